Context: an optimization exercise on an open-source flow, tuned for small area, a short achievable clock period and few clock cycles per item. The choices shown serve that exercise and are no tape-out recipe. In this exercise RTL edits were held to simulation tests only and were not proved equivalent to the original. Runs are listed by start time; runs that overlapped did not see each other's results, and the first one shown may already differ from the original design. The series may have gaps, and a smaller design here may also do less where the tests do not look. The clock port is modelled as an ideal driver; clocking choices that lean on that would not hold on a real chip. Power is estimated from default activity; no workload was simulated.

==> flow/design.v <==
package ogrf_pkg;
  localparam int MAX_ROWS = 64;
  localparam int MAX_COLS = 64;
  localparam int ROW_AW   = (MAX_ROWS > 1) ? $clog2(MAX_ROWS) : 1;
  localparam int COL_AW   = (MAX_COLS > 1) ? $clog2(MAX_COLS) : 1;
  localparam int FUNC_W  = 2;
  localparam int COORD_W = 6;
  localparam int CELL_W  = 2;
  localparam int SIZE_W  = 7;
  localparam int CFG_IW  = 2;
  localparam logic [FUNC_W-1:0] FUNC_CLEAR = 2'd0;
  localparam logic [FUNC_W-1:0] FUNC_MARK  = 2'd1;
  localparam logic [FUNC_W-1:0] FUNC_READ  = 2'd2;
  localparam logic [CELL_W-1:0] CELL_FREE     = 2'd0;
  localparam logic [CELL_W-1:0] CELL_OBSTACLE = 2'd1;
  localparam logic [CELL_W-1:0] CELL_STATION  = 2'd2;
  localparam logic [CFG_IW-1:0] CFG_ROWS    = 2'd0;
  localparam logic [CFG_IW-1:0] CFG_COLS    = 2'd1;
  localparam logic [CFG_IW-1:0] CFG_STN_ROW = 2'd2;
  localparam logic [CFG_IW-1:0] CFG_STN_COL = 2'd3;
  typedef struct packed {
    logic load;        
    logic clear;       
    logic rd_issue;    
    logic mark_step;   
    logic load_out;    
  } ogrf_cmd_t;
  typedef struct packed {
    logic is_clear;    
    logic mark_go;     
    logic read_go;     
    logic last_row;    
  } ogrf_stat_t;
endpackage
import ogrf_pkg::*;
module ogrf_ctrl
(
  input  logic       clk,
  input  logic       rst_n,
  input  logic       in_valid,
  output logic       in_ready,
  output logic       out_valid,
  input  logic       out_ready,
  input  ogrf_pkg::ogrf_stat_t stat,
  output ogrf_pkg::ogrf_cmd_t  cmd
);
  typedef enum logic [4:0] {
    ST_IDLE  = 5'b00001,
    ST_EXEC  = 5'b00010,
    ST_MARK  = 5'b00100,
    ST_DRAIN = 5'b01000,
    ST_DONE  = 5'b10000
  } state_t;
  state_t state_r, state_nxt;
  logic   out_valid_r, out_valid_nxt;
  logic   out_free;
  assign in_ready  = (state_r == ST_IDLE);
  assign out_valid = out_valid_r;
  assign out_free  = !out_valid_r || out_ready;
  always_comb begin
    state_nxt = state_r;
    cmd       = '0;
    unique case (state_r)
      ST_IDLE: begin
        if (in_valid) begin
          cmd.load  = 1'b1;
          state_nxt = ST_EXEC;
        end
      end
      ST_EXEC: begin
        if (stat.mark_go) begin
          state_nxt = ST_MARK;
        end else begin
          cmd.clear    = stat.is_clear;
          cmd.rd_issue = stat.read_go;
          state_nxt    = ST_DONE;
        end
      end
      ST_MARK: begin
        cmd.mark_step = 1'b1;
        if (stat.last_row) begin
          state_nxt = ST_DRAIN;
        end
      end
      ST_DRAIN: begin
        state_nxt = ST_DONE;
      end
      ST_DONE: begin
        if (out_free) begin
          cmd.load_out = 1'b1;
          state_nxt    = ST_IDLE;
        end
      end
      default: begin
        state_nxt = ST_IDLE;
      end
    endcase
  end
  always_comb begin
    out_valid_nxt = out_valid_r;
    if (cmd.load_out) begin
      out_valid_nxt = 1'b1;
    end else if (out_ready) begin
      out_valid_nxt = 1'b0;
    end
  end
  always_ff @(posedge clk) begin
    if (!rst_n) begin
      state_r     <= ST_IDLE;
      out_valid_r <= 1'b0;
    end else begin
      state_r     <= state_nxt;
      out_valid_r <= out_valid_nxt;
    end
  end
endmodule
import ogrf_pkg::*;
module ogrf_dp
(
  input  logic               clk,
  input  logic               rst_n,
  input  logic               cfg_we,
  input  logic [ogrf_pkg::CFG_IW-1:0]  cfg_index,
  input  logic [ogrf_pkg::SIZE_W-1:0]  cfg_wdata,
  input  logic [ogrf_pkg::FUNC_W-1:0]  func,
  input  logic [ogrf_pkg::COORD_W-1:0] row_low,
  input  logic [ogrf_pkg::COORD_W-1:0] col_low,
  input  logic [ogrf_pkg::COORD_W-1:0] row_high,
  input  logic [ogrf_pkg::COORD_W-1:0] col_high,
  output logic [ogrf_pkg::CELL_W-1:0]  cell_state,
  output logic               station_refused,
  output logic               out_of_range,
  input  ogrf_pkg::ogrf_cmd_t          cmd,
  output ogrf_pkg::ogrf_stat_t         stat
);
  logic [SIZE_W-1:0]  rows_r, cols_r;
  logic [COORD_W-1:0] stn_row_r, stn_col_r;
  logic [FUNC_W-1:0]  func_r;
  logic [COORD_W-1:0] rlo_r, clo_r, rhi_r, chi_r;
  logic [MAX_COLS-1:0] mem [MAX_ROWS];
  logic [MAX_COLS-1:0] rd_data_r;
  logic [MAX_ROWS-1:0] valid_r;
  logic [ROW_AW-1:0]   row_r;
  logic [ROW_AW-1:0]   wr_row_r;
  logic                wr_pend_r;
  logic [CELL_W-1:0] cell_r;
  logic              refused_r, oor_r;
  logic [ROW_AW-1:0]   rd_addr;
  logic                rd_en;
  logic [MAX_COLS-1:0] wr_mask;
  logic [MAX_COLS-1:0] wr_data;
  logic                wr_row_is_stn;
  logic                rlo_ok, rhi_ok, clo_ok, chi_ok;
  logic                nonempty, stn_hit, stn_at_read;
  logic                mark_oor, read_oor, mark_go, read_go;
  logic [CELL_W-1:0]   cell_nxt;
  logic                refused_nxt, oor_nxt;
  logic                stored_bit;
  always_ff @(posedge clk) begin
    if (!rst_n) begin
      rows_r    <= SIZE_W'(64);
      cols_r    <= SIZE_W'(64);
      stn_row_r <= '0;
      stn_col_r <= '0;
    end else if (cfg_we) begin
      unique case (cfg_index)
        CFG_ROWS:    rows_r    <= cfg_wdata;
        CFG_COLS:    cols_r    <= cfg_wdata;
        CFG_STN_ROW: stn_row_r <= cfg_wdata[COORD_W-1:0];
        CFG_STN_COL: stn_col_r <= cfg_wdata[COORD_W-1:0];
        default: begin
        end
      endcase
    end
  end
  always_ff @(posedge clk) begin
    if (cmd.load) begin
      func_r <= func;
      rlo_r  <= row_low;
      clo_r  <= col_low;
      rhi_r  <= row_high;
      chi_r  <= col_high;
    end
  end
  assign rlo_ok = ({1'b0, rlo_r} < rows_r) && (int'(rlo_r) < MAX_ROWS);
  assign rhi_ok = ({1'b0, rhi_r} < rows_r) && (int'(rhi_r) < MAX_ROWS);
  assign clo_ok = ({1'b0, clo_r} < cols_r) && (int'(clo_r) < MAX_COLS);
  assign chi_ok = ({1'b0, chi_r} < cols_r) && (int'(chi_r) < MAX_COLS);
  assign mark_oor = !(rlo_ok && rhi_ok && clo_ok && chi_ok);
  assign read_oor = !(rlo_ok && clo_ok);
  assign nonempty = (rlo_r <= rhi_r) && (clo_r <= chi_r);
  assign mark_go  = (func_r == FUNC_MARK) && !mark_oor && nonempty;
  assign read_go  = (func_r == FUNC_READ) && !read_oor;
  assign stn_hit = (stn_row_r >= rlo_r) && (stn_row_r <= rhi_r) &&
                   (stn_col_r >= clo_r) && (stn_col_r <= chi_r);
  assign stn_at_read = (rlo_r == stn_row_r) && (clo_r == stn_col_r);
  assign stat.is_clear = (func_r == FUNC_CLEAR);
  assign stat.mark_go  = mark_go;
  assign stat.read_go  = read_go;
  assign stat.last_row = (int'(row_r) == int'(rhi_r));
  always_ff @(posedge clk) begin
    if (cmd.load) begin
      row_r <= ROW_AW'(row_low);
    end else if (cmd.mark_step) begin
      row_r <= row_r + 1'b1;
    end
  end
  assign rd_en   = cmd.mark_step || cmd.rd_issue;
  assign rd_addr = cmd.mark_step ? row_r : ROW_AW'(rlo_r);
  assign wr_row_is_stn = (int'(wr_row_r) == int'(stn_row_r));
  always_comb begin
    for (int i = 0; i < MAX_COLS; i++) begin
      wr_mask[i] = (i >= int'(clo_r)) && (i <= int'(chi_r)) &&
                   !(wr_row_is_stn && (i == int'(stn_col_r)));
    end
  end
  assign wr_data = (valid_r[wr_row_r] ? rd_data_r : '0) | wr_mask;
  always_ff @(posedge clk) begin
    if (!rst_n) begin
      wr_pend_r <= 1'b0;
    end else begin
      wr_pend_r <= cmd.mark_step;
    end
  end
  always_ff @(posedge clk) begin
    if (cmd.mark_step) begin
      wr_row_r <= row_r;
    end
  end
  always_ff @(posedge clk) begin
    if (wr_pend_r) begin
      mem[wr_row_r] <= wr_data;
    end
    if (rd_en) begin
      rd_data_r <= mem[rd_addr];
    end
  end
  always_ff @(posedge clk) begin
    if (!rst_n) begin
      valid_r <= '0;
    end else if (cmd.clear) begin
      valid_r <= '0;
    end else if (wr_pend_r) begin
      valid_r[wr_row_r] <= 1'b1;
    end
  end
  assign stored_bit = valid_r[ROW_AW'(rlo_r)] && rd_data_r[COL_AW'(clo_r)];
  always_comb begin
    cell_nxt = CELL_FREE;
    if (read_go) begin
      if (stn_at_read) begin
        cell_nxt = CELL_STATION;
      end else if (stored_bit) begin
        cell_nxt = CELL_OBSTACLE;
      end
    end
  end
  assign refused_nxt = mark_go && stn_hit;
  assign oor_nxt     = ((func_r == FUNC_MARK) && mark_oor) ||
                       ((func_r == FUNC_READ) && read_oor);
  always_ff @(posedge clk) begin
    if (cmd.load_out) begin
      cell_r    <= cell_nxt;
      refused_r <= refused_nxt;
      oor_r     <= oor_nxt;
    end
  end
  assign cell_state      = cell_r;
  assign station_refused = refused_r;
  assign out_of_range    = oor_r;
endmodule
import ogrf_pkg::*;
module occupancy_grid_rect_fill
(
  input  logic              clk,
  input  logic              rst_n,
  input  logic              cfg_we,
  input  logic [ogrf_pkg::CFG_IW-1:0] cfg_index,
  input  logic [ogrf_pkg::SIZE_W-1:0] cfg_wdata,
  input  logic              in_tvalid,
  output logic              in_tready,
  input  logic [23:0]       in_tdata,    
  input  logic [1:0]        in_tuser,    
  output logic              out_tvalid,
  input  logic              out_tready,
  output logic [7:0]        out_tdata    
);
  ogrf_pkg::ogrf_cmd_t  cmd;
  ogrf_pkg::ogrf_stat_t stat;
  logic [CELL_W-1:0] cell_state;
  logic              station_refused;
  logic              out_of_range;
  ogrf_ctrl u_ctrl (
    .clk       (clk),
    .rst_n     (rst_n),
    .in_valid  (in_tvalid),
    .in_ready  (in_tready),
    .out_valid (out_tvalid),
    .out_ready (out_tready),
    .stat      (stat),
    .cmd       (cmd)
  );
  ogrf_dp u_dp (
    .clk             (clk),
    .rst_n           (rst_n),
    .cfg_we          (cfg_we),
    .cfg_index       (cfg_index),
    .cfg_wdata       (cfg_wdata),
    .func            (in_tuser),
    .row_low         (in_tdata[5:0]),
    .col_low         (in_tdata[11:6]),
    .row_high        (in_tdata[17:12]),
    .col_high        (in_tdata[23:18]),
    .cell_state      (cell_state),
    .station_refused (station_refused),
    .out_of_range    (out_of_range),
    .cmd             (cmd),
    .stat            (stat)
  );
  assign out_tdata = {4'b0000, out_of_range, station_refused, cell_state};
endmodule
==> flow/run.sh <==
#!/bin/bash
# synth_recipe.tcl (not shown) runs the flow's synth.tcl, then flattens the netlist and writes it again
# the make line also repeats each setting of config.mk as NAME=value (left out here)
make -C /OpenROAD-flow-scripts/flow DESIGN_CONFIG=/design/flow/config.mk WORK_HOME=/design/flow/orfs CLKGATE_MAP_FILE= SYNTH_SCRIPT=/design/flow/synth_recipe.tcl finish
==> flow/config.mk <==
export PLATFORM = sky130hd
export DESIGN_NAME = occupancy_grid_rect_fill
export DESIGN_NICKNAME = occupancy_grid_rect_fill
export VERILOG_FILES = /design/flow/design.v
export SDC_FILE = /design/flow/constraint.sdc
export NUM_CORES = 8
export LEC_CHECK = 0
export CAP_MARGIN = 20
export CORE_MARGIN = 2
export CORE_UTILIZATION = 40
export SLEW_MARGIN = 20
export SYNTH_MEMORY_MAX_BITS = 8192
==> flow/constraint.sdc <==
create_clock -name core_clock -period 8.0 [get_ports {clk}]
set_input_delay 1.6000 -clock core_clock [delete_from_list [all_inputs] [get_ports {clk}]]
set_output_delay 1.6000 -clock core_clock [all_outputs]
set_load 0.01 [all_outputs]
==> run summary, run 1 <==
Dividing the detail-routed wire length by the instance count gives 31.8 um. The arrival time reported for the critical path endpoint is 5.74 ns. The vias after detailed routing is 109000. The post-detailed-route count of antenna-violating nets is 0.

In this run the power spent charging and discharging nets is 10.7 mW. The placement-stage cell area is 178000 um^2. The final layout contains routed wiring with a total length of 572000 um.

Registers are responsible for 53.1% of the overall power. The number of nets at the end of the flow is 12100. The largest net degree at the start of global routing came out at 196.

Compared with the post-synthesis result, the final layout area differs by 12.6%. The min-delay analysis places its worst path in the category flip-flop to flip-flop. Cells with a size suffix above 1 make up 8.80% of the layout. The sum of negative setup slack came out at 0 ns. The total of fill cells in the finished design is 36900. The number of global-route vias before repair came out at 99800. The proportion of synthesized chip area in sequential cells is 75.3%. The global placement routability congestion is 0.947. The routed design uses 253000 um of met2 wire. The flip-flop and latch count after synthesis is 4299. The remaining design rule violation count is 0. The initial antenna violation count came to 24. The hold-fix buffer count after cts came out at 0.

The share of the clock period used by the worst path is 63.2%. The total count of max-transition violations in the final report came to 0. The clock power share came out at 41.0%. The leakage component of the power came out at 65.2 nW. The finished cells cover 192000 um^2. The starting density of the core came out at 40.2%. The relative slew slack is 9.72%. The site row count is 239. The run finished with no timing, DRC or antenna violations.

The primary flip-flop cell chosen by synthesis mapping is edfxtp_1. In the layout the commonest cells are edfxtp_1, nand2_1, a21oi_1. The number of iterations in the first detailed-routing pass came out at 9.

The routed design could run at a clock period as short as 5.06 ns. The highest metal layer carrying signal wires in the routed design is met5. TritonCTS built the clock tree.

The die width came out at 656 um. The full die area came out at 431000 um^2. The core area is 424000 um^2. Along the worst path, the maximum fanout reaches 16. Setup repair after global routing left no endpoint under its margin.

The detail-routed via count per cell came out at 6.07. Averaged over all synthesized cells, the footprint is 14.2 um^2. The number of instances in the synthesized netlist came out at 12000. The clock-pin transition on the worst setup and hold timing paths is 0.07 ns. The number of levels the H-tree was split into came out at 5. The switching share of power is 22.8%. The maximum clock rate came out at 198 MHz. The number of max-capacitance violations reported came out at 0. The highest ir drop seen on vdd is 187 uV. The async set or reset register ratio after synthesis came out at 0%. The synthesized design contains 4202 enable-type register cells. The aggregate global routing overflow came out at 0. The die is 656 um tall. The internal power came out at 36.2 mW.

For this block, wires on met1 add up to 225000 um. The power density normalized to cell area is 244 nW/um^2. Detailed routing placed a total of 69000 um of wire on met3. STA classifies the critical path startpoint as a flip-flop.

The clock insertion delay at the later pin of the skew report is 1.01 ns. The cell area after synthesis came out at 170000 um^2. STA puts the critical path data required time at 8.68 ns. The number of warnings printed during yosys synthesis came out at 2.

Setup violations remaining at the end of the flow were counted as 0. After the first detailed-routing iteration, the DRC count stood at 18600. The post-route clock skew came out at 0.0822 ns. The post-cts sizing count came out at 0. The cell chosen for the clock root is clkbuf_16. During placement, the flow inserted port buffers numbering 45. The aggregate global-route resource usage came out at 25.6%.

The share of power burned in combinational logic came out at 5.9%. The library cell used most frequently in the layout, excluding fill and tap cells, is edfxtp_1. The sink count of the clock tree is 4299. The worst setup path is of the flip-flop to flip-flop kind. The number of failing hold endpoints at the final stage is 0. The maximum count of clock buffers along a single path came out at 4. Once detailed placement completed, the half-perimeter wirelength came to 289000 um.

The post-CTS setup repair buffer count is 0. For this design the top-level I/O count stands at 50. The total clock buffers created by CTS is 423. The worst setup path is captured at a flip-flop. At the pin with the least slew margin, the transition time is 1.35 ns.

The first-pass GRT wire length is 789000 um. The netlist uses 67 different library cells.
[cell usage after synthesis, types with 5 or more instances]
master        n  share of area, %
a2111oi_0     9             0.046
a211oi_1     18             0.079
a21o_1       34              0.15
a21oi_1    1020               3.0
a221oi_1     20              0.10
a222oi_1    128              0.75
a22o_1       17             0.088
a22oi_1     133              0.59
a31oi_1     274               1.0
a32o_1       22              0.13
a32oi_1     261               1.3
and2_1       13             0.048
and3_1      265              0.97
buf_1        86              0.19
buf_2       271              0.80
buf_4        27              0.12
clkbuf_1    396              0.87
dfxtp_1      97               1.1
edfxtp_1   4202                74
ha_1         61              0.45
inv_1        42             0.093
mux2_2        7             0.046
mux2i_1     676               4.0
mux4_2       39              0.52
nand2_1    2801               6.2
nand2b_1     10             0.037
nand3_1     530               1.6
nand3b_1     11             0.049
nand4_1      67              0.25
nor2_1      239              0.53
nor2b_1      12             0.044
nor3_1       20             0.059
nor4_1       14             0.051
o21a_1        5             0.022
o21ai_0      38              0.11
o22ai_1      10             0.037
o31ai_1      12             0.053
xnor2_1      11             0.057
xor2_1       11             0.057
[sequential cells by signal, summed over array words and instances, names as in the netlist, 5 cells and up]
register and cells:
u_dp.mem 4096, u_dp.rd_data_r 64, u_dp.valid_r 64, u_dp.cols_r 7
u_dp.rows_r 7, u_dp.chi_r 6, u_dp.clo_r 6, u_dp.rhi_r 6
u_dp.rlo_r 6, u_dp.row_r 6, u_dp.stn_col_r 6, u_dp.stn_row_r 6
u_dp.wr_row_r 6, u_ctrl.state_r 5
[stage by stage]
| step | power, mW | setup WS (ns) | cells | util (%) | hold slack, ns |
|---|---|---|---|---|---|
| 2_1_floorplan | 27.1 | 2.37 | 12000 | - | 0.424 |
| 3_3_place_gp | 28.0 | 2.96 | 17200 | 42.0 | 0.464 |
| 3_5_place_dp | 28.1 | 2.92 | 17200 | 42.1 | 0.474 |
| 4_1_cts | 46.9 | 2.91 | 18000 | 45.2 | 0.491 |
| 5_1_grt | 48.0 | 2.83 | 18000 | 45.2 | 0.520 |
| 6_report | 46.8 | 2.94 | 18000 | 45.2 | 0.496 |
[kinds of logic (layout without fill, tap and decap cells)]
group,after synthesis,count (layout),share of synthesized area (%)
AO/OA/AOI/OAI,2022,2022,7.61
buffers and inverters,832,1192,2.11
XOR/XNOR,22,22,0.113
other,1,19,0.00220
multiplexers,722,722,4.54
adder cells (fa/ha/maj),61,61,0.449
flip-flops,4299,4299,75.3
AND/OR/NAND/NOR,4002,4002,9.87
[layer usage]
layer / vias up / GRT usage [%]
met3: 1171 / 5.38
met1: 55700 / 36.3
met2: 7119 / 38.6
met4: 4 / 10.3
met5: - / 0
li1: 45300 / -
[worst max-delay path: stages (launching register included)]
cell and delay (ns):
edfxtp_1 0.91, inv_1 0.58, ha_1 0.45, and4_1 0.21
a21oi_1 0.12, a32oi_1 0.20, or3_1 0.41, nor4_2 0.59
o21ai_0 0.39, a2111oi_0 0.85
[cell type report]
class	instances	area, um^2	share of cell area (%)
timing repair buffer	363	3770	1.97
sequential	4299	128000	66.9
inverter	49	184	0.0960
clock inverter	247	2040	1.07
antenna	15	37.5	0.0196
multi-input combinational	6833	39200	20.5
tap	5663	7090	3.70
clock buffer	533	11100	5.79
[power groups by stage]
| stage | clock (mW) | combinational (mW) | sequential (mW) |
|---|---|---|---|
| after floorplan | 0 | 1.75 | 25.3 |
| after global placement | 0 | 2.68 | 25.4 |
| after detailed placement | 0 | 2.70 | 25.4 |
| after CTS | 19.3 | 2.71 | 24.9 |
| after global routing | 20.2 | 2.95 | 24.9 |
| final | 19.2 | 2.77 | 24.9 |
[final timing paths]
check | startpoint | to | slack (ns) | cells past startpoint
worst max-delay path | u_dp.chi_r[4] | u_dp.refused_r | 2.94 | 9
worst min-delay path | u_dp.valid_r[30] | u_dp.valid_r[30] | 0.50 | 2
worst max register to register | u_dp.chi_r[4] | u_dp.refused_r | 2.94 | 9
worst min register to register | u_dp.valid_r[30] | u_dp.valid_r[30] | 0.50 | 2
Testbench counts, summed over its fixed seeds: cycles 18,985, requests 3,200.
==> run 2: changes to the inputs <==
==> flow/design.v (replaced) <==
package ogrf_pkg;
  localparam int MAX_ROWS = 64;
  localparam int MAX_COLS = 64;
  localparam int ROW_AW   = (MAX_ROWS > 1) ? $clog2(MAX_ROWS) : 1;
  localparam int COL_AW   = (MAX_COLS > 1) ? $clog2(MAX_COLS) : 1;
  localparam int FUNC_W  = 2;
  localparam int COORD_W = 6;
  localparam int CELL_W  = 2;
  localparam int SIZE_W  = 7;
  localparam int CFG_IW  = 2;
  localparam logic [FUNC_W-1:0] FUNC_CLEAR = 2'd0;
  localparam logic [FUNC_W-1:0] FUNC_MARK  = 2'd1;
  localparam logic [FUNC_W-1:0] FUNC_READ  = 2'd2;
  localparam logic [CELL_W-1:0] CELL_FREE     = 2'd0;
  localparam logic [CELL_W-1:0] CELL_OBSTACLE = 2'd1;
  localparam logic [CELL_W-1:0] CELL_STATION  = 2'd2;
  localparam logic [CFG_IW-1:0] CFG_ROWS    = 2'd0;
  localparam logic [CFG_IW-1:0] CFG_COLS    = 2'd1;
  localparam logic [CFG_IW-1:0] CFG_STN_ROW = 2'd2;
  localparam logic [CFG_IW-1:0] CFG_STN_COL = 2'd3;
  localparam int RES_W = 4;
  localparam int QDEPTH = 8;
  localparam int QCNT_W = $clog2(QDEPTH + 1);
endpackage
import ogrf_pkg::*;
module ogrf_ctrl
(
  input  logic                      clk,
  input  logic                      rst_n,
  input  logic                      in_valid,
  output logic                      in_ready,
  output logic                      out_valid,
  input  logic                      out_ready,
  output logic [ogrf_pkg::RES_W-1:0] out_res,
  input  logic                      split_next,   
  input  logic                      res_valid,    
  input  logic [ogrf_pkg::RES_W-1:0] res_data
);
  logic [QCNT_W-1:0] outst_r, outst_nxt;    
  logic [QCNT_W-1:0] qcnt_r, qcnt_nxt;      
  logic [RES_W-1:0]  q_r [QDEPTH];          
  logic              ready_r;
  logic              valid_r;
  logic              acc, pop;
  assign in_ready  = ready_r;
  assign out_valid = valid_r;
  assign out_res   = q_r[0];
  assign acc = in_valid && ready_r;
  assign pop = valid_r && out_ready;
  always_comb begin
    outst_nxt = outst_r;
    if (acc && !pop) outst_nxt = outst_r + 1'b1;
    if (!acc && pop) outst_nxt = outst_r - 1'b1;
    qcnt_nxt = qcnt_r;
    if (res_valid && !pop) qcnt_nxt = qcnt_r + 1'b1;
    if (!res_valid && pop) qcnt_nxt = qcnt_r - 1'b1;
  end
  always_ff @(posedge clk) begin
    if (!rst_n) begin
      outst_r <= '0;
      qcnt_r  <= '0;
      ready_r <= 1'b1;
      valid_r <= 1'b0;
    end else begin
      outst_r <= outst_nxt;
      qcnt_r  <= qcnt_nxt;
      ready_r <= (int'(outst_nxt) < QDEPTH) && !split_next;
      valid_r <= (qcnt_nxt != '0);
    end
  end
  always_ff @(posedge clk) begin
    for (int i = 0; i < QDEPTH; i++) begin
      if (pop) begin
        if (i + 1 < QDEPTH) q_r[i] <= q_r[i + 1];
        if (res_valid && (int'(qcnt_r) == i + 1)) q_r[i] <= res_data;
      end else begin
        if (res_valid && (int'(qcnt_r) == i)) q_r[i] <= res_data;
      end
    end
  end
endmodule
import ogrf_pkg::*;
module ogrf_dp
(
  input  logic               clk,
  input  logic               rst_n,
  input  logic               cfg_we,
  input  logic [ogrf_pkg::CFG_IW-1:0]  cfg_index,
  input  logic [ogrf_pkg::SIZE_W-1:0]  cfg_wdata,
  input  logic               in_valid,
  input  logic               in_ready,
  input  logic [ogrf_pkg::FUNC_W-1:0]  func,
  input  logic [ogrf_pkg::COORD_W-1:0] row_low,
  input  logic [ogrf_pkg::COORD_W-1:0] col_low,
  input  logic [ogrf_pkg::COORD_W-1:0] row_high,
  input  logic [ogrf_pkg::COORD_W-1:0] col_high,
  output logic               split_next,
  output logic               res_valid,
  output logic [ogrf_pkg::RES_W-1:0]   res_data
);
  logic [SIZE_W-1:0]  rows_r, cols_r;
  logic [COORD_W-1:0] stn_row_r, stn_col_r;
  always_ff @(posedge clk) begin
    if (!rst_n) begin
      rows_r    <= SIZE_W'(64);
      cols_r    <= SIZE_W'(64);
      stn_row_r <= '0;
      stn_col_r <= '0;
    end else if (cfg_we) begin
      unique case (cfg_index)
        CFG_ROWS:    rows_r    <= cfg_wdata;
        CFG_COLS:    cols_r    <= cfg_wdata;
        CFG_STN_ROW: stn_row_r <= cfg_wdata[COORD_W-1:0];
        CFG_STN_COL: stn_col_r <= cfg_wdata[COORD_W-1:0];
        default: begin
        end
      endcase
    end
  end
  logic               v1;
  logic [FUNC_W-1:0]  f1;
  logic [COORD_W-1:0] rl1, cl1, rh1, ch1;
  logic               split_r;    
  always_ff @(posedge clk) begin
    if (!rst_n) begin
      v1 <= 1'b0;
    end else if (in_ready) begin
      v1 <= in_valid;
    end else if (!split_r) begin
      v1 <= 1'b0;
    end
  end
  always_ff @(posedge clk) begin
    if (in_ready) begin
      f1  <= func;
      rl1 <= row_low;
      cl1 <= col_low;
      rh1 <= row_high;
      ch1 <= col_high;
    end
  end
  logic                rl_ok, rh_ok, cl_ok, ch_ok;
  logic                is_mark, is_read, is_clear;
  logic                mark_oor, read_oor, mark_go, read_go;
  logic [MAX_ROWS-1:0] row_in, row_sel, stn_row_sel;
  logic [MAX_COLS-1:0] col_in, stn_col_sel;
  logic                stn_hit, stn_at_read, split;
  assign rl_ok = ({1'b0, rl1} < rows_r);
  assign rh_ok = ({1'b0, rh1} < rows_r);
  assign cl_ok = ({1'b0, cl1} < cols_r);
  assign ch_ok = ({1'b0, ch1} < cols_r);
  assign is_mark  = v1 && (f1 == FUNC_MARK);
  assign is_read  = v1 && (f1 == FUNC_READ);
  assign is_clear = v1 && (f1 == FUNC_CLEAR);
  assign mark_oor = !(rl_ok && rh_ok && cl_ok && ch_ok);
  assign read_oor = !(rl_ok && cl_ok);
  assign mark_go  = is_mark && !mark_oor;
  assign read_go  = is_read && !read_oor;
  always_comb begin
    for (int r = 0; r < MAX_ROWS; r++) begin
      row_in[r]      = (r >= int'(rl1)) && (r <= int'(rh1));
      row_sel[r]     = (r == int'(rl1));
      stn_row_sel[r] = (r == int'(stn_row_r));
    end
    for (int c = 0; c < MAX_COLS; c++) begin
      col_in[c]      = (c >= int'(cl1)) && (c <= int'(ch1));
      stn_col_sel[c] = (c == int'(stn_col_r));
    end
  end
  assign stn_hit     = row_in[stn_row_r] && col_in[stn_col_r];
  assign stn_at_read = (rl1 == stn_row_r) && (cl1 == stn_col_r);
  assign split       = mark_go && stn_hit;
  assign split_next  = split && !split_r;
  logic [MAX_ROWS-1:0] row_m_r;     
  logic [MAX_COLS-1:0] col_m_r;     
  logic                keep_r;      
  logic [MAX_ROWS-1:0] rsel_r;      
  logic                v2;
  logic [COL_AW-1:0]   c2;
  logic                oor2, ref2, stn2, need2;
  always_ff @(posedge clk) begin
    if (!rst_n) begin
      row_m_r <= '0;
      keep_r  <= 1'b0;
      split_r <= 1'b0;
      v2      <= 1'b0;
    end else if (split_r) begin
      row_m_r <= stn_row_sel;
      col_m_r <= col_m_r & ~stn_col_sel;
      keep_r  <= 1'b1;
      split_r <= 1'b0;
      v2      <= 1'b0;
    end else begin
      row_m_r <= mark_go ? (row_in & ~(stn_hit ? stn_row_sel : '0)) : '0;
      col_m_r <= col_in;
      keep_r  <= !is_clear;
      split_r <= split;
      v2      <= v1;
    end
  end
  always_ff @(posedge clk) begin
    if (!split_r) begin
      rsel_r <= row_sel;
      c2     <= COL_AW'(cl1);
      oor2   <= (is_mark && mark_oor) || (is_read && read_oor);
      ref2   <= split;
      stn2   <= read_go && stn_at_read;
      need2  <= read_go && !stn_at_read;
    end
  end
  logic [MAX_COLS-1:0] grid_r [MAX_ROWS];
  for (genvar r = 0; r < MAX_ROWS; r++) begin : g_row
    always_ff @(posedge clk) begin
      grid_r[r] <= (grid_r[r] & {MAX_COLS{keep_r}}) |
                   (col_m_r & {MAX_COLS{row_m_r[r]}});
    end
  end
  logic [MAX_COLS-1:0] row_data;
  logic [MAX_COLS-1:0] rd3;
  logic                v3;
  logic [COL_AW-1:0]   c3;
  logic                oor3, ref3, stn3, need3;
  always_comb begin
    row_data = '0;
    for (int r = 0; r < MAX_ROWS; r++) begin
      row_data = row_data | (grid_r[r] & {MAX_COLS{rsel_r[r]}});
    end
  end
  always_ff @(posedge clk) begin
    if (!rst_n) begin
      v3 <= 1'b0;
    end else begin
      v3 <= v2;
    end
  end
  always_ff @(posedge clk) begin
    rd3  <= row_data;
    c3   <= c2;
    oor3 <= oor2;
    ref3 <= ref2;
    stn3 <= stn2;
    need3 <= need2;
  end
  logic [CELL_W-1:0] cell_st;
  always_comb begin
    cell_st = CELL_FREE;
    if (stn3) begin
      cell_st = CELL_STATION;
    end else if (need3 && rd3[c3]) begin
      cell_st = CELL_OBSTACLE;
    end
  end
  assign res_valid = v3;
  assign res_data  = {oor3, ref3, cell_st};
endmodule
import ogrf_pkg::*;
module occupancy_grid_rect_fill
(
  input  logic              clk,
  input  logic              rst_n,
  input  logic              cfg_we,
  input  logic [ogrf_pkg::CFG_IW-1:0] cfg_index,
  input  logic [ogrf_pkg::SIZE_W-1:0] cfg_wdata,
  input  logic              in_tvalid,
  output logic              in_tready,
  input  logic [23:0]       in_tdata,    
  input  logic [1:0]        in_tuser,    
  output logic              out_tvalid,
  input  logic              out_tready,
  output logic [7:0]        out_tdata    
);
  logic             split_next;
  logic             res_valid;
  logic [RES_W-1:0] res_data;
  logic [RES_W-1:0] out_res;
  ogrf_ctrl u_ctrl (
    .clk        (clk),
    .rst_n      (rst_n),
    .in_valid   (in_tvalid),
    .in_ready   (in_tready),
    .out_valid  (out_tvalid),
    .out_ready  (out_tready),
    .out_res    (out_res),
    .split_next (split_next),
    .res_valid  (res_valid),
    .res_data   (res_data)
  );
  ogrf_dp u_dp (
    .clk        (clk),
    .rst_n      (rst_n),
    .cfg_we     (cfg_we),
    .cfg_index  (cfg_index),
    .cfg_wdata  (cfg_wdata),
    .in_valid   (in_tvalid),
    .in_ready   (in_tready),
    .func       (in_tuser),
    .row_low    (in_tdata[5:0]),
    .col_low    (in_tdata[11:6]),
    .row_high   (in_tdata[17:12]),
    .col_high   (in_tdata[23:18]),
    .split_next (split_next),
    .res_valid  (res_valid),
    .res_data   (res_data)
  );
  assign out_tdata = {4'b0000, out_res};
endmodule
==> run 2 against run 1 <==
- still clean on timing, DRC and antenna
- critical path depth is the same
- hold slack lost 0.16 ns
- non-clock buffer count grew 131
- count of clock-buffer cells in the layout grew 113
- cell count grew 6.0%
- sequential share of layout area shrank 17 points
- maximum frequency grew 11%
- routed wire length grew 48%
- first-iteration DRC count grew 73%
- setup slack gained 0.50 ns
- critical path type unchanged
- largest power group unchanged
==> run summary, run 2 <==
The worst setup path is of the flip-flop to flip-flop kind. The highest ir drop seen on vdd is 216 uV (+15%). Setup repair after global routing left no endpoint under its margin. The count of port buffers added during placement came out at 45 (unchanged). The die width is 643 um (-2.0%).

The worst hold path depth is 0 (-2). The total clock buffers created by CTS is 446 (+5.4%). The number of setup violations in the final report came out at 0 (unchanged). The number of instances in the synthesized netlist is 14200 (+19%). The number of distinct library cells after synthesis came out at 95 (+42%). The placement-stage worst setup slack is 3.66 ns (+0.747 ns). The number of violations reported at the end of detailed-routing iteration 0 is 32300 (+73%). The area fraction of the dominant cell type after synthesis is 52.7% (-21 points).

The leakage component of the power is 68.1 nW (+4.5%). The global placement routability congestion is 0.965 (+1.9%). The core area came out at 406000 um^2 (-4.1%).

The aggregate global-route resource usage came out at 38.6% (+13 points). The hold-fix buffer count after cts was 0 (unchanged). The shortest clock period the worst path allows after layout came out at 4.55 ns (-0.505 ns).

The post-detailed-route wirelength per cell is 44.3 um (+39%). The sink count of the clock tree came to 4471 (+4.0%). The clock-pin transition on the worst setup and hold timing paths is 0.07 ns (about the same). The per-instance average area after synthesis is 11.5 um^2 (-19%). The maximum count of clock buffers along a single path was 4 (unchanged). The starting density of the core is 40.2% (about the same).

The number of levels the H-tree was split into is 5 (unchanged). The number of warnings printed during yosys synthesis is 4 (+2). By instance count, the leading cell after synthesis is a22o_1.

The overall power of the completed layout came out at 48.4 mW (+3.4%). The post-cts sizing count is 0 (unchanged). The type of origin of the critical path is a flip-flop.

The vias after detailed routing is 146000 (+33%). dfxtp_1 takes more of the synthesized area than any other cell. The site row count is 234 (-2.1%).

More flip-flops sit in one register than any other, and that register is u_dp.grid_r. The number of global-route vias before repair is 127000 (+27%). The placement-stage cell area is 167000 um^2 (-6.1%).

The final HPWL from detailed placement is 427000 um (+48%). The clock insertion delay at the later pin of the skew report is 1.04 ns (+0.03 ns). The worst setup path is captured at a flip-flop. The first-pass GRT wire length is 1130000 um (+43%). The area growth from synthesis to layout is 11.8%. The routed wire length is 845000 um (+48%). The data required time of the worst path was 8.83 ns (+0.15 ns).

The worst-path maximum fanout came to 18 (+2). The share of the clock period used by the worst path is 56.9% (-6.3 points). In the layout the commonest cells are a22o_1, dfxtp_1, a221oi_1. The flip-flop and latch count after synthesis is 4471 (+4.0%). The number of nets at the end of the flow is 13300 (+10%). By count the netlist is led by a22o_1, dfxtp_1, clkbuf_1. The cell area after synthesis is 163000 um^2 (-4.0%). The remaining design rule violation count came to 0 (unchanged). The design area came out at 182000 um^2 (-4.7%).

The post-detailed-route count of antenna-violating nets came to 0 (unchanged). Clock tree synthesis selected as its root buffer the cell clkbuf_16. The relative slew slack came out at 10.2% (+0.50 points).

The power density normalized to cell area came out at 265 nW/um^2 (+8.6%). The number of iterations in the first detailed-routing pass is 9 (unchanged). The largest net degree at the start of global routing is 221 (+13%). The number of failing hold endpoints at the final stage is 0 (unchanged). The worst min-delay path class is flip-flop to flip-flop. The height of the chip came out at 643 um (-2.0%). The aggregate global routing overflow is 0 (unchanged). The full die area was 413000 um^2 (-4.0%).

The post-route clock skew came out at 0.0781 ns (-0.00406 ns). The minimum setup slack in the final design came out at 3.45 ns (+0.505 ns). The number of synthesized flops with an enable pin came out at 172 (-96%). The fraction of layout cells with a size suffix above 1 was 9.59% (+0.80 points). The total count of max-transition violations in the final report came to 0 (unchanged).

The initial antenna violation count came to 91 (+280%). The maximum clock rate is 220 MHz (+11%). TritonCTS built the clock tree. By area the synthesized netlist is led by dfxtp_1, a22o_1, a221oi_1, clkbuf_1, edfxtp_1. Leaving out fill and tap cells, the most frequent cell in the layout is a22o_1. The primary flip-flop cell chosen by synthesis mapping is dfxtp_1. The number of max-capacitance violations reported is 0 (unchanged). The sum of negative setup slack came out at 0 ns (unchanged).

The run finished with no timing, DRC or antenna violations. The number of flip-flops in the largest register is 4096 (unchanged). The async set or reset register ratio after synthesis came out at 0% (unchanged). The worst reg2reg path depth was 9 (unchanged). The detail-routed via count per cell is 7.64 (+26%). The total I/O pin count is 50 (unchanged).

The transition time at the pin with the least slew margin came out at 1.35 ns (-0.00756 ns). The proportion of synthesized chip area in sequential cells was 55.9% (-19 points). The post-CTS setup repair buffer count is 0 (unchanged). The arrival time reported for the critical path endpoint was 5.39 ns (-0.35 ns).
## run 2: worst paths after layout
check,start,end,slack (ns)
worst max-delay path,u_dp.cl1[0],u_dp.row_m_r[44],3.45
worst min-delay path,u_dp.need2,u_dp.need3,0.33
worst max register to register,u_dp.cl1[0],u_dp.row_m_r[44],3.45
worst min register to register,u_dp.need2,u_dp.need3,0.33
## run 2: per-layer routing
layer  track usage (%)  routed length, um  up-vias
li1                  -                  -    55100
met1              51.2             312000    73200
met2              53.1             338000    14100
met3              12.6             129000     3291
met4              26.1              65100       56
met5            0.0347                407        -
## run 2: kinds of logic after synthesis
group | Yosys count | share of synthesized area (%)
XOR/XNOR | 16 | 0.0858
multiplexers | 64 | 0.560
AND/OR/NAND/NOR | 943 | 3.15
buffers and inverters | 2004 | 4.68
AO/OA/AOI/OAI | 6717 | 35.4
flip-flops | 4471 | 55.9
other | 1 | 0.00230
adder cells (fa/ha/maj) | 29 | 0.222
## run 2: area by class of cell
type	instances	area, um^2
Inverter	30	115
Timing Repair Buffer	494	4550
Clock buffer	646	13100
Multi-Input combinational cell	7773	64400
Clock inverter	171	1870
Antenna cell	70	175
Sequential cell	4471	91500
Tap cell	5428	6790
Fill cell	37200	224000
## run 2: through the flow
| step | cells | hold slack [ns] | utilization [%] |
|---|---|---|---|
| after floorplan | 14200 | 0.323 | - |
| after global placement | 18200 | 0.324 | 41.2 |
| after detailed placement | 18200 | 0.328 | 41.2 |
| after CTS | 19000 | 0.338 | 44.9 |
| after global routing | 19000 | 0.345 | 44.9 |
| final | 19100 | 0.333 | 44.9 |
## run 2: where the power goes
group          switching, mW  internal [mW]
Clock                   9.55           12.3
Sequential             0.330           22.7
Combinational           2.86          0.643
Total                   12.7           35.7
## run 2: worst max-delay path, cell delays in order (launching register included)
cell	delay [ns]
edfxtp_1	0.83
o211ai_1	0.49
o221ai_1	0.36
a22o_1	0.34
nor4_1	0.56
a41oi_2	0.23
nor3_4	0.48
and2_0	0.68
and3_1	0.27
o32ai_1	0.08
Testbench counts for the RTL of run 2, summed over its fixed seeds: cycles 3,254, requests 3,200.
==> run 3: changes to the inputs <==
--- a/flow/design.v
+++ b/flow/design.v
@@ -19,7 +19,7 @@
   localparam logic [CFG_IW-1:0] CFG_STN_ROW = 2'd2;
   localparam logic [CFG_IW-1:0] CFG_STN_COL = 2'd3;
   localparam int RES_W = 4;
-  localparam int QDEPTH = 8;
+  localparam int QDEPTH = 4;
   localparam int QCNT_W = $clog2(QDEPTH + 1);
 endpackage
 import ogrf_pkg::*;
@@ -32,7 +32,7 @@
   output logic                      out_valid,
   input  logic                      out_ready,
   output logic [ogrf_pkg::RES_W-1:0] out_res,
-  input  logic                      split_next,   
+  input  logic                      split_in,     
   input  logic                      res_valid,    
   input  logic [ogrf_pkg::RES_W-1:0] res_data
 );
@@ -64,7 +64,7 @@
     end else begin
       outst_r <= outst_nxt;
       qcnt_r  <= qcnt_nxt;
-      ready_r <= (int'(outst_nxt) < QDEPTH) && !split_next;
+      ready_r <= (int'(outst_nxt) < QDEPTH) && !(acc && split_in);
       valid_r <= (qcnt_nxt != '0);
     end
   end
@@ -94,7 +94,7 @@
   input  logic [ogrf_pkg::COORD_W-1:0] col_low,
   input  logic [ogrf_pkg::COORD_W-1:0] row_high,
   input  logic [ogrf_pkg::COORD_W-1:0] col_high,
-  output logic               split_next,
+  output logic               split_in,
   output logic               res_valid,
   output logic [ogrf_pkg::RES_W-1:0]   res_data
 );
@@ -117,45 +117,57 @@
       endcase
     end
   end
-  logic               v1;
-  logic [FUNC_W-1:0]  f1;
+  logic i_rl_ok, i_rh_ok, i_cl_ok, i_ch_ok;
+  logic i_mark, i_read, i_clear;
+  logic i_mark_oor, i_read_oor, i_go, i_rd_go, i_stn_in, i_stn_at;
+  assign i_rl_ok = ({1'b0, row_low}  < rows_r);
+  assign i_rh_ok = ({1'b0, row_high} < rows_r);
+  assign i_cl_ok = ({1'b0, col_low}  < cols_r);
+  assign i_ch_ok = ({1'b0, col_high} < cols_r);
+  assign i_mark     = (func == FUNC_MARK);
+  assign i_read     = (func == FUNC_READ);
+  assign i_clear    = (func == FUNC_CLEAR);
+  assign i_mark_oor = !(i_rl_ok && i_rh_ok && i_cl_ok && i_ch_ok);
+  assign i_read_oor = !(i_rl_ok && i_cl_ok);
+  assign i_go       = i_mark && !i_mark_oor;
+  assign i_rd_go    = i_read && !i_read_oor;
+  assign i_stn_in   = (stn_row_r >= row_low) && (stn_row_r <= row_high) &&
+                      (stn_col_r >= col_low) && (stn_col_r <= col_high);
+  assign i_stn_at   = (row_low == stn_row_r) && (col_low == stn_col_r);
+  assign split_in   = i_go && i_stn_in;
+  logic               v1;         
+  logic               ph2;        
+  logic               rstc_r;     
   logic [COORD_W-1:0] rl1, cl1, rh1, ch1;
-  logic               split_r;    
-  always_ff @(posedge clk) begin
-    if (!rst_n) begin
-      v1 <= 1'b0;
-    end else if (in_ready) begin
-      v1 <= in_valid;
-    end else if (!split_r) begin
-      v1 <= 1'b0;
+  logic               go1, clr1, split1, oor1, stn1, need1;
+  always_ff @(posedge clk) begin
+    if (!rst_n) begin
+      v1     <= 1'b0;
+      ph2    <= 1'b0;
+      rstc_r <= 1'b1;
+    end else begin
+      v1     <= in_valid && in_ready;
+      ph2    <= v1 && split1;
+      rstc_r <= 1'b0;
     end
   end
   always_ff @(posedge clk) begin
     if (in_ready) begin
-      f1  <= func;
-      rl1 <= row_low;
-      cl1 <= col_low;
-      rh1 <= row_high;
-      ch1 <= col_high;
-    end
-  end
-  logic                rl_ok, rh_ok, cl_ok, ch_ok;
-  logic                is_mark, is_read, is_clear;
-  logic                mark_oor, read_oor, mark_go, read_go;
-  logic [MAX_ROWS-1:0] row_in, row_sel, stn_row_sel;
-  logic [MAX_COLS-1:0] col_in, stn_col_sel;
-  logic                stn_hit, stn_at_read, split;
-  assign rl_ok = ({1'b0, rl1} < rows_r);
-  assign rh_ok = ({1'b0, rh1} < rows_r);
-  assign cl_ok = ({1'b0, cl1} < cols_r);
-  assign ch_ok = ({1'b0, ch1} < cols_r);
-  assign is_mark  = v1 && (f1 == FUNC_MARK);
-  assign is_read  = v1 && (f1 == FUNC_READ);
-  assign is_clear = v1 && (f1 == FUNC_CLEAR);
-  assign mark_oor = !(rl_ok && rh_ok && cl_ok && ch_ok);
-  assign read_oor = !(rl_ok && cl_ok);
-  assign mark_go  = is_mark && !mark_oor;
-  assign read_go  = is_read && !read_oor;
+      rl1    <= row_low;
+      cl1    <= col_low;
+      rh1    <= row_high;
+      ch1    <= col_high;
+      go1    <= i_go;
+      clr1   <= i_clear;
+      split1 <= split_in;
+      oor1   <= (i_mark && i_mark_oor) || (i_read && i_read_oor);
+      stn1   <= i_rd_go && i_stn_at;
+      need1  <= i_rd_go && !i_stn_at;
+    end
+  end
+  logic [MAX_ROWS-1:0] row_in, row_sel, stn_row_sel, row_m;
+  logic [MAX_COLS-1:0] col_in, stn_col_sel, col_m;
+  logic                keep;
   always_comb begin
     for (int r = 0; r < MAX_ROWS; r++) begin
       row_in[r]      = (r >= int'(rl1)) && (r <= int'(rh1));
@@ -167,91 +179,60 @@
       stn_col_sel[c] = (c == int'(stn_col_r));
     end
   end
-  assign stn_hit     = row_in[stn_row_r] && col_in[stn_col_r];
-  assign stn_at_read = (rl1 == stn_row_r) && (cl1 == stn_col_r);
-  assign split       = mark_go && stn_hit;
-  assign split_next  = split && !split_r;
-  logic [MAX_ROWS-1:0] row_m_r;     
-  logic [MAX_COLS-1:0] col_m_r;     
-  logic                keep_r;      
-  logic [MAX_ROWS-1:0] rsel_r;      
+  always_comb begin
+    if (ph2) begin
+      row_m = stn_row_sel;
+      col_m = col_in & ~stn_col_sel;
+    end else begin
+      row_m = (v1 && go1) ? (row_in & ~(split1 ? stn_row_sel : '0)) : '0;
+      col_m = col_in;
+    end
+  end
+  assign keep = !(v1 && clr1) && !rstc_r;
+  logic [MAX_COLS-1:0] grid_r [MAX_ROWS];
+  for (genvar r = 0; r < MAX_ROWS; r++) begin : g_row
+    always_ff @(posedge clk) begin
+      grid_r[r] <= (grid_r[r] & {MAX_COLS{keep}}) |
+                   (col_m & {MAX_COLS{row_m[r]}});
+    end
+  end
+  logic [MAX_COLS-1:0] row_data;
+  always_comb begin
+    row_data = '0;
+    for (int r = 0; r < MAX_ROWS; r++) begin
+      row_data = row_data | (grid_r[r] & {MAX_COLS{row_sel[r]}});
+    end
+  end
+  logic [MAX_COLS-1:0] rd2;
   logic                v2;
   logic [COL_AW-1:0]   c2;
   logic                oor2, ref2, stn2, need2;
   always_ff @(posedge clk) begin
     if (!rst_n) begin
-      row_m_r <= '0;
-      keep_r  <= 1'b0;
-      split_r <= 1'b0;
-      v2      <= 1'b0;
-    end else if (split_r) begin
-      row_m_r <= stn_row_sel;
-      col_m_r <= col_m_r & ~stn_col_sel;
-      keep_r  <= 1'b1;
-      split_r <= 1'b0;
-      v2      <= 1'b0;
-    end else begin
-      row_m_r <= mark_go ? (row_in & ~(stn_hit ? stn_row_sel : '0)) : '0;
-      col_m_r <= col_in;
-      keep_r  <= !is_clear;
-      split_r <= split;
-      v2      <= v1;
-    end
-  end
-  always_ff @(posedge clk) begin
-    if (!split_r) begin
-      rsel_r <= row_sel;
-      c2     <= COL_AW'(cl1);
-      oor2   <= (is_mark && mark_oor) || (is_read && read_oor);
-      ref2   <= split;
-      stn2   <= read_go && stn_at_read;
-      need2  <= read_go && !stn_at_read;
-    end
-  end
-  logic [MAX_COLS-1:0] grid_r [MAX_ROWS];
-  for (genvar r = 0; r < MAX_ROWS; r++) begin : g_row
-    always_ff @(posedge clk) begin
-      grid_r[r] <= (grid_r[r] & {MAX_COLS{keep_r}}) |
-                   (col_m_r & {MAX_COLS{row_m_r[r]}});
-    end
-  end
-  logic [MAX_COLS-1:0] row_data;
-  logic [MAX_COLS-1:0] rd3;
-  logic                v3;
-  logic [COL_AW-1:0]   c3;
-  logic                oor3, ref3, stn3, need3;
-  always_comb begin
-    row_data = '0;
-    for (int r = 0; r < MAX_ROWS; r++) begin
-      row_data = row_data | (grid_r[r] & {MAX_COLS{rsel_r[r]}});
-    end
-  end
-  always_ff @(posedge clk) begin
-    if (!rst_n) begin
-      v3 <= 1'b0;
-    end else begin
-      v3 <= v2;
-    end
-  end
-  always_ff @(posedge clk) begin
-    rd3  <= row_data;
-    c3   <= c2;
-    oor3 <= oor2;
-    ref3 <= ref2;
-    stn3 <= stn2;
-    need3 <= need2;
+      v2 <= 1'b0;
+    end else begin
+      v2 <= v1;
+    end
+  end
+  always_ff @(posedge clk) begin
+    rd2   <= row_data;
+    c2    <= COL_AW'(cl1);
+    oor2  <= oor1;
+    ref2  <= split1;
+    stn2  <= stn1;
+    need2 <= need1;
   end
   logic [CELL_W-1:0] cell_st;
   always_comb begin
     cell_st = CELL_FREE;
-    if (stn3) begin
+    if (stn2) begin
       cell_st = CELL_STATION;
-    end else if (need3 && rd3[c3]) begin
+    end else if (need2 && rd2[c2]) begin
       cell_st = CELL_OBSTACLE;
     end
   end
-  assign res_valid = v3;
-  assign res_data  = {oor3, ref3, cell_st};
+  assign res_valid = v2;
+  assign res_data  = {oor2, ref2, cell_st};
 endmodule
 import ogrf_pkg::*;
 module occupancy_grid_rect_fill
@@ -269,7 +250,7 @@
   input  logic              out_tready,
   output logic [7:0]        out_tdata    
 );
-  logic             split_next;
+  logic             split_in;
   logic             res_valid;
   logic [RES_W-1:0] res_data;
   logic [RES_W-1:0] out_res;
@@ -281,7 +262,7 @@
     .out_valid  (out_tvalid),
     .out_ready  (out_tready),
     .out_res    (out_res),
-    .split_next (split_next),
+    .split_in (split_in),
     .res_valid  (res_valid),
     .res_data   (res_data)
   );
@@ -298,7 +279,7 @@
     .col_low    (in_tdata[11:6]),
     .row_high   (in_tdata[17:12]),
     .col_high   (in_tdata[23:18]),
-    .split_next (split_next),
+    .split_in (split_in),
     .res_valid  (res_valid),
     .res_data   (res_data)
   );
--- a/flow/config.mk
+++ b/flow/config.mk
@@ -8,5 +8,6 @@
 export CAP_MARGIN = 20
 export CORE_MARGIN = 2
 export CORE_UTILIZATION = 40
+export SETUP_SLACK_MARGIN = 4.6
 export SLEW_MARGIN = 20
 export SYNTH_MEMORY_MAX_BITS = 8192
==> run 3 against run 2 <==
- largest power group unchanged
- power down 3.6%
- sequential share of layout area fell by 1.9 points
- via count grew 5.3%
- core utilization grew 0.77 points
- first-iteration DRC count increased by 6.7%
- cell area down 2.8%
==> run summary, run 3 <==
The total I/O pin count came out at 50 (unchanged). The area growth from synthesis to layout is 13.9%. The total count of max-transition violations in the final report came out at 0 (unchanged). The final worst hold slack came out at 0.345 ns (+0.0119 ns). The site row count is 229 (-2.1%). The full die area came out at 395000 um^2 (-4.5%). The number of iterations in the first detailed-routing pass came to 9 (unchanged). The placement-stage cell area is 161000 um^2 (-3.7%). The number of global-route vias before repair is 133000 (+4.5%). The number of placed cells counting well taps is 22300 (+22%). The die width is 628 um (-2.3%). The detail-routed via count per cell came to 6.59 (-14%).

The shortest clock period the worst path allows after layout came out at 3.58 ns (-0.972 ns). The total of fill cells in the finished design came to 38400 (+3.1%). The async set or reset register ratio after synthesis is 0% (unchanged). The number of nets at the end of the flow came out at 17700 (+33%).

The worst hold path depth came out at 0 (unchanged). The maximum clock rate is 279 MHz (+27%). The aggregate global-route resource usage came out at 38.8% (+0.15 points).

The number of failing hold endpoints at the final stage is 0 (unchanged). The switching share of power was 27.6% (+1.3 points). The number of setup violations in the final report was 0 (unchanged). The maximum count of clock buffers along a single path is 4 (unchanged).

The fraction of layout cells with a size suffix above 1 came out at 8.30% (-1.3 points). The largest net degree at the start of global routing came to 225 (+1.8%). The arrival time reported for the critical path endpoint is 4.39 ns (-1.00 ns). The worst-case register-to-register setup slack came out at 4.42 ns (+0.97 ns). The count of port buffers added during placement is 45 (unchanged). The global placement routability congestion came out at 0.983 (+1.9%). In this run the most critical hold path is launched from u_dp.need1. The number of synthesized flops with an enable pin came out at 38 (-78%). The number of instances in the synthesized netlist is 18400 (+29%). STA classifies the critical path startpoint as a flip-flop. The per-instance average area after synthesis is 8.49 um^2 (-26%). By area the synthesized netlist is led by dfxtp_1, o21ai_0, nand2_1, a22oi_1, clkbuf_1.

The post-detailed-route count of antenna-violating nets was 0 (unchanged). The power density normalized to cell area is 263 nW/um^2 (-0.90%). The post-route clock skew was 0.0773 ns (-0.000775 ns). The origin of the critical flop-to-flop path is u_dp.stn_row_r[0].

The aggregate global routing overflow came out at 0 (unchanged). The sequential fraction of design power came to 46.8% (-0.8 points). The internal power came to 33.8 mW (-5.4%). The TritonCTS clock tree is done. u_dp.grid_r holds more flip-flops than any other register. The total net switching power came to 12.9 mW (+1.2%). The number of max-capacitance violations reported was 0 (unchanged).

The sink count of the clock tree was 4254 (-4.9%). The initial antenna violation count came out at 173 (+90%). The transition time at the pin with the least slew margin is 1.34 ns (-0.0107 ns). The primary flip-flop cell chosen by synthesis mapping is dfxtp_1. The share of the clock period used by the worst path came out at 44.8% (-12 points). The clock insertion delay at the later pin of the skew report came to 1.03 ns (about the same). The number of flip-flops in the largest register was 4096 (unchanged). The proportion of synthesized chip area in sequential cells is 54.9% (-0.99 points). The library cell used most frequently in the layout, excluding fill and tap cells, is nand2_1. The clock-pin transition on the worst setup and hold timing paths came out at 0.07 ns (about the same). The flip-flop and latch count after synthesis came out at 4254 (-4.9%). The final standard cell count with taps included and fillers excluded came out at 23300 (+22%). The final HPWL from detailed placement came out at 404000 um (-5.3%). The data required time of the worst path was 8.81 ns (-0.02 ns).

Setup repair after global routing could not meet its margin everywhere. The share of power burned in combinational logic came out at 9.5% (+2.3 points). The relative slew slack is 10.9% (+0.72 points). The path with the worst hold slack has its endpoint at u_dp.need2. The hold-fix buffer count after cts came to 0 (unchanged). In this run the critical register-to-register path is captured at u_dp.grid_r[33][50]. The top cell type by total area after synthesis is dfxtp_1. The post-layout utilization of the core came out at 45.7% (+0.77 points). The post-detailed-route wirelength per cell is 34.7 um (-22%). The total clock buffers created by CTS is 416 (-6.7%). The largest registers in the layout are u_dp.grid_r (4096), u_dp.rd2 (64), u_ctrl.q_r (16). The highest ir drop seen on vdd is 192 uV (-11%). The area fraction of the dominant cell type after synthesis came out at 54.2% (+1.4 points). The number of levels the H-tree was split into came out at 5 (unchanged). The starting density of the core came to 40.1% (-0.061 points). The first-pass GRT wire length is 1090000 um (-3.1%).

The capturing element type of the critical path is a flip-flop. The worst-path maximum fanout came out at 34 (+16). The height of the chip came to 628 um (-2.3%). The number of warnings printed during yosys synthesis came out at 4 (unchanged). The worst setup path is of the flip-flop to flip-flop kind. The cell area after synthesis was 156000 um^2 (-4.5%). The design area is 177000 um^2 (-2.8%). The top cell types in the final layout, fill and taps aside, are nand2_1, dfxtp_1, o21ai_0. The clock power share came out at 43.7% (-1.4 points).

The most used standard cell by instance count after synthesis is nand2_1. The routed wire length is 808000 um (-4.4%). The number of distinct library cells after synthesis is 88 (-7.4%). The remaining design rule violation count is 0 (unchanged). By count the netlist is led by nand2_1, dfxtp_1, o21ai_0. The core area came out at 389000 um^2 (-4.4%). In this run the worst hold path is classified as flip-flop to flip-flop. The number of violations reported at the end of detailed-routing iteration 0 came out at 34400 (+6.7%). The sum of negative setup slack came out at 0 ns (unchanged). The worst reg2reg path depth is 7 (-2). The leakage component of the power came to 61.8 nW (-9.2%).

The cell sitting at the root of the clock tree is a clkbuf_16. The vias after detailed routing came out at 153000 (+5.3%). The run finished with no timing, DRC or antenna violations.
[run 3: per-layer routing]
| layer | wire [um] | global-route usage (%) | share of wire (%) | vias up |
|---|---|---|---|---|
| li1 | - | - | - | 62800 |
| met1 | 289000 | 50.6 | 36 | 73300 |
| met2 | 323000 | 53.9 | 40 | 13900 |
| met3 | 132000 | 12.9 | 16 | 3406 |
| met4 | 62600 | 26.5 | 7.8 | 44 |
| met5 | 319 | 0 | 0.039 | - |
[run 3: how the worst max path moves through the flow]
stage | cells past startpoint | slack [ns] | to | startpoint
CTS | 6 | 4.23 | u_dp.grid_r[33][50] | u_dp.rh1[2]
detailed placement | 8 | 3.70 | u_dp.rd2[46] | u_dp.rl1[0]
global route | 7 | 4.53 | u_dp.grid_r[33][50] | u_dp.stn_row_r[0]
global placement | 6 | 3.78 | u_dp.grid_r[33][63] | u_dp.rl1[2]
finish | 7 | 4.42 | u_dp.grid_r[33][50] | u_dp.stn_row_r[0]
floorplan | 7 | 4.86 | u_ctrl.ready_r | in_tdata[1]
[run 3: worst max-delay path, stage by stage (launching register included)]
cell	delay, ns
dfxtp_1	0.58
inv_1	0.19
nor2_1	0.40
nand2_4	0.43
o21ai_2	0.70
o22a_4	0.28
buf_8	0.50
o21ai_0	0.23
[run 3: timing repair]
action / in CTS / in global routing
setup endpoints to repair: 2465 / 1194
gates resized for setup: 168 / 48
setup buffers: 74 / 18
pin swaps: 22 / 3
gates cloned: 8 / 1
[run 3: power groups by stage]
stage	clock, mW	sequential [mW]	combinational (mW)
2_1_floorplan	0	22.2	2.15
3_3_place_gp	0	22.3	3.96
3_5_place_dp	0	22.3	3.96
4_1_cts	20.3	21.8	4.08
5_1_grt	21.2	21.9	4.39
6_report	20.4	21.8	4.43
[run 3: per-stage QoR]
| step | power, mW | setup slack (ns) |
|---|---|---|
| finish | 46.7 | 4.42 |
| global route | 47.4 | 4.53 |
| CTS | 46.2 | 4.23 |
| detailed placement | 26.3 | 3.70 |
| global placement | 26.3 | 3.78 |
| floorplan | 24.3 | 4.86 |
[run 3: cells by family (layout without fill, tap and decap cells)]
kind of cell / Yosys count / after routing / share of synthesized area, %
XOR/XNOR: 4 / 4 / 0.0225
multiplexers: 50 / 50 / 0.457
other: 1 / 152 / 0.00241
AO/OA/AOI/OAI: 6434 / 6441 / 24.5
AND/OR/NAND/NOR: 5757 / 5757 / 15.2
flip-flops: 4254 / 4254 / 54.9
buffers and inverters: 1797 / 1385 / 4.51
adder cells (fa/ha/maj): 54 / 54 / 0.434
[run 3: layout make-up]
cell class	count	area, um^2	share of cell area, %
clock inverter	149	1710	0.963
antenna	148	370	0.209
sequential	4254	85500	48.2
tap	5197	6500	3.66
clock buffer	611	12300	6.93
inverter	54	203	0.114
multi-input combinational	12300	65000	36.6
timing repair buffer	571	5840	3.29
Testbench counts for the RTL of run 3, summed over its fixed seeds: cycles 3,246, requests 3,200.
==> run 4: changes to the inputs <==
--- a/flow/design.v
+++ b/flow/design.v
@@ -120,6 +120,8 @@
   logic i_rl_ok, i_rh_ok, i_cl_ok, i_ch_ok;
   logic i_mark, i_read, i_clear;
   logic i_mark_oor, i_read_oor, i_go, i_rd_go, i_stn_in, i_stn_at;
+  logic acc;
+  assign acc = in_valid && in_ready;
   assign i_rl_ok = ({1'b0, row_low}  < rows_r);
   assign i_rh_ok = ({1'b0, row_high} < rows_r);
   assign i_cl_ok = ({1'b0, col_low}  < cols_r);
@@ -135,60 +137,70 @@
                       (stn_col_r >= col_low) && (stn_col_r <= col_high);
   assign i_stn_at   = (row_low == stn_row_r) && (col_low == stn_col_r);
   assign split_in   = i_go && i_stn_in;
-  logic               v1;         
-  logic               ph2;        
-  logic               rstc_r;     
-  logic [COORD_W-1:0] rl1, cl1, rh1, ch1;
-  logic               go1, clr1, split1, oor1, stn1, need1;
-  always_ff @(posedge clk) begin
-    if (!rst_n) begin
-      v1     <= 1'b0;
-      ph2    <= 1'b0;
-      rstc_r <= 1'b1;
+  logic [MAX_ROWS-1:0] i_row_in, stn_row_sel;
+  logic [MAX_COLS-1:0] i_col_in, stn_col_sel;
+  always_comb begin
+    for (int r = 0; r < MAX_ROWS; r++) begin
+      i_row_in[r]    = (r >= int'(row_low)) && (r <= int'(row_high));
+      stn_row_sel[r] = (r == int'(stn_row_r));
+    end
+    for (int c = 0; c < MAX_COLS; c++) begin
+      i_col_in[c]    = (c >= int'(col_low)) && (c <= int'(col_high));
+      stn_col_sel[c] = (c == int'(stn_col_r));
+    end
+  end
+  logic                v1;        
+  logic                sp1;       
+  logic                ph2;       
+  logic                keep1;     
+  logic [MAX_ROWS-1:0] rm1;
+  logic [MAX_COLS-1:0] cm1;
+  logic [COORD_W-1:0]  rl1, cl1;
+  logic                oor1, stn1, need1;
+  always_ff @(posedge clk) begin
+    if (!rst_n) begin
+      v1   <= 1'b0;
+      sp1  <= 1'b0;
+      ph2  <= 1'b0;
+      keep1 <= 1'b0;
+      rm1  <= '0;
     end else begin
-      v1     <= in_valid && in_ready;
-      ph2    <= v1 && split1;
-      rstc_r <= 1'b0;
+      v1   <= acc;
+      sp1  <= acc && split_in;
+      ph2  <= sp1;
+      keep1 <= !(acc && i_clear);
+      if (sp1) begin
+        rm1 <= stn_row_sel;
+      end else if (acc && i_go) begin
+        rm1 <= i_row_in & ~(split_in ? stn_row_sel : '0);
+      end else begin
+        rm1 <= '0;
+      end
     end
   end
   always_ff @(posedge clk) begin
     if (in_ready) begin
-      rl1    <= row_low;
-      cl1    <= col_low;
-      rh1    <= row_high;
-      ch1    <= col_high;
-      go1    <= i_go;
-      clr1   <= i_clear;
-      split1 <= split_in;
-      oor1   <= (i_mark && i_mark_oor) || (i_read && i_read_oor);
-      stn1   <= i_rd_go && i_stn_at;
-      need1  <= i_rd_go && !i_stn_at;
-    end
-  end
-  logic [MAX_ROWS-1:0] row_in, row_sel, stn_row_sel, row_m;
-  logic [MAX_COLS-1:0] col_in, stn_col_sel, col_m;
+      cm1 <= i_col_in;
+    end
+  end
+  always_ff @(posedge clk) begin
+    rl1   <= row_low;
+    cl1   <= col_low;
+    oor1  <= (i_mark && i_mark_oor) || (i_read && i_read_oor);
+    stn1  <= i_rd_go && i_stn_at;
+    need1 <= i_rd_go && !i_stn_at;
+  end
+  logic [MAX_ROWS-1:0] row_sel, row_m;
+  logic [MAX_COLS-1:0] col_m;
   logic                keep;
   always_comb begin
     for (int r = 0; r < MAX_ROWS; r++) begin
-      row_in[r]      = (r >= int'(rl1)) && (r <= int'(rh1));
-      row_sel[r]     = (r == int'(rl1));
-      stn_row_sel[r] = (r == int'(stn_row_r));
-    end
-    for (int c = 0; c < MAX_COLS; c++) begin
-      col_in[c]      = (c >= int'(cl1)) && (c <= int'(ch1));
-      stn_col_sel[c] = (c == int'(stn_col_r));
-    end
-  end
-  always_comb begin
-    if (ph2) begin
-      row_m = stn_row_sel;
-      col_m = col_in & ~stn_col_sel;
-    end else begin
-      row_m = (v1 && go1) ? (row_in & ~(split1 ? stn_row_sel : '0)) : '0;
-      col_m = col_in;
-    end
-  end
-  assign keep = !(v1 && clr1) && !rstc_r;
+      row_sel[r] = (r == int'(rl1));
+    end
+  end
+  assign row_m = rm1;
+  assign col_m = ph2 ? (cm1 & ~stn_col_sel) : cm1;
+  assign keep  = keep1;
   logic [MAX_COLS-1:0] grid_r [MAX_ROWS];
   for (genvar r = 0; r < MAX_ROWS; r++) begin : g_row
     always_ff @(posedge clk) begin
@@ -218,7 +230,7 @@
     rd2   <= row_data;
     c2    <= COL_AW'(cl1);
     oor2  <= oor1;
-    ref2  <= split1;
+    ref2  <= sp1;
     stn2  <= stn1;
     need2 <= need1;
   end
--- a/flow/config.mk
+++ b/flow/config.mk
@@ -7,7 +7,10 @@
 export LEC_CHECK = 0
 export CAP_MARGIN = 20
 export CORE_MARGIN = 2
-export CORE_UTILIZATION = 40
-export SETUP_SLACK_MARGIN = 4.6
+export CORE_UTILIZATION = 55
+export CTS_CLUSTER_DIAMETER = 80
+export CTS_CLUSTER_SIZE = 30
+export PLACE_DENSITY = 0.65
+export SETUP_SLACK_MARGIN = 5
 export SLEW_MARGIN = 20
 export SYNTH_MEMORY_MAX_BITS = 8192
==> run 4 against run 3 <==
- setup slack better by 0.46 ns
- global-route usage up 13 points
- via count fell by 5.3%
- register-to-register slack improved by 0.46 ns
- flip-flop and latch count up 114
- routed wire length fell by 1.6%
- synthesized cell count decreased by 21%
- count of clock-buffer cells in the layout fell by 405
- critical endpoint is now u_ctrl.q_r[0][0]
- the layout now fails its checks (antenna violations)
==> run summary, run 4 <==
The highest ir drop seen on vdd was 209 uV (+8.6%). The clock insertion delay at the later pin of the skew report came out at 1.01 ns (-0.02 ns). The sink count of the clock tree is 4368 (+2.7%).

The die width came out at 541 um (-14%). The async set or reset register ratio after synthesis came to 0% (unchanged). The post-layout utilization of the core came out at 59.3% (+14 points). The origin of the critical flop-to-flop path is u_dp.c2[1]. The critical path in this run is classified as flip-flop to flip-flop. The arrival time reported for the critical path endpoint is 3.82 ns (-0.57 ns). The number of max-capacitance violations reported is 0 (unchanged). The min-delay analysis places its worst path in the category flip-flop to flip-flop.

The most used standard cell by instance count after synthesis is dfxtp_1. The first-pass GRT wire length is 1060000 um (-2.5%). The flip-flop and latch count after synthesis was 4368 (+2.7%).

The total I/O pin count is 50 (unchanged). The number of global-route vias before repair is 128000 (-3.8%). The number of synthesized flops with an enable pin was 72 (+89%). The worst setup path is captured at a flip-flop. The starting density of the core is 55.2% (+15 points). The library cell used most frequently in the layout, excluding fill and tap cells, is dfxtp_1.

The tree is rooted in a clkbuf_16. The post-detailed-route wirelength per cell is 45.6 um (+32%). The total of fill cells in the finished design is 23500 (-39%). The final HPWL from detailed placement came out at 408000 um (+0.96%). The aggregate global-route resource usage was 51.6% (+13 points). The number of levels the H-tree was split into is 4 (-1). The global placement routability congestion is 0.935 (-4.9%). The end of the worst register-to-register path is u_ctrl.q_r[0][0]. The maximum count of clock buffers along a single path came out at 4 (unchanged). The fraction of layout cells with a size suffix above 1 was 8.87% (+0.57 points). The proportion of synthesized chip area in sequential cells came out at 55.6% (+0.70 points). The delay of the slowest cell on the worst path came out at 0.73 ns (+0.03 ns). The shortest clock period the worst path allows after layout was 3.12 ns (-0.463 ns).

The number of failing hold endpoints at the final stage came out at 0 (unchanged). The leakage component of the power is 64.6 nW (+4.4%). The worst-case register-to-register setup slack came out at 4.88 ns (+0.46 ns). The launching element of the worst setup path is u_dp.c2[1]. The power density normalized to cell area is 228 nW/um^2 (-13%). Grouping stages by cell kind, the critical path spends the most delay in multiplexers. The number of nets at the end of the flow was 13600 (-23%). The initial antenna violation count was 71 (-59%). After synthesis, the cell types taking the most area are dfxtp_1, a22o_1, a22oi_1, clkbuf_1, nand2_1. The remaining design rule violation count is 0 (unchanged). The footprint of the multi-input gates came out at 65100 um^2 (+0.12%).

The number of flip-flops in the largest register is 4096 (unchanged). For this run, the leading register cell type out of synthesis is dfxtp_1. The total count of max-transition violations in the final report came out at 0 (unchanged). The maximum clock rate came out at 321 MHz (+15%). The library cells used most frequently in the layout, excluding fill and tap cells, are dfxtp_1, a22o_1, a22oi_1. The detail-routed via count per cell is 8.34 (+27%). TritonCTS built the clock tree. Walking the worst path, the cells encountered are buf_6, mux4_2, mux2i_1, a22oi_1, nand4_1, a21oi_4, mux2_2. The post-detailed-route count of antenna-violating nets is 1 (+1).

The total clock buffers created by CTS is 188 (-55%). The largest total area in the synthesized netlist belongs to dfxtp_1. The relative slew slack is 10.5% (-0.41 points). The vias after detailed routing came out at 145000 (-5.3%). The height of the chip is 541 um (-14%). Setup repair after global routing could not meet its margin everywhere. The flow ran to the end, but the layout failed its checks.

The worst-path maximum fanout came out at 14 (-59%). The share of the clock period used by the worst path was 39.0% (-5.8 points). The clock-pin transition on the worst setup and hold timing paths came out at 0.10 ns (+0.03 ns). The number of instances in the synthesized netlist is 14600 (-21%). The worst reg2reg path depth came out at 7 (unchanged).

The routed wire length came to 795000 um (-1.6%). The end point of the critical path is u_ctrl.q_r[0][0]. The site row count is 197 (-14%). The aggregate global routing overflow came out at 0 (unchanged). The data required time of the worst path is 8.70 ns (-0.11 ns).

The area fraction of the dominant cell type after synthesis came to 54.2% (+0.066 points). The largest net degree at the start of global routing is 274 (+22%). The cell area after synthesis came out at 159000 um^2 (+1.8%). The number of logic stages on the critical path including buffering is 7 (unchanged).

The number of distinct library cells after synthesis is 71 (-19%). Ranked by instance count, the synthesized netlist is headed by dfxtp_1, a22o_1, a22oi_1. The register area is 88400 um^2 (+3.4%). For this design, the slowest cell found on the critical path is mux4_2. The number of buffer and inverter stages on the critical path is 1 (-1). Ranked by flip-flop count, first place goes to u_dp.grid_r. The per-instance average area after synthesis is 10.9 um^2 (+28%). The area overhead of the layout relative to synthesis is 7.39%. The post-route clock skew is 0.0825 ns (+0.00519 ns). The checks that failed were antenna violations.

The core area was 287000 um^2 (-26%). The number of violations reported at the end of detailed-routing iteration 0 is 33800 (-1.7%). The sum of negative setup slack came out at 0 ns (unchanged).

The count of port buffers added during placement came out at 45 (unchanged). The number of setup violations in the final report came to 0 (unchanged). The type of origin of the critical path is a flip-flop. The transition time at the pin with the least slew margin is 1.34 ns (+0.00613 ns). The number of warnings printed during yosys synthesis is 4 (unchanged). The number of iterations in the first detailed-routing pass is 10 (+1). The full die area came out at 293000 um^2 (-26%).
## run 4: worst min path at each step
stage                start         end  slack (ns)  depth (start not counted)
3_3_place_gp    u_dp.need1  u_dp.need2        0.31                          0
2_1_floorplan  u_dp.cl1[0]  u_dp.c2[0]        0.31                          0
4_1_cts        u_dp.cl1[1]  u_dp.c2[1]        0.32                          0
3_5_place_dp   u_dp.cl1[1]  u_dp.c2[1]        0.32                          0
6_report       u_dp.cl1[1]  u_dp.c2[1]        0.32                          0
5_1_grt        u_dp.cl1[1]  u_dp.c2[1]        0.32                          0
## run 4: where the power goes
group / switching [mW] / total (mW) / internal, mW
Combinational: 3.18 / 3.78 / 0.600
Clock: 7.58 / 12.6 / 5.04
Sequential: 0.278 / 22.4 / 22.1
Total: 11.0 / 38.8 / 27.8
## run 4: metrics by stage
stage	total power, mW	cell area [um^2]	cells	setup WS [ns]	hold WS, ns
floorplan	25.0	159000	14600	4.59	0.310
global placement	26.2	162000	16900	2.44	0.313
detailed placement	26.3	162000	16900	2.56	0.316
CTS	38.3	170000	17300	4.87	0.324
global route	39.4	170000	17300	4.89	0.323
finish	38.8	170000	17400	4.88	0.321
## run 4: per-layer routing
| metal | GRT usage [%] | wire length (um) | up-vias |
|---|---|---|---|
| met3 | 20.5 | 137000 | 4008 |
| met1 | 66.5 | 278000 | 71500 |
| met2 | 69.6 | 310000 | 15400 |
| li1 | - | - | 54300 |
| met4 | 36.4 | 68600 | 48 |
| met5 | 0.970 | 931 | - |
## run 4: area by class of cell
cell class                      count  share of cell area (%)
Sequential cell                  4368                    51.9
Multi-Input combinational cell   8300                    38.2
Timing Repair Buffer              558                    3.31
Clock buffer                      206                    2.90
Tap cell                         3781                    2.78
Clock inverter                     82                   0.630
Antenna cell                       85                   0.125
Inverter                           42                   0.122
## run 4: cell families after synthesis
logic type	Yosys count	synth area share, %
AOI/OAI and AO/OA	6498	33.9
DFF	4368	55.6
buffers and inverters	1891	4.57
and+or+nand+nor	1686	5.07
adders and majority gates	54	0.426
muxes	53	0.467
xor gates and xnor gates	4	0.0221
other	1	0.00236
## run 4: repair_timing
item / CTS / global route
gates cloned: 10 / 3
resized for setup: 241 / 83
hold buffers: 0 / 0
pin swaps: 40 / 32
endpoints found under the setup margin: 145 / 474
setup buffers: 80 / 14
Testbench counts for the RTL of run 4, summed over its fixed seeds: cycles 3,246, requests 3,200.
==> run 5: changes to the inputs <==
--- a/flow/design.v
+++ b/flow/design.v
@@ -179,7 +179,7 @@
     end
   end
   always_ff @(posedge clk) begin
-    if (in_ready) begin
+    if (!sp1) begin
       cm1 <= i_col_in;
     end
   end
--- a/flow/config.mk
+++ b/flow/config.mk
@@ -7,10 +7,8 @@
 export LEC_CHECK = 0
 export CAP_MARGIN = 20
 export CORE_MARGIN = 2
-export CORE_UTILIZATION = 55
-export CTS_CLUSTER_DIAMETER = 80
-export CTS_CLUSTER_SIZE = 30
-export PLACE_DENSITY = 0.65
+export CORE_UTILIZATION = 40
+export CTS_CLUSTER_DIAMETER = 70
+export CTS_CLUSTER_SIZE = 25
 export SETUP_SLACK_MARGIN = 5
 export SLEW_MARGIN = 20
-export SYNTH_MEMORY_MAX_BITS = 8192
==> run 5 against run 4 <==
- the run now finishes clean
- critical path depth decreased by 6
- area after synthesis is 0.13% lower
- die area grew 37%
- hold slack better by 0.020 ns
- first-iteration DRC count down 3.1%
- non-clock buffer count rose by 20
- clock skew grew 0.0013 ns
==> run summary, run 5 <==
The run finished with no timing, DRC or antenna violations. The aggregate global-route resource usage is 38.1% (-13 points). Among all flip-flop cells after synthesis, the most frequent one is dfxtp_1.

The number of buffer and inverter stages on the critical path came out at 1 (unchanged). The post-detailed-route count of antenna-violating nets is 0 (-1). The worst setup path is captured at an output pin. The relative slew slack was 6.74% (-3.8 points).

The height of the chip is 633 um (+17%). The number of global-route vias before repair was 122000 (-4.2%). The per-instance average area after synthesis came out at 10.9 um^2 (about the same). The post-detailed-route wirelength per cell is 42.7 um (-6.4%).

The clock power share is 35.5% (+3.0 points). The total of fill cells in the finished design is 36600 (+56%). The initial antenna violation count was 82 (+15%). The largest delay contributor family on the critical path is flip-flops. The final worst hold slack came to 0.340 ns (+0.0196 ns).

The worst min-delay path class is flip-flop to flip-flop. The largest net degree at the start of global routing came out at 229 (-16%). The cell chosen for the clock root is clkbuf_16.

The share of the clock period used by the worst path came out at 39.7% (+0.68 points). The sink count of the clock tree is 4368 (unchanged). The number of levels the H-tree was split into came to 4 (unchanged).

The area overhead of the layout relative to synthesis is 8.90%. The number of failing hold endpoints at the final stage came out at 0 (unchanged). The die width is 633 um (+17%). The number of setup violations in the final report is 0 (unchanged). The remaining design rule violation count came out at 0 (unchanged). The maximum clock rate is 315 MHz (-1.7%).

The register with the most flip-flops is u_dp.grid_r. The number of warnings printed during yosys synthesis came out at 4 (unchanged). In the synthesized netlist, the cells that appear most often are dfxtp_1, a22o_1, a22oi_1. The most used standard cell by instance count after synthesis is dfxtp_1.

The number of nets at the end of the flow was 13600 (+0.23%). The internal power is 27.8 mW (+0.33%). Setup repair after global routing could not meet its margin everywhere. The number of synthesized flops with an enable pin came out at 72 (unchanged). The number of iterations in the first detailed-routing pass came out at 7 (-3). Among all stages on the critical path, the largest delay is contributed by edfxtp_1. The data required time of the worst path came out at 6.40 ns (-2.30 ns). The final HPWL from detailed placement is 407000 um (-0.25%). The number of violations reported at the end of detailed-routing iteration 0 is 32800 (-3.1%). The delay of the slowest cell on the worst path is 0.44 ns (-0.29 ns).

The flip-flop and latch count after synthesis is 4368 (unchanged). Summed over all instances, the cell type with the most area after synthesis is dfxtp_1. The shortest clock period the worst path allows after layout is 3.17 ns (+0.0544 ns). The TritonCTS clock tree is done. The proportion of synthesized chip area in sequential cells is 55.7% (+0.074 points). The aggregate global routing overflow was 0 (unchanged).

The total I/O pin count is 50 (unchanged). The number of flip-flops in the largest register came out at 4096 (unchanged). The library cell used most frequently in the layout, excluding fill and tap cells, is dfxtp_1. The clock insertion delay at the later pin of the skew report is 1.06 ns (+0.05 ns). The first-pass GRT wire length came to 1070000 um (+0.89%). The arrival time reported for the critical path endpoint came out at 1.57 ns (-2.25 ns). The switching share of power came out at 25.8% (-2.7 points). The total clock buffers created by CTS came to 217 (+15%). The full die area is 401000 um^2 (+37%). The post-layout utilization of the core is 43.7% (-16 points).

The count of port buffers added during placement is 45 (unchanged). The maximum count of clock buffers along a single path is 4 (unchanged). The power density normalized to cell area is 218 nW/um^2 (-4.5%). The total count of max-transition violations in the final report is 0 (unchanged). The type of origin of the critical path is a flip-flop. The share of power burned in combinational logic is 5.5% (-4.3 points). The starting density of the core is 40.1% (-15 points). The transition time at the pin with the least slew margin came out at 1.40 ns (+0.0568 ns). The placement-stage worst setup slack is 2.40 ns (-0.158 ns). The total net switching power is 9.69 mW (-12%). The core area came to 395000 um^2 (+37%).

The fraction of layout cells with a size suffix above 1 is 8.72% (-0.15 points). The hold-fix buffer count after cts was 0 (unchanged). The signal on the critical path passes through buf_6. The number of max-capacitance violations reported came out at 0 (unchanged). The sum of negative setup slack came out at 0 ns (unchanged). The highest ir drop seen on vdd came out at 185 uV (-12%).

Yosys attributes the largest share of cell area to dfxtp_1, a22o_1, a22oi_1, clkbuf_1, nand2_1. The detail-routed via count per cell was 7.48 (-10%). The startpoint-to-endpoint class of the critical path is flip-flop to output pin. The post-route clock skew is 0.0838 ns (+0.00127 ns). The routed wire length was 806000 um (+1.4%). The async set or reset register ratio after synthesis is 0% (unchanged). The vias after detailed routing is 141000 (-2.8%). The worst-path maximum fanout is 1 (-13). The top cell types in the final layout, fill and taps aside, are dfxtp_1, a22o_1, a22oi_1.

The sequential fraction of design power is 59.0% (+1.3 points). The site row count is 231 (+17%). The number of distinct library cells after synthesis came out at 79 (+11%).

The area fraction of the dominant cell type after synthesis was 54.3% (+0.072 points). The number of instances in the synthesized netlist is 14500 (-0.22%). The minimum setup slack in the final design came out at 4.83 ns (-0.0544 ns). The leakage component of the power came out at 64.9 nW (+0.41%). The cell area after synthesis came to 158000 um^2 (-0.13%).

The global placement routability congestion is 0.933 (-0.13%). The clock-pin transition on the worst setup and hold timing paths is 0.09 ns (about the same).
-- run 5: cell count changes in the layout (fill, tap and decap cells not counted), moves of 18 or more --
cell       previous run  this run
nand2_1             714       739
clkbuf_16           195       219
nor3_1              148       123
nor3_2               31         5
diode_2              85        56
o22ai_1              26        49
inv_6                25         7
-- run 5: area by class of cell --
| cell class | count | area [um^2] | share of cell area [%] |
|---|---|---|---|
| sequential | 4368 | 88400 | 51.3 |
| multi-input combinational | 8278 | 64500 | 37.4 |
| tap | 5242 | 6560 | 3.80 |
| timing repair buffer | 578 | 6020 | 3.49 |
| clock buffer | 246 | 5720 | 3.32 |
| clock inverter | 58 | 875 | 0.507 |
| inverter | 46 | 234 | 0.136 |
| antenna | 56 | 140 | 0.0812 |
-- run 5: final timing paths --
check	cells past startpoint	slack [ns]	endpoint	start
hold reg to reg	0	0.34	u_dp.stn2	u_dp.stn1
setup / recovery	1	4.83	out_tdata[2]	u_ctrl.q_r[0][2]
hold / removal	0	0.34	u_dp.stn2	u_dp.stn1
setup reg to reg	8	4.84	u_dp.rd2[43]	u_dp.rl1[1]
-- run 5: logic make-up after synthesis --
logic type	share of synthesized area [%]
mux	0.436
other cells	0.00237
simple gates	4.90
compound gates	34.0
flops	55.7
xor+xnor	0.0221
buf+inv	4.55
fa+ha+maj	0.427
-- run 5: what timing repair did --
item | CTS | global route
gates cloned | 10 | 1
endpoints found under the setup margin | 235 | 1017
pin swaps | 48 | 12
gates resized for setup | 278 | 77
setup buffers | 99 | 23
-- run 5: power groups by stage --
stage / clock, mW / combinational [mW] / sequential (mW)
final: 13.3 / 2.08 / 22.1
after global routing: 14.0 / 2.09 / 22.1
after CTS: 13.2 / 1.92 / 22.1
after detailed placement: 0 / 1.86 / 22.6
after global placement: 0 / 1.87 / 22.6
after floorplan: 0 / 1.17 / 22.5
-- run 5: routing by layer --
layer	vias to the layer above	wire, um	part of all wire (%)	track usage [%]
li1	54300	-	-	-
met1	70400	299000	37	51.5
met2	13700	320000	40	52.6
met3	2881	130000	16	13.0
met4	42	56300	7.0	21.7
met5	-	299	0.037	0
-- run 5: through the flow --
stage                     instance area (um^2)  total power, mW  instances
final                                   173000             37.5      18900
after global routing                    172000             38.2      18800
after CTS                               172000             37.2      18800
after detailed placement                163000             24.5      18400
after global placement                  163000             24.5      18400
after floorplan                         159000             23.7      14500
Testbench counts for the RTL of run 5, summed over its fixed seeds: cycles 3,246, requests 3,200.
==> run 6: changes to the inputs <==
==> flow/flow/run.sh (new file) <==
#!/bin/bash
# Own layout flow: the standard ORFS flow (standard.sh, standard synthesis
# included), with one change: clock tree synthesis adds no dummy loads. The
# clock tree is still balanced over every register. make's full output goes
# to flow_make.log in the work folder; ORFS keeps its per-step logs under
# orfs/logs.
set -euo pipefail
export CTS_ARGS="-sink_clustering_enable -repair_clock_nets -sink_clustering_size 25 -sink_clustering_max_diameter 70 -dont_use_dummy_load"
bash standard.sh > flow_make.log 2>&1
==> flow/standard.sh (new file) <==
#!/bin/bash
# synth_recipe.tcl (not shown) runs the flow's synth.tcl, then flattens the netlist and writes it again
# the make line also repeats each setting of config.mk as NAME=value (left out here)
make -C /OpenROAD-flow-scripts/flow DESIGN_CONFIG=/design/flow/config.mk WORK_HOME=/design/flow/orfs CLKGATE_MAP_FILE= SYNTH_SCRIPT=/design/flow/synth_recipe.tcl "${@:-finish}"
--- a/flow/config.mk
+++ b/flow/config.mk
@@ -8,7 +8,5 @@
 export CAP_MARGIN = 20
 export CORE_MARGIN = 2
 export CORE_UTILIZATION = 40
-export CTS_CLUSTER_DIAMETER = 70
-export CTS_CLUSTER_SIZE = 25
 export SETUP_SLACK_MARGIN = 5
 export SLEW_MARGIN = 20
removed: flow/run.sh
==> run 6 against run 5 <==
- register-to-register slack better by 0.02 ns
- synthesized cell count unchanged
- flip-flop and latch count did not move
- die area unchanged
- still clean
- critical path type unchanged
- largest cell class unchanged
- count of clock-buffer cells in the layout decreased by 29
- cell area is 0.63% lower
- highest routed layer unchanged
- sequential power barely moved
==> run summary, run 6 <==
The first-pass GRT wire length came out at 1070000 um (about the same). The detail-routed via count per cell came out at 7.56 (+1.1%). The aggregate global-route resource usage is 38.2% (about the same).

The highest routed metal layer is met5. TritonCTS built the clock tree. The full die area is 401000 um^2 (unchanged). The number of iterations in the first detailed-routing pass is 8 (+1). The highest ir drop seen on vdd is 200 uV (+8.4%). The total clock buffers created by CTS is 217 (unchanged).

The share of the clock period used by the worst path is 39.4% (-0.24 points). The top cell types in the final layout, fill and taps aside, are dfxtp_1, a22o_1, a22oi_1. The number of max-capacitance violations reported came out at 0 (unchanged). The number of warnings printed during yosys synthesis is 4 (unchanged). The internal power was 27.2 mW (-2.4%). The number of placed cells counting well taps came to 18400 (unchanged). The flip-flop and latch count after synthesis is 4368 (unchanged). The count of port buffers added during placement came out at 45 (unchanged).

The vias after detailed routing came out at 142000 (+0.67%). The final HPWL from detailed placement is 407000 um (unchanged). For this design, the slowest cell found on the critical path is edfxtp_1. The clock-pin transition on the worst setup and hold timing paths was 0.08 ns (about the same). The power density normalized to cell area came to 213 nW/um^2 (-2.3%). The overall power of the completed layout came out at 36.4 mW (-2.9%). The minimum setup slack in the final design came out at 4.85 ns (+0.0196 ns). Setup repair after global routing could not meet its margin everywhere. The arrival time reported for the critical path endpoint is 1.55 ns (-0.02 ns). The die width came out at 633 um (unchanged). The share of power burned in combinational logic is 5.7% (+0.2 points). The total I/O pin count came out at 50 (unchanged). The post-layout utilization of the core came out at 43.4% (-0.28 points). The met3 wire length came out at 129000 um (-1.2%). The clock insertion delay at the later pin of the skew report is 1.01 ns (-0.05 ns). The shortest clock period the worst path allows after layout is 3.15 ns (-0.0196 ns). The routed length on met1 is 300000 um (+0.30%). The clock power share is 33.5% (-2.0 points). In this run the most critical hold path is launched from u_dp.stn1. The placement-stage worst setup slack is 2.40 ns (unchanged). By area the synthesized netlist is led by dfxtp_1, a22o_1, a22oi_1, clkbuf_1, nand2_1. The worst min-delay path class is flip-flop to flip-flop.

The largest net degree at the start of global routing came to 229 (unchanged). The number of failing hold endpoints at the final stage is 0 (unchanged). After synthesis, the most frequently instantiated cells are dfxtp_1, a22o_1, a22oi_1. The global placement routability congestion came out at 0.933 (unchanged).

The number of flip-flops in the largest register came out at 4096 (unchanged). The post-detailed-route count of antenna-violating nets came to 0 (unchanged). The launching element of the worst setup path is u_ctrl.q_r[0][1].

The data required time of the worst path is 6.40 ns (about the same). The routed wire length was 806000 um (about the same). The post-route clock skew is 0.115 ns (+0.0311 ns). Leaving out fill and tap cells, the most frequent cell in the layout is dfxtp_1.

The area fraction of the dominant cell type after synthesis is 54.3% (unchanged). The core area was 395000 um^2 (unchanged). The remaining design rule violation count came to 0 (unchanged). The sum of negative setup slack came out at 0 ns (unchanged). The hold-fix buffer count after cts came out at 0 (unchanged). The delay of the slowest cell on the worst path came out at 0.44 ns (about the same). The final standard cell count with taps included and fillers excluded came out at 18800 (-0.39%). The transition time at the pin with the least slew margin is 1.36 ns (-0.0434 ns). The aggregate global routing overflow is 0 (unchanged). The number of setup violations in the final report came to 0 (unchanged). The cell sitting at the root of the clock tree is a clkbuf_16.

The number of buffer and inverter stages on the critical path is 1 (unchanged). The worst register-to-register path begins at u_dp.rl1[1]. The run finished with no timing, DRC or antenna violations. The area overhead of the layout relative to synthesis is 8.22%. The total net switching power came out at 9.25 mW (-4.5%). The proportion of synthesized chip area in sequential cells is 55.7% (unchanged). The relative slew slack is 9.64% (+2.9 points). The number of violations reported at the end of detailed-routing iteration 0 came out at 33100 (+1.1%). The maximum clock rate came to 317 MHz (+0.62%). The sequential fraction of design power came out at 60.7% (+1.7 points). The sink count of the clock tree came out at 4368 (unchanged). The cell area after synthesis came out at 158000 um^2 (unchanged). For this run, the leading register cell type out of synthesis is dfxtp_1. The number of levels the H-tree was split into came to 4 (unchanged). The fraction of layout cells with a size suffix above 1 is 8.29% (-0.43 points). The switching share of power is 25.4% (-0.42 points). The critical path in this run is classified as flip-flop to output pin. The number of instances in the synthesized netlist came out at 14500 (unchanged). The number of nets at the end of the flow is 13600 (-0.029%). Traced cell by cell, the critical path runs through buf_6. The async set or reset register ratio after synthesis is 0% (unchanged).

The per-instance average area after synthesis is 10.9 um^2 (unchanged). The post-detailed-route wirelength per cell was 42.9 um (+0.43%). The largest delay contributor family on the critical path is flip-flops. The maximum count of clock buffers along a single path came out at 4 (unchanged). The routed length on met2 came to 320000 um (+0.20%).

The number of distinct library cells after synthesis came out at 79 (unchanged). The worst setup path is captured at an output pin. The number of synthesized flops with an enable pin came out at 72 (unchanged).

The leakage component of the power was 64.3 nW (-0.87%). The total count of max-transition violations in the final report is 0 (unchanged). The synthesized design spends more area on one cell type than any other, namely dfxtp_1. The site row count came to 231 (unchanged). The register with the most flip-flops is u_dp.grid_r.

STA classifies the critical path startpoint as a flip-flop. The initial antenna violation count is 85 (+3.7%). The most common cell in the synthesized netlist is dfxtp_1. The height of the chip was 633 um (unchanged).

The starting density of the core came out at 40.1% (unchanged). The number of global-route vias before repair came to 122000 (+0.15%). The worst-path maximum fanout is 1 (unchanged).
run 6: cell counts after synthesis:
Identical to the previous run, type by type.
run 6: stage by stage:
step	cell area, um^2	hold WS (ns)
global placement	163000	0.313
global route	171000	0.351
detailed placement	163000	0.318
floorplan	159000	0.310
CTS	171000	0.337
finish	171000	0.337
run 6: metal layers:
metal,vias to the layer above,global-route usage [%]
met3,3000,12.8
met2,14200,52.7
li1,54200,-
met4,26,22.0
met5,-,0
met1,70700,51.5
run 6: worst paths after layout:
kind,to,slack [ns],cells after the start
worst min-delay path,u_dp.stn2,0.34,0
worst max-delay path,out_tdata[1],4.85,1
worst max register to register,u_dp.rd2[43],4.86,8
worst min register to register,u_dp.stn2,0.34,0
run 6: power by group through the flow:
stage / Clock (mW) / Sequential, mW / Combinational (mW)
floorplan: 0 / 22.5 / 1.17
global placement: 0 / 22.6 / 1.87
detailed placement: 0 / 22.6 / 1.86
CTS: 12.1 / 22.1 / 1.93
global route: 12.8 / 22.1 / 2.10
finish: 12.2 / 22.1 / 2.08
run 6: cell families after synthesis:
| group | synth area share, % |
|---|---|
| AOI/OAI and AO/OA | 34.0 |
| adders and majority gates | 0.427 |
| and+or+nand+nor | 4.90 |
| DFF | 55.7 |
| other | 0.00237 |
| muxes | 0.436 |
| buffers and inverters | 4.55 |
| xor gates and xnor gates | 0.0221 |
run 6: repair_timing:
action	in CTS	in global routing
gates cloned	11	0
gates resized for setup	291	82
setup endpoints to repair	237	903
pin swaps	51	15
setup buffers	100	18
run 6: area by class of cell:
| cell class | instances | area (um^2) |
|---|---|---|
| Fill cell | 36600 | 224000 |
| Sequential cell | 4368 | 88400 |
| Multi-Input combinational cell | 8278 | 64600 |
| Tap cell | 5242 | 6560 |
| Timing Repair Buffer | 574 | 5940 |
| Clock buffer | 217 | 5430 |
| Inverter | 46 | 245 |
| Antenna cell | 73 | 183 |
==> run 7: changes to the inputs <==
--- a/flow/design.v
+++ b/flow/design.v
@@ -21,6 +21,7 @@
   localparam int RES_W = 4;
   localparam int QDEPTH = 4;
   localparam int QCNT_W = $clog2(QDEPTH + 1);
+  localparam int QA_W   = $clog2(QDEPTH);
 endpackage
 import ogrf_pkg::*;
 module ogrf_ctrl
@@ -38,13 +39,15 @@
 );
   logic [QCNT_W-1:0] outst_r, outst_nxt;    
   logic [QCNT_W-1:0] qcnt_r, qcnt_nxt;      
-  logic [RES_W-1:0]  q_r [QDEPTH];          
+  logic [QA_W-1:0]   wp_r, rp_r, rp_nxt;    
+  logic [QDEPTH*RES_W-1:0] q_r;            
+  logic [RES_W-1:0]  head_r;                
   logic              ready_r;
   logic              valid_r;
   logic              acc, pop;
   assign in_ready  = ready_r;
   assign out_valid = valid_r;
-  assign out_res   = q_r[0];
+  assign out_res   = head_r;
   assign acc = in_valid && ready_r;
   assign pop = valid_r && out_ready;
   always_comb begin
@@ -54,29 +57,36 @@
     qcnt_nxt = qcnt_r;
     if (res_valid && !pop) qcnt_nxt = qcnt_r + 1'b1;
     if (!res_valid && pop) qcnt_nxt = qcnt_r - 1'b1;
+    rp_nxt = pop ? rp_r + 1'b1 : rp_r;
   end
   always_ff @(posedge clk) begin
     if (!rst_n) begin
       outst_r <= '0;
       qcnt_r  <= '0;
+      wp_r    <= '0;
+      rp_r    <= '0;
       ready_r <= 1'b1;
       valid_r <= 1'b0;
     end else begin
       outst_r <= outst_nxt;
       qcnt_r  <= qcnt_nxt;
+      wp_r    <= res_valid ? wp_r + 1'b1 : wp_r;
+      rp_r    <= rp_nxt;
       ready_r <= (int'(outst_nxt) < QDEPTH) && !(acc && split_in);
       valid_r <= (qcnt_nxt != '0);
     end
   end
   always_ff @(posedge clk) begin
     for (int i = 0; i < QDEPTH; i++) begin
-      if (pop) begin
-        if (i + 1 < QDEPTH) q_r[i] <= q_r[i + 1];
-        if (res_valid && (int'(qcnt_r) == i + 1)) q_r[i] <= res_data;
-      end else begin
-        if (res_valid && (int'(qcnt_r) == i)) q_r[i] <= res_data;
+      if (res_valid && (int'(wp_r) == i)) begin
+        q_r[i*RES_W +: RES_W] <= res_data;
       end
     end
+    if (res_valid && (wp_r == rp_nxt)) begin
+      head_r <= res_data;
+    end else begin
+      head_r <= q_r[int'(rp_nxt)*RES_W +: RES_W];
+    end
   end
 endmodule
 import ogrf_pkg::*;
@@ -137,15 +147,18 @@
                       (stn_col_r >= col_low) && (stn_col_r <= col_high);
   assign i_stn_at   = (row_low == stn_row_r) && (col_low == stn_col_r);
   assign split_in   = i_go && i_stn_in;
-  logic [MAX_ROWS-1:0] i_row_in, stn_row_sel;
+  logic [COORD_W-1:0]  i_col_end;
+  logic [MAX_ROWS-1:0] i_row_in, i_row_sel, stn_row_sel;
   logic [MAX_COLS-1:0] i_col_in, stn_col_sel;
+  assign i_col_end = i_read ? col_low : col_high;
   always_comb begin
     for (int r = 0; r < MAX_ROWS; r++) begin
       i_row_in[r]    = (r >= int'(row_low)) && (r <= int'(row_high));
+      i_row_sel[r]   = (r == int'(row_low));
       stn_row_sel[r] = (r == int'(stn_row_r));
     end
     for (int c = 0; c < MAX_COLS; c++) begin
-      i_col_in[c]    = (c >= int'(col_low)) && (c <= int'(col_high));
+      i_col_in[c]    = (c >= int'(col_low)) && (c <= int'(i_col_end));
       stn_col_sel[c] = (c == int'(stn_col_r));
     end
   end
@@ -155,7 +168,7 @@
   logic                keep1;     
   logic [MAX_ROWS-1:0] rm1;
   logic [MAX_COLS-1:0] cm1;
-  logic [COORD_W-1:0]  rl1, cl1;
+  logic [MAX_ROWS-1:0] rs1;       
   logic                oor1, stn1, need1;
   always_ff @(posedge clk) begin
     if (!rst_n) begin
@@ -184,20 +197,14 @@
     end
   end
   always_ff @(posedge clk) begin
-    rl1   <= row_low;
-    cl1   <= col_low;
+    rs1   <= i_row_sel;
     oor1  <= (i_mark && i_mark_oor) || (i_read && i_read_oor);
     stn1  <= i_rd_go && i_stn_at;
     need1 <= i_rd_go && !i_stn_at;
   end
-  logic [MAX_ROWS-1:0] row_sel, row_m;
+  logic [MAX_ROWS-1:0] row_m;
   logic [MAX_COLS-1:0] col_m;
   logic                keep;
-  always_comb begin
-    for (int r = 0; r < MAX_ROWS; r++) begin
-      row_sel[r] = (r == int'(rl1));
-    end
-  end
   assign row_m = rm1;
   assign col_m = ph2 ? (cm1 & ~stn_col_sel) : cm1;
   assign keep  = keep1;
@@ -208,16 +215,22 @@
                    (col_m & {MAX_COLS{row_m[r]}});
     end
   end
-  logic [MAX_COLS-1:0] row_data;
+  localparam int RD_GRP = 4;
+  localparam int RD_W   = MAX_COLS / RD_GRP;
+  logic [MAX_COLS-1:0] row_data, cell_data;
+  logic [RD_W-1:0]     grp_data;
   always_comb begin
     row_data = '0;
     for (int r = 0; r < MAX_ROWS; r++) begin
-      row_data = row_data | (grid_r[r] & {MAX_COLS{row_sel[r]}});
+      row_data = row_data | (grid_r[r] & {MAX_COLS{rs1[r]}});
+    end
+    cell_data = row_data & cm1;
+    for (int g = 0; g < RD_W; g++) begin
+      grp_data[g] = |cell_data[g*RD_GRP +: RD_GRP];
     end
   end
-  logic [MAX_COLS-1:0] rd2;
+  logic [RD_W-1:0]     rd2;
   logic                v2;
-  logic [COL_AW-1:0]   c2;
   logic                oor2, ref2, stn2, need2;
   always_ff @(posedge clk) begin
     if (!rst_n) begin
@@ -227,8 +240,7 @@
     end
   end
   always_ff @(posedge clk) begin
-    rd2   <= row_data;
-    c2    <= COL_AW'(cl1);
+    rd2   <= grp_data;
     oor2  <= oor1;
     ref2  <= sp1;
     stn2  <= stn1;
@@ -239,7 +251,7 @@
     cell_st = CELL_FREE;
     if (stn2) begin
       cell_st = CELL_STATION;
-    end else if (need2 && rd2[c2]) begin
+    end else if (need2 && (|rd2)) begin
       cell_st = CELL_OBSTACLE;
     end
   end
==> run 7 against run 6 <==
- cell area up 0.12%
- maximum frequency fell by 5.5%
- cell count shrank 4.3%
- count of clock-buffer cells in the layout is 6 higher
- register-to-register slack got worse by 0.20 ns
- still clean
- critical path type is now flip-flop to flip-flop
- sequential power hardly changed
- sequential share of layout area up 0.20 points
- die area is 0.29% lower
- via count down 1.2%
- area after synthesis is 0.30% lower
==> run summary, run 7 <==
The power density normalized to cell area came out at 214 nW/um^2 (+0.49%). The placement-stage worst setup slack came out at 2.25 ns (-0.149 ns). The site row count is 230 (-0.43%).

Sorting the synthesized cells by how often they occur yields a22o_1, dfxtp_1, clkbuf_1. The number of iterations in the first detailed-routing pass was 6 (-2). In this run the clock root is driven by a clkbuf_16. The die width is 632 um (-0.15%).

The highest ir drop seen on vdd is 182 uV (-9.1%). The flip-flop and latch count after synthesis came out at 4374 (+0.14%). The total count of max-transition violations in the final report is 0 (unchanged).

The number of warnings printed during yosys synthesis is 3 (-1). The height of the chip came out at 632 um (-0.15%). The worst reg2reg path depth came out at 8 (unchanged).

The worst setup path is captured at a flip-flop. The origin of the critical flop-to-flop path is u_dp.rs1[44]. In the layout the commonest cells are a22o_1, dfxtp_1, a221oi_1. The signal on the critical path passes through buf_12, buf_4, a22o_1, a221oi_1, nand4_1, or4_4, a22oi_2, nand2_1.

The number of global-route vias before repair came out at 121000 (-1.5%). The transition time at the pin with the least slew margin is 1.35 ns (-0.00624 ns). The worst register-to-register path ends at u_dp.rd2[6].

The post-route clock skew came to 0.190 ns (+0.0753 ns). The remaining design rule violation count is 0 (unchanged). The end point of the critical path is u_dp.rd2[6]. The minimum setup slack in the final design is 4.66 ns (-0.182 ns). The top cell type by total area after synthesis is dfxtp_1. The number of violations reported at the end of detailed-routing iteration 0 came out at 30600 (-7.6%). The data required time of the worst path is 8.86 ns (+2.46 ns). The area overhead of the layout relative to synthesis came out at 8.67%. The number of nets at the end of the flow is 12800 (-6.0%). The total I/O pin count is 50 (unchanged). The register with the most flip-flops is u_dp.grid_r. The number of setup violations in the final report is 0 (unchanged). The type of origin of the critical path is a flip-flop. The post-detailed-route wirelength per cell was 46.0 um (+7.4%). The number of failing hold endpoints at the final stage came to 0 (unchanged).

The first-pass GRT wire length came to 1090000 um (+1.3%). The delay of the slowest cell on the worst path came out at 0.59 ns (+0.15 ns). The number of levels the H-tree was split into is 4 (unchanged).

The worst-path maximum fanout was 38 (+37). The final HPWL from detailed placement came to 419000 um (+3.1%). The total of fill cells in the finished design is 36400 (-0.46%). The leakage component of the power was 62.9 nW (-2.2%). The core area came to 393000 um^2 (-0.58%). The number of synthesized flops with an enable pin is 80 (+11%). The number of distinct library cells after synthesis came out at 75 (-5.1%). The number of instances in the synthesized netlist came to 13800 (-5.2%).

Setup repair after global routing could not meet its margin everywhere. The post-detailed-route count of antenna-violating nets was 0 (unchanged). By area the synthesized netlist is led by dfxtp_1, a22o_1, a221oi_1, clkbuf_1, edfxtp_1. For this run, the leading register cell type out of synthesis is dfxtp_1. The shortest clock period the worst path allows after layout is 3.34 ns (+0.182 ns). The async set or reset register ratio after synthesis came out at 0% (unchanged). The worst-case register-to-register setup slack is 4.66 ns (-0.20 ns). The aggregate global-route resource usage came to 38.9% (+0.78 points).

The share of the clock period used by the worst path came out at 41.7% (+2.3 points). The relative slew slack is 10.1% (+0.42 points). The vias after detailed routing is 140000 (-1.2%).

The flow ran to the end and the layout has no timing, DRC or antenna violations. The per-instance average area after synthesis is 11.5 um^2 (+5.1%). The worst min-delay path class is flip-flop to flip-flop. The hold-fix buffer count after cts is 0 (unchanged). The aggregate global routing overflow is 0 (unchanged). The maximum clock rate came to 300 MHz (-5.5%).

The count of port buffers added during placement came to 45 (unchanged). The global placement routability congestion came out at 0.944 (+1.1%). The TritonCTS clock tree is done. The register area is 88900 um^2 (+0.50%). The footprint of the multi-input gates was 64300 um^2 (-0.56%).

The sum of negative setup slack was 0 ns (unchanged). The number of max-capacitance violations reported came to 0 (unchanged). Among all stages on the critical path, the largest delay is contributed by or4_4.

The routed wire length is 828000 um (+2.7%). The fraction of layout cells with a size suffix above 1 was 9.47% (+1.2 points). The clock-pin transition on the worst setup and hold timing paths is 0.09 ns (about the same).

The largest net degree at the start of global routing is 249 (+8.7%). The initial antenna violation count is 90 (+5.9%). The total clock buffers created by CTS is 223 (+2.8%). The cell area after synthesis came out at 158000 um^2 (-0.30%). The proportion of synthesized chip area in sequential cells is 56.0% (+0.29 points). The sink count of the clock tree is 4374 (+0.14%). The full die area is 400000 um^2 (-0.29%). The area fraction of the dominant cell type after synthesis came out at 54.4% (+0.14 points). The overall power of the completed layout is 36.7 mW (+0.61%). The maximum count of clock buffers along a single path came out at 4 (unchanged). The most used standard cell by instance count after synthesis is a22o_1. The startpoint-to-endpoint class of the critical path is flip-flop to flip-flop. The critical path starts at u_dp.rs1[44]. The number of flip-flops in the largest register came to 4096 (unchanged). The clock insertion delay at the later pin of the skew report came out at 1.03 ns (+0.02 ns). The most common library cell in the layout ignoring fill and taps is a22o_1. The starting density of the core is 40.2% (+0.11 points). The detail-routed via count per cell was 7.81 (+3.3%). The arrival time reported for the critical path endpoint came out at 4.20 ns (+2.65 ns).
[run 7: power breakdown]
part           leakage, nW  total, mW  internal, mW  switching (mW)
logic                 24.5       2.13         0.461            1.67
registers             35.6       22.1          21.9           0.226
clock network         2.75       12.4          4.96            7.42
total                 62.9       36.7          27.3            9.32
[run 7: cell families after synthesis]
| logic type | synth area share, % |
|---|---|
| AO/OA/AOI/OAI | 35.8 |
| multiplexers | 0.238 |
| XOR/XNOR | 0.0499 |
| AND/OR/NAND/NOR | 2.87 |
| flip-flops | 56.0 |
| other | 0.00237 |
| adder cells (fa/ha/maj) | 0.428 |
| buffers and inverters | 4.64 |
[run 7: cell type report]
cell class	instances	share of cell area, %
diodes	94	0.137
clock buffers	223	3.25
inverters	45	0.141
multi-input cells	7478	37.5
flip-flops and latches	4374	51.8
well taps	5220	3.81
repair buffers	552	3.44
[run 7: per-layer routing]
layer / GRT usage [%] / vias up / share of wire (%)
met5: 0.0725 / - / 0.072
met4: 25.7 / 50 / 7.9
met3: 13.7 / 3343 / 16
met2: 53.3 / 13600 / 39
met1: 51.3 / 70800 / 37
li1: - / 52700 / -
[run 7: worst min-delay path by stage]
stage,start,to,slack [ns],cells after the start
final,u_dp.stn1,u_dp.stn2,0.32,0
after global routing,u_dp.oor1,u_dp.oor2,0.33,0
after CTS,u_dp.stn1,u_dp.stn2,0.33,0
after detailed placement,u_dp.stn1,u_dp.stn2,0.31,0
after global placement,u_dp.stn1,u_dp.stn2,0.31,0
after floorplan,u_dp.need1,u_dp.need2,0.31,0
[run 7: worst max-delay path: cells and delay by family, from the launching register on]
family,cells,cell delay (ns)
DFF,1,0.50
AOI/OAI and AO/OA,3,1.10
buffers and inverters,2,0.69
and+or+nand+nor,3,0.83
[run 7: per-stage QoR]
step	instance area, um^2	hold slack [ns]	instances	util (%)
2_1_floorplan	158000	0.310	13800	-
3_3_place_gp	163000	0.313	17500	41.4
3_5_place_dp	163000	0.312	17500	41.4
4_1_cts	170000	0.329	17800	43.3
5_1_grt	171000	0.327	17900	43.6
6_report	172000	0.321	18000	43.7
[run 7: what timing repair did]
item                       4_1_cts  5_1_grt
setup endpoints to repair      174      183
pin swaps                       32       43
gates resized for setup        371      149
cloned                          10       12
setup buffers                   53       54
Testbench counts for the RTL of run 7, summed over its fixed seeds: cycles 3,246, requests 3,200.
==> run 8: changes to the inputs <==
--- a/flow/design.v
+++ b/flow/design.v
@@ -129,7 +129,7 @@
   end
   logic i_rl_ok, i_rh_ok, i_cl_ok, i_ch_ok;
   logic i_mark, i_read, i_clear;
-  logic i_mark_oor, i_read_oor, i_go, i_rd_go, i_stn_in, i_stn_at;
+  logic i_mark_oor, i_read_oor, i_go, i_rd_go, i_stn_in, i_stn_col, i_stn_at;
   logic acc;
   assign acc = in_valid && in_ready;
   assign i_rl_ok = ({1'b0, row_low}  < rows_r);
@@ -143,8 +143,8 @@
   assign i_read_oor = !(i_rl_ok && i_cl_ok);
   assign i_go       = i_mark && !i_mark_oor;
   assign i_rd_go    = i_read && !i_read_oor;
-  assign i_stn_in   = (stn_row_r >= row_low) && (stn_row_r <= row_high) &&
-                      (stn_col_r >= col_low) && (stn_col_r <= col_high);
+  assign i_stn_col  = (stn_col_r >= col_low) && (stn_col_r <= col_high);
+  assign i_stn_in   = (stn_row_r >= row_low) && (stn_row_r <= row_high) && i_stn_col;
   assign i_stn_at   = (row_low == stn_row_r) && (col_low == stn_col_r);
   assign split_in   = i_go && i_stn_in;
   logic [COORD_W-1:0]  i_col_end;
@@ -166,6 +166,7 @@
   logic                sp1;       
   logic                ph2;       
   logic                keep1;     
+  logic                wr1;       
   logic [MAX_ROWS-1:0] rm1;
   logic [MAX_COLS-1:0] cm1;
   logic [MAX_ROWS-1:0] rs1;       
@@ -176,19 +177,20 @@
       sp1  <= 1'b0;
       ph2  <= 1'b0;
       keep1 <= 1'b0;
-      rm1  <= '0;
+      wr1  <= 1'b0;
     end else begin
       v1   <= acc;
       sp1  <= acc && split_in;
       ph2  <= sp1;
       keep1 <= !(acc && i_clear);
-      if (sp1) begin
-        rm1 <= stn_row_sel;
-      end else if (acc && i_go) begin
-        rm1 <= i_row_in & ~(split_in ? stn_row_sel : '0);
-      end else begin
-        rm1 <= '0;
-      end
+      wr1  <= sp1 || (acc && i_go);
+    end
+  end
+  always_ff @(posedge clk) begin
+    if (sp1) begin
+      rm1 <= stn_row_sel;
+    end else begin
+      rm1 <= i_row_in & ~(i_stn_col ? stn_row_sel : '0);
     end
   end
   always_ff @(posedge clk) begin
@@ -205,7 +207,7 @@
   logic [MAX_ROWS-1:0] row_m;
   logic [MAX_COLS-1:0] col_m;
   logic                keep;
-  assign row_m = rm1;
+  assign row_m = rm1 & {MAX_ROWS{wr1}};
   assign col_m = ph2 ? (cm1 & ~stn_col_sel) : cm1;
   assign keep  = keep1;
   logic [MAX_COLS-1:0] grid_r [MAX_ROWS];
--- a/flow/config.mk
+++ b/flow/config.mk
@@ -5,8 +5,8 @@
 export SDC_FILE = /design/flow/constraint.sdc
 export NUM_CORES = 8
 export LEC_CHECK = 0
-export CAP_MARGIN = 20
+export CAP_MARGIN = 30
 export CORE_MARGIN = 2
 export CORE_UTILIZATION = 40
 export SETUP_SLACK_MARGIN = 5
-export SLEW_MARGIN = 20
+export SLEW_MARGIN = 30
==> run 8 against run 7 <==
- still clean on timing, DRC and antenna
- core utilization shrank 0.22 points
- first-iteration DRC count grew 14%
- setup slack gained 0.086 ns
- critical endpoint is now u_dp.grid_r[13][17]
- largest cell class unchanged
==> run summary, run 8 <==
The number of instances in the synthesized netlist was 17800 (+29%). The number of global-route vias before repair came out at 128000 (+6.5%). The placement-stage worst setup slack was 2.65 ns (+0.399 ns).

The tree is rooted in a clkbuf_16. The core area came out at 395000 um^2 (+0.58%). The number of setup violations in the final report came to 0 (unchanged). The adder and majority gate portion of the synthesized area came out at 0.426% (-0.0014 points). The sink count of the clock tree came out at 4375 (+0.023%). The worst-path maximum fanout is 27 (-29%). The area overhead of the layout relative to synthesis is 8.37%. The dominant combinational cell family by area after synthesis is compound AO/OA/AOI/OAI gates.

The total clock buffers created by CTS came to 214 (-4.0%). Setup repair after global routing could not meet its margin everywhere. The vias after detailed routing came out at 152000 (+8.5%). The number of warnings printed during yosys synthesis is 3 (unchanged). The count of port buffers added during placement is 45 (unchanged). The number of max-capacitance violations reported came out at 0 (unchanged). The transition time at the pin with the least slew margin is 1.19 ns (-0.158 ns). The synthesized-area fraction occupied by xor and xnor cells is 0.0497% (-0.00017 points). The remaining design rule violation count came to 0 (unchanged). The worst register-to-register path begins at u_dp.wr1. For this design, the slowest cell found on the critical path is buf_4. The total count of max-transition violations in the final report is 0 (unchanged). The shortest clock period the worst path allows after layout was 3.25 ns (-0.0864 ns). The worst hold path begins at u_dp.need1. The type of origin of the critical path is a flip-flop. Among all flip-flop cells after synthesis, the most frequent one is dfxtp_1. The worst-case register-to-register setup slack came out at 4.75 ns (+0.09 ns). The highest ir drop seen on vdd came to 194 uV (+6.4%). The relative slew slack is 20.6% (+11 points). The post-detailed-route wirelength per cell was 37.5 um (-19%). The aggregate global routing overflow came out at 0 (unchanged). The site row count is 231 (+0.43%). Traced cell by cell, the critical path runs through buf_4, nand2_4, buf_4, buf_4, o21ai_0.

The post-detailed-route count of antenna-violating nets came out at 0 (unchanged). The number of distinct library cells after synthesis is 65 (-13%). The clock insertion delay at the later pin of the skew report was 1.04 ns (about the same). The initial antenna violation count is 177 (+97%). The total I/O pin count is 50 (unchanged). The flip-flop and latch count after synthesis is 4375 (+0.023%).

The number of levels the H-tree was split into came out at 4 (unchanged). The largest net degree at the start of global routing is 242 (-2.8%). The number of iterations in the first detailed-routing pass came out at 10 (+4). The async set or reset register ratio after synthesis is 0% (unchanged).

The post-synthesis mux area share came out at 0.271% (+0.032 points). The top cell types in the final layout, fill and taps aside, are nand2_1, dfxtp_1, o21ai_0. The delay of the slowest cell on the worst path came out at 0.86 ns (+0.27 ns). The number of violations reported at the end of detailed-routing iteration 0 was 35000 (+14%). The post-layout utilization of the core is 43.5% (-0.22 points). The worst setup path is of the flip-flop to flip-flop kind. The number of failing hold endpoints at the final stage came out at 0 (unchanged).

The die width came out at 633 um (+0.17%). The worst reg2reg path depth is 5 (-3). The full die area came out at 401000 um^2 (+0.33%). The data required time of the worst path came to 8.81 ns (-0.05 ns).

The area share of and/or/nand/nor cells after synthesis came out at 12.5% (+9.6 points). The share of the clock period used by the worst path came out at 40.6% (-1.1 points). The per-instance average area after synthesis is 8.91 um^2 (-22%). The minimum setup slack in the final design came out at 4.75 ns (+0.0864 ns). The flow ran to the end and the layout has no timing, DRC or antenna violations. The worst hold path terminates at u_dp.need2. The worst setup path is captured at a flip-flop. The area fraction of the dominant cell type after synthesis came out at 54.3% (-0.17 points).

In this design, the critical path's most frequently occurring cell is buf_4. The worst hold path depth is 0 (unchanged). The first-pass GRT wire length is 1100000 um (+1.1%). The sum of negative setup slack is 0 ns (unchanged). The starting density of the core is 40.1% (-0.099 points). After synthesis, the cell types taking the most area are dfxtp_1, o21ai_0, nand2_1, a22o_1, a221oi_1. The final HPWL from detailed placement came out at 422000 um (+0.56%).

The register with the most flip-flops is u_dp.grid_r. The aggregate global-route resource usage is 39.1% (+0.17 points). The power density normalized to cell area came out at 211 nW/um^2 (-1.0%). The global placement routability congestion came to 0.956 (+1.3%). The end of the worst register-to-register path is u_dp.grid_r[13][17]. The cell area after synthesis came out at 158000 um^2 (+0.33%).

Summed over all instances, the cell type with the most area after synthesis is dfxtp_1. The number of nets at the end of the flow is 16900 (+32%). The height of the chip is 633 um (+0.17%). The proportion of synthesized chip area in sequential cells came to 55.8% (-0.17 points). The fraction of layout cells with a size suffix above 1 is 6.60% (-2.9 points). The number of synthesized flops with an enable pin came out at 80 (unchanged). The arrival time reported for the critical path endpoint came out at 4.06 ns (-0.14 ns). The maximum count of clock buffers along a single path came to 4 (unchanged). The synthesized-area fraction occupied by ao, oa, aoi and oai cells was 26.0% (-9.8 points). The post-route clock skew came out at 0.110 ns (-0.0807 ns). The commonest cells after synthesis are dfxtp_1, nand2_1, o21ai_0. The clock-pin transition on the worst setup and hold timing paths came out at 0.09 ns (about the same).

The TritonCTS clock tree is done. The hold-fix buffer count after cts came out at 0 (unchanged). The leakage component of the power came out at 58.0 nW (-7.8%). The maximum clock rate came out at 308 MHz (+2.7%).

The detail-routed via count per cell is 6.86 (-12%). Yosys instantiated no cell more often than dfxtp_1. The number of flip-flops in the largest register came out at 4096 (unchanged). The routed wire length came to 833000 um (+0.58%).

In this run the worst hold path is classified as flip-flop to flip-flop.
run 8: cell count changes after synthesis, moves of 27 or more:
| cell | delta |
|---|---|
| o21a_1 | -27 |
| buf_2 | +181 |
| a221oi_1 | -33 |
| buf_6 | +100 |
| o21ai_0 | +4126 |
| clkbuf_1 | -113 |
| a221oi_2 | +27 |
| a21boi_0 | -46 |
| nand2_1 | +4148 |
| nor4_1 | -31 |
| a22o_1 | -4097 |
| o21ai_1 | +51 |
| nor2_1 | +53 |
| buf_1 | -314 |
run 8: where the power goes:
| group | total, mW | switching (mW) | internal, mW |
|---|---|---|---|
| clock network | 12.1 | 7.34 | 4.77 |
| registers | 22.2 | 0.202 | 22.0 |
| logic | 2.03 | 1.64 | 0.384 |
run 8: cells by family after synthesis:
logic type                 after synthesis
buffers and inverters                 1805
and+or+nand+nor                       4951
AOI/OAI and AO/OA                     6558
xor gates and xnor gates                 9
other                                    1
muxes                                   36
adders and majority gates               54
DFF                                   4375
run 8: final cells by class:
| type | count | area (um^2) |
|---|---|---|
| tap | 5242 | 6560 |
| inverter | 45 | 213 |
| clock buffer | 214 | 5360 |
| timing repair buffer | 569 | 6520 |
| multi-input combinational | 11600 | 64100 |
| sequential | 4375 | 88600 |
| fill | 39100 | 223000 |
| antenna | 153 | 383 |
run 8: stage by stage:
stage	hold WS [ns]	area [um^2]	total power, mW	cells
6_report	0.312	172000	36.3	22200
5_1_grt	0.313	171000	36.9	22100
2_1_floorplan	0.310	159000	23.7	17800
3_5_place_dp	0.328	163000	24.5	21700
3_3_place_gp	0.356	163000	24.5	21700
4_1_cts	0.313	170000	36.0	22000
run 8: worst max path at each step:
stage / start / end / slack (ns) / cells after the start
floorplan: in_tdata[9] / u_dp.rm1[28] / 4.80 / 10
global placement: in_tdata[8] / u_dp.rm1[32] / 2.42 / 8
detailed placement: in_tdata[8] / u_dp.rm1[21] / 2.65 / 8
CTS: u_dp.rs1[26] / u_dp.rd2[8] / 4.93 / 7
global route: in_tuser[1] / u_dp.cm1[23] / 4.96 / 8
finish: u_dp.wr1 / u_dp.grid_r[13][17] / 4.75 / 5
run 8: critical path: cells and delay by family (launching register included):
kind	cells	cell delay (ns)
DFF	1	0.44
and+or+nand+nor	1	0.36
buffers and inverters	3	1.89
AOI/OAI and AO/OA	1	0.18
run 8: per-layer routing:
layer  GRT usage, %  part of all wire (%)  vias to the layer above
met5          0.302                 0.054                        -
met1           51.1                    36                    73900
met4           26.4                   8.3                       57
met3           12.4                    16                     3461
li1               -                     -                    61000
met2           54.8                    40                    14000
run 8: repair_timing:
| action | 4_1_cts | 5_1_grt |
|---|---|---|
| setup endpoints to repair | 1731 | 349 |
| pin swaps | 14 | 11 |
| setup buffers | 60 | 65 |
| cloned | 6 | 3 |
| resized for setup | 259 | 95 |
Testbench counts for the RTL of run 8, summed over its fixed seeds: cycles 3,246, requests 3,200.
==> run 9: changes to the inputs <==
--- a/flow/design.v
+++ b/flow/design.v
@@ -167,6 +167,7 @@
   logic                ph2;       
   logic                keep1;     
   logic                wr1;       
+  logic                ex1;       
   logic [MAX_ROWS-1:0] rm1;
   logic [MAX_COLS-1:0] cm1;
   logic [MAX_ROWS-1:0] rs1;       
@@ -178,19 +179,21 @@
       ph2  <= 1'b0;
       keep1 <= 1'b0;
       wr1  <= 1'b0;
+      ex1  <= 1'b0;
     end else begin
       v1   <= acc;
       sp1  <= acc && split_in;
       ph2  <= sp1;
       keep1 <= !(acc && i_clear);
       wr1  <= sp1 || (acc && i_go);
+      ex1  <= !sp1 && i_stn_col;
     end
   end
   always_ff @(posedge clk) begin
     if (sp1) begin
       rm1 <= stn_row_sel;
     end else begin
-      rm1 <= i_row_in & ~(i_stn_col ? stn_row_sel : '0);
+      rm1 <= i_row_in;
     end
   end
   always_ff @(posedge clk) begin
@@ -207,7 +210,7 @@
   logic [MAX_ROWS-1:0] row_m;
   logic [MAX_COLS-1:0] col_m;
   logic                keep;
-  assign row_m = rm1 & {MAX_ROWS{wr1}};
+  assign row_m = rm1 & {MAX_ROWS{wr1}} & ~(ex1 ? stn_row_sel : '0);
   assign col_m = ph2 ? (cm1 & ~stn_col_sel) : cm1;
   assign keep  = keep1;
   logic [MAX_COLS-1:0] grid_r [MAX_ROWS];
@@ -217,7 +220,7 @@
                    (col_m & {MAX_COLS{row_m[r]}});
     end
   end
-  localparam int RD_GRP = 4;
+  localparam int RD_GRP = 2;
   localparam int RD_W   = MAX_COLS / RD_GRP;
   logic [MAX_COLS-1:0] row_data, cell_data;
   logic [RD_W-1:0]     grp_data;
==> run 9 against run 8 <==
- the layout now fails its checks (antenna violations, max-slew violations)
- cell count increased by 0.72%
- first-iteration DRC count increased by 5.0%
- routed wire length shrank 1.7%
- critical path depth increased by 1
- sequential power is essentially flat
- hold slack better by 0.028 ns
- flip-flop and latch count rose by 17
- highest routed layer unchanged
- critical path type unchanged
- clock power about the same
- maximum frequency fell by 2.4%
- sequential share of layout area barely moved
==> run summary, run 9 <==
The highest ir drop seen on vdd is 194 uV (+0.10%). The startpoint identified for the worst hold timing path is u_dp.need1. For hold timing, the worst endpoint is u_dp.need2. The capturing element type of the critical path is a flip-flop.

Of all cell types, the one taking the most synthesized area is dfxtp_1. dfxtp_1 is the most common cell in the netlist. The full die area came to 400000 um^2 (-0.41%). The async set or reset register ratio after synthesis was 0% (unchanged).

The tree is rooted in a clkbuf_16. The final HPWL from detailed placement is 391000 um (-7.3%). The total I/O pin count came out at 50 (unchanged). The number of nets at the end of the flow is 17100 (+1.1%). The power density normalized to cell area is 212 nW/um^2 (about the same). The minimum setup slack in the final design is 4.67 ns (-0.0793 ns). The clock-pin transition on the worst setup and hold timing paths came out at 0.09 ns (about the same). The share of the clock period used by the worst path came to 41.6% (+0.99 points). The number of flip-flops in the largest register is 4096 (unchanged).

The post-detailed-route count of antenna-violating nets was 6 (+6). The first-pass GRT wire length came to 1090000 um (-1.2%). The number of violations reported at the end of detailed-routing iteration 0 is 36700 (+5.0%). The run finished, with violations left.

The post-route clock skew came out at 0.164 ns (+0.0542 ns). The remaining design rule violation count came out at 0 (unchanged). The shortest clock period the worst path allows after layout is 3.33 ns (+0.0793 ns). The site row count came to 230 (-0.43%). The checks that failed: antenna violations, max-slew violations. The worst hold path depth is 0 (unchanged). The register with the most flip-flops is u_dp.grid_r.

The footprint of the multi-input gates came out at 64000 um^2 (-0.15%). The aggregate global-route resource usage is 38.7% (-0.46 points). Sorting the synthesized cells by area gives the leading types as dfxtp_1, o21ai_0, nand2_1, a22oi_1, clkbuf_1.

The global placement routability congestion is 0.895 (-6.3%). The setup path with the least slack is of type flip-flop to flip-flop. The aggregate global routing overflow is 0 (unchanged). The hold-fix buffer count after cts came out at 0 (unchanged). The worst-case register-to-register setup slack came out at 4.67 ns (-0.08 ns).

STA classifies the critical path startpoint as a flip-flop. The cell area after synthesis was 158000 um^2 (-0.41%). The origin of the critical flop-to-flop path is u_dp.stn_col_r[2]. The worst-path maximum fanout is 64 (+140%). The die width came out at 632 um (-0.21%). Among all flip-flop cells after synthesis, the most frequent one is dfxtp_1. The number of instances in the synthesized netlist is 18000 (+1.2%). By count the netlist is led by dfxtp_1, nand2_1, o21ai_0. The flip-flop and latch count after synthesis is 4392 (+0.39%). The height of the chip came out at 632 um (-0.21%). The fraction of layout cells with a size suffix above 1 is 6.18% (-0.42 points). The worst reg2reg path depth came to 6 (+1). The relative slew slack came out at -10.4% (-31 points). The arrival time reported for the critical path endpoint is 4.18 ns (+0.12 ns). The number of levels the H-tree was split into is 4 (unchanged). The per-instance average area after synthesis is 8.77 um^2 (-1.6%).

Setup repair after global routing could not meet its margin everywhere. The most common library cell in the layout ignoring fill and taps is dfxtp_1. The design area is 172000 um^2 (+0.41%). The placement-stage worst setup slack came out at 3.03 ns (+0.385 ns). The register area is 89000 um^2 (+0.38%). The maximum clock rate is 300 MHz (-2.4%). The number of synthesized flops with an enable pin is 80 (unchanged). The data required time of the worst path came out at 8.86 ns (+0.05 ns). The count of port buffers added during placement came out at 45 (unchanged). The number of global-route vias before repair came out at 129000 (+0.48%). The number of distinct library cells after synthesis is 65 (unchanged). The worst register-to-register path ends at u_dp.grid_r[41][3]. The proportion of synthesized chip area in sequential cells came out at 56.2% (+0.45 points). The number of failing hold endpoints at the final stage is 0 (unchanged). The placement-stage cell area is 163000 um^2 (+0.29%).

The tightest min-delay check is of the flip-flop to flip-flop type. The sum of negative setup slack is 0 ns (unchanged). The initial antenna violation count is 119 (-33%). The post-detailed-route wirelength per cell came out at 36.6 um (-2.4%).

The total clock buffers created by CTS was 218 (+1.9%). The number of iterations in the first detailed-routing pass is 8 (-2). The leakage component of the power came to 58.3 nW (+0.58%).

The number of max-capacitance violations reported came out at 0 (unchanged). The vias after detailed routing came out at 153000 (+0.41%). The area fraction of the dominant cell type after synthesis was 54.7% (+0.44 points).

The largest net degree at the start of global routing came to 255 (+5.4%). The sink count of the clock tree came to 4392 (+0.39%). The detail-routed via count per cell came out at 6.84 (-0.31%).

The number of warnings printed during yosys synthesis is 3 (unchanged). The number of setup violations in the final report came out at 0 (unchanged). The transition time at the pin with the least slew margin came out at 1.66 ns (+0.464 ns).

The library cells used most frequently in the layout, excluding fill and tap cells, are dfxtp_1, nand2_1, o21ai_0. The routed wire length is 819000 um (-1.7%). The clock insertion delay at the later pin of the skew report is 1.06 ns (+0.02 ns).

The total count of max-transition violations in the final report is 62 (+62). The core area was 393000 um^2 (-0.65%). TritonCTS built the clock tree. The area growth from synthesis to layout is 9.27%. The total of fill cells in the finished design is 39100 (+0.077%). The starting density of the core is 40.2% (+0.096 points). The maximum count of clock buffers along a single path came out at 4 (unchanged).
-- run 9: kinds of logic (layout without fill, tap and decap cells) --
group	after synthesis	count (layout)	synth area share, %
other cells	1	154	0.00238
flops	4392	4392	56.2
compound gates	6620	6622	25.6
simple gates	5072	5072	12.9
mux	34	34	0.251
xor+xnor	9	9	0.0499
buf+inv	1814	814	4.47
fa+ha+maj	54	54	0.428
-- run 9: worst max-delay path: stages, from the launching register on --
cell	delay [ns]
dfxtp_1	0.48
nor2_1	0.46
nand3_1	0.84
buf_4	0.52
o21ai_4	0.15
buf_4	0.54
o21ai_0	0.21
-- run 9: worst max-delay path by stage --
stage                      start             endpoint  slack, ns
4_1_cts             u_dp.rs1[24]         u_dp.rd2[16]       4.87
3_5_place_dp         in_tdata[9]         u_dp.cm1[60]       3.03
5_1_grt        u_dp.stn_col_r[2]  u_dp.grid_r[36][38]       4.75
2_1_floorplan       in_tdata[10]             u_dp.ex1       4.99
3_3_place_gp         in_tdata[9]         u_dp.cm1[58]       3.02
6_report       u_dp.stn_col_r[2]   u_dp.grid_r[41][3]       4.67
-- run 9: report_power, final --
part	switching, mW	internal [mW]	total, mW
clock network	7.38	4.85	12.2
logic	1.57	0.383	1.95
registers	0.262	22.0	22.3
-- run 9: area by class of cell --
class / count / area share (%)
Multi-Input combinational cell: 11800 / 37.1
Antenna cell: 150 / 0.218
Tap cell: 5220 / 3.79
Inverter: 44 / 0.110
Sequential cell: 4392 / 51.6
Clock buffer: 218 / 3.16
Timing Repair Buffer: 552 / 4.02
-- run 9: repair_timing --
action	CTS	global route
setup buffers	60	58
gates resized for setup	237	142
cloned	9	5
setup endpoints to repair	973	1915
pin swaps	19	17
-- run 9: per-stage QoR --
| step | power, mW | hold WS, ns | std cells | utilization [%] |
|---|---|---|---|---|
| final | 36.5 | 0.339 | 22400 | 43.9 |
| after global placement | 24.5 | 0.362 | 21900 | 41.6 |
| after global routing | 37.1 | 0.343 | 22200 | 43.8 |
| after CTS | 36.2 | 0.348 | 22100 | 43.5 |
| after floorplan | 23.7 | 0.310 | 18000 | - |
| after detailed placement | 24.5 | 0.359 | 21900 | 41.6 |
-- run 9: per-layer routing --
layer	vias up	global-route usage [%]	wire length (um)
met1	73800	51.2	291000
li1	61300	-	-
met3	3415	13.2	141000
met5	-	0	221
met4	19	25.0	65600
met2	14500	53.1	320000
Testbench counts for the RTL of run 9, summed over its fixed seeds: cycles 3,246, requests 3,200.
==> run 10: changes to the inputs <==
--- a/flow/design.v
+++ b/flow/design.v
@@ -164,10 +164,7 @@
   end
   logic                v1;        
   logic                sp1;       
-  logic                ph2;       
   logic                keep1;     
-  logic                wr1;       
-  logic                ex1;       
   logic [MAX_ROWS-1:0] rm1;
   logic [MAX_COLS-1:0] cm1;
   logic [MAX_ROWS-1:0] rs1;       
@@ -176,28 +173,25 @@
     if (!rst_n) begin
       v1   <= 1'b0;
       sp1  <= 1'b0;
-      ph2  <= 1'b0;
       keep1 <= 1'b0;
-      wr1  <= 1'b0;
-      ex1  <= 1'b0;
+      rm1  <= '0;
     end else begin
       v1   <= acc;
       sp1  <= acc && split_in;
-      ph2  <= sp1;
       keep1 <= !(acc && i_clear);
-      wr1  <= sp1 || (acc && i_go);
-      ex1  <= !sp1 && i_stn_col;
+      if (sp1) begin
+        rm1 <= stn_row_sel;
+      end else if (acc && i_go) begin
+        rm1 <= i_row_in & ~(i_stn_col ? stn_row_sel : '0);
+      end else begin
+        rm1 <= '0;
+      end
     end
   end
   always_ff @(posedge clk) begin
     if (sp1) begin
-      rm1 <= stn_row_sel;
+      cm1 <= cm1 & ~stn_col_sel;
     end else begin
-      rm1 <= i_row_in;
-    end
-  end
-  always_ff @(posedge clk) begin
-    if (!sp1) begin
       cm1 <= i_col_in;
     end
   end
@@ -210,8 +204,8 @@
   logic [MAX_ROWS-1:0] row_m;
   logic [MAX_COLS-1:0] col_m;
   logic                keep;
-  assign row_m = rm1 & {MAX_ROWS{wr1}} & ~(ex1 ? stn_row_sel : '0);
-  assign col_m = ph2 ? (cm1 & ~stn_col_sel) : cm1;
+  assign row_m = rm1;
+  assign col_m = cm1;
   assign keep  = keep1;
   logic [MAX_COLS-1:0] grid_r [MAX_ROWS];
   for (genvar r = 0; r < MAX_ROWS; r++) begin : g_row
--- a/flow/config.mk
+++ b/flow/config.mk
@@ -9,4 +9,4 @@
 export CORE_MARGIN = 2
 export CORE_UTILIZATION = 40
 export SETUP_SLACK_MARGIN = 5
-export SLEW_MARGIN = 30
+export SLEW_MARGIN = 50
==> run 10 against run 9 <==
- the run now finishes clean
- maximum frequency grew 4.8%
- core utilization grew 0.29 points
- synthesized cell count shrank 22%
- clock skew shrank 0.039 ns
- register-to-register slack gained 0.15 ns
- routed wire length shrank 0.66%
- largest power group unchanged
==> run summary, run 10 <==
The run finished with no timing, DRC or antenna violations. The flip-flop and latch count after synthesis came out at 4389 (-0.068%). The number of setup violations in the final report is 0 (unchanged). The starting density of the core is 40.2% (about the same). The height of the chip came to 632 um (about the same). The clock power share is 33.7% (+0.2 points). The detail-routed via count per cell came out at 7.68 (+12%). The switching share of power is 25.4% (+0.16 points). The overall power of the completed layout is 36.7 mW (+0.62%). Clock tree synthesis selected as its root buffer the cell clkbuf_16. The sink count of the clock tree came out at 4389 (-0.068%). The post-detailed-route count of antenna-violating nets came out at 0 (-6). The register area is 88600 um^2 (-0.42%).

The number of global-route vias before repair is 122000 (-5.6%). The async set or reset register ratio after synthesis came out at 0% (unchanged). The worst register-to-register path ends at u_dp.rd2[24]. The remaining design rule violation count came out at 0 (unchanged).

Leaving out fill and tap cells, the most frequent cell in the layout is a22o_1. The proportion of synthesized chip area in sequential cells came out at 55.7% (-0.50 points). The footprint of the multi-input gates was 63800 um^2 (-0.26%). The number of warnings printed during yosys synthesis is 3 (unchanged). The routed wire length came out at 813000 um (-0.66%). The worst-path maximum fanout is 42 (-34%). The die width came to 632 um (about the same). The share of the clock period used by the worst path is 39.7% (-1.9 points). The number of violations reported at the end of detailed-routing iteration 0 is 30700 (-16%).

The fraction of layout cells with a size suffix above 1 is 9.68% (+3.5 points). The core area is 393000 um^2 (about the same). The number of nets at the end of the flow came out at 13200 (-23%). The cell area after synthesis is 158000 um^2 (+0.11%). The post-detailed-route wirelength per cell is 44.3 um (+21%). a22o_1 is the most common cell in the netlist. The area overhead of the layout relative to synthesis came out at 9.96%.

The capturing element type of the critical path is a flip-flop. The number of instances in the synthesized netlist came out at 14100 (-22%). The launching element of the worst setup path is u_dp.rs1[58].

The aggregate global routing overflow came out at 0 (unchanged). Setup repair after global routing could not meet its margin everywhere. The power density normalized to cell area is 211 nW/um^2 (-0.12%).

The data required time of the worst path came out at 8.87 ns (about the same). The arrival time reported for the critical path endpoint is 4.04 ns (-0.14 ns). The largest net degree at the start of global routing is 166 (-35%). The top cell type by total area after synthesis is dfxtp_1. The number of distinct library cells after synthesis came out at 64 (-1.5%). The count of port buffers added during placement came out at 45 (unchanged). The highest ir drop seen on vdd came out at 208 uV (+7.6%). The register with the most flip-flops is u_dp.grid_r. The total I/O pin count is 50 (unchanged).

The share of power burned in combinational logic came out at 6.1% (+0.8 points). The sum of negative setup slack came to 0 ns (unchanged). The vias after detailed routing is 141000 (-7.9%).

The TritonCTS clock tree is done. The total net switching power came out at 9.32 mW (+1.2%). The type of origin of the critical path is a flip-flop. In the layout the commonest cells are a22o_1, dfxtp_1, a22oi_1. The number of levels the H-tree was split into was 4 (unchanged).

The maximum clock rate is 315 MHz (+4.8%). The clock-pin transition on the worst setup and hold timing paths was 0.10 ns (about the same). The initial antenna violation count came to 62 (-48%). The aggregate global-route resource usage is 38.2% (-0.46 points). The site row count came to 230 (unchanged). The number of iterations in the first detailed-routing pass came out at 9 (+1). The sequential fraction of design power came out at 60.2% (-0.9 points). The leakage component of the power came out at 64.2 nW (+10%). The worst register-to-register path begins at u_dp.rs1[58]. The number of synthesized flops with an enable pin is 16 (-80%). The full die area is 400000 um^2 (+0.11%). The shortest clock period the worst path allows after layout came out at 3.18 ns (-0.154 ns).

The total count of max-transition violations in the final report is 0 (-100%). The transition time at the pin with the least slew margin came to 0.923 ns (-0.733 ns). The relative slew slack came out at 38.5% (+49 points). The clock insertion delay at the later pin of the skew report came to 1.04 ns (-0.02 ns). The internal power came to 27.4 mW (+0.41%).

Sorting the synthesized cells by area gives the leading types as dfxtp_1, a22o_1, a22oi_1, clkbuf_1, a221oi_1. Among all flip-flop cells after synthesis, the most frequent one is dfxtp_1. The global placement routability congestion came to 0.919 (+2.7%). The worst hold path terminates at u_dp.need2. The per-instance average area after synthesis is 11.2 um^2 (+28%). Counting instances in the post-synthesis netlist gives the leading cell types as a22o_1, dfxtp_1, clkbuf_1.

The first-pass GRT wire length was 1070000 um (-1.1%). The source of the worst hold timing path is u_dp.need1. The number of flip-flops in the largest register is 4096 (unchanged).

The total of fill cells in the finished design came out at 36100 (-7.7%). The worst-case register-to-register setup slack is 4.82 ns (+0.15 ns). The worst reg2reg path depth came out at 7 (+1). The post-route clock skew is 0.125 ns (-0.0388 ns). The area fraction of the dominant cell type after synthesis is 55.4% (+0.71 points). The worst hold path depth is 0 (unchanged). The number of max-capacitance violations reported came out at 0 (unchanged). The final HPWL from detailed placement came to 426000 um (+8.9%). The critical path is of the flip-flop to flip-flop type. The maximum count of clock buffers along a single path is 4 (unchanged). The hold-fix buffer count after cts came out at 0 (unchanged). The total clock buffers created by CTS is 223 (+2.3%). The number of failing hold endpoints at the final stage came to 0 (unchanged). The min-delay analysis places its worst path in the category flip-flop to flip-flop.
-- run 10: worst max path at each step --
stage                   end  slack (ns)  cells after the start
5_1_grt           in_tready        4.90                      1
4_1_cts           in_tready        4.87                      1
6_report       u_dp.rd2[24]        4.82                      7
3_3_place_gp   u_dp.rm1[38]        2.31                      9
2_1_floorplan  u_dp.rm1[37]        4.55                      9
3_5_place_dp   u_dp.rm1[37]        2.67                      9
-- run 10: stage by stage --
step           worst slack [ns]  hold WS, ns  std cells  instance area, um^2  util (%)
2_1_floorplan              4.55        0.310      14100               158000         -
3_3_place_gp               2.31        0.323      17900               162000      41.3
3_5_place_dp               2.67        0.313      17900               165000      41.9
4_1_cts                    4.87        0.336      18200               172000      43.8
5_1_grt                    4.90        0.341      18300               174000      44.2
6_report                   4.82        0.334      18400               174000      44.2
-- run 10: area by class of cell --
class,count,share of cell area (%)
Antenna cell,56,0.0807
Timing Repair Buffer,671,5.10
Clock buffer,223,3.21
Tap cell,5220,3.76
Multi-Input combinational cell,7769,36.7
Inverter,46,0.110
Sequential cell,4389,51.0
-- run 10: cells by family (layout without fill, tap and decap cells) --
logic type               after synthesis  count (layout)  synth area share [%]
multiplexers                          40              40                 0.289
XOR/XNOR                               9               9                0.0499
AND/OR/NAND/NOR                     1071            1073                  3.47
other                                  1              60               0.00237
buffers and inverters               1939             940                  4.80
flip-flops                          4389            4389                  55.7
AO/OA/AOI/OAI                       6589            6589                  35.2
adder cells (fa/ha/maj)               54              54                 0.428
-- run 10: power by group through the flow --
stage          registers (mW)  logic, mW  clock network, mW
2_1_floorplan            22.6       1.22                  0
3_3_place_gp             22.7       1.85                  0
3_5_place_dp             22.6       1.98                  0
4_1_cts                  22.1       2.05               12.2
5_1_grt                  22.1       2.24               13.0
6_report                 22.1       2.22               12.4
-- run 10: timing repair --
item / CTS / global route
endpoints found under the setup margin: 205 / 174
pin swaps: 25 / 29
cloned: 15 / 7
setup buffers: 61 / 53
resized for setup: 223 / 131
-- run 10: metal layers --
layer	vias up	track usage (%)	routed length [um]
met3	3129	12.7	127000
met2	13800	53.0	322000
met5	-	0.193	383
met1	70600	50.7	301000
li1	53500	-	-
met4	32	24.1	63300
-- run 10: critical path: stages (launching register included) --
cell      delay [ns]
dfxtp_4         0.45
buf_12          0.27
a221oi_4        0.43
nand3_1         0.16
or4_4           0.60
o41ai_4         0.63
buf_6           0.26
nand2_1         0.06
Testbench counts for the RTL of run 10, summed over its fixed seeds: cycles 3,246, requests 3,200.
==> run 11: changes to the inputs <==
--- a/flow/config.mk
+++ b/flow/config.mk
@@ -5,8 +5,8 @@
 export SDC_FILE = /design/flow/constraint.sdc
 export NUM_CORES = 8
 export LEC_CHECK = 0
-export CAP_MARGIN = 30
+export CAP_MARGIN = 20
 export CORE_MARGIN = 2
 export CORE_UTILIZATION = 40
 export SETUP_SLACK_MARGIN = 5
-export SLEW_MARGIN = 50
+export SLEW_MARGIN = 20
==> run 11 against run 10 <==
- still clean on timing, DRC and antenna
- maximum frequency down 0.48%
- core utilization fell by 0.45 points
- critical path depth shrank 1
- largest cell class unchanged
- highest routed layer unchanged
==> run summary, run 11 <==
The run finished with no timing, DRC or antenna violations. The share of the clock period used by the worst path was 39.9% (+0.19 points). The worst-case register-to-register setup slack came out at 4.81 ns (-0.02 ns).

The height of the chip is 632 um (unchanged). The hold-fix buffer count after cts is 0 (unchanged). The per-instance average area after synthesis came out at 11.2 um^2 (unchanged). The clock-pin transition on the worst setup and hold timing paths came to 0.10 ns (about the same).

The library cells used most frequently in the layout, excluding fill and tap cells, are a22o_1, dfxtp_1, a22oi_1. Relative to the synthesized area, the layout overhead comes to 8.84%. The relative slew slack was 6.41% (-32 points).

The number of placed cells counting well taps is 17900 (-0.45%). The number of max-capacitance violations reported came out at 0 (unchanged). The most common cell in the synthesized netlist is a22o_1.

The shortest clock period the worst path allows after layout came to 3.19 ns (+0.0153 ns). The source of the worst hold timing path is u_dp.need1. The post-detailed-route wirelength per cell came out at 45.1 um (+1.8%). The fraction of layout cells with a size suffix above 1 is 9.33% (-0.35 points). The first-pass GRT wire length is 1090000 um (+1.3%). Ranked by flip-flop count, first place goes to u_dp.grid_r.

The number of distinct library cells after synthesis was 64 (unchanged). The highest ir drop seen on vdd came out at 232 uV (+11%). The worst reg2reg path depth came out at 6 (-1). The sum of negative setup slack is 0 ns (unchanged). The number of flip-flops in the largest register is 4096 (unchanged). The total clock buffers created by CTS was 223 (unchanged).

In this design, the largest share of critical-path delay is due to compound AO/OA/AOI/OAI gates. The total I/O pin count is 50 (unchanged). The remaining design rule violation count came to 0 (unchanged). The site row count was 230 (unchanged).

The number of warnings printed during yosys synthesis was 3 (unchanged). The maximum clock rate was 313 MHz (-0.48%). The count of port buffers added during placement was 45 (unchanged). The proportion of synthesized chip area in sequential cells was 55.7% (unchanged). The worst register-to-register path ends at u_dp.rd2[24]. The capturing element type of the critical path is a flip-flop. For this run, the leading register cell type out of synthesis is dfxtp_1. The largest net degree at the start of global routing is 228 (+37%). The number of levels the H-tree was split into came to 4 (unchanged). The post-route clock skew is 0.163 ns (+0.0381 ns). By area the synthesized netlist is led by dfxtp_1, a22o_1, a22oi_1, clkbuf_1, a221oi_1. The worst-path maximum fanout came to 21 (-50%). The top cell type by total area after synthesis is dfxtp_1. The detail-routed via count per cell is 7.73 (+0.72%).

The final HPWL from detailed placement is 412000 um (-3.3%). The power density normalized to cell area came out at 213 nW/um^2 (+0.91%). The worst hold path depth came out at 0 (unchanged). The number of violations reported at the end of detailed-routing iteration 0 came out at 31100 (+1.2%). The final worst hold slack came out at 0.332 ns (-0.00168 ns).

The leakage component of the power came out at 63.7 nW (-0.89%). The total count of max-transition violations in the final report is 0 (unchanged). The global routing stage identified its most utilized layer as met2. The routing usage on met2 is 52.6% (-0.32 points). The vias after detailed routing is 142000 (+0.71%). The aggregate global routing overflow came to 0 (unchanged).

The type of origin of the critical path is a flip-flop. The post-detailed-route count of antenna-violating nets came to 0 (unchanged). The cell area after synthesis came out at 158000 um^2 (unchanged). The async set or reset register ratio after synthesis was 0% (unchanged). The global routing usage on met1 is 51.2% (+0.52 points). The global placement routability congestion is 0.919 (unchanged). The startpoint-to-endpoint class of the critical path is flip-flop to flip-flop. The sink count of the clock tree was 4389 (unchanged). The number of failing hold endpoints at the final stage is 0 (unchanged).

The clock insertion delay at the later pin of the skew report is 1.03 ns (about the same). The data required time of the worst path is 8.84 ns (-0.03 ns). The critical path goes through buf_8, a22oi_1, nand3_2, or4_4, o41ai_4, nand2_1. The delay of the slowest cell on the worst path was 1.00 ns (+0.37 ns).

On the critical path, the stage with the largest delay is an instance of o41ai_4. The aggregate global-route resource usage is 39.0% (+0.75 points). The flip-flop and latch count after synthesis came out at 4389 (unchanged). The maximum count of clock buffers along a single path is 4 (unchanged). The initial antenna violation count is 89 (+44%). The path with the worst hold slack has its endpoint at u_dp.need2. The starting density of the core is 40.2% (unchanged). The number of global-route vias before repair is 122000 (-0.015%). The die width is 632 um (unchanged).

The tree is rooted in a clkbuf_16. The number of iterations in the first detailed-routing pass is 9 (unchanged). The number of instances in the synthesized netlist is 14100 (unchanged). The library cell used most frequently in the layout, excluding fill and tap cells, is a22o_1. The number of buffer and inverter stages on the critical path is 1 (-1).

The met3 track utilization from global routing is 14.0% (+1.3 points). The number of nets at the end of the flow is 13200 (-0.26%). The transition time at the pin with the least slew margin is 1.40 ns (+0.481 ns). The number of setup violations in the final report came out at 0 (unchanged). The final standard cell count with taps included and fillers excluded came out at 18400 (-0.011%). The arrival time reported for the critical path endpoint came out at 4.03 ns (about the same). The startpoint identified for the worst register-to-register timing path is u_dp.rs1[38].

By count the netlist is led by a22o_1, dfxtp_1, clkbuf_1. The core area came out at 393000 um^2 (unchanged). TritonCTS built the clock tree. The routed wire length was 828000 um (+1.8%). The number of synthesized flops with an enable pin is 16 (unchanged). Setup repair after global routing could not meet its margin everywhere. The full die area came out at 400000 um^2 (unchanged). In this run the worst hold path is classified as flip-flop to flip-flop. The area fraction of the dominant cell type after synthesis came out at 55.4% (unchanged).
-- run 11: cell count changes in the layout (fill, tap and decap cells not counted), moves of 6 or more --
| cell | change |
|---|---|
| bufbuf_16 | +6 |
| buf_8 | -7 |
| buf_16 | -31 |
| diode_2 | +32 |
| buf_12 | -32 |
| buf_6 | -148 |
| buf_4 | +186 |
-- run 11: per-layer routing --
metal	up-vias	wire length, um
met1	70800	301000
li1	53400	-
met3	3352	135000
met2	14400	323000
met4	59	68800
met5	-	448
-- run 11: worst max-delay path by stage --
| stage | cells past startpoint | end | slack [ns] | start |
|---|---|---|---|---|
| floorplan | 9 | u_dp.rm1[37] | 4.55 | in_tdata[14] |
| global placement | 9 | u_dp.rm1[38] | 2.31 | in_tdata[3] |
| global route | 6 | u_dp.rd2[24] | 4.89 | u_dp.rs1[38] |
| finish | 6 | u_dp.rd2[24] | 4.81 | u_dp.rs1[38] |
| detailed placement | 9 | u_dp.rm1[38] | 2.46 | in_tdata[3] |
| CTS | 1 | in_tready | 4.90 | u_ctrl.ready_r |
-- run 11: area by class of cell --
| class | count | area [um^2] |
|---|---|---|
| tap | 5220 | 6530 |
| clock buffer | 223 | 5580 |
| multi-input combinational | 7767 | 63700 |
| inverter | 46 | 189 |
| antenna | 88 | 220 |
| fill | 36200 | 221000 |
| timing repair buffer | 639 | 7110 |
| sequential | 4389 | 88600 |
-- run 11: repair_timing --
| action | in CTS | in global routing |
|---|---|---|
| gates resized for setup | 297 | 128 |
| endpoints found under the setup margin | 141 | 113 |
| cloned | 21 | 5 |
| pin swaps | 28 | 39 |
| setup buffers | 90 | 77 |
-- run 11: kinds of logic after synthesis --
logic type / after synthesis / synth area share [%]
compound gates: 6589 / 35.2
buf+inv: 1939 / 4.80
fa+ha+maj: 54 / 0.428
flops: 4389 / 55.7
other cells: 1 / 0.00237
xor+xnor: 9 / 0.0499
mux: 40 / 0.289
simple gates: 1071 / 3.47
-- run 11: worst reg2reg max path: stages (launching register included) --
cell	delay, ns
dfxtp_4	0.54
buf_8	0.37
a22oi_1	0.34
nand3_2	0.11
or4_4	0.59
o41ai_4	1.00
nand2_1	0.11
-- run 11: through the flow --
stage                     power (mW)  setup WS (ns)  utilization (%)  instance area (um^2)
after floorplan                 23.8           4.55                -                158000
after global placement          24.5           2.31             41.3                162000
after detailed placement        24.5           2.46             41.3                162000
after CTS                       36.3           4.90             43.4                170000
after global routing            37.2           4.89             43.7                172000
final                           36.7           4.81             43.8                172000
-- run 11: report_power, final --
| part | internal [mW] | total [mW] | switching, mW |
|---|---|---|---|
| Combinational | 0.407 | 2.08 | 1.68 |
| Clock | 4.96 | 12.4 | 7.46 |
| Sequential | 22.0 | 22.2 | 0.221 |
==> run 12: changes to the inputs <==
--- a/flow/design.v
+++ b/flow/design.v
@@ -214,7 +214,7 @@
                    (col_m & {MAX_COLS{row_m[r]}});
     end
   end
-  localparam int RD_GRP = 2;
+  localparam int RD_GRP = 1;
   localparam int RD_W   = MAX_COLS / RD_GRP;
   logic [MAX_COLS-1:0] row_data, cell_data;
   logic [RD_W-1:0]     grp_data;
==> flow/flow/run.sh (replaced) <==
#!/bin/bash
# Own layout flow: the standard ORFS flow (standard.sh, standard synthesis
# included), with two changes: clock tree synthesis adds no dummy loads (the
# tree is still balanced over every register), and the resize, clock tree and
# global route steps estimate signal wires on met1/met2 30% more pessimistically
# (flow/rc_scale.tcl) before their repairs. make's full output goes to
# flow_make.log in the work folder; ORFS keeps its per-step logs under orfs/logs.
set -euo pipefail
export CTS_ARGS="-sink_clustering_enable -repair_clock_nets -sink_clustering_size 25 -sink_clustering_max_diameter 70 -dont_use_dummy_load"
RC="$(pwd)/flow/rc_scale.tcl"
export PRE_RESIZE_TCL="$RC" PRE_CTS_TCL="$RC" PRE_GLOBAL_ROUTE_TCL="$RC"
bash standard.sh > flow_make.log 2>&1
==> flow/flow/rc_scale.tcl (new file) <==
set rc_k 1.3
set_layer_rc -layer met1 -capacitance [expr {1.72375E-04 * $rc_k}] -resistance [expr {8.929e-04 * $rc_k}]
set_layer_rc -layer met2 -capacitance [expr {1.36233E-04 * $rc_k}] -resistance [expr {8.929e-04 * $rc_k}]
set_wire_rc -signal -layer met1
==> run 12 against run 11 <==
- synthesized cell count is 0.14% higher
- routed wire length is 1.6% lower
- sequential power hardly changed
- hold slack worse by 0.0068 ns
- power is 0.17% lower
- count of clock-buffer cells in the layout is 7 lower
- flip-flop and latch count is 32 higher
- via count is 0.65% lower
- die area is 0.33% higher
- first-iteration DRC count is 0.15% higher
- combinational power is 4% lower
==> run summary, run 12 <==
The flow ran to the end and the layout has no timing, DRC or antenna violations. The number of global-route vias before repair was 122000 (+0.21%). The number of failing hold endpoints at the final stage came to 0 (unchanged). The dominant combinational cell family by area after synthesis is compound AO/OA/AOI/OAI gates. The largest individual stage delay along the critical path comes from the cell dfxtp_2.

The total I/O pin count was 50 (unchanged). The power density normalized to cell area came out at 214 nW/um^2 (+0.45%). The worst setup path is captured at an output pin. The number of max-capacitance violations reported is 0 (unchanged).

The delay of the slowest cell on the worst path is 0.36 ns (-0.64 ns). The end point of the critical path is out_tdata[2]. The full die area came out at 401000 um^2 (+0.33%).

After synthesis, the cell types taking the most area are dfxtp_1, a22o_1, a22oi_1, clkbuf_1, a221oi_1. The routed wire length was 814000 um (-1.6%). The sink count of the clock tree came out at 4421 (+0.73%). The vias after detailed routing came out at 141000 (-0.65%). The type of origin of the critical path is a flip-flop.

The die width is 633 um (+0.16%). On the critical path the largest part of the delay comes from flip-flops. The launching element of the worst setup path is u_ctrl.head_r[2]. The global placement routability congestion came to 0.943 (+2.6%). The synthesized-area fraction occupied by xor and xnor cells came out at 0.0497% (-0.00016 points). The number of warnings printed during yosys synthesis came to 3 (unchanged). The highest ir drop seen on vdd came to 181 uV (-22%).

The number of buffer and inverter stages on the critical path is 1 (unchanged). The arrival time reported for the critical path endpoint came out at 1.45 ns (-2.58 ns). The shortest clock period the worst path allows after layout came to 3.05 ns (-0.137 ns).

Leaving out fill and tap cells, the most frequent cells in the layout are a22o_1, dfxtp_1, a22oi_1. The number of instances in the synthesized netlist came out at 14100 (+0.14%). The number of logic stages on the critical path including buffering came to 1 (-5).

Setup repair after global routing could not meet its margin everywhere. In the synthesized netlist, the cells that appear most often are a22o_1, dfxtp_1, clkbuf_1. The worst reg2reg path depth came out at 7 (+1). The fraction of layout cells with a size suffix above 1 came out at 8.13% (-1.2 points). The number of violations reported at the end of detailed-routing iteration 0 came out at 31200 (+0.15%).

The post-synthesis mux area share is 0.269% (-0.020 points). The final standard cell count with taps included and fillers excluded is 18300 (-0.50%). The endpoint identified for the worst register-to-register timing path is u_dp.rd2[41]. The cell area after synthesis is 158000 um^2 (+0.33%).

The site row count came out at 231 (+0.43%). The number of distinct library cells after synthesis was 64 (unchanged). The initial antenna violation count was 83 (-6.7%). The per-instance average area after synthesis came out at 11.2 um^2 (+0.18%). The final worst hold slack came out at 0.325 ns (-0.00676 ns).

Ranked by flip-flop count, first place goes to u_dp.grid_r. By instance count, the leading cell after synthesis is a22o_1. The number of nets at the end of the flow came to 13100 (-0.81%).

The relative slew slack came out at 24.5% (+18 points). The worst-path maximum fanout is 1 (-95%). The maximum clock rate is 327 MHz (+4.5%). The core area came out at 395000 um^2 (+0.58%). The area share of and/or/nand/nor cells after synthesis is 3.48% (+0.0084 points). The top cell type by total area after synthesis is dfxtp_1.

The number of flip-flops in the largest register came out at 4096 (unchanged). The proportion of synthesized chip area in sequential cells came out at 55.9% (+0.22 points). The async set or reset register ratio after synthesis is 0% (unchanged). The worst register-to-register path begins at u_dp.rs1[53]. The startpoint-to-endpoint class of the critical path is flip-flop to output pin. The flip-flop and latch count after synthesis came out at 4421 (+0.73%).

The final HPWL from detailed placement was 420000 um (+2.0%). The aggregate global routing overflow was 0 (unchanged). The hold-fix buffer count after cts came to 0 (unchanged). The post-route clock skew came out at 0.129 ns (-0.0344 ns).

The placement-stage cell area is 164000 um^2 (+0.83%). The leakage component of the power came to 61.9 nW (-2.7%). The remaining design rule violation count is 0 (unchanged). In the synthesized netlist the dominant register cell turns out to be dfxtp_1. The transition time at the pin with the least slew margin came out at 1.13 ns (-0.271 ns). The post-detailed-route count of antenna-violating nets came out at 0 (unchanged). The number of synthesized flops with an enable pin is 16 (unchanged). The synthesized-area fraction occupied by ao, oa, aoi and oai cells was 35.2% (-0.043 points). The overall power of the completed layout came to 36.6 mW (-0.17%). The total of fill cells in the finished design is 36600 (+1.2%). The clock insertion delay at the later pin of the skew report is 1.00 ns (-0.03 ns). The post-layout utilization of the core came to 43.3% (-0.52 points).

The first-pass GRT wire length is 1080000 um (-0.66%). The count of port buffers added during placement came out at 45 (unchanged). The worst min-delay path class is flip-flop to flip-flop. The area overhead of the layout relative to synthesis came out at 7.82%. The sum of negative setup slack is 0 ns (unchanged). Leaving out fill and tap cells, the most frequent cell in the layout is a22o_1. The detail-routed via count per cell came out at 7.72 (-0.15%).

The total count of max-transition violations in the final report came to 0 (unchanged). The post-detailed-route wirelength per cell is 44.6 um (-1.2%). The area fraction of the dominant cell type after synthesis came out at 55.6% (+0.22 points). The height of the chip is 633 um (+0.16%). The total clock buffers created by CTS is 216 (-3.1%). The adder and majority gate portion of the synthesized area is 0.426% (-0.0014 points). The number of setup violations in the final report is 0 (unchanged). The share of the clock period used by the worst path is 38.2% (-1.7 points). The number of iterations in the first detailed-routing pass is 9 (unchanged).

The worst-case register-to-register setup slack is 5.13 ns (+0.32 ns). The minimum setup slack in the final design came out at 4.95 ns (+0.137 ns). Traced cell by cell, the critical path runs through buf_6. The aggregate global-route resource usage came to 38.4% (-0.51 points). The placement-stage worst setup slack came out at 2.90 ns (+0.443 ns).

TritonCTS built the clock tree. The starting density of the core is 40.1% (-0.10 points). The number of placed cells counting well taps is 17900 (+0.18%). The clock-pin transition on the worst setup and hold timing paths was 0.09 ns (about the same). The design area is 171000 um^2 (-0.61%). The data required time of the worst path came to 6.40 ns (-2.44 ns). The largest net degree at the start of global routing is 228 (unchanged).
run 12: worst min-delay path by stage:
stage	from	end	cells after the start	slack [ns]
after floorplan	u_dp.need1	u_dp.need2	0	0.31
after global placement	u_dp.oor1	u_dp.oor2	0	0.36
after detailed placement	u_dp.need1	u_dp.need2	0	0.35
after CTS	u_dp.need1	u_dp.need2	0	0.33
after global routing	u_dp.oor1	u_dp.oor2	0	0.33
final	u_dp.oor1	u_dp.oor2	0	0.33
run 12: cell type report:
type                       count  area, um^2  share of cell area, %
sequential                  4421       89300                   52.2
timing repair buffer         520        6010                   3.52
clock buffer                 216        5410                   3.16
multi-input combinational   7758       63300                   37.0
antenna                       82         205                  0.120
tap                         5242        6560                   3.84
inverter                      42         183                  0.107
run 12: routing by layer:
| layer | track usage, % | up-vias | wire length [um] |
|---|---|---|---|
| met5 | 0 | - | 227 |
| met4 | 26.1 | 34 | 65700 |
| met3 | 11.8 | 3160 | 125000 |
| met2 | 53.0 | 13400 | 323000 |
| met1 | 51.1 | 71200 | 301000 |
| li1 | - | 53300 | - |
run 12: timing repair:
item	CTS	global route
resized for setup	225	80
setup buffers	47	18
cloned	7	6
pin swaps	9	14
endpoints found under the setup margin	505	1847
hold endpoints to repair	0	0
run 12: cell families (layout without fill, tap and decap cells):
logic type	after synthesis	count (layout)
AOI/OAI and AO/OA	6595	6595
xor gates and xnor gates	9	9
adders and majority gates	54	54
buffers and inverters	1941	778
DFF	4421	4421
muxes	37	37
other	1	86
and+or+nand+nor	1054	1059
run 12: report_power, final:
group,internal [mW],switching [mW]
sequential,22.1,0.257
clock,4.82,7.43
combinational,0.373,1.62
Testbench counts for the RTL of run 12, summed over its fixed seeds: cycles 3,246, requests 3,200.
==> run 13: changes to the inputs <==
--- a/flow/design.v
+++ b/flow/design.v
@@ -214,7 +214,7 @@
                    (col_m & {MAX_COLS{row_m[r]}});
     end
   end
-  localparam int RD_GRP = 1;
+  localparam int RD_GRP = 2;
   localparam int RD_W   = MAX_COLS / RD_GRP;
   logic [MAX_COLS-1:0] row_data, cell_data;
   logic [RD_W-1:0]     grp_data;
==> run 13 against run 12 <==
- setup slack worse by 0.0039 ns
- global-route usage is 1.4 points higher
- combinational power is 12% higher
- register-to-register slack worse by 0.10 ns
- routed wire length is 4.3% higher
- count of clock-buffer cells in the layout is 9 higher
- clock power hardly changed
- synthesized cell count is 0.14% lower
- critical path type unchanged
- cell area is 2.5% higher
- sequential power hardly changed
- critical endpoint is now in_tready
==> run summary, run 13 <==
The total clock buffers created by CTS is 225 (+4.2%). The total count of max-transition violations in the final report came out at 0 (unchanged). The primary flip-flop cell chosen by synthesis mapping is dfxtp_1. The type of origin of the critical path is a flip-flop. The launching element of the worst setup path is u_ctrl.ready_r. The hold-fix buffer count after cts came out at 0 (unchanged). The number of warnings printed during yosys synthesis came out at 3 (unchanged). The minimum setup slack in the final design is 4.94 ns (-0.00393 ns). The number of setup violations in the final report is 0 (unchanged). The post-layout utilization of the core came out at 44.6% (+1.4 points).

The fraction of layout cells with a size suffix above 1 came out at 10.7% (+2.5 points). The data required time of the worst path is 6.40 ns (about the same). The vias after detailed routing came out at 144000 (+2.3%). The number of violations reported at the end of detailed-routing iteration 0 is 32200 (+3.3%).

The switching share of power came out at 25.6% (+0.16 points). The routing usage on met2 came out at 53.7% (+0.65 points). The number of placed cells counting well taps came out at 17900 (-0.078%).

The clock power share came to 33.9% (+0.4 points). The transition time at the pin with the least slew margin is 1.20 ns (+0.0674 ns). The power density normalized to cell area came out at 210 nW/um^2 (-1.8%). The worst min-delay path class is flip-flop to flip-flop. The worst reg2reg path depth is 7 (unchanged). The internal power came out at 27.4 mW (+0.44%). The worst register-to-register path ends at u_dp.rd2[18]. The design area came out at 175000 um^2 (+2.5%). The shortest clock period the worst path allows after layout is 3.06 ns (+0.00393 ns).

The signal on the critical path passes through buf_6. The worst-case register-to-register setup slack is 5.03 ns (-0.10 ns). The slowest stage of the critical path is the dfxtp_4 cell. In the post-synthesis netlist, the biggest area contributors are dfxtp_1, a22o_1, a22oi_1, clkbuf_1, a221oi_1. The highest ir drop seen on vdd came out at 205 uV (+13%).

The largest net degree at the start of global routing came out at 228 (unchanged). The area overhead of the layout relative to synthesis is 10.9%. The number of instances in the synthesized netlist is 14100 (-0.14%). The starting density of the core is 40.2% (+0.10 points). The global placement routability congestion came out at 0.919 (-2.5%).

The top cell types in the final layout, fill and taps aside, are a22o_1, dfxtp_1, a22oi_1. The arrival time reported for the critical path endpoint is 1.46 ns (about the same). The placement-stage worst setup slack is 2.67 ns (-0.232 ns). The number of max-capacitance violations reported was 0 (unchanged). The initial antenna violation count was 103 (+24%). The kind of cell with the highest combined delay along the critical path is flip-flops. The most common library cell in the layout ignoring fill and taps is a22o_1. The number of logic stages on the critical path including buffering is 1 (unchanged). The sum of negative setup slack came out at 0 ns (unchanged).

The placement-stage cell area came out at 163000 um^2 (-0.46%). The clock insertion delay at the later pin of the skew report is 1.05 ns (+0.05 ns). TritonCTS built the clock tree. The final worst hold slack came out at 0.334 ns (+0.00816 ns). The sink count of the clock tree is 4389 (-0.72%). The post-route clock skew came out at 0.180 ns (+0.0515 ns). The number of nets at the end of the flow is 13300 (+1.7%). The met3 track utilization from global routing came out at 15.5% (+3.7 points). The worst-path maximum fanout came to 2 (+1). The number of synthesized flops with an enable pin is 16 (unchanged).

The height of the chip was 632 um (-0.16%). The maximum clock rate is 327 MHz (-0.13%). The die width is 632 um (-0.16%). The detail-routed via count per cell is 7.79 (+0.93%).

The number of flip-flops in the largest register is 4096 (unchanged). The worst register-to-register path begins at u_dp.rs1[19]. The area fraction of the dominant cell type after synthesis is 55.4% (-0.22 points). The register with the most flip-flops is u_dp.grid_r. The cell area after synthesis came out at 158000 um^2 (-0.33%).

The share of power burned in combinational logic is 6.1% (+0.7 points). The clock-pin transition on the worst setup and hold timing paths was 0.09 ns (about the same). The aggregate global-route resource usage was 39.8% (+1.4 points). The site row count is 230 (-0.43%). The first-pass GRT wire length came out at 1110000 um (+2.6%). The share of the clock period used by the worst path is 38.2% (+0.049 points). The number of distinct library cells after synthesis is 64 (unchanged). STA classifies the critical path endpoint as an output pin.

The global routing usage on met1 came to 51.5% (+0.39 points). The overall power of the completed layout came out at 36.9 mW (+0.66%). The proportion of synthesized chip area in sequential cells came to 55.7% (-0.22 points). The final standard cell count with taps included and fillers excluded was 18500 (+1.3%). The flow ran to the end and the layout has no timing, DRC or antenna violations. The core area was 393000 um^2 (-0.58%).

The leakage component of the power came out at 65.0 nW (+5.0%). The most used standard cell by instance count after synthesis is a22o_1. The flip-flop and latch count after synthesis is 4389 (-0.72%).

The delay of the slowest cell on the worst path is 0.37 ns (about the same). Of all cell types, the one taking the most synthesized area is dfxtp_1. The async set or reset register ratio after synthesis came out at 0% (unchanged). The count of port buffers added during placement came out at 45 (unchanged).

The aggregate global routing overflow came out at 0 (unchanged). The startpoint-to-endpoint class of the critical path is flip-flop to output pin. The per-instance average area after synthesis is 11.2 um^2 (-0.18%). The full die area came out at 400000 um^2 (-0.32%). The post-detailed-route count of antenna-violating nets is 0 (unchanged). The most critical setup path has its endpoint at in_tready.

The sequential fraction of design power is 60.1% (-1.0 points). The post-detailed-route wirelength per cell is 45.9 um (+2.9%). The layer with the highest usage is met2. The total of fill cells in the finished design is 36000 (-1.7%). The final HPWL from detailed placement came out at 418000 um (-0.53%). The total I/O pin count came out at 50 (unchanged). The total net switching power came out at 9.43 mW (+1.3%). The number of buffer and inverter stages on the critical path is 1 (unchanged). The remaining design rule violation count came to 0 (unchanged).

Setup repair after global routing could not meet its margin everywhere. In the synthesized netlist, the cells that appear most often are a22o_1, dfxtp_1, clkbuf_1. The number of failing hold endpoints at the final stage came out at 0 (unchanged).

The number of global-route vias before repair came to 123000 (+0.63%). The relative slew slack came out at 20.0% (-4.5 points). The routed wire length was 850000 um (+4.3%). The number of iterations in the first detailed-routing pass came out at 9 (unchanged).
==> run 13: power by group through the flow <==
stage / Clock [mW] / Combinational (mW) / Sequential, mW
after global routing: 14.0 / 2.49 / 22.2
after floorplan: 0 / 1.22 / 22.6
after detailed placement: 0 / 1.85 / 22.7
after global placement: 0 / 1.85 / 22.7
after CTS: 13.0 / 2.22 / 22.2
final: 12.5 / 2.23 / 22.1
==> run 13: area by class of cell <==
type                       instances  area, um^2  share of cell area [%]
sequential                      4389       88600                    50.6
multi-input combinational       7768       64300                    36.7
clock buffer                     225        5630                    3.21
timing repair buffer             754        9670                    5.52
antenna                          125         313                   0.179
tap                             5220        6530                    3.73
inverter                          46         189                   0.108
==> run 13: worst min path at each step <==
stage	cells past startpoint	slack, ns	start	to
detailed placement	0	0.31	u_dp.need1	u_dp.need2
global route	0	0.34	u_dp.need1	u_dp.need2
floorplan	0	0.31	u_dp.need1	u_dp.need2
finish	0	0.33	u_dp.need1	u_dp.need2
CTS	0	0.34	u_dp.need1	u_dp.need2
global placement	0	0.32	u_dp.need1	u_dp.need2
==> run 13: logic make-up (layout without fill, tap and decap cells) <==
logic type      count (synthesis)  count (layout)  synth area share (%)
other cells                     1             129               0.00237
xor+xnor                        9               9                0.0499
simple gates                 1071            1072                  3.47
flops                        4389            4389                  55.7
buf+inv                      1939            1025                  4.80
fa+ha+maj                      54              54                 0.428
compound gates               6589            6589                  35.2
mux                            40              40                 0.289
==> run 13: per-layer routing <==
layer	up-vias	share of wire, %
met3	3780	17
met1	72100	36
met4	56	8.9
li1	53800	-
met5	-	0.057
met2	14700	39
==> run 13: repair_timing <==
item / CTS / global route
endpoints found under the setup margin: 402 / 1717
cloned: 30 / 13
pin swaps: 43 / 44
setup buffers: 178 / 55
gates resized for setup: 432 / 165
Testbench counts for the RTL of run 13, summed over its fixed seeds: cycles 3,246, requests 3,200.
==> run 14: changes to the inputs <==
--- a/flow/design.v
+++ b/flow/design.v
@@ -214,7 +214,7 @@
                    (col_m & {MAX_COLS{row_m[r]}});
     end
   end
-  localparam int RD_GRP = 2;
+  localparam int RD_GRP = 1;
   localparam int RD_W   = MAX_COLS / RD_GRP;
   logic [MAX_COLS-1:0] row_data, cell_data;
   logic [RD_W-1:0]     grp_data;
--- a/flow/flow/run.sh
+++ b/flow/flow/run.sh
@@ -6,7 +6,7 @@
 # (flow/rc_scale.tcl) before their repairs. make's full output goes to
 # flow_make.log in the work folder; ORFS keeps its per-step logs under orfs/logs.
 set -euo pipefail
-export CTS_ARGS="-sink_clustering_enable -repair_clock_nets -sink_clustering_size 25 -sink_clustering_max_diameter 70 -dont_use_dummy_load"
+export CTS_ARGS="-sink_clustering_enable -repair_clock_nets -sink_clustering_size 28 -sink_clustering_max_diameter 74 -dont_use_dummy_load"
 RC="$(pwd)/flow/rc_scale.tcl"
 export PRE_RESIZE_TCL="$RC" PRE_CTS_TCL="$RC" PRE_GLOBAL_ROUTE_TCL="$RC"
 bash standard.sh > flow_make.log 2>&1
==> run 14 against run 13 <==
- still clean on timing, DRC and antenna
- setup slack better by 0.0083 ns
- hold slack better by 0.00064 ns
- die area increased by 0.33%
- cell count fell by 1.4%
- flip-flop and latch count increased by 32
- non-clock buffer count decreased by 235
- routed wire length down 4.2%
- global-route usage shrank 1.4 points
- critical endpoint unchanged
==> run summary, run 14 <==
The power density normalized to cell area is 212 nW/um^2 (+0.67%). The library cell used most frequently in the layout, excluding fill and tap cells, is a22o_1. The proportion of synthesized chip area in sequential cells came out at 55.9% (+0.22 points). The number of flip-flops in the largest register is 4096 (unchanged). The leakage component of the power is 61.7 nW (-5.1%). The area overhead of the layout relative to synthesis came out at 7.51%.

The sequential fraction of design power was 62.0% (+1.9 points). The area fraction of the dominant cell type after synthesis came out at 55.6% (+0.22 points). The overall power of the completed layout is 36.1 mW (-2.1%). The number of instances in the synthesized netlist came out at 14100 (+0.14%). TritonCTS built the clock tree. a22o_1 is the most common cell in the netlist. The share of the clock period used by the worst path came out at 38.1% (-0.10 points).

The count of port buffers added during placement is 45 (unchanged). The post-detailed-route count of antenna-violating nets is 0 (unchanged). The aggregate global routing overflow is 0 (unchanged). The cell type of the slowest stage on the worst timing path is dfxtp_4. The fraction of layout cells with a size suffix above 1 is 7.99% (-2.7 points). The delay of the slowest cell on the worst path came out at 0.37 ns (about the same). The maximum clock rate came out at 328 MHz (+0.27%). The internal power was 26.9 mW (-1.9%). The design area is 170000 um^2 (-2.8%). The relative slew slack is 20.9% (+0.89 points). The die width came out at 633 um (+0.16%). The data required time of the worst path is 6.40 ns (about the same). The number of setup violations in the final report came out at 0 (unchanged). The number of synthesized flops with an enable pin is 16 (unchanged).

The worst-path maximum fanout is 2 (unchanged). The run finished with no timing, DRC or antenna violations. The transition time at the pin with the least slew margin is 1.19 ns (-0.0133 ns). The total I/O pin count came to 50 (unchanged). The number of warnings printed during yosys synthesis came out at 3 (unchanged). The vias after detailed routing came out at 141000 (-2.3%). The number of nets at the end of the flow came out at 13000 (-1.9%). The arrival time reported for the critical path endpoint came out at 1.45 ns (about the same). The final HPWL from detailed placement came to 420000 um (+0.53%). The highest ir drop seen on vdd is 178 uV (-13%). Ranked by flip-flop count, first place goes to u_dp.grid_r. The total clock buffers created by CTS was 196 (-13%). The post-route clock skew is 0.106 ns (-0.0740 ns). The startpoint-to-endpoint class of the critical path is flip-flop to output pin. The full die area is 401000 um^2 (+0.33%).

The number of buffer and inverter stages on the critical path is 1 (unchanged). The capturing element type of the critical path is an output pin. The total net switching power is 9.18 mW (-2.6%). The number of global-route vias before repair is 122000 (-0.47%).

The initial antenna violation count is 81 (-21%). The path class of the tightest hold or removal check is flip-flop to flip-flop. The switching share of power is 25.5% (-0.13 points). The largest net degree at the start of global routing is 228 (unchanged).

The async set or reset register ratio after synthesis came out at 0% (unchanged). The sum of negative setup slack was 0 ns (unchanged). The number of max-capacitance violations reported is 0 (unchanged). The number of distinct library cells after synthesis is 64 (unchanged). The final worst hold slack came out at 0.334 ns (+0.000641 ns). Setup repair after global routing could not meet its margin everywhere. The number of violations reported at the end of detailed-routing iteration 0 is 30900 (-4.1%).

The per-instance average area after synthesis was 11.2 um^2 (+0.18%). In the synthesized netlist, the cells that appear most often are a22o_1, dfxtp_1, clkbuf_1. Ranked by total cell area, the synthesized netlist is headed by dfxtp_1, a22o_1, a22oi_1, clkbuf_1, a221oi_1.

The remaining design rule violation count was 0 (unchanged). The placement-stage cell area came out at 164000 um^2 (+0.47%). The total count of max-transition violations in the final report came out at 0 (unchanged). The number of failing hold endpoints at the final stage came out at 0 (unchanged). The cell family contributing the most delay on the critical path is flip-flops.

The site row count is 231 (+0.43%). The height of the chip came out at 633 um (+0.16%). The detail-routed via count per cell came out at 7.72 (-0.93%). The clock insertion delay at the later pin of the skew report came out at 0.99 ns (-0.06 ns). The type of origin of the critical path is a flip-flop. The clock power share came to 32.5% (-1.4 points). The signal on the critical path passes through buf_6. The routed wire length came to 814000 um (-4.2%). The shortest clock period the worst path allows after layout is 3.05 ns (-0.00832 ns). The flip-flop and latch count after synthesis is 4421 (+0.73%). The global placement routability congestion is 0.943 (+2.6%). The core area is 395000 um^2 (+0.58%). The post-detailed-route wirelength per cell is 44.5 um (-2.9%). The clock-pin transition on the worst setup and hold timing paths was 0.10 ns (about the same).

In the layout the commonest cells are a22o_1, dfxtp_1, a22oi_1. The aggregate global-route resource usage is 38.4% (-1.4 points). Among all flip-flop cells after synthesis, the most frequent one is dfxtp_1.

The number of iterations in the first detailed-routing pass came out at 8 (-1). The sink count of the clock tree came out at 4421 (+0.73%). The share of power burned in combinational logic is 5.5% (-0.6 points). The first-pass GRT wire length came out at 1080000 um (-2.6%).

The starting density of the core is 40.1% (-0.10 points). The post-layout utilization of the core was 43.1% (-1.5 points). The biggest area contributor in the post-synthesis netlist is dfxtp_1. The cell area after synthesis came to 158000 um^2 (+0.33%).
==> run 14: changes by cell type after synthesis, moves of 41 or more <==
cell      previous run  this run
a22oi_1           1066       893
clkbuf_1          1514      1589
nand4_1            225       332
buf_2               83         6
nand3_1            273       116
nor2_1             198       157
a22o_1            4590      4678
or4_1               64         6
nor3_1              40       170
a21boi_0             0        61
a221oi_1           481       579
o41ai_1             67         4
==> run 14: final timing paths <==
path	to	slack, ns	startpoint	cells past startpoint
max	in_tready	4.95	u_ctrl.ready_r	1
min	u_dp.need2	0.33	u_dp.need1	0
max reg2reg	u_dp.grid_r[58][38]	5.10	u_dp.rm1[58]	3
min reg2reg	u_dp.need2	0.33	u_dp.need1	0
==> run 14: area by class of cell <==
class	count	area (um^2)
fillers	36700	225000
flip-flops and latches	4421	89300
multi-input cells	7757	63300
well taps	5242	6560
repair buffers	519	5990
clock buffers	196	4900
diodes	89	223
inverters	42	183
==> run 14: timing repair <==
action / 4_1_cts / 5_1_grt
resized for setup: 231 / 65
hold buffers: 0 / 0
setup buffers: 53 / 13
setup endpoints to repair: 458 / 2135
pin swaps: 6 / 12
gates cloned: 7 / 3
==> run 14: kinds of logic (layout without fill, tap and decap cells) <==
| logic type | after synthesis | after routing | share of synthesized area, % |
|---|---|---|---|
| adders and majority gates | 54 | 54 | 0.426 |
| other | 1 | 93 | 0.00237 |
| AOI/OAI and AO/OA | 6595 | 6595 | 35.2 |
| and+or+nand+nor | 1054 | 1058 | 3.48 |
| buffers and inverters | 1941 | 757 | 4.63 |
| DFF | 4421 | 4421 | 55.9 |
| muxes | 37 | 37 | 0.269 |
| xor gates and xnor gates | 9 | 9 | 0.0497 |
==> run 14: through the flow <==
| stage | cells | setup slack (ns) |
|---|---|---|
| after floorplan | 14100 | 4.78 |
| after global placement | 17900 | 2.92 |
| after detailed placement | 17900 | 2.90 |
| after CTS | 18200 | 4.90 |
| after global routing | 18200 | 4.89 |
| final | 18300 | 4.95 |
==> run 14: power groups by stage <==
| stage | clock [mW] | combinational [mW] | sequential (mW) |
|---|---|---|---|
| final | 11.7 | 1.99 | 22.4 |
| after global routing | 13.3 | 2.26 | 22.4 |
| after CTS | 12.3 | 2.06 | 22.4 |
| after detailed placement | 0 | 1.79 | 22.9 |
| after global placement | 0 | 1.78 | 22.9 |
| after floorplan | 0 | 1.20 | 22.7 |
==> run 14: per-layer routing <==
| metal | wire length (um) | global-route usage [%] |
|---|---|---|
| met3 | 124000 | 12.3 |
| met2 | 323000 | 53.2 |
| met4 | 66100 | 26.2 |
| met5 | 309 | 0 |
| met1 | 300000 | 50.6 |
Testbench counts for the RTL of run 14, summed over its fixed seeds: cycles 3,246, requests 3,200.
==> run 15: changes to the inputs <==
==> flow/flow/run.sh (replaced) <==
#!/bin/bash
# Own layout flow: the standard ORFS flow (standard.sh, standard synthesis
# included), with two changes: clock tree synthesis adds no dummy loads (the
# tree is still balanced over every register), and the resize, clock tree and
# global route steps estimate signal wires on met1/met2 15% more pessimistically
# (flow/rc_scale.tcl) before their repairs. make's full output goes to
# flow_make.log in the work folder; ORFS keeps its per-step logs under orfs/logs.
set -euo pipefail
export CTS_ARGS="-sink_clustering_enable -repair_clock_nets -sink_clustering_size 25 -sink_clustering_max_diameter 70 -dont_use_dummy_load"
RC="$(pwd)/flow/rc_scale.tcl"
export PRE_RESIZE_TCL="$RC" PRE_CTS_TCL="$RC" PRE_GLOBAL_ROUTE_TCL="$RC"
bash standard.sh > flow_make.log 2>&1
==> flow/flow/rc_scale.tcl (replaced) <==
set rc_k 1.15
set_layer_rc -layer met1 -capacitance [expr {1.72375E-04 * $rc_k}] -resistance [expr {8.929e-04 * $rc_k}]
set_layer_rc -layer met2 -capacitance [expr {1.36233E-04 * $rc_k}] -resistance [expr {8.929e-04 * $rc_k}]
set_wire_rc -signal -layer met1
==> run 15 against run 14 <==
- setup slack got worse by 0.027 ns
- global-route usage fell by 0.23 points
- non-clock buffer count fell by 28
- core utilization fell by 0.14 points
- sequential power barely moved
- cell count fell by 0.19%
- area after synthesis did not move
- register-to-register slack got worse by 0.18 ns
- critical path depth rose by 5
- hold slack improved by 0.024 ns
- combinational power fell by 2%
- critical endpoint is now u_dp.rd2[59]
- largest power group unchanged
- highest routed layer unchanged
==> run summary, run 15 <==
The flow ran to the end and the layout has no timing, DRC or antenna violations. Setup repair after global routing could not meet its margin everywhere. STA classifies the critical path endpoint as a flip-flop. The number of global-route vias before repair is 121000 (-0.55%). The proportion of synthesized chip area in sequential cells came to 55.9% (unchanged).

The post-route clock skew was 0.104 ns (-0.00162 ns). The synthesized-area fraction occupied by ao, oa, aoi and oai cells is 35.2% (unchanged). The routing usage on met2 is 52.8% (-0.39 points).

The site row count came out at 231 (unchanged). The power density normalized to cell area came out at 215 nW/um^2 (+1.6%). The number of setup violations in the final report is 0 (unchanged). The async set or reset register ratio after synthesis is 0% (unchanged). The number of warnings printed during yosys synthesis is 3 (unchanged).

The shortest clock period the worst path allows after layout is 3.08 ns (+0.0268 ns). The number of instances in the synthesized netlist came out at 14100 (unchanged). The number of max-capacitance violations reported is 0 (unchanged). The total count of max-transition violations in the final report is 0 (unchanged).

The global placement routability congestion is 0.943 (unchanged). The leakage component of the power came out at 61.5 nW (-0.27%). The hold-fix buffer count after cts came out at 0 (unchanged). The number of iterations in the first detailed-routing pass was 8 (unchanged). The worst setup path is launched from a flip-flop. The number of distinct library cells after synthesis is 64 (unchanged).

The flip-flop and latch count after synthesis came to 4421 (unchanged). The post-detailed-route wirelength per cell came out at 44.4 um (-0.42%). The initial antenna violation count is 71 (-12%). The arrival time reported for the critical path endpoint is 3.82 ns (+2.37 ns). The post-layout utilization of the core was 43.0% (-0.14 points).

The cell area after synthesis came to 158000 um^2 (unchanged). The post-detailed-route count of antenna-violating nets came to 0 (unchanged). The number of nets at the end of the flow is 13000 (-0.077%). The per-instance average area after synthesis came out at 11.2 um^2 (unchanged). The routed wire length is 809000 um (-0.61%). The count of port buffers added during placement is 45 (unchanged). The design area is 170000 um^2 (-0.32%). The worst-path maximum fanout is 16 (+14). The worst-case register-to-register setup slack was 4.92 ns (-0.18 ns). The startpoint-to-endpoint class of the critical path is flip-flop to flip-flop. The height of the chip came to 633 um (unchanged).

The area fraction of the dominant cell type after synthesis came out at 55.6% (unchanged). The first-pass GRT wire length was 1070000 um (-0.57%). The clock insertion delay at the later pin of the skew report is 1.01 ns (+0.02 ns). The remaining design rule violation count is 0 (unchanged).

The number of violations reported at the end of detailed-routing iteration 0 was 31400 (+1.7%). The commonest cells after synthesis are a22o_1, dfxtp_1, clkbuf_1. The starting density of the core came to 40.1% (unchanged). The aggregate global-route resource usage is 38.2% (-0.23 points).

The adder and majority gate portion of the synthesized area is 0.426% (unchanged). The transition time at the pin with the least slew margin is 1.26 ns (+0.0734 ns). The core area came out at 395000 um^2 (unchanged).

The fraction of layout cells with a size suffix above 1 came out at 7.78% (-0.20 points). After synthesis, the cell types taking the most area are dfxtp_1, a22o_1, a22oi_1, clkbuf_1, a221oi_1. Summed over all instances, the cell type with the most area after synthesis is dfxtp_1.

The library cell used most frequently in the layout, excluding fill and tap cells, is a22o_1. The most used standard cell by instance count after synthesis is a22o_1. The sink count of the clock tree is 4421 (unchanged). The sum of negative setup slack came out at 0 ns (unchanged). The library cells used most frequently in the layout, excluding fill and tap cells, are a22o_1, dfxtp_1, a22oi_1. By area, the combinational part of the netlist is dominated by compound AO/OA/AOI/OAI gates. The maximum clock rate came out at 325 MHz (-0.87%). The relative slew slack is 16.0% (-4.9 points). The TritonCTS clock tree is done. The global routing usage on met1 is 50.3% (-0.30 points). The number of synthesized flops with an enable pin was 16 (unchanged).

The worst min-delay path class is flip-flop to flip-flop. The share of the clock period used by the worst path came out at 38.5% (+0.34 points). The aggregate global routing overflow is 0 (unchanged). Relative to the synthesized area, the layout overhead comes to 7.17%. The met3 track utilization from global routing is 12.3% (+0.035 points). The post-synthesis mux area share is 0.269% (unchanged). The number of failing hold endpoints at the final stage came out at 0 (unchanged). The final HPWL from detailed placement came out at 416000 um (-1.1%). The total I/O pin count is 50 (unchanged). The register with the most flip-flops is u_dp.grid_r. The full die area is 401000 um^2 (unchanged).

The data required time of the worst path is 8.74 ns (+2.34 ns). The die width is 633 um (unchanged). The largest net degree at the start of global routing is 228 (unchanged). The total clock buffers created by CTS was 214 (+9.2%). The vias after detailed routing is 140000 (-0.69%).

The detail-routed via count per cell is 7.68 (-0.50%). The primary flip-flop cell chosen by synthesis mapping is dfxtp_1. The placement-stage cell area was 163000 um^2 (-0.25%). The synthesized-area fraction occupied by xor and xnor cells is 0.0497% (unchanged). The clock-pin transition on the worst setup and hold timing paths came out at 0.11 ns (about the same). The area share of and/or/nand/nor cells after synthesis came out at 3.48% (unchanged).

In this run the most used layer during global routing was met2. The highest ir drop seen on vdd came out at 173 uV (-3.1%). The number of flip-flops in the largest register came out at 4096 (unchanged).
[run 15: repair_timing]
| item | 4_1_cts | 5_1_grt |
|---|---|---|
| endpoints found under the hold margin | 0 | 0 |
| gates cloned | 6 | 7 |
| resized for setup | 156 | 72 |
| pin swaps | 9 | 8 |
| endpoints found under the setup margin | 201 | 1064 |
| setup buffers | 38 | 13 |
[run 15: cells by family after synthesis]
family | after synthesis
compound gates | 6595
simple gates | 1054
flops | 4421
mux | 37
buf+inv | 1941
xor+xnor | 9
fa+ha+maj | 54
other cells | 1
[run 15: worst paths after layout]
kind / cells past startpoint / start / to
max: 6 / u_dp.rs1[61] / u_dp.rd2[59]
min: 0 / u_dp.need1 / u_dp.need2
max reg2reg: 6 / u_dp.rs1[61] / u_dp.rd2[59]
min reg2reg: 0 / u_dp.need1 / u_dp.need2
[run 15: report_power, final]
group	internal (mW)	total (mW)	switching (mW)
Combinational	0.361	1.95	1.59
Clock	4.78	12.2	7.41
Sequential	22.1	22.4	0.272
Total	27.2	36.5	9.28
[run 15: layout make-up]
type | count | area (um^2)
Tap cell | 5242 | 6560
Timing Repair Buffer | 491 | 5210
Inverter | 42 | 183
Clock buffer | 214 | 5360
Sequential cell | 4421 | 89300
Fill cell | 36400 | 225000
Antenna cell | 64 | 160
Multi-Input combinational cell | 7757 | 63100
[run 15: through the flow]
step                power [mW]  hold WS (ns)  worst slack [ns]  cells
global route              37.8         0.366              4.92  18200
global placement          24.7         0.356              2.92  17900
finish                    36.5         0.358              4.92  18200
detailed placement        24.6         0.345              2.89  17900
CTS                       36.7         0.366              4.90  18100
floorplan                 23.9         0.310              4.78  14100
[run 15: critical path, cell delays in order (launching register included)]
cell,delay [ns]
dfxtp_4,0.53
buf_4,0.43
a22o_1,0.30
a221oi_1,0.21
nand4_1,0.19
nor3_2,0.66
a21boi_0,0.45
[run 15: routing by layer]
metal  vias to the layer above  share of wire, %
met5                         -             0.042
met4                        32               8.0
met3                      3199                15
met2                     13200                40
met1                     70300                37
li1                      53200                 -
==> run 16: changes to the inputs <==
==> flow/flow/run.sh (replaced) <==
#!/bin/bash
# Own layout flow: the standard ORFS flow (standard.sh, standard synthesis
# included), with two changes: clock tree synthesis adds no dummy loads (the
# tree is still balanced over every register), and the resize, clock tree and
# global route steps estimate signal wires on met1/met2 30% more pessimistically
# (flow/rc_scale.tcl) before their repairs. make's full output goes to
# flow_make.log in the work folder; ORFS keeps its per-step logs under orfs/logs.
set -euo pipefail
export CTS_ARGS="-sink_clustering_enable -repair_clock_nets -sink_clustering_size 28 -sink_clustering_max_diameter 74 -dont_use_dummy_load"
RC="$(pwd)/flow/rc_scale.tcl"
export PRE_RESIZE_TCL="$RC" PRE_CTS_TCL="$RC" PRE_GLOBAL_ROUTE_TCL="$RC"
bash standard.sh > flow_make.log 2>&1
==> flow/flow/rc_scale.tcl (replaced) <==
set rc_k 1.3
set_layer_rc -layer met1 -capacitance [expr {1.72375E-04 * $rc_k}] -resistance [expr {8.929e-04 * $rc_k}]
set_layer_rc -layer met2 -capacitance [expr {1.36233E-04 * $rc_k}] -resistance [expr {8.929e-04 * $rc_k}]
set_wire_rc -signal -layer met1
--- a/flow/config.mk
+++ b/flow/config.mk
@@ -8,5 +8,5 @@
 export CAP_MARGIN = 20
 export CORE_MARGIN = 2
 export CORE_UTILIZATION = 40
-export SETUP_SLACK_MARGIN = 5
+export SETUP_SLACK_MARGIN = 4.9
 export SLEW_MARGIN = 20
==> run 16 against run 15 <==
- setup slack improved by 0.023 ns
- cell count barely moved
- combinational power is 4% higher
- hold slack worse by 0.0034 ns
- sequential power about the same
- register-to-register slack improved by 0.06 ns
- critical endpoint is now out_tdata[3]
- maximum frequency is 0.76% higher
- count of clock-buffer cells in the layout shrank 18
- global-route usage down 0.073 points
- largest cell class unchanged
==> run summary, run 16 <==
The worst-path maximum fanout is 1 (-15). STA classifies the critical path endpoint as an output pin. The number of warnings printed during yosys synthesis came out at 3 (unchanged). The area fraction of the dominant cell type after synthesis came to 55.6% (unchanged). The fraction of layout cells with a size suffix above 1 is 7.86% (+0.072 points). The number of max-capacitance violations reported came to 0 (unchanged). The worst-case register-to-register setup slack came to 4.98 ns (+0.06 ns).

The number of synthesized flops with an enable pin came out at 16 (unchanged). The worst reg2reg path depth came out at 6 (unchanged). STA classifies the critical path startpoint as a flip-flop.

The met3 wire length is 121000 um (-1.3%). The power density normalized to cell area came out at 212 nW/um^2 (-1.3%). The remaining design rule violation count came out at 0 (unchanged). The top cell type by total area after synthesis is dfxtp_1. The hold-fix buffer count after cts is 0 (unchanged).

The switching share of power is 25.5% (+0.055 points). The number of failing hold endpoints at the final stage was 0 (unchanged). The final standard cell count with taps included and fillers excluded came out at 18200 (+0.071%).

The maximum clock rate is 328 MHz (+0.76%). The number of distinct library cells after synthesis was 64 (unchanged). The internal power is 26.9 mW (-1.3%). The number of violations reported at the end of detailed-routing iteration 0 came out at 29600 (-5.8%). The per-instance average area after synthesis is 11.2 um^2 (unchanged). The number of instances in the synthesized netlist is 14100 (unchanged). The count of port buffers added during placement was 45 (unchanged).

The post-detailed-route wirelength per cell was 44.3 um (about the same). The minimum setup slack in the final design is 4.95 ns (+0.0233 ns). The path with the worst hold slack has its endpoint at u_dp.need2.

The core area came out at 395000 um^2 (unchanged). The number of nets at the end of the flow came out at 13000 (+0.069%). The post-detailed-route count of antenna-violating nets is 0 (unchanged). In this run the critical register-to-register path is captured at u_dp.rd2[13]. The routed wire length came out at 809000 um (about the same). The post-route clock skew came out at 0.107 ns (+0.00227 ns).

The leakage component of the power came out at 61.6 nW (+0.13%). The die width is 633 um (unchanged). The sequential fraction of design power was 61.9% (+0.6 points). The height of the chip was 633 um (unchanged).

The setup path with the least slack is of type flip-flop to output pin. The total count of max-transition violations in the final report is 0 (unchanged). The first-pass GRT wire length came out at 1070000 um (-0.15%).

The clock insertion delay at the later pin of the skew report came out at 1.02 ns (about the same). In the layout the commonest cells are a22o_1, dfxtp_1, a22oi_1. Sorting the synthesized cells by area gives the leading types as dfxtp_1, a22o_1, a22oi_1, clkbuf_1, a221oi_1. The share of power burned in combinational logic came out at 5.6% (+0.2 points).

The total of fill cells in the finished design came out at 36800 (+0.98%). The transition time at the pin with the least slew margin came out at 1.14 ns (-0.122 ns). The arrival time reported for the critical path endpoint came out at 1.45 ns (-2.37 ns).

The number of setup violations in the final report was 0 (unchanged). The site row count is 231 (unchanged). Setup repair after global routing could not meet its margin everywhere. The share of the clock period used by the worst path came out at 38.2% (-0.29 points). The async set or reset register ratio after synthesis came to 0% (unchanged).

Walking the worst path, the cells encountered are buf_6. The most common library cell in the layout ignoring fill and taps is a22o_1. The sink count of the clock tree came out at 4421 (unchanged). The number of iterations in the first detailed-routing pass is 7 (-1).

The relative slew slack came out at 24.1% (+8.1 points). The worst hold path depth came out at 0 (unchanged). The data required time of the worst path came out at 6.40 ns (-2.34 ns). The total I/O pin count is 50 (unchanged).

The shortest clock period the worst path allows after layout is 3.05 ns (-0.0233 ns). The source of the worst hold timing path is u_dp.need1. The full die area came out at 401000 um^2 (unchanged). The highest ir drop seen on vdd is 184 uV (+6.2%). The initial antenna violation count came to 63 (-11%). After detailed routing, no signal wire sits above met5. The delay of the slowest cell on the worst path came to 0.36 ns (-0.30 ns). The area overhead of the layout relative to synthesis came out at 7.31%. The proportion of synthesized chip area in sequential cells is 55.9% (unchanged). The number of placed cells counting well taps was 17900 (+0.078%).

The worst min-delay path class is flip-flop to flip-flop. The flow ran to the end and the layout has no timing, DRC or antenna violations. The total clock buffers created by CTS came out at 196 (-8.4%). The aggregate global-route resource usage came out at 38.1% (-0.073 points).

Among all flip-flop cells after synthesis, the most frequent one is dfxtp_1. The cell type of the slowest stage on the worst timing path is dfxtp_2. The aggregate global routing overflow came to 0 (unchanged). The commonest cells after synthesis are a22o_1, dfxtp_1, clkbuf_1. The register with the most flip-flops is u_dp.grid_r. The total net switching power came to 9.19 mW (-0.98%). The number of flip-flops in the largest register was 4096 (unchanged). The most used standard cell by instance count after synthesis is a22o_1. The starting density of the core is 40.1% (unchanged). The number of global-route vias before repair is 122000 (+0.24%).

The origin of the critical flop-to-flop path is u_dp.rs1[44]. The global placement routability congestion is 0.958 (+1.6%). The number of buffer and inverter stages on the critical path came to 1 (unchanged).

The clock power share is 32.5% (-0.9 points). The flip-flop and latch count after synthesis is 4421 (unchanged). The cell area after synthesis came out at 158000 um^2 (unchanged). The routed length on met2 is 323000 um (+0.37%). The final HPWL from detailed placement came out at 418000 um (+0.61%). The routed length on met1 came out at 302000 um (+1.0%).

The placement-stage worst setup slack is 2.93 ns (+0.0392 ns). The cell family contributing the most delay on the critical path is flip-flops. The sum of negative setup slack is 0 ns (unchanged).

The largest net degree at the start of global routing came out at 231 (+1.3%). The detail-routed via count per cell came out at 7.68 (about the same). The vias after detailed routing is 140000 (+0.076%). The TritonCTS clock tree is done. The clock-pin transition on the worst setup and hold timing paths came out at 0.10 ns (about the same).
[run 16: worst max-delay path by stage]
stage | startpoint | end | slack [ns] | depth (start not counted)
after global placement | in_tuser[1] | u_dp.cm1[63] | 2.50 | 6
after global routing | in_tdata[5] | u_dp.rm1[46] | 4.84 | 11
after CTS | in_tdata[1] | u_dp.rm1[42] | 4.83 | 9
final | u_ctrl.head_r[3] | out_tdata[3] | 4.95 | 1
after detailed placement | in_tuser[1] | u_dp.cm1[57] | 2.93 | 6
after floorplan | in_tdata[22] | u_dp.rm1[7] | 4.78 | 9
[run 16: metal layers]
layer  GRT usage [%]  up-vias
met3            11.9     2944
met2            53.0    13000
met5           0.133        -
met1            50.6    70900
met4            24.8       34
li1                -    53200
[run 16: kinds of logic after synthesis]
| group | Yosys count | share of synthesized area (%) |
|---|---|---|
| other | 1 | 0.00237 |
| xor gates and xnor gates | 9 | 0.0497 |
| and+or+nand+nor | 1054 | 3.48 |
| muxes | 37 | 0.269 |
| buffers and inverters | 1941 | 4.63 |
| adders and majority gates | 54 | 0.426 |
| AOI/OAI and AO/OA | 6595 | 35.2 |
| DFF | 4421 | 55.9 |
[run 16: through the flow]
stage               power [mW]  cell area [um^2]  util [%]  hold WS (ns)
CTS                       36.8            169000      42.8         0.376
global placement          24.7            163000      41.1         0.377
floorplan                 23.9            159000         -         0.310
finish                    36.1            170000      43.0         0.355
detailed placement        24.7            163000      41.3         0.380
global route              38.0            170000      43.0         0.353
[run 16: repair_timing]
action                                  4_1_cts  5_1_grt
pin swaps                                     8       10
setup buffers                                42       12
resized for setup                           194       64
cloned                                        7        4
endpoints found under the setup margin      286     1025
[run 16: final cells by class]
class	count	area [um^2]	share of cell area, %
multi-input cells	7755	63100	37.1
well taps	5242	6560	3.86
repair buffers	520	5890	3.46
flip-flops and latches	4421	89300	52.5
inverters	42	183	0.107
diodes	68	170	0.100
clock buffers	196	4900	2.88
[run 16: power by group through the flow]
stage,clock network [mW],registers (mW),logic [mW]
floorplan,0,22.7,1.20
global placement,0,22.8,1.82
detailed placement,0,22.8,1.82
CTS,12.3,22.4,2.09
global route,13.3,22.4,2.29
finish,11.7,22.3,2.03
==> run 17: changes to the inputs <==
--- a/flow/config.mk
+++ b/flow/config.mk
@@ -7,6 +7,6 @@
 export LEC_CHECK = 0
 export CAP_MARGIN = 20
 export CORE_MARGIN = 2
-export CORE_UTILIZATION = 40
-export SETUP_SLACK_MARGIN = 4.9
+export CORE_UTILIZATION = 50
+export SETUP_SLACK_MARGIN = 5
 export SLEW_MARGIN = 20
==> run 17 against run 16 <==
- now fails the layout checks on antenna violations
- cell count is 5.4% lower
- register-to-register slack better by 0.10 ns
- setup slack better by 0.0044 ns
- synthesized cell count stayed put
- maximum frequency is 0.14% higher
- clock skew is 0.0053 ns higher
- sequential share of layout area hardly changed
- first-iteration DRC count is 4.5% higher
- via count is 2.4% higher
- non-clock buffer count is 85 higher
- hold slack worse by 0.018 ns
- die area is 20% lower
==> run summary, run 17 <==
The run finished, with violations left. The run did not pass the layout checks because of antenna violations. The detail-routed via count per cell came to 8.32 (+8.3%). The number of setup violations in the final report was 0 (unchanged). The kind of cell with the highest combined delay along the critical path is flip-flops. The site row count came to 206 (-11%). The internal power was 27.1 mW (+0.69%). The post-route clock skew is 0.112 ns (+0.00530 ns). The footprint of the multi-input gates came to 63400 um^2 (+0.40%).

Setup repair after global routing could not meet its margin everywhere. The data required time of the worst path is 6.40 ns (about the same). The transition time at the pin with the least slew margin came out at 1.14 ns (+0.00627 ns). The count of port buffers added during placement came to 45 (unchanged). The height of the chip came out at 567 um (-10%). The sum of negative setup slack is 0 ns (unchanged). The endpoint identified for the worst register-to-register timing path is u_dp.rd2[17]. The overall power of the completed layout came out at 36.3 mW (+0.63%).

The number of flip-flops in the largest register came out at 4096 (unchanged). In this run the most critical hold path is launched from u_dp.stn1. The number of failing hold endpoints at the final stage is 0 (unchanged). The delay of the slowest cell on the worst path came out at 0.33 ns (-0.03 ns).

The area fraction of the dominant cell type after synthesis is 55.6% (unchanged). The number of buffer and inverter stages on the critical path is 1 (unchanged). The clock insertion delay at the later pin of the skew report came out at 1.02 ns (about the same). The worst reg2reg path depth came out at 6 (unchanged). TritonCTS built the clock tree. The number of nets at the end of the flow came out at 13100 (+0.71%).

The final HPWL from detailed placement was 435000 um (+3.9%). The maximum clock rate is 328 MHz (+0.14%). The sink count of the clock tree came out at 4421 (unchanged).

The fraction of layout cells with a size suffix above 1 is 8.74% (+0.88 points). The number of synthesized flops with an enable pin was 16 (unchanged). The area overhead of the layout relative to synthesis is 7.33% (about the same). The largest net degree at the start of global routing is 260 (+13%). The register area came out at 89300 um^2 (about the same). The library cells used most frequently in the layout, excluding fill and tap cells, are a22o_1, dfxtp_1, a22oi_1. The worst hold path depth is 0 (unchanged).

The post-detailed-route count of antenna-violating nets came out at 1 (+1). The post-detailed-route wirelength per cell came out at 48.1 um (+8.6%). The total I/O pin count was 50 (unchanged). STA classifies the critical path startpoint as a flip-flop.

The sequential fraction of design power was 61.5% (-0.4 points). The global placement routability congestion is 0.912 (-4.9%). The number of iterations in the first detailed-routing pass is 9 (+2). The relative slew slack came to 23.7% (-0.42 points). The origin of the critical flop-to-flop path is u_dp.rs1[61]. The switching share of power is 25.4% (-0.044 points). The cell area after synthesis came out at 158000 um^2 (unchanged).

The share of the clock period used by the worst path is 38.1% (-0.055 points). The top cell type by total area after synthesis is dfxtp_1. The library cell used most frequently in the layout, excluding fill and tap cells, is a22o_1. The design area came out at 170000 um^2 (about the same). The routed wire length came out at 831000 um (+2.7%). The total net switching power came out at 9.23 mW (+0.46%). The most common cell in the synthesized netlist is a22o_1.

The first-pass GRT wire length came to 1100000 um (+2.7%). The worst-path maximum fanout is 2 (+1). The aggregate global routing overflow came to 0 (unchanged).

The number of distinct library cells after synthesis came to 64 (unchanged). The async set or reset register ratio after synthesis is 0% (unchanged). The core area is 315000 um^2 (-20%). The arrival time reported for the critical path endpoint came out at 1.45 ns (about the same).

The flip-flop and latch count after synthesis is 4421 (unchanged). The die width was 567 um (-10%). The remaining design rule violation count came out at 0 (unchanged). The number of global-route vias before repair was 127000 (+4.7%). The capturing element type of the critical path is an output pin. The number of instances in the synthesized netlist is 14100 (unchanged). The number of warnings printed during yosys synthesis is 3 (unchanged). The total of fill cells in the finished design is 27000 (-27%). The number of violations reported at the end of detailed-routing iteration 0 is 30900 (+4.5%).

The vias after detailed routing came out at 144000 (+2.4%). The shortest clock period the worst path allows after layout is 3.05 ns (-0.00441 ns). The most used flip-flop cell after synthesis is dfxtp_1. The hold-fix buffer count after cts was 0 (unchanged). The number of max-capacitance violations reported came out at 0 (unchanged).

Walking the worst path, the cells encountered are buf_6. The worst-case register-to-register setup slack came out at 5.08 ns (+0.10 ns). The aggregate global-route resource usage was 48.9% (+11 points).

The highest ir drop seen on vdd came to 200 uV (+8.8%). The clock-pin transition on the worst setup and hold timing paths came out at 0.08 ns (-0.02 ns). The power density normalized to cell area came out at 213 nW/um^2 (+0.62%).

The share of power burned in combinational logic is 5.9% (+0.3 points). The post-layout utilization of the core came out at 54.0% (+11 points). The placement-stage cell area came out at 162000 um^2 (-0.72%). The total clock buffers created by CTS came out at 203 (+3.6%).

The proportion of synthesized chip area in sequential cells came to 55.9% (unchanged). The full die area came to 322000 um^2 (-20%). In the post-synthesis netlist, the biggest area contributors are dfxtp_1, a22o_1, a22oi_1, clkbuf_1, a221oi_1. The total count of max-transition violations in the final report was 0 (unchanged). The worst hold path terminates at u_dp.stn2. In the synthesized netlist, the cells that appear most often are a22o_1, dfxtp_1, clkbuf_1. The clock power share is 32.6% (about the same). The initial antenna violation count is 84 (+33%). The startpoint-to-endpoint class of the critical path is flip-flop to output pin.

Ranked by flip-flop count, first place goes to u_dp.grid_r. On the critical path, the stage with the largest delay is an instance of dfxtp_2. The final worst hold slack came to 0.336 ns (-0.0184 ns). The leakage component of the power came to 62.3 nW (+1.1%).

The starting density of the core is 50.3% (+10 points). The worst min-delay path class is flip-flop to flip-flop. The per-instance average area after synthesis came out at 11.2 um^2 (unchanged).
-- run 17: cell counts after synthesis --
Identical to the previous run, type by type.
-- run 17: layout make-up --
class | instances | area share (%)
sequential | 4421 | 52.5
multi-input combinational | 7756 | 37.3
timing repair buffer | 605 | 4.01
tap | 4160 | 3.06
clock buffer | 203 | 2.99
inverter | 42 | 0.117
antenna | 70 | 0.103
-- run 17: how the worst max path moves through the flow --
stage	startpoint	slack [ns]	cells past startpoint	endpoint
finish	u_ctrl.ready_r	4.95	1	in_tready
global route	u_ctrl.ready_r	4.92	1	in_tready
CTS	u_ctrl.ready_r	4.93	1	in_tready
detailed placement	in_tdata[7]	2.93	8	u_dp.rm1[48]
global placement	in_tdata[7]	2.90	8	u_dp.rm1[50]
floorplan	in_tdata[22]	4.78	9	u_dp.rm1[7]
-- run 17: cell families (layout without fill, tap and decap cells) --
| group | after synthesis | after routing | share of synthesized area (%) |
|---|---|---|---|
| XOR/XNOR | 9 | 9 | 0.0497 |
| multiplexers | 37 | 37 | 0.269 |
| other | 1 | 74 | 0.00237 |
| buffers and inverters | 1941 | 850 | 4.63 |
| AO/OA/AOI/OAI | 6595 | 6595 | 35.2 |
| flip-flops | 4421 | 4421 | 55.9 |
| adder cells (fa/ha/maj) | 54 | 54 | 0.426 |
| AND/OR/NAND/NOR | 1054 | 1057 | 3.48 |
-- run 17: through the flow --
step,setup WS (ns),cells
after floorplan,4.78,14100
after global placement,2.90,16800
after detailed placement,2.93,16800
after CTS,4.93,17100
after global routing,4.92,17200
final,4.95,17300
-- run 17: routing by layer --
layer  track usage [%]  vias to the layer above  share of wire, %
li1                  -                    53400                 -
met1              63.3                    72400                36
met2              67.2                    14000                40
met3              16.3                     3665                15
met4              36.5                       57               8.8
met5                 0                        -             0.059
-- run 17: power groups by stage --
stage                     registers (mW)  logic [mW]  clock network, mW
after floorplan                     22.7        1.20                  0
after global placement              22.8        1.81                  0
after detailed placement            22.8        1.86                  0
after CTS                           22.4        2.18               12.4
after global routing                22.4        2.42               13.4
final                               22.3        2.15               11.8
-- run 17: repair_timing --
| item | CTS | global route |
|---|---|---|
| endpoints found under the setup margin | 1907 | 1124 |
| setup buffers | 86 | 33 |
| cloned | 9 | 4 |
| resized for setup | 246 | 77 |
| pin swaps | 16 | 20 |
==> run 18: changes to the inputs <==
--- a/flow/design.v
+++ b/flow/design.v
@@ -214,7 +214,7 @@
                    (col_m & {MAX_COLS{row_m[r]}});
     end
   end
-  localparam int RD_GRP = 1;
+  localparam int RD_GRP = 4;
   localparam int RD_W   = MAX_COLS / RD_GRP;
   logic [MAX_COLS-1:0] row_data, cell_data;
   logic [RD_W-1:0]     grp_data;
--- a/flow/config.mk
+++ b/flow/config.mk
@@ -7,6 +7,6 @@
 export LEC_CHECK = 0
 export CAP_MARGIN = 20
 export CORE_MARGIN = 2
-export CORE_UTILIZATION = 50
+export CORE_UTILIZATION = 40
 export SETUP_SLACK_MARGIN = 5
 export SLEW_MARGIN = 20
==> run 18 against run 17 <==
- the run now finishes clean
- area after synthesis is 0.75% lower
- via count rose by 0.63%
- cell area is 3.1% higher
- count of clock-buffer cells in the layout decreased by 6
- routed wire length up 3.1%
- non-clock buffer count up 215
- first-iteration DRC count grew 12%
- cell count is 5.8% higher
- clock power barely moved
- critical path type unchanged
- critical endpoint unchanged
- largest cell class unchanged
- largest power group unchanged
- highest routed layer unchanged
==> run summary, run 18 <==
The run finished with no timing, DRC or antenna violations. The clock-pin transition on the worst setup and hold timing paths came to 0.08 ns (about the same). The power density normalized to cell area came out at 205 nW/um^2 (-3.8%). The worst register-to-register path begins at u_dp.rs1[47]. The number of nets at the end of the flow came to 13000 (-0.75%). The sum of negative setup slack is 0 ns (unchanged). The async set or reset register ratio after synthesis came out at 0% (unchanged). The full die area came to 398000 um^2 (+24%). The data required time of the worst path came out at 6.40 ns (about the same). The die width came out at 631 um (+11%).

The minimum setup slack in the final design came out at 4.96 ns (+0.00748 ns). In the layout the commonest cells are a22o_1, dfxtp_1, a221oi_1. Traced cell by cell, the critical path runs through buf_6. The path with the worst hold slack has its endpoint at u_dp.stn2. The remaining design rule violation count is 0 (unchanged).

The clock insertion delay at the later pin of the skew report came out at 1.00 ns (-0.02 ns). The proportion of synthesized chip area in sequential cells is 55.8% (-0.19 points). The maximum clock rate is 329 MHz (+0.25%). The delay of the slowest cell on the worst path is 0.36 ns (+0.03 ns). The hold-fix buffer count after cts is 0 (unchanged).

The worst-case register-to-register setup slack was 4.97 ns (-0.11 ns). The commonest cells after synthesis are a22o_1, dfxtp_1, clkbuf_1. The number of iterations in the first detailed-routing pass came out at 10 (+1). The number of global-route vias before repair is 121000 (-4.7%). The total net switching power is 9.24 mW (+0.18%). The type of origin of the critical path is a flip-flop. The number of violations reported at the end of detailed-routing iteration 0 is 34600 (+12%). The detailed router used layers up to and including met5. The final HPWL from detailed placement is 413000 um (-5.1%). The design area came out at 175000 um^2 (+3.1%). The detail-routed via count per cell came to 7.91 (-4.9%). The post-layout utilization of the core was 44.8% (-9.2 points). The worst hold path depth is 0 (unchanged). The post-detailed-route wirelength per cell came to 46.9 um (-2.6%). The leakage component of the power came to 64.9 nW (+4.1%). The post-route clock skew came out at 0.121 ns (+0.00878 ns). The fraction of layout cells with a size suffix above 1 was 11.6% (+2.9 points).

The switching share of power was 25.7% (+0.26 points). The global placement routability congestion was 0.926 (+1.6%). The met3 wire length is 151000 um (+19%). The height of the chip came out at 631 um (+11%). The shortest clock period the worst path allows after layout came out at 3.04 ns (-0.00748 ns). The arrival time reported for the critical path endpoint came to 1.44 ns (about the same). The largest delay contributor family on the critical path is flip-flops. The number of instances in the synthesized netlist was 13800 (-2.2%). The total clock buffers created by CTS came out at 197 (-3.0%). The source of the worst hold timing path is u_dp.stn1. The number of synthesized flops with an enable pin is 16 (unchanged). The total count of max-transition violations in the final report is 0 (unchanged). The worst reg2reg path depth came out at 8 (+2). The starting density of the core is 40.1% (-10 points). TritonCTS built the clock tree. The number of distinct library cells after synthesis is 67 (+4.7%). The largest individual stage delay along the critical path comes from the cell dfxtp_2.

The highest ir drop seen on vdd is 195 uV (-2.4%). The number of setup violations in the final report is 0 (unchanged). The flip-flop and latch count after synthesis came out at 4373 (-1.1%).

The sequential fraction of design power is 61.3% (-0.2 points). The top cell type by total area after synthesis is dfxtp_1. The internal power was 26.8 mW (-1.2%).

The setup path with the least slack is of type flip-flop to output pin. The largest net degree at the start of global routing is 236 (-9.2%). The placement-stage worst setup slack is 2.90 ns (-0.0350 ns). The routed wire length came out at 857000 um (+3.1%). The share of the clock period used by the worst path was 38.0% (-0.094 points). The number of max-capacitance violations reported was 0 (unchanged). The overall power of the completed layout is 36.0 mW (-0.84%). The vias after detailed routing was 144000 (+0.63%).

The cell area after synthesis is 157000 um^2 (-0.75%). The sink count of the clock tree came to 4373 (-1.1%). The total I/O pin count is 50 (unchanged). The aggregate global-route resource usage came out at 40.1% (-8.8 points). Yosys attributes the largest share of cell area to dfxtp_1, a22o_1, a221oi_1, clkbuf_1, nand4_1. The worst-path maximum fanout came out at 2 (unchanged). The area fraction of the dominant cell type after synthesis is 55.5% (-0.19 points). The number of buffer and inverter stages on the critical path came out at 1 (unchanged).

The routed length on met1 is 305000 um (+1.7%). The share of power burned in combinational logic came out at 6.1% (+0.2 points). Counting flops per register, the top entry is u_dp.grid_r. The first-pass GRT wire length came out at 1110000 um (+0.95%). The final standard cell count with taps included and fillers excluded came out at 18300 (+5.8%). The number of placed cells counting well taps is 17600 (+4.4%). The relative slew slack is 22.3% (-1.4 points). The most used standard cell by instance count after synthesis is a22o_1. The worst setup path is captured at an output pin. The count of port buffers added during placement is 45 (unchanged). The transition time at the pin with the least slew margin is 1.17 ns (+0.0208 ns). The placement-stage cell area is 162000 um^2 (-0.13%). The per-instance average area after synthesis came to 11.4 um^2 (+1.5%). The worst min-delay path class is flip-flop to flip-flop.

The clock power share is 32.5% (about the same). The number of warnings printed during yosys synthesis was 3 (unchanged). The most common library cell in the layout ignoring fill and taps is a22o_1. The number of flip-flops in the largest register is 4096 (unchanged). The number of failing hold endpoints at the final stage is 0 (unchanged). The core area came out at 392000 um^2 (+24%). The final worst hold slack is 0.380 ns (+0.0440 ns). The area overhead of the layout relative to synthesis is 11.5%. In the synthesized netlist the dominant register cell turns out to be dfxtp_1.

Setup repair after global routing could not meet its margin everywhere. The endpoint identified for the worst register-to-register timing path is u_dp.rd2[10]. The aggregate global routing overflow is 0 (unchanged).

The site row count is 230 (+12%). The routed length on met2 is 325000 um (-1.9%). The initial antenna violation count came out at 107 (+27%). The post-detailed-route count of antenna-violating nets came out at 0 (-1).
## run 18: cell count changes in the layout (fill, tap and decap cells not counted), moves of 46 or more
| cell | delta |
|---|---|
| nor3_1 | -130 |
| buf_16 | +52 |
| a21boi_0 | -55 |
| a22o_1 | +441 |
| a22oi_1 | -878 |
| nand3_1 | -79 |
| buf_4 | +55 |
| a221oi_2 | +122 |
| nand4_1 | -67 |
| a221oi_1 | +312 |
| dfxtp_1 | -46 |
## run 18: routing by layer
metal / GRT usage (%) / up-vias
met5: 0.870 / -
met3: 17.2 / 3929
met1: 51.8 / 71700
met2: 52.9 / 15400
met4: 28.6 / 66
li1: - / 53300
## run 18: what timing repair did
action,4_1_cts,5_1_grt
gates cloned,45,16
gates resized for setup,570,244
hold endpoints to repair,0,0
setup buffers,210,100
endpoints found under the setup margin,561,1631
pin swaps,58,77
## run 18: cell families after synthesis
family | after synthesis | share of synthesized area (%)
compound gates | 6584 | 36.1
xor+xnor | 9 | 0.0501
fa+ha+maj | 54 | 0.430
buf+inv | 1934 | 4.70
flops | 4373 | 55.8
mux | 40 | 0.290
other cells | 1 | 0.00238
simple gates | 801 | 2.69
## run 18: area by class of cell
| class | count | area (um^2) |
|---|---|---|
| Clock buffer | 197 | 4930 |
| Sequential cell | 4373 | 88300 |
| Antenna cell | 113 | 283 |
| Tap cell | 5220 | 6530 |
| Inverter | 46 | 193 |
| Timing Repair Buffer | 820 | 11100 |
| Fill cell | 35700 | 217000 |
| Multi-Input combinational cell | 7492 | 64100 |
## run 18: power by group through the flow
| stage | registers (mW) | logic, mW | clock network [mW] |
|---|---|---|---|
| floorplan | 22.5 | 1.22 | 0 |
| global placement | 22.6 | 1.85 | 0 |
| detailed placement | 22.6 | 1.84 | 0 |
| CTS | 22.1 | 2.23 | 12.3 |
| global route | 22.1 | 2.45 | 13.2 |
| finish | 22.1 | 2.21 | 11.7 |
## run 18: worst max-delay path by stage
| stage | startpoint | end | slack [ns] | cells after the start |
|---|---|---|---|---|
| finish | u_ctrl.ready_r | in_tready | 4.96 | 1 |
| global route | u_dp.rs1[37] | u_dp.rd2[4] | 4.92 | 10 |
| CTS | u_dp.rs1[22] | u_dp.rd2[8] | 4.76 | 8 |
| detailed placement | in_tdata[9] | u_dp.rm1[61] | 2.90 | 8 |
| global placement | in_tdata[11] | u_dp.rm1[50] | 2.94 | 9 |
| floorplan | in_tdata[7] | u_dp.rm1[50] | 4.60 | 9 |
Testbench counts for the RTL of run 18, summed over its fixed seeds: cycles 3,246, requests 3,200.
==> run 19: changes to the inputs <==
--- a/flow/design.v
+++ b/flow/design.v
@@ -214,7 +214,7 @@
                    (col_m & {MAX_COLS{row_m[r]}});
     end
   end
-  localparam int RD_GRP = 4;
+  localparam int RD_GRP = 1;
   localparam int RD_W   = MAX_COLS / RD_GRP;
   logic [MAX_COLS-1:0] row_data, cell_data;
   logic [RD_W-1:0]     grp_data;
--- a/flow/config.mk
+++ b/flow/config.mk
@@ -5,8 +5,8 @@
 export SDC_FILE = /design/flow/constraint.sdc
 export NUM_CORES = 8
 export LEC_CHECK = 0
-export CAP_MARGIN = 20
+export CAP_MARGIN = 10
 export CORE_MARGIN = 2
 export CORE_UTILIZATION = 40
 export SETUP_SLACK_MARGIN = 5
-export SLEW_MARGIN = 20
+export SLEW_MARGIN = 10
==> run 19 against run 18 <==
- global-route usage down 1.5 points
- now fails the layout checks on antenna violations
- flip-flop and latch count up 48
- synthesized cell count up 2.3%
- sequential share of layout area up 2.1 points
- power up 0.47%
- cell count about the same
- via count down 2.4%
- critical path depth unchanged
- cell area down 3.0%
- critical path type unchanged
- largest cell class unchanged
==> run summary, run 19 <==
The number of buffer and inverter stages on the critical path came out at 1 (unchanged). The count of port buffers added during placement is 45 (unchanged). The flip-flop and latch count after synthesis was 4421 (+1.1%). The first-pass GRT wire length came to 1080000 um (-2.6%). The overall power of the completed layout is 36.2 mW (+0.47%). The routed wire length is 818000 um (-4.5%).

The path with the worst hold slack has its endpoint at u_dp.need2. The worst hold path depth came out at 0 (unchanged). TritonCTS built the clock tree. The maximum clock rate came out at 327 MHz (-0.62%). In this run the layout check failures are antenna violations. The number of synthesized flops with an enable pin is 16 (unchanged). The number of violations reported at the end of detailed-routing iteration 0 is 31200 (-9.9%). The flow ran to the end, but the layout failed its checks.

The area share of and/or/nand/nor cells after synthesis came to 3.48% (+0.79 points). In the post-synthesis netlist, the cell with the most instances is a22o_1. The leakage component of the power came out at 61.6 nW (-5.0%). The transition time at the pin with the least slew margin came to 1.28 ns (+0.111 ns). The final HPWL from detailed placement came out at 414000 um (+0.44%). The number of failing hold endpoints at the final stage is 0 (unchanged). The end of the worst register-to-register path is u_dp.rd2[40]. After synthesis, the cell types taking the most area are dfxtp_1, a22o_1, a22oi_1, clkbuf_1, a221oi_1. The number of setup violations in the final report came out at 0 (unchanged). The area fraction of the dominant cell type after synthesis came to 55.6% (+0.19 points). The total of fill cells in the finished design came out at 36500 (+2.3%). The proportion of synthesized chip area in sequential cells is 55.9% (+0.19 points).

The largest net degree at the start of global routing came out at 228 (-3.4%). The die width came out at 633 um (+0.38%). The area overhead of the layout relative to synthesis is 7.32%. The per-instance average area after synthesis is 11.2 um^2 (-1.5%). The number of nets at the end of the flow came out at 13000 (+0.084%).

The sum of negative setup slack came to 0 ns (unchanged). The highest ir drop seen on vdd came out at 178 uV (-8.7%). The post-detailed-route count of antenna-violating nets is 2 (+2). The aggregate global routing overflow is 0 (unchanged). The clock-pin transition on the worst setup and hold timing paths came out at 0.10 ns (+0.02 ns). The full die area was 401000 um^2 (+0.75%). The final worst hold slack came to 0.325 ns (-0.0549 ns). The number of warnings printed during yosys synthesis came to 3 (unchanged).

The synthesized-area fraction occupied by xor and xnor cells is 0.0497% (-0.00038 points). The post-route clock skew is 0.106 ns (-0.0150 ns). The number of global-route vias before repair came to 121000 (+0.014%). Broken down by cell family, the worst path's largest delay share belongs to flip-flops. The share of the clock period used by the worst path came to 38.2% (+0.24 points). The total count of max-transition violations in the final report was 0 (unchanged). The number of instances in the synthesized netlist is 14100 (+2.3%). The critical path is of the flip-flop to output pin type. The worst reg2reg path depth came out at 7 (-1). The global placement routability congestion came out at 0.943 (+1.8%). The number of flip-flops in the largest register came out at 4096 (unchanged). The worst-path maximum fanout came out at 1 (-1). Setup repair after global routing could not meet its margin everywhere. The hold-fix buffer count after cts came out at 0 (unchanged). The worst hold path belongs to the class flip-flop to flip-flop. The most common library cell in the layout ignoring fill and taps is a22o_1. After synthesis, the largest family of logic cells by area is compound AO/OA/AOI/OAI gates. The delay of the slowest cell on the worst path came out at 0.37 ns (about the same). For this run, the leading register cell type out of synthesis is dfxtp_1. The starting density of the core came out at 40.1% (about the same). The remaining design rule violation count is 0 (unchanged).

The site row count came out at 231 (+0.43%). In this run the most critical hold path is launched from u_dp.need1. The shortest clock period the worst path allows after layout came out at 3.06 ns (+0.0189 ns). The number of distinct library cells after synthesis came out at 64 (-4.5%). The total clock buffers created by CTS came out at 199 (+1.0%).

The post-detailed-route wirelength per cell is 44.8 um (-4.5%). The vias after detailed routing is 141000 (-2.4%). The cell area after synthesis is 158000 um^2 (+0.76%). The core area came out at 395000 um^2 (+0.80%).

The synthesized-area fraction occupied by ao, oa, aoi and oai cells came out at 35.2% (-0.88 points). The power density normalized to cell area came out at 213 nW/um^2 (+3.6%). The data required time of the worst path is 6.40 ns (about the same).

The clock insertion delay at the later pin of the skew report is 1.02 ns (+0.02 ns). The worst setup path is captured at an output pin. The worst-case register-to-register setup slack is 5.08 ns (+0.11 ns). The sink count of the clock tree came out at 4421 (+1.1%).

The critical path goes through buf_6. The arrival time reported for the critical path endpoint is 1.46 ns (+0.02 ns). The detail-routed via count per cell is 7.72 (-2.4%). The post-synthesis mux area share is 0.269% (-0.020 points).

The number of iterations in the first detailed-routing pass is 7 (-3). Of all cell types, the one taking the most synthesized area is dfxtp_1. The relative slew slack came out at 14.9% (-7.4 points). The top cell types in the final layout, fill and taps aside, are a22o_1, dfxtp_1, a22oi_1. The total I/O pin count came out at 50 (unchanged). The async set or reset register ratio after synthesis came to 0% (unchanged). The adder and majority gate portion of the synthesized area is 0.426% (-0.0032 points). The number of max-capacitance violations reported came out at 0 (unchanged).

In the synthesized netlist, the cells that appear most often are a22o_1, dfxtp_1, clkbuf_1. The initial antenna violation count came out at 86 (-20%). The cell type of the slowest stage on the worst timing path is dfxtp_4. In this run the critical register-to-register path is launched from u_dp.rs1[4]. The worst setup path is launched from a flip-flop. The aggregate global-route resource usage is 38.6% (-1.5 points). The height of the chip is 633 um (+0.38%). The fraction of layout cells with a size suffix above 1 came out at 8.00% (-3.6 points).

The register with the most flip-flops in the final layout is u_dp.grid_r.
-- run 19: logic make-up after synthesis --
kind of cell               Yosys count
other                                1
DFF                               4421
muxes                               37
buffers and inverters             1941
xor gates and xnor gates             9
AOI/OAI and AO/OA                 6595
adders and majority gates           54
and+or+nand+nor                   1054
-- run 19: layout make-up --
| cell class | count | area, um^2 | share of cell area [%] |
|---|---|---|---|
| sequential | 4421 | 89300 | 52.5 |
| inverter | 42 | 183 | 0.107 |
| tap | 5242 | 6560 | 3.86 |
| timing repair buffer | 523 | 5770 | 3.39 |
| multi-input combinational | 7754 | 63200 | 37.1 |
| antenna | 73 | 183 | 0.107 |
| clock buffer | 199 | 4980 | 2.93 |
-- run 19: metal layers --
metal	part of all wire, %	vias to the layer above	track usage, %
li1	-	53200	-
met1	37	70700	50.5
met2	39	13700	53.1
met3	16	3291	13.3
met4	8.3	54	26.6
met5	0.055	-	0
-- run 19: worst max path at each step --
stage	start	endpoint	slack, ns	cells after the start
after floorplan	in_tdata[22]	u_dp.rm1[7]	4.78	9
after global placement	in_tdata[11]	u_dp.rm1[52]	2.92	8
after detailed placement	in_tdata[11]	u_dp.rm1[52]	2.93	8
after CTS	u_ctrl.head_r[2]	out_tdata[2]	4.90	1
after global routing	u_ctrl.head_r[2]	out_tdata[2]	4.90	1
final	u_ctrl.head_r[2]	out_tdata[2]	4.94	1
-- run 19: power by group --
part | internal, mW | leakage (nW) | switching (mW)
registers | 22.1 | 35.8 | 0.267
logic | 0.366 | 23.4 | 1.61
clock network | 4.47 | 2.45 | 7.35
total | 26.9 | 61.6 | 9.23
-- run 19: through the flow --
step | instances | area (um^2) | setup slack, ns | util, %
after floorplan | 14100 | 159000 | 4.78 | -
after global placement | 17900 | 163000 | 2.92 | 41.2
after detailed placement | 17900 | 163000 | 2.93 | 41.3
after CTS | 18200 | 170000 | 4.90 | 42.9
after global routing | 18200 | 170000 | 4.90 | 43.0
final | 18300 | 170000 | 4.94 | 43.1
-- run 19: what timing repair did --
item                                    in CTS  in global routing
pin swaps                                    7                 13
setup buffers                               74                 11
endpoints found under the setup margin     517               1919
gates cloned                                 7                  3
gates resized for setup                    232                 70
Testbench counts for the RTL of run 19, summed over its fixed seeds: cycles 3,246, requests 3,200.

## afterwards: timing with drivers on the ports
No port has a modelled driver above. Below, the same layouts with a new extraction and two added sets of constraints.
Step 1, drivers: a clkbuf_16 drives clk and a buf_2 each remaining input, both assumed.
Step 2 times the ports against the registers' clock, not the clock port: input delays grow and output delays shrink by t, the midpoint of the rising clock arrivals with the driver on.
Slacks: ideal / step 1 / step 2; pairs: ideal / step 1.
run | t (ns) | setup slack, ns | worst slew at a driven data input, ns
run 1 | 1.087 | 2.941 / 2.941 / 2.941 | 0.04
run 2 | 1.141 | 3.445 / 3.445 / 3.445 | 0.04
run 3 | 1.091 | 4.417 / 4.417 / 3.868 | 0.04
run 4 | 1.086 | 4.880 / 4.809 / 3.974 | 0.05
run 5 | 1.131 | 4.826 / 4.703 / 3.964 | 0.06
run 6 | 1.099 | 4.846 / 4.728 / 3.992 | 0.08
run 7 | 1.066 | 4.663 / 4.663 / 3.805 | 0.12
run 8 | 1.082 | 4.750 / 4.750 / 4.017 | 0.04
run 9 | 1.086 | 4.671 / 4.671 / 4.052 | 0.05
run 10 | 1.088 | 4.824 / 4.798 / 3.994 | 0.11
run 11 | 1.065 | 4.809 / 4.809 / 4.022 | 0.13
run 12 | 1.060 | 4.946 / 4.831 / 4.143 | 0.04
run 13 | 1.077 | 4.942 / 4.813 / 4.044 | 0.10
run 14 | 1.060 | 4.951 / 4.837 / 4.210 | 0.04
run 15 | 1.071 | 4.924 / 4.841 / 4.131 | 0.03
run 16 | 1.094 | 4.947 / 4.821 / 4.040 | 0.04
run 17 | 1.075 | 4.951 / 4.844 / 4.142 | 0.08
run 18 | 1.069 | 4.959 / 4.834 / 4.163 | 0.06
run 19 | 1.063 | 4.940 / 4.831 / 4.156 | 0.04
The setup slack of run 16, which loses most, moves by -0.126 ns with the drivers and by -0.907 ns with both steps.
